This is an optimization exercise on Yosys and OpenROAD, whose aim is small area, a short achievable clock period and few clock cycles, not a production implementation. Function was checked by simulation only, so behaviour that the tests miss may differ from the original. Order is by start time. A run may have started before the one above it ended, and the first run may already hold edits. Not every run is shown, and edits may drop behaviour that the tests do not exercise. Power figures rest on the tool's default switching activity, not on a simulated workload.

==> design/flow/config.mk <==
export PLATFORM = sky130hd
export DESIGN_NAME = exe_top
export DESIGN_NICKNAME = exe_top
export VERILOG_FILES = /design/flow/design.v
export SDC_FILE = /design/flow/constraint.sdc
export NUM_CORES = 4
export LEC_CHECK = 0
export CAP_MARGIN = 20
export CORE_MARGIN = 2
export CORE_UTILIZATION = 40
export SLEW_MARGIN = 20
==> design/flow/constraint.sdc <==
create_clock -name core_clock -period 10.5 [get_ports {clk}]
set_input_delay 2.1000 -clock core_clock [delete_from_list [all_inputs] [get_ports {clk}]]
set_output_delay 2.1000 -clock core_clock [all_outputs]
set_load 0.01 [all_outputs]
==> design/flow/design.v <==
`default_nettype none
package exe_pkg;
    typedef enum logic [1:0] {
        FU_ALU = 2'd0,
        FU_MUL = 2'd1,
        FU_DIV = 2'd2
    } fu_sel_e;
    typedef enum logic [3:0] {
        ADD, SUB, AND, OR, XOR, SLL, SRL, SRA, SLT, SLTU,
        MUL, MULH, MULHU, DIV, DIVU, REM
    } exe_op_e;
    localparam exe_op_e REMU = MULHU;
    typedef struct packed {
        fu_sel_e                fu_sel;
        exe_op_e                op;
        logic [32-1:0]   src_a;
        logic [32-1:0]   src_b;
        logic [3-1:0]  tag;
        logic [7-1:0]   rd;
    } exe_req_t;
    typedef struct packed {
        logic [32-1:0]   data;
        logic [3-1:0]  tag;
        logic [7-1:0]   rd;
    } exe_result_t;
endpackage
`default_nettype wire
`timescale 1ns/1ps
`default_nettype none
module exe_dispatch (
    input  logic                    i_valid,
    input  exe_pkg::exe_req_t       i_req,
    input  logic [3-1:0]  i_unit_ready,
    output logic                    o_ready,
    output logic [3-1:0]  o_unit_valid
);
    always_comb begin
        o_unit_valid = '0;
        for (int k = 0; k < 3; k++) begin
            o_unit_valid[k] = i_valid && (i_req.fu_sel == k);
        end
    end
    assign o_ready = (i_req.fu_sel < 3) ? i_unit_ready[i_req.fu_sel] : 1'b0;
endmodule
`default_nettype wire
`timescale 1ns/1ps
`default_nettype none
module exe_alu (
    input  logic                    i_valid,
    input  exe_pkg::exe_req_t       i_req,
    input  logic                    i_slot_ready,
    output logic                    o_ready,
    output logic                    o_valid,
    output exe_pkg::exe_result_t    o_result
);
    localparam int SHAMT_W = $clog2(32);
    logic [SHAMT_W-1:0]     shamt;
    logic [32-1:0]   res;
    assign shamt = i_req.src_b[SHAMT_W-1:0];
    always_comb begin
        case (i_req.op)
            exe_pkg::ADD:     res = i_req.src_a + i_req.src_b;
            exe_pkg::SUB:     res = i_req.src_a - i_req.src_b;
            exe_pkg::AND:     res = i_req.src_a & i_req.src_b;
            exe_pkg::OR:      res = i_req.src_a | i_req.src_b;
            exe_pkg::XOR:     res = i_req.src_a ^ i_req.src_b;
            exe_pkg::SLL:     res = i_req.src_a << shamt;
            exe_pkg::SRL:     res = i_req.src_a >> shamt;
            exe_pkg::SRA:     res = $signed(i_req.src_a) >>> shamt;
            exe_pkg::SLT:     res = {{(32-1){1'b0}}, $signed(i_req.src_a) < $signed(i_req.src_b)};
            exe_pkg::SLTU:    res = {{(32-1){1'b0}}, i_req.src_a < i_req.src_b};
            default: res = '0;
        endcase
    end
    assign o_ready       = i_slot_ready;
    assign o_valid       = i_valid && i_slot_ready;
    assign o_result.data = res;
    assign o_result.tag  = i_req.tag;
    assign o_result.rd   = i_req.rd;
endmodule
`default_nettype wire
`timescale 1ns/1ps
`default_nettype none
module exe_mul (
    input  logic                    clk,
    input  logic                    rst,
    input  logic                    i_valid,
    input  exe_pkg::exe_req_t       i_req,
    input  logic                    i_slot_ready,
    output logic                    o_ready,
    output logic                    o_valid,
    output exe_pkg::exe_result_t    o_result
);
    localparam int NS = 3;
    typedef struct packed {
        logic [2*32-1:0] prod;
        logic                   hi;
        logic [3-1:0]  tag;
        logic [7-1:0]   rd;
    } mul_stage_t;
    localparam int STG_W = 2*32 + 1 + 3 + 7;
    logic signed [32:0]      ext_a;
    logic signed [32:0]      ext_b;
    logic signed [2*32+1:0]  full;
    logic                           sext;
    mul_stage_t                     stg_in;
    logic [NS-1:0][STG_W-1:0]       stg_q;
    logic [NS-1:0]                  vld_q;
    mul_stage_t                     stg_last;
    assign sext  = (i_req.op == exe_pkg::MULH);
    assign ext_a = {sext & i_req.src_a[32-1], i_req.src_a};
    assign ext_b = {sext & i_req.src_b[32-1], i_req.src_b};
    assign full  = ext_a * ext_b;
    assign stg_in.prod = full[2*32-1:0];
    assign stg_in.hi   = (i_req.op == exe_pkg::MULH) || (i_req.op == exe_pkg::MULHU);
    assign stg_in.tag  = i_req.tag;
    assign stg_in.rd   = i_req.rd;
    always_ff @(posedge clk) begin
        if (rst) begin
            vld_q <= '0;
        end else if (i_slot_ready) begin
            vld_q <= {vld_q[NS-2:0], i_valid};
        end
    end
    always_ff @(posedge clk) begin
        if (i_slot_ready) begin
            stg_q[0] <= stg_in;
            for (int k = 1; k < NS; k++) begin
                stg_q[k] <= stg_q[k-1];
            end
        end
    end
    assign stg_last      = stg_q[NS-1];
    assign o_ready       = i_slot_ready;
    assign o_valid       = vld_q[NS-1] && i_slot_ready;
    assign o_result.data = stg_last.hi ? stg_last.prod[2*32-1:32]
                                          : stg_last.prod[32-1:0];
    assign o_result.tag  = stg_last.tag;
    assign o_result.rd   = stg_last.rd;
endmodule
`default_nettype wire
`timescale 1ns/1ps
`default_nettype none
module exe_div (
    input  logic                    clk,
    input  logic                    rst,
    input  logic                    i_valid,
    input  exe_pkg::exe_req_t       i_req,
    input  logic                    i_slot_ready,
    output logic                    o_ready,
    output logic                    o_valid,
    output exe_pkg::exe_result_t    o_result
);
    localparam int XL    = 32;
    localparam int CNT_W = $clog2(XL) + 1;
    typedef enum logic [1:0] {S_IDLE, S_BUSY, S_DONE} div_state_e;
    div_state_e         state_q;
    logic [CNT_W-1:0]   cnt_q;
    logic [XL-1:0]      quo_q;
    logic [XL-1:0]      rem_q;
    logic [XL-1:0]      dvs_q;
    logic               neg_quo_q;
    logic               neg_rem_q;
    logic               want_rem_q;
    logic               dvz_q;
    exe_pkg::exe_result_t        res_q;
    logic               accept;
    logic               sgn;
    logic               a_neg;
    logic               b_neg;
    logic [XL:0]        shifted;
    logic [XL+1:0]      diff;
    assign accept = i_valid && o_ready;
    assign sgn    = (i_req.op == exe_pkg::DIV) || (i_req.op == exe_pkg::REM);
    assign a_neg  = sgn && i_req.src_a[XL-1];
    assign b_neg  = sgn && i_req.src_b[XL-1];
    assign shifted = {rem_q, quo_q[XL-1]};
    assign diff    = {1'b0, shifted} - {2'b0, dvs_q};
    always_ff @(posedge clk) begin
        if (rst) begin
            state_q <= S_IDLE;
            cnt_q   <= '0;
        end else begin
            case (state_q)
                S_IDLE: begin
                    if (accept) begin
                        state_q <= S_BUSY;
                        cnt_q   <= '0;
                    end
                end
                S_BUSY: begin
                    cnt_q <= cnt_q + 1'b1;
                    if (cnt_q[CNT_W-1]) begin
                        state_q <= S_DONE;
                    end
                end
                default: begin
                    if (i_slot_ready) begin
                        state_q <= S_IDLE;
                    end
                end
            endcase
        end
    end
    always_ff @(posedge clk) begin
        if (accept) begin
            quo_q      <= a_neg ? -i_req.src_a : i_req.src_a;
            rem_q      <= '0;
            dvs_q      <= b_neg ? -i_req.src_b : i_req.src_b;
            neg_quo_q  <= a_neg ^ b_neg;
            neg_rem_q  <= a_neg;
            want_rem_q <= (i_req.op == exe_pkg::REM) || (i_req.op == exe_pkg::REMU);
            dvz_q      <= (i_req.src_b == '0);
            res_q.tag  <= i_req.tag;
            res_q.rd   <= i_req.rd;
        end else if (state_q == S_BUSY && !cnt_q[CNT_W-1]) begin
            quo_q <= {quo_q[XL-2:0], !diff[XL+1]};
            rem_q <= diff[XL+1] ? shifted[XL-1:0] : diff[XL-1:0];
        end else if (state_q == S_BUSY) begin
            if (want_rem_q) begin
                res_q.data <= neg_rem_q ? -rem_q : rem_q;
            end else if (dvz_q) begin
                res_q.data <= '1;
            end else begin
                res_q.data <= neg_quo_q ? -quo_q : quo_q;
            end
        end
    end
    assign o_ready  = (state_q == S_IDLE);
    assign o_valid  = (state_q == S_DONE) && i_slot_ready;
    assign o_result = res_q;
endmodule
`default_nettype wire
`timescale 1ns/1ps
`default_nettype none
module exe_result_slot (
    input  logic                    clk,
    input  logic                    rst,
    input  logic                    i_valid,
    input  exe_pkg::exe_result_t    i_result,
    input  logic                    i_grant,
    output logic                    o_unit_ready,
    output logic                    o_valid,
    output exe_pkg::exe_result_t    o_result
);
    logic           bypass_q;
    exe_pkg::exe_result_t    hold_q;
    always_ff @(posedge clk) begin
        if (rst) begin
            bypass_q <= 1'b1;
        end else if (bypass_q) begin
            if (i_valid && !i_grant) begin
                bypass_q <= 1'b0;
            end
        end else if (i_grant) begin
            bypass_q <= 1'b1;
        end
    end
    always_ff @(posedge clk) begin
        if (bypass_q && i_valid && !i_grant) begin
            hold_q <= i_result;
        end
    end
    assign o_unit_ready = bypass_q;
    assign o_valid      = bypass_q ? i_valid : 1'b1;
    assign o_result     = bypass_q ? i_result : hold_q;
endmodule
`default_nettype wire
`timescale 1ns/1ps
`default_nettype none
module exe_wb_arbiter (
    input  logic                    clk,
    input  logic                    rst,
    input  logic [3-1:0]  i_slot_valid,
    input  logic [3-1:0][(32 + 3 + 7)-1:0] i_slot_result,
    output logic [3-1:0]  o_grant,
    output logic                    o_wb_valid,
    output exe_pkg::exe_result_t    o_wb_result
);
    exe_pkg::exe_result_t            win_result;
    logic [3-1:0] lost;
    always_comb begin
        o_grant    = '0;
        win_result = i_slot_result[0];
        for (int k = 0; k < 3; k++) begin
            if (i_slot_valid[k]) begin
                o_grant    = '0;
                o_grant[k] = 1'b1;
                win_result = i_slot_result[k];
            end
        end
    end
    always_ff @(posedge clk) begin
        if (rst) begin
            o_wb_valid <= 1'b0;
        end else begin
            o_wb_valid <= |o_grant;
        end
    end
    always_ff @(posedge clk) begin
        if (|o_grant) begin
            o_wb_result <= win_result;
        end
    end
    assign lost = i_slot_valid & ~o_grant;
endmodule
`default_nettype wire
`timescale 1ns/1ps
`default_nettype none
module exe_stage (
    input  logic                    clk,
    input  logic                    rst,
    input  logic                    i_valid,
    input  exe_pkg::exe_req_t       i_req,
    output logic                    o_ready,
    output logic                    o_wb_valid,
    output exe_pkg::exe_result_t    o_wb_result
);
    logic [3-1:0] unit_valid;
    logic [3-1:0] unit_ready;
    logic [3-1:0] res_valid;
    logic [3-1:0][(32 + 3 + 7)-1:0] unit_res;
    logic [3-1:0] slot_ready;
    logic [3-1:0] slot_valid;
    logic [3-1:0][(32 + 3 + 7)-1:0] slot_res;
    logic [3-1:0] grant;
    exe_dispatch dispatch_i (
        .i_valid      (i_valid),
        .i_req        (i_req),
        .i_unit_ready (unit_ready),
        .o_ready      (o_ready),
        .o_unit_valid (unit_valid)
    );
    exe_alu alu_i (
        .i_valid      (unit_valid[exe_pkg::FU_ALU]),
        .i_req        (i_req),
        .i_slot_ready (slot_ready[exe_pkg::FU_ALU]),
        .o_ready      (unit_ready[exe_pkg::FU_ALU]),
        .o_valid      (res_valid[exe_pkg::FU_ALU]),
        .o_result     (unit_res[exe_pkg::FU_ALU])
    );
    exe_mul mul_i (
        .clk          (clk),
        .rst          (rst),
        .i_valid      (unit_valid[exe_pkg::FU_MUL]),
        .i_req        (i_req),
        .i_slot_ready (slot_ready[exe_pkg::FU_MUL]),
        .o_ready      (unit_ready[exe_pkg::FU_MUL]),
        .o_valid      (res_valid[exe_pkg::FU_MUL]),
        .o_result     (unit_res[exe_pkg::FU_MUL])
    );
    exe_div div_i (
        .clk          (clk),
        .rst          (rst),
        .i_valid      (unit_valid[exe_pkg::FU_DIV]),
        .i_req        (i_req),
        .i_slot_ready (slot_ready[exe_pkg::FU_DIV]),
        .o_ready      (unit_ready[exe_pkg::FU_DIV]),
        .o_valid      (res_valid[exe_pkg::FU_DIV]),
        .o_result     (unit_res[exe_pkg::FU_DIV])
    );
    for (genvar g = 0; g < 3; g++) begin : g_slot
        exe_result_slot slot_i (
            .clk          (clk),
            .rst          (rst),
            .i_valid      (res_valid[g]),
            .i_result     (unit_res[g]),
            .i_grant      (grant[g]),
            .o_unit_ready (slot_ready[g]),
            .o_valid      (slot_valid[g]),
            .o_result     (slot_res[g])
        );
    end
    exe_wb_arbiter wb_arbiter_i (
        .clk           (clk),
        .rst           (rst),
        .i_slot_valid  (slot_valid),
        .i_slot_result (slot_res),
        .o_grant       (grant),
        .o_wb_valid    (o_wb_valid),
        .o_wb_result   (o_wb_result)
    );
endmodule
`default_nettype wire
`timescale 1ns/1ps
`default_nettype none
module exe_top (
    input  logic                    clk,
    input  logic                    rst,
    input  logic                    i_valid,
    input  logic [1:0]              i_fu_sel,
    input  logic [3:0]              i_op,
    input  logic [32-1:0]    i_src_a,
    input  logic [32-1:0]    i_src_b,
    input  logic [3-1:0]   i_tag,
    input  logic [7-1:0]    i_rd,
    output logic                    o_ready,
    output logic                    o_wb_valid,
    output logic [32-1:0]    o_wb_data,
    output logic [3-1:0]   o_wb_tag,
    output logic [7-1:0]    o_wb_rd
);
    exe_pkg::exe_req_t       req;
    exe_pkg::exe_result_t    wb_result;
    assign req.fu_sel = exe_pkg::fu_sel_e'(i_fu_sel);
    assign req.op     = exe_pkg::exe_op_e'(i_op);
    assign req.src_a  = i_src_a;
    assign req.src_b  = i_src_b;
    assign req.tag    = i_tag;
    assign req.rd     = i_rd;
    exe_stage stage_i (
        .clk         (clk),
        .rst         (rst),
        .i_valid     (i_valid),
        .i_req       (req),
        .o_ready     (o_ready),
        .o_wb_valid  (o_wb_valid),
        .o_wb_result (wb_result)
    );
    assign o_wb_data = wb_result.data;
    assign o_wb_tag  = wb_result.tag;
    assign o_wb_rd   = wb_result.rd;
endmodule
`default_nettype wire
==> design/flow/run.sh <==
#!/bin/bash
# synth_recipe.tcl (not shown) runs the flow's synth.tcl, then flattens the netlist and writes it again
# the make line also repeats each setting of config.mk as NAME=value (left out here)
make -C /OpenROAD-flow-scripts/flow DESIGN_CONFIG=/design/flow/config.mk WORK_HOME=/design/flow/orfs CLKGATE_MAP_FILE= SYNTH_SCRIPT=/design/flow/synth_recipe.tcl finish
==> results of run 1 <==
-- cell type report --
cell class                      instances  area [um2]
Antenna cell                           12        30.0
Clock buffer                           77        1710
Clock inverter                         46         510
Fill cell                           16416       93100
Inverter                             1297        4870
Multi-Input combinational cell       5012       47200
Sequential cell                       550       16100
Tap cell                             2310        2890
Timing Repair Buffer                  676        5650
-- registers in the layout, indices dropped and copies added (netlist names), 2 cells and up --
name and count:
stage_i.div_i.cnt_q 6, stage_i.div_i.state_q 2, stage_i.div_i.dvs_q 32, stage_i.g_slot.slot_i.hold_q 126, stage_i.g_slot.slot_i.bypass_q 3, stage_i.div_i.rem_q 32
stage_i.mul_i.stg_q 225, stage_i.wb_arbiter_i.o_wb_result 42, stage_i.div_i.quo_q 32, stage_i.mul_i.vld_q 3, stage_i.div_i.res_q 42
-- synthesized netlist by cell type, types with 45 or more instances --
library cell  instances  area (um2)
mux2i_1             109        1090
nand3_1              73         365
fa_1               1128       22600
o21ai_0             269        1350
nor2_1              674        2530
o31ai_1              45         338
inv_1              1279        4800
xnor2_1             152        1330
a211oi_1             51         383
nand2_1             930        3490
a21o_1               68         510
buf_1               122         458
nor3_1               80         400
xor2_1               79         692
clkbuf_1            283        1060
edfxtp_1            503       15100
a21oi_1             262        1310
ha_1                346        4330
o211ai_1             45         338
dfxtp_1              47         941
mux2_2               47         529
-- per-layer routing --
layer / vias to the layer above / wire [um] / global-route usage, %
li1: 23994 / - / -
met1: 28608 / 111000 / 42.2
met2: 2575 / 121000 / 48.1
met3: 595 / 26400 / 8.12
met4: 20 / 18400 / 17.5
met5: - / 157 / 0
-- cells in the final DEF (no fill, tap or decap), types with 49 or more instances in the layout --
master | netlist | final
a211oi_1 | 51 | 49
a21o_1 | 68 | 68
a21oi_1 | 262 | 261
buf_4 | 0 | 518
clkbuf_16 | 0 | 67
clkdlybuf4s50_1 | 0 | 89
edfxtp_1 | 503 | 503
fa_1 | 1128 | 1128
ha_1 | 346 | 346
inv_1 | 1279 | 1276
mux2i_1 | 109 | 109
nand2_1 | 930 | 929
nand3_1 | 73 | 73
nor2_1 | 674 | 671
nor3_1 | 80 | 76
o21ai_0 | 269 | 269
xnor2_1 | 152 | 152
xor2_1 | 79 | 79
-- per-stage QoR --
step	setup WS (ps)	TNS [ps]	area (um2)
6_report	208	0	78900
5_1_grt	3.40	0	78800
4_1_cts	237	0	78800
3_5_place_dp	-718	-8640	76600
3_3_place_gp	-627	-7820	76600
2_1_floorplan	11.8	0	69600
-- what timing repair did --
item                                    in CTS  in global routing
hold endpoints to repair                     0                  0
cloned                                       0                  0
setup buffers                                0                  0
resized for setup                            1                  4
pin swaps                                    0                  1
endpoints found under the setup margin       1                  7
-- kinds of logic (layout without fill, tap and decap cells) --
kind of cell             count (synthesis)  in the layout  synth area share [%]
multiplexers                           198            198                  3.70
XOR/XNOR                               231            231                  2.92
adder cells (fa/ha/maj)               1474           1474                  38.8
AND/OR/NAND/NOR                       1963           1963                  11.8
flip-flops                             550            550                  23.1
buffers and inverters                 1710           2096                  9.30
other                                    2             55                0.0108
AO/OA/AOI/OAI                         1103           1103                  10.4
-- worst max-delay path, delay by kind of cell --
| family | cells | cell delay [ps] |
|---|---|---|
| fa+ha+maj | 9 | 4400 |
| compound gates | 9 | 2000 |
| buf+inv | 10 | 1570 |
| simple gates | 2 | 570 |
| xor+xnor | 1 | 90 |
-- path summary, 6_finish.rpt --
path                            from                  endpoint  slack (ps)  depth (start not counted)
max                      i_src_a[20]   stage_i.mul_i.stg_q[72]         210                         31
min          stage_i.mul_i.stg_q[51]  stage_i.mul_i.stg_q[126]         420                          0
max reg2reg   stage_i.div_i.quo_q[3]   stage_i.div_i.res_q[37]        6030                         11
min reg2reg  stage_i.mul_i.stg_q[51]  stage_i.mul_i.stg_q[126]         420                          0
==> flow_metrics.py, run 1 <==
metrics = {
    "status": {
        "outcome": "timing/DRC/antenna clean",
    },
    "critical_path": {
        "endpoint_kind": "register",
        "cp.required_ps": 10920,
        "worstPathArrival_ps": 10710,
        "cp-start-kind": "primary input",
        "cpPeakStageDelay_ps": 540,
        "cpMostUsedCell": "fa_1",
        "cpMaxStageDelayCell": "fa_1",
        "cp_max_fo": 5,
        "critical_path_class": "primary input to register",
    },
    "logic_synthesis": {
        "netlist_area_um2": 69400,
        "synth_edf_count": 503,
        "synth-main-ff-cell": "edfxtp_1",
        "syn_avg_cell_area_um2": 9.60,
        "ys_warn_count": 6,
        "ys_seq_elements": 550,
        "yosysSeqAreaShare_pct": 23.1,
        "synth_async_sr_flop_share_pct": 0,
        "synth_cell_types": 87,
        "syn_inst": 7231,
    },
    "timing": {
        "worst-slew-pin-transition_ps": 1140,
        "whs_ps": 417,
        "fin_crit_sh_pct": 98.0,
        "max_freq_mhz": 97.2,
        "setup_viol": 0,
        "finalHoldViolCount": 0,
        "fin_skew_ps": 44.4,
        "slew_headroom_pct": 23.9,
        "rsz0062_at_grt": "no",
        "period_needed_ps": 10290,
        "maxSlewViolCount": 0,
    },
    "place": {
        "place.gp.congestion": 1.03,
        "post-dp-hpwl_mm": 227,
        "placed_cells": 9845,
        "numPortBuffers": 126,
    },
    "die": {
        "io-pin-count": 127,
        "die-area_um2": 177000,
        "die_width_um": 421,
        "die_height_um": 421,
        "core_area_um2": 172000,
        "rows": 152,
        "start_util_pct": 40.4,
    },
    "job": {
        "drv_cap": 0,
    },
    "final_layout": {
        "area_growth_syn_to_layout_pct": 13.7,
        "fin_cells": 9980,
        "drive_above_1_share_pct": 11.2,
        "nNetsFinal": 9161,
        "final_core_util_pct": 45.9,
    },
    "clock_network": {
        "clk_path_buf_depth": 3,
        "h-tree-depth": 3,
        "hold_buffers": 0,
        "cts.sinks": 550,
        "ctsRootBufferMaster": "clkbuf_16",
        "cts_tree": "done",
        "numCtsBuffers": 67,
        "clk_pin_slew_ps": 50,
        "insertion_delay_ps": 710,
    },
    "grt": {
        "grt_pass1_vias": 57179,
        "antenna_found_initial": 26,
        "grt_pass1_wl_mm": 405,
        "grt_overflow": 0,
        "grt_use_total_pct": 32.0,
        "grt_max_degree": 80,
    },
    "route": {
        "firstDrtPassIters": 6,
        "viasPerCell": 5.59,
        "routed_wl_mm": 277,
        "avgRoutedWirePerCell_um": 27.8,
        "dr_total_vias": 55792,
        "ant_nets": 0,
        "drcViolationCount": 0,
        "drt-initial-drc-count": 5110,
    },
    "hold_path": {
        "hp-class": "register to register",
    },
}
Testbench counts, summed over its fixed seeds: cycles 12,261.
Power of run 1 is left out: the tool's default activity adds up to more than one toggle a clock period on the data nets, which glitch-free logic cannot reach.
--- run 2: outline of the changes from run 1 ---
design/flow/design.v: 424 -> 2320 lines; modules unchanged: 0
  exe_mul_tree: new, 1889 lines, shown in part
  exe_div: edited, 89 -> 128 lines
  exe_stage: edited, 74 -> 231 lines
  exe_top: edited, 37 -> 33 lines
  removed: exe_dispatch, exe_alu, exe_mul, exe_result_slot, exe_wb_arbiter
  code outside the modules changed too, not shown
==> module exe_mul_tree as of run 2, first 33 of 1889 lines <==
module exe_mul_tree (
    input  wire [32:0] i_x,
    input  wire [32:0] i_y,
    input  wire [32:0] i_e,
    input  wire        i_cin,
    output wire [63:0] o_s,
    output wire [63:0] o_c
);
    wire one_0 = i_y[0] ^ 1'b0;
    wire two_0 = (i_y[1] & ~i_y[0] & ~1'b0) | (~i_y[1] & i_y[0] & 1'b0);
    wire neg_0 = i_y[1] & ~(i_y[0] & 1'b0);
    wire pp_0_0 = (one_0 & i_x[0]) ^ neg_0;
    wire pp_0_1 = ((one_0 & i_x[1]) | (two_0 & i_x[0])) ^ neg_0;
    wire pp_0_2 = ((one_0 & i_x[2]) | (two_0 & i_x[1])) ^ neg_0;
    wire pp_0_3 = ((one_0 & i_x[3]) | (two_0 & i_x[2])) ^ neg_0;
    wire pp_0_4 = ((one_0 & i_x[4]) | (two_0 & i_x[3])) ^ neg_0;
    wire pp_0_5 = ((one_0 & i_x[5]) | (two_0 & i_x[4])) ^ neg_0;
    wire pp_0_6 = ((one_0 & i_x[6]) | (two_0 & i_x[5])) ^ neg_0;
    wire pp_0_7 = ((one_0 & i_x[7]) | (two_0 & i_x[6])) ^ neg_0;
    wire pp_0_8 = ((one_0 & i_x[8]) | (two_0 & i_x[7])) ^ neg_0;
    wire pp_0_9 = ((one_0 & i_x[9]) | (two_0 & i_x[8])) ^ neg_0;
    wire pp_0_10 = ((one_0 & i_x[10]) | (two_0 & i_x[9])) ^ neg_0;
    wire pp_0_11 = ((one_0 & i_x[11]) | (two_0 & i_x[10])) ^ neg_0;
    wire pp_0_12 = ((one_0 & i_x[12]) | (two_0 & i_x[11])) ^ neg_0;
    wire pp_0_13 = ((one_0 & i_x[13]) | (two_0 & i_x[12])) ^ neg_0;
    wire pp_0_14 = ((one_0 & i_x[14]) | (two_0 & i_x[13])) ^ neg_0;
    wire pp_0_15 = ((one_0 & i_x[15]) | (two_0 & i_x[14])) ^ neg_0;
    wire pp_0_16 = ((one_0 & i_x[16]) | (two_0 & i_x[15])) ^ neg_0;
    wire pp_0_17 = ((one_0 & i_x[17]) | (two_0 & i_x[16])) ^ neg_0;
    wire pp_0_18 = ((one_0 & i_x[18]) | (two_0 & i_x[17])) ^ neg_0;
    wire pp_0_19 = ((one_0 & i_x[19]) | (two_0 & i_x[18])) ^ neg_0;
    wire pp_0_20 = ((one_0 & i_x[20]) | (two_0 & i_x[19])) ^ neg_0;
    wire pp_0_21 = ((one_0 & i_x[21]) | (two_0 & i_x[20])) ^ neg_0;
==> module exe_div as of run 2 <==
module exe_div (
    input  logic                    clk,
    input  logic                    rst,
    input  logic                    i_load,
    input  logic [32-1:0]    i_a,
    input  logic [32-1:0]    i_b,
    input  logic                    i_sgn,
    input  logic                    i_rem,
    input  logic [3-1:0]   i_tag,
    input  logic [7-1:0]    i_rd,
    output logic                    o_ready,
    output logic                    o_valid,
    output logic [32-1:0]    o_data,
    output logic [3-1:0]   o_tag,
    output logic [7-1:0]    o_rd
);
    localparam int XL = 32;
    localparam logic [1:0] S_IDLE = 2'd0;
    localparam logic [1:0] S_PREP = 2'd1;
    localparam logic [1:0] S_ITER = 2'd2;
    localparam logic [1:0] S_DONE = 2'd3;
    logic [1:0]         state_q;
    logic [3:0]         cnt_q;
    logic [XL-1:0]      rem_q;
    logic [XL-1:0]      dvs_q;
    logic [XL+1:0]      dv3_q;
    logic [XL-1:0]      quo_q;
    logic               neg_quo_q;
    logic               neg_rem_q;
    logic               want_rem_q;
    logic               dvz_q;
    logic [3-1:0] tag_q;
    logic [7-1:0]  rd_q;
    logic               a_neg;
    logic               b_neg;
    assign a_neg = i_sgn && i_a[XL-1];
    assign b_neg = i_sgn && i_b[XL-1];
    logic [5:0]         za;
    logic [5:0]         zb;
    logic [5:0]         kd;
    logic               zero_q;
    logic [4:0]         sh;
    logic [XL+1:0]      dv3;
    always_comb begin
        za = 6'd32;
        zb = 6'd32;
        for (int i = 0; i < XL; i++) begin
            if (rem_q[i]) za = XL - 1 - i;
            if (dvs_q[i]) zb = XL - 1 - i;
        end
    end
    assign kd     = zb - za;
    assign zero_q = dvz_q || (za > zb);
    assign sh     = {kd[4:1], 1'b0};
    assign dv3    = {2'b0, dvs_q} + {1'b0, dvs_q, 1'b0};
    logic [XL+2:0]      r1;
    logic [XL+2:0]      r2;
    logic [XL+2:0]      r3;
    logic [1:0]         dig;
    logic [XL-1:0]      rem_nx;
    assign r1 = {3'b0, rem_q} - {3'b0, dvs_q};
    assign r2 = {3'b0, rem_q} - {2'b0, dvs_q, 1'b0};
    assign r3 = {3'b0, rem_q} - {1'b0, dv3_q};
    always_comb begin
        if (!r3[XL+2]) begin
            dig    = 2'd3;
            rem_nx = r3[XL-1:0];
        end else if (!r2[XL+2]) begin
            dig    = 2'd2;
            rem_nx = r2[XL-1:0];
        end else if (!r1[XL+2]) begin
            dig    = 2'd1;
            rem_nx = r1[XL-1:0];
        end else begin
            dig    = 2'd0;
            rem_nx = rem_q;
        end
    end
    always_ff @(posedge clk) begin
        if (rst) begin
            state_q <= S_IDLE;
        end else begin
            case (state_q)
                S_PREP:  state_q <= zero_q ? S_DONE : S_ITER;
                S_ITER:  state_q <= (cnt_q == '0) ? S_DONE : S_ITER;
                default: state_q <= i_load ? S_PREP : S_IDLE;
            endcase
        end
    end
    always_ff @(posedge clk) begin
        case (state_q)
            S_PREP: begin
                dvs_q <= dvs_q << sh;
                dv3_q <= dv3 << sh;
                quo_q <= dvz_q ? '1 : '0;
                cnt_q <= kd[4:1];
            end
            S_ITER: begin
                rem_q <= rem_nx;
                quo_q <= {quo_q[XL-3:0], dig};
                dvs_q <= dvs_q >> 2;
                dv3_q <= dv3_q >> 2;
                cnt_q <= cnt_q - 1'b1;
            end
            default: begin
                if (i_load) begin
                    rem_q      <= a_neg ? -i_a : i_a;
                    dvs_q      <= b_neg ? -i_b : i_b;
                    neg_quo_q  <= a_neg ^ b_neg;
                    neg_rem_q  <= a_neg;
                    want_rem_q <= i_rem;
                    dvz_q      <= (i_b == '0);
                    tag_q      <= i_tag;
                    rd_q       <= i_rd;
                end
            end
        endcase
    end
    logic [XL-1:0]      res_mag;
    logic               res_neg;
    assign res_mag = want_rem_q ? rem_q : quo_q;
    assign res_neg = want_rem_q ? neg_rem_q : (neg_quo_q && !dvz_q);
    assign o_ready = (state_q == S_IDLE) || (state_q == S_DONE);
    assign o_valid = (state_q == S_DONE);
    assign o_data  = res_neg ? (~res_mag + 1'b1) : res_mag;
    assign o_tag   = tag_q;
    assign o_rd    = rd_q;
endmodule
==> module exe_stage as of run 2 <==
module exe_stage (
    input  logic                    clk,
    input  logic                    rst,
    input  logic                    i_valid,
    input  logic [1:0]              i_fu_sel,
    input  logic [3:0]              i_op,
    input  logic [32-1:0]    i_src_a,
    input  logic [32-1:0]    i_src_b,
    input  logic [3-1:0]   i_tag,
    input  logic [7-1:0]    i_rd,
    output logic                    o_ready,
    output logic                    o_wb_valid,
    output logic [32-1:0]    o_wb_data,
    output logic [3-1:0]   o_wb_tag,
    output logic [7-1:0]    o_wb_rd
);
    localparam int XL = 32;
    localparam logic [1:0] SEL_LO = 2'd0;
    localparam logic [1:0] SEL_HI = 2'd1;
    localparam logic [1:0] SEL_LT = 2'd2;
    logic [4:0]         shamt;
    logic [4:0]         shpos;
    logic [XL-1:0]      shbit;
    logic               xa;
    logic [XL:0]        y_in;
    logic [XL:0]        e_in;
    logic               cin_in;
    logic [1:0]         sel_in;
    logic               div_in;
    assign shamt = i_src_b[4:0];
    assign shpos = (i_op == 4'd5) ? shamt : (5'd0 - shamt);
    assign shbit = 32'd1 << shpos;
    assign div_in = i_fu_sel[1];
    always_comb begin
        xa     = 1'b0;
        y_in   = {1'b0, i_src_b};
        e_in   = '0;
        cin_in = 1'b0;
        sel_in = SEL_LO;
        if (i_fu_sel == 2'd1) begin
            xa     = (i_op == 4'd11) && i_src_a[XL-1];
            y_in   = {(i_op == 4'd11) && i_src_b[XL-1], i_src_b};
            sel_in = (i_op == 4'd10) ? SEL_LO : SEL_HI;
        end else if (i_fu_sel == 2'd0) begin
            case (i_op)
                4'd0: begin
                    y_in = 33'd1;
                    e_in = {1'b0, i_src_b};
                end
                4'd1: begin
                    y_in   = 33'd1;
                    e_in   = ~{1'b0, i_src_b};
                    cin_in = 1'b1;
                end
                4'd2: begin
                    y_in = '0;
                    e_in = {1'b0, i_src_a & i_src_b};
                end
                4'd3: begin
                    y_in = '0;
                    e_in = {1'b0, i_src_a | i_src_b};
                end
                4'd4: begin
                    y_in = '0;
                    e_in = {1'b0, i_src_a ^ i_src_b};
                end
                4'd5: begin
                    y_in = {1'b0, shbit};
                end
                4'd6: begin
                    y_in   = {1'b0, shbit};
                    sel_in = (shamt == '0) ? SEL_LO : SEL_HI;
                end
                4'd7: begin
                    xa     = i_src_a[XL-1];
                    y_in   = {1'b0, shbit};
                    sel_in = (shamt == '0) ? SEL_LO : SEL_HI;
                end
                4'd8: begin
                    xa     = i_src_a[XL-1];
                    y_in   = 33'd1;
                    e_in   = ~{i_src_b[XL-1], i_src_b};
                    cin_in = 1'b1;
                    sel_in = SEL_LT;
                end
                4'd9: begin
                    y_in   = 33'd1;
                    e_in   = ~{1'b0, i_src_b};
                    cin_in = 1'b1;
                    sel_in = SEL_LT;
                end
                default: begin
                    y_in = '0;
                end
            endcase
        end
    end
    logic               a_v;
    logic               a_div;
    logic [XL:0]        a_x;
    logic [XL:0]        a_y;
    logic [XL:0]        a_e;
    logic               a_cin;
    logic [1:0]         a_sel;
    logic               a_dsgn;
    logic               a_drem;
    logic [3-1:0] a_tag;
    logic [7-1:0]  a_rd;
    logic               div_rdy;
    logic               div_load;
    assign o_ready  = !(a_v && a_div && !div_rdy);
    assign div_load = a_v && a_div && div_rdy;
    always_ff @(posedge clk) begin
        if (rst) begin
            a_v <= 1'b0;
        end else if (o_ready) begin
            a_v <= i_valid;
        end
    end
    always_ff @(posedge clk) begin
        if (o_ready) begin
            a_div  <= div_in;
            a_x    <= {xa, i_src_a};
            a_y    <= y_in;
            a_e    <= e_in;
            a_cin  <= cin_in;
            a_sel  <= sel_in;
            a_dsgn <= (i_op == 4'd13) || (i_op == 4'd15);
            a_drem <= (i_op == 4'd15) || (i_op == 4'd12);
            a_tag  <= i_tag;
            a_rd   <= i_rd;
        end
    end
    logic [2*XL-1:0]    t_s;
    logic [2*XL-1:0]    t_c;
    logic               m_v;
    logic [2*XL-1:0]    m_s;
    logic [2*XL-1:0]    m_c;
    logic [1:0]         m_sel;
    logic [3-1:0] m_tag;
    logic [7-1:0]  m_rd;
    exe_mul_tree tree_i (
        .i_x   (a_x),
        .i_y   (a_y),
        .i_e   (a_e),
        .i_cin (a_cin),
        .o_s   (t_s),
        .o_c   (t_c)
    );
    always_ff @(posedge clk) begin
        if (rst) begin
            m_v <= 1'b0;
        end else begin
            m_v <= a_v && !a_div;
        end
    end
    always_ff @(posedge clk) begin
        m_s   <= t_s;
        m_c   <= t_c;
        m_sel <= a_sel;
        m_tag <= a_tag;
        m_rd  <= a_rd;
    end
    logic [2*XL-1:0]    sum;
    logic [XL-1:0]      p_data;
    assign sum = m_s + m_c;
    always_comb begin
        case (m_sel)
            SEL_HI:  p_data = sum[2*XL-1:XL];
            SEL_LT:  p_data = {{(XL-1){1'b0}}, sum[XL]};
            default: p_data = sum[XL-1:0];
        endcase
    end
    logic               dv_v;
    logic [XL-1:0]      dv_data;
    logic [3-1:0] dv_tag;
    logic [7-1:0]  dv_rd;
    exe_div div_i (
        .clk     (clk),
        .rst     (rst),
        .i_load  (div_load),
        .i_a     (a_x[XL-1:0]),
        .i_b     (a_y[XL-1:0]),
        .i_sgn   (a_dsgn),
        .i_rem   (a_drem),
        .i_tag   (a_tag),
        .i_rd    (a_rd),
        .o_ready (div_rdy),
        .o_valid (dv_v),
        .o_data  (dv_data),
        .o_tag   (dv_tag),
        .o_rd    (dv_rd)
    );
    logic               h_v;
    logic [XL-1:0]      h_data;
    logic [3-1:0] h_tag;
    logic [7-1:0]  h_rd;
    logic               h_load;
    assign h_load = dv_v ? m_v : h_v;
    always_ff @(posedge clk) begin
        if (rst) begin
            h_v        <= 1'b0;
            o_wb_valid <= 1'b0;
        end else begin
            h_v        <= dv_v ? (h_v || m_v) : (h_v && m_v);
            o_wb_valid <= dv_v || h_v || m_v;
        end
    end
    always_ff @(posedge clk) begin
        if (h_load) begin
            h_data <= p_data;
            h_tag  <= m_tag;
            h_rd   <= m_rd;
        end
    end
    always_ff @(posedge clk) begin
        if (dv_v) begin
            o_wb_data <= dv_data;
            o_wb_tag  <= dv_tag;
            o_wb_rd   <= dv_rd;
        end else if (h_v) begin
            o_wb_data <= h_data;
            o_wb_tag  <= h_tag;
            o_wb_rd   <= h_rd;
        end else begin
            o_wb_data <= p_data;
            o_wb_tag  <= m_tag;
            o_wb_rd   <= m_rd;
        end
    end
endmodule
==> module exe_top as of run 2 <==
module exe_top (
    input  logic                    clk,
    input  logic                    rst,
    input  logic                    i_valid,
    input  logic [1:0]              i_fu_sel,
    input  logic [3:0]              i_op,
    input  logic [32-1:0]    i_src_a,
    input  logic [32-1:0]    i_src_b,
    input  logic [3-1:0]   i_tag,
    input  logic [7-1:0]    i_rd,
    output logic                    o_ready,
    output logic                    o_wb_valid,
    output logic [32-1:0]    o_wb_data,
    output logic [3-1:0]   o_wb_tag,
    output logic [7-1:0]    o_wb_rd
);
    exe_stage stage_i (
        .clk        (clk),
        .rst        (rst),
        .i_valid    (i_valid),
        .i_fu_sel   (i_fu_sel),
        .i_op       (i_op),
        .i_src_a    (i_src_a),
        .i_src_b    (i_src_b),
        .i_tag      (i_tag),
        .i_rd       (i_rd),
        .o_ready    (o_ready),
        .o_wb_valid (o_wb_valid),
        .o_wb_data  (o_wb_data),
        .o_wb_tag   (o_wb_tag),
        .o_wb_rd    (o_wb_rd)
    );
endmodule
==> run 2 against run 1 <==
Against the previous run:
- sequential cell count shrank 57
- non-clock buffer count down 428
- first-iteration DRC count up 31%
- clock skew grew 30 ps
- cell count fell by 16%
- global-route usage down 1.2 points
- hold slack got worse by 71 ps
- area after synthesis fell by 15%
- clock-buffer cell count is 3 higher
- critical path depth down 9
- fmax grew 58%
- worst setup slack improved by 3800 ps
- largest cell class unchanged
==> flow_metrics.py, run 2 <==
metrics = {
    "die": {
        "core_area_um2": 146000,
        "rows": 140,
        "die-area_um2": 150000,
        "die_height_um": 387,
        "start_util_pct": 40.3,
        "io-pin-count": 127,
        "die_width_um": 387,
    },
    "place": {
        "dp_worst_setup_slack_ps": 4190,
        "numPortBuffers": 126,
        "place.gp.congestion": 0.974,
        "post-dp-hpwl_mm": 163,
    },
    "clock_network": {
        "cts_resized": 0,
        "hold_buffers": 0,
        "h-tree-depth": 2,
        "ctsRootBufferMaster": "clkbuf_16",
        "numCtsBuffers": 60,
        "insertion_delay_ps": 740,
        "cts.sinks": 493,
        "clk_path_buf_depth": 3,
        "cts_tree": "done",
        "cts_setup_buffers": 0,
        "clk_pin_slew_ps": 70,
    },
    "final_layout": {
        "nFillCells": 14182,
        "area_growth_syn_to_layout_pct": 8.79,
        "final_cell_mix": "inv_1 (682), a22oi_1 (536), fa_1 (495)",
        "final_common_cell": "inv_1",
        "multiInputGateArea_um2": 41600,
        "regArea_um2": 12900,
        "nNetsFinal": 7376,
        "biggestRegsByFlops": "stage_i.m_c (64), stage_i.m_s (64), stage_i.div_i.dv3_q (34)",
        "drive_above_1_share_pct": 5.71,
    },
    "job": {
        "drv_cap": 0,
    },
    "critical_path": {
        "rr_worst_depth": 22,
        "cp-start-kind": "register",
        "cpMaxStageDelayCell": "edfxtp_1",
        "cpPeakStageDelay_ps": 600,
        "critical_path_class": "register to register",
        "critical-path-top-delay-family": "compound AO/OA/AOI/OAI gates",
        "cp_max_fo": 36,
        "r2r_end": "stage_i.div_i.dv3_q[28]",
        "path_buf_inv": 5,
        "endpoint_kind": "register",
        "crit_chain": "inv_1 -> ha_1 -> nor3_1 -> o311ai_0 -> a211oi_1 -> o31ai_1 -> a311oi_1 -> o311ai_0 -> a311oi_1 -> o31ai_1 -> inv_1 -> fa_2 -> buf_4 -> inv_1 -> buf_4 -> nand2_1 -> a21oi_1 -> a221oi_1 -> mux2_2 -> o21ai_0 -> o22ai_1 -> a211oi_1",
        "r2r_setup_slack_ps": 3980,
        "cp.required_ps": 10930,
        "cpMostUsedCell": "inv_1",
        "worstPathArrival_ps": 6950,
        "r2r_start": "stage_i.div_i.dvs_q[1]",
    },
    "timing": {
        "fin_crit_sh_pct": 62.1,
        "max_freq_mhz": 153,
        "finalHoldViolCount": 0,
        "maxSlewViolCount": 0,
        "setup_viol": 0,
        "slew_headroom_pct": 16.0,
        "fin_tns_setup_ps": 0,
        "period_needed_ps": 6520,
        "worst-slew-pin-transition_ps": 1260,
        "rsz0062_at_grt": "no",
        "worst_slack_ps": 3980,
        "fin_skew_ps": 74.4,
    },
    "route": {
        "drt-initial-drc-count": 6712,
        "routed_wl_mm": 237,
        "avgRoutedWirePerCell_um": 28.2,
        "drcViolationCount": 0,
        "firstDrtPassIters": 6,
        "dr_total_vias": 52543,
        "ant_nets": 0,
        "viasPerCell": 6.26,
    },
    "power": {
        "ir_drop_v": 0.000514,
        "powerDensity_nw_per_um2": 344,
        "p_leak_nw": 26.1,
    },
    "logic_synthesis": {
        "synth_cell_types": 90,
        "netlist_area_um2": 58600,
        "synth-main-ff-cell": "edfxtp_1",
        "synth_area_leader_cell": "fa_1",
        "post-synth-top-count-cell": "inv_1",
        "ys_warn_count": 2,
        "ys_seq_elements": 493,
        "synthTopCellsByCount": "inv_1 (683), a22oi_1 (536), fa_1 (496), nand2_1 (460), xnor2_1 (445)",
        "synth_edf_count": 305,
        "syn_inst": 6597,
        "synth_async_sr_flop_share_pct": 0,
        "synth_area_leaders": "fa_1 (17%), edfxtp_1 (16%), ha_1 (8.0%), a22oi_1 (6.9%), xnor2_1 (6.6%)",
        "yosysSeqAreaShare_pct": 22.0,
        "syn_avg_cell_area_um2": 8.89,
        "synth.top_cell.area_share_pct": 16.9,
    },
    "grt": {
        "grt_pass1_wl_mm": 347,
        "grt_use_total_pct": 30.7,
        "grt_pass1_vias": 51633,
        "grt_overflow": 0,
        "grt_max_degree": 77,
        "antenna_found_initial": 11,
    },
    "hold_path": {
        "hp-start": "stage_i.a_sel[0]",
        "hold_depth": 0,
        "hp-class": "register to register",
        "hold_end": "stage_i.m_sel[0]",
    },
    "status": {
        "outcome": "timing/DRC/antenna clean",
    },
}
==> run 2: cell count changes after synthesis, sizes merged, moves of 293 or more <==
| cell | before | now |
|---|---|---|
| xor2 | 79 | 374 |
| fa | 1128 | 496 |
| xnor2 | 152 | 445 |
| inv | 1282 | 690 |
| nand2 | 931 | 460 |
| a22oi | 42 | 536 |
==> run 2: layout make-up <==
cell class                      count  share of cell area [%]
Multi-Input combinational cell   4925                    65.2
Clock inverter                     33                   0.588
Inverter                          696                    4.10
Sequential cell                   493                    20.3
Antenna cell                        7                  0.0275
Clock buffer                       80                    2.68
Timing Repair Buffer              248                    3.41
Tap cell                         1917                    3.76
==> run 2: report_power, final <==
part | switching [mW] | total (mW) | leakage [nW] | internal (mW)
sequential | 0.258 | 3.12 | 4.63 | 2.86
combinational | 10.2 | 16.6 | 20.5 | 6.39
clock | 0.988 | 2.25 | 1.03 | 1.26
total | 11.5 | 22.0 | 26.1 | 10.5
==> run 2: worst max-delay path by stage <==
| stage | startpoint | endpoint | slack (ps) | cells past startpoint |
|---|---|---|---|---|
| after floorplan | stage_i.div_i.state_q[0] | o_ready | 4900 | 4 |
| after global placement | stage_i.div_i.dvs_q[1] | stage_i.div_i.dv3_q[30] | 4180 | 22 |
| after detailed placement | stage_i.div_i.dvs_q[1] | stage_i.div_i.dv3_q[30] | 4190 | 22 |
| after CTS | stage_i.div_i.dvs_q[1] | stage_i.div_i.dv3_q[30] | 4130 | 22 |
| after global routing | stage_i.div_i.dvs_q[1] | stage_i.div_i.dv3_q[28] | 3570 | 25 |
| final | stage_i.div_i.dvs_q[1] | stage_i.div_i.dv3_q[28] | 3980 | 22 |
==> run 2: layer usage <==
layer | GRT usage [%] | vias to the layer above | routed length (um)
li1 | - | 22590 | -
met1 | 41.6 | 25923 | 97100
met2 | 45.8 | 3258 | 100000
met3 | 8.19 | 760 | 27300
met4 | 13.8 | 12 | 12400
met5 | 0.0957 | - | 127
==> run 2: metrics by stage <==
stage,total power [mW],hold WS [ps],cell area (um2),std cells,util (%)
final,22.0,345,63800,8399,43.8
after detailed placement,19.0,332,61700,8279,42.4
after global routing,23.5,361,63800,8392,43.8
after global placement,18.6,332,61700,8279,42.4
after floorplan,12.9,323,58600,6597,-
after CTS,21.3,347,63800,8392,43.8
==> run 2: cells by family after synthesis <==
kind of cell	share of synthesized area, %
DFF	22.0
adders and majority gates	24.9
muxes	2.31
xor gates and xnor gates	12.2
buffers and inverters	7.60
and+or+nand+nor	10.0
AOI/OAI and AO/OA	20.9
Testbench counts for the RTL of run 2, summed over its fixed seeds: cycles 3,752.
==> run 3, diff against run 2 <==
--- a/design/flow/config.mk
+++ b/design/flow/config.mk
@@ -9,3 +9,4 @@
 export CORE_MARGIN = 2
 export CORE_UTILIZATION = 40
+export SETUP_SLACK_MARGIN = 5
 export SLEW_MARGIN = 20
==> run 3 against run 2 <==
Against the previous run:
- non-clock buffer count rose by 17
- sequential share of layout area barely moved
- register-to-register slack better by 1100 ps
- utilization is 0.097 points higher
- highest routed layer unchanged
- clock-buffer cell count rose by 1
- largest cell class unchanged
- synthesized cell count did not move
- fmax rose by 20%
- global-route usage grew 0.45 points
- wire length is 1.2% higher
- first-iteration DRC count decreased by 12%
- cell count increased by 0.13%
- via count barely moved
==> flow_metrics.py, run 3 <==
metrics = {
    "status": {
        "outcome": "timing/DRC/antenna clean",
    },
    "logic_synthesis": {
        "yosysSeqAreaShare_pct": 22.0,
        "synth.top_cell.area_share_pct": 16.9,
        "ys_warn_count": 2,
        "syn_inst": 6597,
        "netlist_area_um2": 58600,
        "syn_avg_cell_area_um2": 8.89,
        "synth_area_leader_cell": "fa_1",
        "ys_seq_elements": 493,
        "synth_async_sr_flop_share_pct": 0,
        "synth_cell_types": 90,
        "synth_edf_count": 305,
        "synthTopCellsByCount": "inv_1 (683), a22oi_1 (536), fa_1 (496), nand2_1 (460), xnor2_1 (445)",
        "post-synth-top-count-cell": "inv_1",
        "synth-main-ff-cell": "edfxtp_1",
        "synth_area_leaders": "fa_1 (17%), edfxtp_1 (16%), ha_1 (8.0%), a22oi_1 (6.9%), xnor2_1 (6.6%)",
    },
    "route": {
        "drcViolationCount": 0,
        "viasPerCell": 6.25,
        "routed_wl_mm": 240,
        "drt-initial-drc-count": 5936,
        "ant_nets": 0,
        "avgRoutedWirePerCell_um": 28.6,
        "firstDrtPassIters": 7,
        "dr_total_vias": 52574,
    },
    "die": {
        "die_height_um": 387,
        "io-pin-count": 127,
        "start_util_pct": 40.3,
        "rows": 140,
        "die-area_um2": 150000,
        "core_area_um2": 146000,
        "die_width_um": 387,
    },
    "critical_path": {
        "cp-start-kind": "register",
        "worstPathArrival_ps": 5940,
        "path_buf_inv": 4,
        "cpMostUsedCell": "fa_1",
        "cp.required_ps": 11030,
        "cpMaxStageDelayCell": "nor2_4",
        "critical_path_class": "register to register",
        "cp_max_fo": 16,
        "endpoint_kind": "register",
        "r2r_setup_slack_ps": 5090,
        "cpPeakStageDelay_ps": 620,
        "critical-path-top-delay-family": "adder cells",
        "crit_chain": "ha_1 -> nor2_4 -> buf_4 -> xnor2_1 -> fa_1 -> inv_1 -> fa_1 -> inv_1 -> fa_1 -> fa_1 -> fa_1 -> inv_1 -> fa_1",
    },
    "timing": {
        "fin_skew_ps": 21.3,
        "setup_viol": 0,
        "fin_crit_sh_pct": 51.5,
        "finalHoldViolCount": 0,
        "slew_headroom_pct": 20.8,
        "max_freq_mhz": 185,
        "worst-slew-pin-transition_ps": 1190,
        "worst_slack_ps": 5090,
        "rsz0062_at_grt": "no",
        "maxSlewViolCount": 0,
        "fin_tns_setup_ps": 0,
        "whs_ps": 368,
        "period_needed_ps": 5410,
    },
    "place": {
        "place.gp.congestion": 0.993,
        "dp_worst_setup_slack_ps": 4380,
        "post-dp-hpwl_mm": 166,
        "numPortBuffers": 126,
    },
    "final_layout": {
        "final_common_cell": "inv_1",
        "nFillCells": 14050,
        "multiInputGateArea_um2": 41600,
        "nNetsFinal": 7393,
        "area_growth_syn_to_layout_pct": 9.03,
        "biggestRegsByFlops": "stage_i.m_c (64), stage_i.m_s (64), stage_i.div_i.dv3_q (34)",
        "final_core_util_pct": 43.9,
        "final_cell_mix": "inv_1 (680), a22oi_1 (536), fa_1 (495)",
        "drive_above_1_share_pct": 5.99,
        "regArea_um2": 12900,
    },
    "clock_network": {
        "h-tree-depth": 2,
        "insertion_delay_ps": 700,
        "ctsRootBufferMaster": "clkbuf_16",
        "cts.sinks": 493,
        "numCtsBuffers": 59,
        "clk_pin_slew_ps": 60,
        "hold_buffers": 0,
        "clk_path_buf_depth": 3,
        "cts_tree": "done",
    },
    "grt": {
        "grt_overflow": 0,
        "grt_pass1_wl_mm": 351,
        "grt_use_total_pct": 31.2,
        "grt_max_degree": 76,
        "antenna_found_initial": 9,
        "grt_pass1_vias": 52118,
    },
    "hold_path": {
        "hp-class": "register to register",
    },
    "job": {
        "drv_cap": 0,
    },
}
run 3: cell types whose count changed in the layout (fill, tap and decap cells not counted), moves of 3 or more:
cell,change
inv_6,-7
buf_4,+9
clkbuf_1,+5
clkinvlp_4,+3
diode_2,-4
buf_6,+3
clkbuf_8,-4
buf_12,+4
run 3: cells by family (layout without fill, tap and decap cells):
logic type | count (synthesis) | in the layout | synth area share, %
AO/OA/AOI/OAI | 1822 | 1822 | 20.9
XOR/XNOR | 819 | 819 | 12.2
flip-flops | 493 | 493 | 22.0
adder cells (fa/ha/maj) | 869 | 869 | 24.9
multiplexers | 124 | 124 | 2.31
other | 0 | 3 | 0
buffers and inverters | 1179 | 1071 | 7.60
AND/OR/NAND/NOR | 1291 | 1292 | 10.0
run 3: layout make-up:
type                    count  share of cell area [%]
clock buffers              81                    2.62
diodes                      3                  0.0117
inverters                 696                    4.10
flip-flops and latches    493                    20.2
well taps                1917                    3.75
repair buffers            265                    3.71
clock inverters            29                   0.507
multi-input cells        4926                    65.1
run 3: worst register-to-register path, cell delays in order (launching register included):
cell and delay, ps:
edfxtp_1 500, ha_1 370, nor2_4 620, buf_4 480, xnor2_1 210, fa_1 550
inv_1 50, fa_1 470, inv_1 50, fa_1 380, fa_1 430, fa_1 560
inv_1 60, fa_1 540
run 3: stage by stage:
step	cell area, um2	instances
after global placement	61700	8281
after detailed placement	61700	8281
after floorplan	58600	6597
after CTS	63800	8398
after global routing	63900	8407
final	63900	8410
run 3: worst paths after layout:
| kind | from | endpoint | cells past startpoint |
|---|---|---|---|
| min reg2reg | stage_i.a_rd[0] | stage_i.m_rd[0] | 0 |
| max | stage_i.a_y[5] | stage_i.m_c[41] | 13 |
| min | stage_i.a_rd[0] | stage_i.m_rd[0] | 0 |
| max reg2reg | stage_i.a_y[5] | stage_i.m_c[41] | 13 |
run 3: repair_timing:
action	CTS	global route
resized for setup	7	27
endpoints found under the setup margin	62	84
gates cloned	0	1
endpoints found under the hold margin	0	0
setup buffers	7	8
pin swaps	3	1
run 3: per-layer routing:
metal	up-vias	share of wire (%)	routed length, um	GRT usage, %
li1	22631	-	-	-
met1	25880	40	96800	40.8
met5	-	0.065	155	0.447
met2	3288	43	102000	47.0
met3	765	12	27900	9.40
met4	10	5.4	12900	14.7
Power of run 3 is not shown: the default activity estimate is doubtful for this run.
--- run 4: outline of the changes from run 3 ---
design/flow/design.v: 2320 -> 2331 lines; modules unchanged: 1
  exe_mul_tree: edited, 1889 -> 1840 lines, shown in part
  exe_div: edited, 128 -> 132 lines
  exe_stage: edited, 231 -> 287 lines
==> module exe_mul_tree as of run 4, first 30 of 1840 lines <==
module exe_mul_tree (
    input  wire [32:0] i_x,
    input  wire [16:0] i_one,
    input  wire [16:0] i_two,
    input  wire [16:0] i_neg,
    input  wire [32:0] i_e,
    input  wire        i_cin,
    output wire [63:0] o_s,
    output wire [63:0] o_c
);
    wire pp_0_0 = (i_one[0] & i_x[0]) ^ i_neg[0];
    wire pp_0_1 = ((i_one[0] & i_x[1]) | (i_two[0] & i_x[0])) ^ i_neg[0];
    wire pp_0_2 = ((i_one[0] & i_x[2]) | (i_two[0] & i_x[1])) ^ i_neg[0];
    wire pp_0_3 = ((i_one[0] & i_x[3]) | (i_two[0] & i_x[2])) ^ i_neg[0];
    wire pp_0_4 = ((i_one[0] & i_x[4]) | (i_two[0] & i_x[3])) ^ i_neg[0];
    wire pp_0_5 = ((i_one[0] & i_x[5]) | (i_two[0] & i_x[4])) ^ i_neg[0];
    wire pp_0_6 = ((i_one[0] & i_x[6]) | (i_two[0] & i_x[5])) ^ i_neg[0];
    wire pp_0_7 = ((i_one[0] & i_x[7]) | (i_two[0] & i_x[6])) ^ i_neg[0];
    wire pp_0_8 = ((i_one[0] & i_x[8]) | (i_two[0] & i_x[7])) ^ i_neg[0];
    wire pp_0_9 = ((i_one[0] & i_x[9]) | (i_two[0] & i_x[8])) ^ i_neg[0];
    wire pp_0_10 = ((i_one[0] & i_x[10]) | (i_two[0] & i_x[9])) ^ i_neg[0];
    wire pp_0_11 = ((i_one[0] & i_x[11]) | (i_two[0] & i_x[10])) ^ i_neg[0];
    wire pp_0_12 = ((i_one[0] & i_x[12]) | (i_two[0] & i_x[11])) ^ i_neg[0];
    wire pp_0_13 = ((i_one[0] & i_x[13]) | (i_two[0] & i_x[12])) ^ i_neg[0];
    wire pp_0_14 = ((i_one[0] & i_x[14]) | (i_two[0] & i_x[13])) ^ i_neg[0];
    wire pp_0_15 = ((i_one[0] & i_x[15]) | (i_two[0] & i_x[14])) ^ i_neg[0];
    wire pp_0_16 = ((i_one[0] & i_x[16]) | (i_two[0] & i_x[15])) ^ i_neg[0];
    wire pp_0_17 = ((i_one[0] & i_x[17]) | (i_two[0] & i_x[16])) ^ i_neg[0];
    wire pp_0_18 = ((i_one[0] & i_x[18]) | (i_two[0] & i_x[17])) ^ i_neg[0];
    wire pp_0_19 = ((i_one[0] & i_x[19]) | (i_two[0] & i_x[18])) ^ i_neg[0];
==> module exe_div as of run 4 <==
module exe_div (
    input  logic                    clk,
    input  logic                    rst,
    input  logic                    i_load,
    input  logic [32-1:0]    i_a_mag,
    input  logic [32-1:0]    i_b_mag,
    input  logic                    i_a_neg,
    input  logic                    i_b_neg,
    input  logic                    i_rem,
    input  logic [3-1:0]   i_tag,
    input  logic [7-1:0]    i_rd,
    output logic                    o_ready,
    output logic                    o_valid,
    output logic [32-1:0]    o_data,
    output logic [3-1:0]   o_tag,
    output logic [7-1:0]    o_rd
);
    localparam int XL = 32;
    localparam logic [1:0] S_IDLE = 2'd0;
    localparam logic [1:0] S_ITER = 2'd2;
    localparam logic [1:0] S_DONE = 2'd3;
    logic [1:0]         state_q;
    logic [3:0]         cnt_q;
    logic [XL-1:0]      rem_q;
    logic [XL-1:0]      dvs_q;
    logic [XL+1:0]      dv3_q;
    logic [XL-1:0]      quo_q;
    logic               neg_quo_q;
    logic               neg_rem_q;
    logic               want_rem_q;
    logic               dvz_q;
    logic [3-1:0] tag_q;
    logic [7-1:0]  rd_q;
    logic [5:0]         za;
    logic [5:0]         zb;
    logic [5:0]         kd;
    logic               dvz;
    logic               zero_q;
    logic [4:0]         sh;
    logic [XL+1:0]      b3;
    always_comb begin
        za = 6'd32;
        zb = 6'd32;
        for (int i = 0; i < XL; i++) begin
            if (i_a_mag[i]) za = XL - 1 - i;
            if (i_b_mag[i]) zb = XL - 1 - i;
        end
    end
    assign kd     = zb - za;
    assign dvz    = (i_b_mag == '0);
    assign zero_q = dvz || (za > zb);
    assign sh     = {kd[4:1], 1'b0};
    assign b3     = {2'b0, i_b_mag} + {1'b0, i_b_mag, 1'b0};
    logic [XL+2:0]      r1;
    logic [XL+2:0]      r2;
    logic [XL+2:0]      r3;
    logic [1:0]         dig;
    logic [XL-1:0]      rem_nx;
    assign r1 = {3'b0, rem_q} - {3'b0, dvs_q};
    assign r2 = {3'b0, rem_q} - {2'b0, dvs_q, 1'b0};
    assign r3 = {3'b0, rem_q} - {1'b0, dv3_q};
    always_comb begin
        if (!r3[XL+2]) begin
            dig    = 2'd3;
            rem_nx = r3[XL-1:0];
        end else if (!r2[XL+2]) begin
            dig    = 2'd2;
            rem_nx = r2[XL-1:0];
        end else if (!r1[XL+2]) begin
            dig    = 2'd1;
            rem_nx = r1[XL-1:0];
        end else begin
            dig    = 2'd0;
            rem_nx = rem_q;
        end
    end
    always_ff @(posedge clk) begin
        if (rst) begin
            state_q <= S_IDLE;
        end else begin
            case (state_q)
                S_ITER:  state_q <= (cnt_q == '0) ? S_DONE : S_ITER;
                default: state_q <= !i_load ? S_IDLE : zero_q ? S_DONE : S_ITER;
            endcase
        end
    end
    always_ff @(posedge clk) begin
        case (state_q)
            S_ITER: begin
                rem_q <= rem_nx;
                quo_q <= {quo_q[XL-3:0], dig};
                dvs_q <= dvs_q >> 2;
                dv3_q <= dv3_q >> 2;
                cnt_q <= cnt_q - 1'b1;
            end
            default: begin
                if (i_load) begin
                    rem_q      <= i_a_mag;
                    dvs_q      <= i_b_mag << sh;
                    dv3_q      <= b3 << sh;
                    quo_q      <= dvz ? '1 : '0;
                    cnt_q      <= kd[4:1];
                    neg_quo_q  <= (i_a_neg ^ i_b_neg) && !dvz;
                    neg_rem_q  <= i_a_neg;
                    want_rem_q <= i_rem;
                    tag_q      <= i_tag;
                    rd_q       <= i_rd;
                end
            end
        endcase
    end
    logic [XL-1:0]      res_mag;
    logic               res_neg;
    logic [XL-1:0]      res_inv;
    logic [XL-1:0]      pfx;
    assign res_mag = want_rem_q ? rem_q : quo_q;
    assign res_neg = want_rem_q ? neg_rem_q : neg_quo_q;
    assign res_inv = res_mag ^ {XL{res_neg}};
    always_comb begin
        pfx = res_inv;
        for (int l = 1; l < XL; l = l * 2) begin
            for (int i = XL - 1; i >= l; i--) begin
                pfx[i] = pfx[i] & pfx[i-l];
            end
        end
    end
    assign o_ready = (state_q != S_ITER);
    assign o_valid = (state_q == S_DONE);
    assign o_data  = res_inv ^ {pfx[XL-2:0] & {(XL-1){res_neg}}, res_neg};
    assign o_tag   = tag_q;
    assign o_rd    = rd_q;
endmodule
==> module exe_stage, changes in run 4 <==
@@ -32,8 +32,34 @@
     assign shbit = 32'd1 << shpos;
     assign div_in = i_fu_sel[1];
+    logic               dsgn_in;
+    logic               an_in;
+    logic               bn_in;
+    logic [XL-1:0]      a_inv;
+    logic [XL-1:0]      b_inv;
+    logic [XL-1:0]      a_pfx;
+    logic [XL-1:0]      b_pfx;
+    logic [XL-1:0]      a_mag;
+    logic [XL-1:0]      b_mag;
+    assign dsgn_in = (i_op == 4'd13) || (i_op == 4'd15);
+    assign an_in   = dsgn_in && i_src_a[XL-1];
+    assign bn_in   = dsgn_in && i_src_b[XL-1];
+    assign a_inv   = i_src_a ^ {XL{an_in}};
+    assign b_inv   = i_src_b ^ {XL{bn_in}};
+    always_comb begin
+        a_pfx = a_inv;
+        b_pfx = b_inv;
+        for (int l = 1; l < XL; l = l * 2) begin
+            for (int i = XL - 1; i >= l; i--) begin
+                a_pfx[i] = a_pfx[i] & a_pfx[i-l];
+                b_pfx[i] = b_pfx[i] & b_pfx[i-l];
+            end
+        end
+    end
+    assign a_mag = a_inv ^ {a_pfx[XL-2:0] & {(XL-1){an_in}}, an_in};
+    assign b_mag = b_inv ^ {b_pfx[XL-2:0] & {(XL-1){bn_in}}, bn_in};
     always_comb begin
         xa     = 1'b0;
         y_in   = {1'b0, i_src_b};
-        e_in   = '0;
+        e_in   = {1'b0, b_mag};
         cin_in = 1'b0;
         sel_in = SEL_LO;
@@ -41,4 +67,5 @@
             xa     = (i_op == 4'd11) && i_src_a[XL-1];
             y_in   = {(i_op == 4'd11) && i_src_b[XL-1], i_src_b};
+            e_in   = '0;
             sel_in = (i_op == 4'd10) ? SEL_LO : SEL_HI;
         end else if (i_fu_sel == 2'd0) begin
@@ -67,7 +94,9 @@
                 4'd5: begin
                     y_in = {1'b0, shbit};
+                    e_in = '0;
                 end
                 4'd6: begin
                     y_in   = {1'b0, shbit};
+                    e_in   = '0;
                     sel_in = (shamt == '0) ? SEL_LO : SEL_HI;
                 end
@@ -75,4 +104,5 @@
                     xa     = i_src_a[XL-1];
                     y_in   = {1'b0, shbit};
+                    e_in   = '0;
                     sel_in = (shamt == '0) ? SEL_LO : SEL_HI;
                 end
@@ -92,6 +122,21 @@
                 default: begin
                     y_in = '0;
+                    e_in = '0;
                 end
             endcase
+        end
+    end
+    localparam int ND = (XL + 2) / 2;
+    logic [ND-1:0]      one_in;
+    logic [ND-1:0]      two_in;
+    logic [ND-1:0]      neg_in;
+    logic [XL+2:0]      y_ext;
+    assign y_ext = {y_in[XL], y_in, 1'b0};
+    always_comb begin
+        for (int j = 0; j < ND; j++) begin
+            one_in[j] = y_ext[2*j+1] ^ y_ext[2*j];
+            two_in[j] = (y_ext[2*j+2] & ~y_ext[2*j+1] & ~y_ext[2*j]) |
+                        (~y_ext[2*j+2] & y_ext[2*j+1] & y_ext[2*j]);
+            neg_in[j] = y_ext[2*j+2] & ~(y_ext[2*j+1] & y_ext[2*j]);
         end
     end
@@ -99,9 +144,12 @@
     logic               a_div;
     logic [XL:0]        a_x;
-    logic [XL:0]        a_y;
+    logic [ND-1:0]      a_one;
+    logic [ND-1:0]      a_two;
+    logic [ND-1:0]      a_neg;
     logic [XL:0]        a_e;
     logic               a_cin;
     logic [1:0]         a_sel;
-    logic               a_dsgn;
+    logic               a_an;
+    logic               a_bn;
     logic               a_drem;
     logic [3-1:0] a_tag;
@@ -121,14 +169,19 @@
         if (o_ready) begin
             a_div  <= div_in;
-            a_x    <= {xa, i_src_a};
-            a_y    <= y_in;
+            a_x    <= div_in ? {1'b0, a_mag} : {xa, i_src_a};
             a_e    <= e_in;
-            a_cin  <= cin_in;
-            a_sel  <= sel_in;
-            a_dsgn <= (i_op == 4'd13) || (i_op == 4'd15);
+            a_an   <= an_in;
+            a_bn   <= bn_in;
             a_drem <= (i_op == 4'd15) || (i_op == 4'd12);
             a_tag  <= i_tag;
             a_rd   <= i_rd;
         end
+    end
+    always_ff @(posedge clk) begin
+        a_one <= one_in;
+        a_two <= two_in;
+        a_neg <= neg_in;
+        a_cin <= cin_in;
+        a_sel <= sel_in;
     end
     logic [2*XL-1:0]    t_s;
@@ -142,5 +195,7 @@
     exe_mul_tree tree_i (
         .i_x   (a_x),
-        .i_y   (a_y),
+        .i_one (a_one),
+        .i_two (a_two),
+        .i_neg (a_neg),
         .i_e   (a_e),
         .i_cin (a_cin),
@@ -180,7 +235,8 @@
         .rst     (rst),
         .i_load  (div_load),
-        .i_a     (a_x[XL-1:0]),
-        .i_b     (a_y[XL-1:0]),
-        .i_sgn   (a_dsgn),
+        .i_a_mag (a_x[XL-1:0]),
+        .i_b_mag (a_e[XL-1:0]),
+        .i_a_neg (a_an),
+        .i_b_neg (a_bn),
         .i_rem   (a_drem),
         .i_tag   (a_tag),
--- a/design/flow/config.mk
+++ b/design/flow/config.mk
@@ -9,4 +9,3 @@
 export CORE_MARGIN = 2
 export CORE_UTILIZATION = 40
-export SETUP_SLACK_MARGIN = 5
 export SLEW_MARGIN = 20
==> run 4 against run 3 <==
Against the previous run:
- register-to-register slack worse by 1200 ps
- critical endpoint is now stage_i.a_e[26]
- largest cell class unchanged
- highest routed layer unchanged
- still clean on timing, DRC and antenna
- non-clock buffer count decreased by 14
- critical path type is now primary input to register
- hold slack got worse by 37 ps
==> flow_metrics.py, run 4 <==
metrics = {
    "timing": {
        "worst-slew-pin-transition_ps": 1170,
        "slew_headroom_pct": 21.9,
        "max_freq_mhz": 139,
        "finalHoldViolCount": 0,
        "fin_crit_sh_pct": 68.8,
        "setup_viol": 0,
        "period_needed_ps": 7220,
        "worst_slack_ps": 3280,
        "rsz0062_at_grt": "no",
        "fin_skew_ps": 42.3,
        "maxSlewViolCount": 0,
        "fin_tns_setup_ps": 0,
    },
    "critical_path": {
        "endpoint_kind": "register",
        "crit_chain": "clkdlybuf4s50_1 -> and3_1 -> nand2_2 -> inv_1 -> buf_4 -> ha_1 -> or4_4 -> or3_4 -> or4_4 -> or3_1 -> or3_1 -> nor4_4 -> o2111ai_1 -> o31ai_2 -> xnor2_1 -> a22o_1",
        "cp.required_ps": 10910,
        "cpPeakStageDelay_ps": 780,
        "path_buf_inv": 3,
        "rr_worst_depth": 20,
        "endpoint": "stage_i.a_e[26]",
        "r2r_start": "stage_i.a_e[1]",
        "cp_max_fo": 33,
        "r2r_end": "stage_i.div_i.dv3_q[31]",
        "critical_path_class": "primary input to register",
        "crit_start": "i_op[3]",
        "cp-start-kind": "primary input",
        "critical-path-top-delay-family": "simple AND/OR/NAND/NOR gates",
        "r2r_setup_slack_ps": 3840,
        "cpMaxStageDelayCell": "clkdlybuf4s50_1",
        "cp.depth": 16,
        "worstPathArrival_ps": 7630,
    },
    "route": {
        "drt-initial-drc-count": 6660,
        "wl_met3_mm": 26.8,
        "drcViolationCount": 0,
        "met2_wirelength_mm": 98.3,
        "firstDrtPassIters": 6,
        "routed_wl_mm": 230,
        "drt-met1-wl_mm": 92.5,
        "avgRoutedWirePerCell_um": 27.2,
        "dr_total_vias": 52461,
        "viasPerCell": 6.20,
        "highest_layer": "met5",
        "ant_nets": 0,
    },
    "final_layout": {
        "final_common_cell": "inv_1",
        "final_cell_mix": "inv_1 (677), a22oi_1 (536), fa_1 (495)",
        "fin_cells": 8468,
        "area_growth_syn_to_layout_pct": 8.62,
        "multiInputGateArea_um2": 42000,
        "nFillCells": 14362,
        "regArea_um2": 12900,
        "biggestRegsByFlops": "stage_i.m_c (64), stage_i.m_s (64), stage_i.div_i.dv3_q (34)",
        "finish.instance_area_um2": 64400,
        "nNetsFinal": 7429,
        "drive_above_1_share_pct": 5.05,
    },
    "die": {
        "core_area_um2": 147000,
        "die-area_um2": 151000,
        "die_width_um": 389,
        "start_util_pct": 40.2,
        "rows": 141,
        "io-pin-count": 127,
        "die_height_um": 389,
    },
    "grt": {
        "grt_pass1_vias": 52062,
        "grt_pass1_wl_mm": 339,
        "antenna_found_initial": 12,
        "grt_overflow": 0,
        "grt_max_degree": 86,
        "grt_use_total_pct": 29.6,
    },
    "logic_synthesis": {
        "post-synth-top-count-cell": "inv_1",
        "syn_avg_cell_area_um2": 8.85,
        "synth_area_leader_cell": "fa_1",
        "ys_warn_count": 2,
        "ys_seq_elements": 510,
        "yosysSeqAreaShare_pct": 21.7,
        "synth_edf_count": 265,
        "syn_inst": 6697,
        "netlist_area_um2": 59300,
        "synth-main-ff-cell": "edfxtp_1",
        "synth_area_leaders": "fa_1 (17%), edfxtp_1 (13%), dfxtp_1 (8.3%), ha_1 (7.8%), xnor2_1 (6.9%)",
        "synth.top_cell.area_share_pct": 16.8,
        "synthTopCellsByCount": "inv_1 (678), a22oi_1 (536), fa_1 (496), xnor2_1 (470), nand2_1 (444)",
        "synth_cell_types": 84,
        "synth_async_sr_flop_share_pct": 0,
    },
    "place": {
        "post-dp-hpwl_mm": 158,
        "place.gp.congestion": 0.963,
        "placed_cells": 8350,
        "numPortBuffers": 126,
        "dp_worst_setup_slack_ps": 2640,
        "dpl_cell_area_um2": 62100,
    },
    "clock_network": {
        "cts_setup_buffers": 0,
        "numCtsBuffers": 60,
        "insertion_delay_ps": 690,
        "cts.sinks": 510,
        "ctsRootBufferMaster": "clkbuf_16",
        "clk_path_buf_depth": 3,
        "h-tree-depth": 2,
        "cts_tree": "done",
        "cts_resized": 0,
        "hold_buffers": 0,
        "clk_pin_slew_ps": 60,
    },
    "status": {
        "outcome": "timing/DRC/antenna clean",
    },
    "hold_path": {
        "hp-class": "register to register",
    },
    "job": {
        "drv_cap": 0,
    },
}
[run 4: metrics by stage]
step / hold slack [ps] / util, %
after detailed placement: 319 / 42.1
after CTS: 333 / 43.6
final: 330 / 43.6
after global routing: 338 / 43.6
after global placement: 314 / 42.1
after floorplan: 310 / -
[run 4: worst reg2reg max path, cell delays in order (launching register included)]
cell and delay [ps]:
edfxtp_1 720, inv_1 170, ha_1 270, nor3_1 150, o311ai_0 150, a311oi_1 380, o311ai_0 160, a311oi_1 300
o311ai_0 140, a311oi_1 320, o31ai_1 170, fa_2 940, buf_4 490, clkinv_1 290, buf_4 360, a2111o_1 440
o211ai_1 180, mux2_2 240, mux2i_1 110, a211oi_1 290, o22ai_1 120
[run 4: logic make-up after synthesis]
logic type,synth area share [%]
AO/OA/AOI/OAI,21.4
adder cells (fa/ha/maj),24.5
AND/OR/NAND/NOR,9.75
flip-flops,21.7
XOR/XNOR,12.9
buffers and inverters,7.72
multiplexers,2.02
[run 4: how the worst min path moves through the flow]
stage / startpoint / endpoint / slack [ps] / depth (start not counted)
6_report: stage_i.a_sel[0] / stage_i.m_sel[0] / 330 / 0
5_1_grt: stage_i.a_sel[1] / stage_i.m_sel[1] / 340 / 0
4_1_cts: stage_i.a_sel[0] / stage_i.m_sel[0] / 330 / 0
3_5_place_dp: stage_i.a_sel[0] / stage_i.m_sel[0] / 320 / 0
3_3_place_gp: stage_i.a_sel[0] / stage_i.m_sel[0] / 310 / 0
2_1_floorplan: stage_i.a_sel[0] / stage_i.m_sel[0] / 310 / 0
[run 4: area by class of cell]
class / instances / share of cell area (%)
Multi-Input combinational cell: 4972 / 65.3
Tap cell: 1930 / 3.75
Antenna cell: 6 / 0.0233
Sequential cell: 510 / 20.0
Clock buffer: 73 / 2.62
Clock inverter: 39 / 0.873
Inverter: 687 / 4.01
Timing Repair Buffer: 251 / 3.45
[run 4: per-layer routing]
| metal | vias to the layer above | GRT usage [%] |
|---|---|---|
| met2 | 3343 | 44.8 |
| met3 | 732 | 7.81 |
| li1 | 22840 | - |
| met4 | 6 | 13.8 |
| met1 | 25540 | 39.3 |
| met5 | - | 0 |
Testbench counts for the RTL of run 4, summed over its fixed seeds: cycles 3,655.
Power of run 4 is not shown: the default activity estimate is doubtful for this run.
==> run 5, diff against run 4 <==
--- a/design/flow/design.v
+++ b/design/flow/design.v
@@ -35,6 +35,7 @@
     input  wire [32:0] i_e,
     input  wire        i_cin,
-    output wire [63:0] o_s,
-    output wire [63:0] o_c
+    output wire [63:0] o_r0,
+    output wire [63:0] o_r1,
+    output wire [63:0] o_r2
 );
     wire pp_0_0 = (i_one[0] & i_x[0]) ^ i_neg[0];
@@ -1611,260 +1612,196 @@
     wire s993 = pp_15_32 ^ pp_16_30;
     wire c994 = pp_15_32 & pp_16_30;
-    wire s995 = pp_0_0 ^ nb_0;
-    wire c996 = pp_0_0 & nb_0;
-    wire s997 = pp_0_1 ^ i_e[1];
-    wire c998 = pp_0_1 & i_e[1];
-    wire s999 = i_neg[1] ^ i_e[2] ^ s873;
-    wire c1000 = (i_neg[1] & i_e[2]) | (s873 & (i_neg[1] ^ i_e[2]));
-    wire s1001 = i_e[3] ^ c874 ^ s875;
-    wire c1002 = (i_e[3] & c874) | (s875 & (i_e[3] ^ c874));
-    wire s1003 = s653 ^ c876 ^ s877;
-    wire c1004 = (s653 & c876) | (s877 & (s653 ^ c876));
-    wire s1005 = s655 ^ c878 ^ s879;
-    wire c1006 = (s655 & c878) | (s879 & (s655 ^ c878));
-    wire s1007 = s659 ^ c880 ^ s881;
-    wire c1008 = (s659 & c880) | (s881 & (s659 ^ c880));
-    wire s1009 = s663 ^ c882 ^ s883;
-    wire c1010 = (s663 & c882) | (s883 & (s663 ^ c882));
-    wire s1011 = s667 ^ c884 ^ s885;
-    wire c1012 = (s667 & c884) | (s885 & (s667 ^ c884));
-    wire s1013 = s671 ^ c886 ^ s887;
-    wire c1014 = (s671 & c886) | (s887 & (s671 ^ c886));
-    wire s1015 = s675 ^ c888 ^ s889;
-    wire c1016 = (s675 & c888) | (s889 & (s675 ^ c888));
-    wire s1017 = s679 ^ c890 ^ s891;
-    wire c1018 = (s679 & c890) | (s891 & (s679 ^ c890));
-    wire s1019 = s683 ^ c892 ^ s893;
-    wire c1020 = (s683 & c892) | (s893 & (s683 ^ c892));
-    wire s1021 = s687 ^ c894 ^ s895;
-    wire c1022 = (s687 & c894) | (s895 & (s687 ^ c894));
-    wire s1023 = s691 ^ c896 ^ s897;
-    wire c1024 = (s691 & c896) | (s897 & (s691 ^ c896));
-    wire s1025 = s695 ^ c898 ^ s899;
-    wire c1026 = (s695 & c898) | (s899 & (s695 ^ c898));
-    wire s1027 = s699 ^ c900 ^ s901;
-    wire c1028 = (s699 & c900) | (s901 & (s699 ^ c900));
-    wire s1029 = s703 ^ c902 ^ s903;
-    wire c1030 = (s703 & c902) | (s903 & (s703 ^ c902));
-    wire s1031 = s707 ^ c904 ^ s905;
-    wire c1032 = (s707 & c904) | (s905 & (s707 ^ c904));
-    wire s1033 = s711 ^ c906 ^ s907;
-    wire c1034 = (s711 & c906) | (s907 & (s711 ^ c906));
-    wire s1035 = s715 ^ c908 ^ s909;
-    wire c1036 = (s715 & c908) | (s909 & (s715 ^ c908));
-    wire s1037 = s719 ^ c910 ^ s911;
-    wire c1038 = (s719 & c910) | (s911 & (s719 ^ c910));
-    wire s1039 = s723 ^ c912 ^ s913;
-    wire c1040 = (s723 & c912) | (s913 & (s723 ^ c912));
-    wire s1041 = s727 ^ c914 ^ s915;
-    wire c1042 = (s727 & c914) | (s915 & (s727 ^ c914));
-    wire s1043 = s731 ^ c916 ^ s917;
-    wire c1044 = (s731 & c916) | (s917 & (s731 ^ c916));
-    wire s1045 = s735 ^ c918 ^ s919;
-    wire c1046 = (s735 & c918) | (s919 & (s735 ^ c918));
-    wire s1047 = s739 ^ c920 ^ s921;
-    wire c1048 = (s739 & c920) | (s921 & (s739 ^ c920));
-    wire s1049 = s743 ^ c922 ^ s923;
-    wire c1050 = (s743 & c922) | (s923 & (s743 ^ c922));
-    wire s1051 = s747 ^ c924 ^ s925;
-    wire c1052 = (s747 & c924) | (s925 & (s747 ^ c924));
-    wire s1053 = s751 ^ c926 ^ s927;
-    wire c1054 = (s751 & c926) | (s927 & (s751 ^ c926));
-    wire s1055 = s755 ^ c928 ^ s929;
-    wire c1056 = (s755 & c928) | (s929 & (s755 ^ c928));
-    wire s1057 = s759 ^ c930 ^ s931;
-    wire c1058 = (s759 & c930) | (s931 & (s759 ^ c930));
-    wire s1059 = s763 ^ c932 ^ s933;
-    wire c1060 = (s763 & c932) | (s933 & (s763 ^ c932));
-    wire s1061 = s767 ^ c934 ^ s935;
-    wire c1062 = (s767 & c934) | (s935 & (s767 ^ c934));
-    wire s1063 = s771 ^ c936 ^ s937;
-    wire c1064 = (s771 & c936) | (s937 & (s771 ^ c936));
-    wire s1065 = s775 ^ c938 ^ s939;
-    wire c1066 = (s775 & c938) | (s939 & (s775 ^ c938));
-    wire s1067 = s779 ^ c940 ^ s941;
-    wire c1068 = (s779 & c940) | (s941 & (s779 ^ c940));
-    wire s1069 = s783 ^ c942 ^ s943;
-    wire c1070 = (s783 & c942) | (s943 & (s783 ^ c942));
-    wire s1071 = s787 ^ c944 ^ s945;
-    wire c1072 = (s787 & c944) | (s945 & (s787 ^ c944));
-    wire s1073 = s791 ^ c946 ^ s947;
-    wire c1074 = (s791 & c946) | (s947 & (s791 ^ c946));
-    wire s1075 = s795 ^ c948 ^ s949;
-    wire c1076 = (s795 & c948) | (s949 & (s795 ^ c948));
-    wire s1077 = s799 ^ c950 ^ s951;
-    wire c1078 = (s799 & c950) | (s951 & (s799 ^ c950));
-    wire s1079 = s803 ^ c952 ^ s953;
-    wire c1080 = (s803 & c952) | (s953 & (s803 ^ c952));
-    wire s1081 = s807 ^ c954 ^ s955;
-    wire c1082 = (s807 & c954) | (s955 & (s807 ^ c954));
-    wire s1083 = s811 ^ c956 ^ s957;
-    wire c1084 = (s811 & c956) | (s957 & (s811 ^ c956));
-    wire s1085 = s815 ^ c958 ^ s959;
-    wire c1086 = (s815 & c958) | (s959 & (s815 ^ c958));
-    wire s1087 = s819 ^ c960 ^ s961;
-    wire c1088 = (s819 & c960) | (s961 & (s819 ^ c960));
-    wire s1089 = s823 ^ c962 ^ s963;
-    wire c1090 = (s823 & c962) | (s963 & (s823 ^ c962));
-    wire s1091 = s827 ^ c964 ^ s965;
-    wire c1092 = (s827 & c964) | (s965 & (s827 ^ c964));
-    wire s1093 = s831 ^ c966 ^ s967;
-    wire c1094 = (s831 & c966) | (s967 & (s831 ^ c966));
-    wire s1095 = s835 ^ c968 ^ s969;
-    wire c1096 = (s835 & c968) | (s969 & (s835 ^ c968));
-    wire s1097 = s839 ^ c970 ^ s971;
-    wire c1098 = (s839 & c970) | (s971 & (s839 ^ c970));
-    wire s1099 = s843 ^ c972 ^ s973;
-    wire c1100 = (s843 & c972) | (s973 & (s843 ^ c972));
-    wire s1101 = s847 ^ c974 ^ s975;
-    wire c1102 = (s847 & c974) | (s975 & (s847 ^ c974));
-    wire s1103 = s851 ^ c976 ^ s977;
-    wire c1104 = (s851 & c976) | (s977 & (s851 ^ c976));
-    wire s1105 = s855 ^ c978 ^ s979;
-    wire c1106 = (s855 & c978) | (s979 & (s855 ^ c978));
-    wire s1107 = s859 ^ c980 ^ s981;
-    wire c1108 = (s859 & c980) | (s981 & (s859 ^ c980));
-    wire s1109 = s863 ^ c982 ^ s983;
-    wire c1110 = (s863 & c982) | (s983 & (s863 ^ c982));
-    wire s1111 = s867 ^ c984 ^ s985;
-    wire c1112 = (s867 & c984) | (s985 & (s867 ^ c984));
-    wire s1113 = s869 ^ c986 ^ s987;
-    wire c1114 = (s869 & c986) | (s987 & (s869 ^ c986));
-    wire s1115 = s871 ^ c988 ^ s989;
-    wire c1116 = (s871 & c988) | (s989 & (s871 ^ c988));
-    wire s1117 = c872 ^ c990 ^ s991;
-    wire c1118 = (c872 & c990) | (s991 & (c872 ^ c990));
-    wire s1119 = 1'b1 ^ c992 ^ s993;
-    wire c1120 = (1'b1 & c992) | (s993 & (1'b1 ^ c992));
-    wire s1121 = ~pp_15_33 ^ pp_16_31 ^ c994;
-    wire c1122 = (~pp_15_33 & pp_16_31) | (c994 & (~pp_15_33 ^ pp_16_31));
-    assign o_s[0] = i_e[0];
-    assign o_c[0] = s995;
-    assign o_s[1] = c996;
-    assign o_c[1] = s997;
-    assign o_s[2] = c998;
-    assign o_c[2] = s999;
-    assign o_s[3] = c1000;
-    assign o_c[3] = s1001;
-    assign o_s[4] = c1002;
-    assign o_c[4] = s1003;
-    assign o_s[5] = c1004;
-    assign o_c[5] = s1005;
-    assign o_s[6] = c1006;
-    assign o_c[6] = s1007;
-    assign o_s[7] = c1008;
-    assign o_c[7] = s1009;
-    assign o_s[8] = c1010;
-    assign o_c[8] = s1011;
-    assign o_s[9] = c1012;
-    assign o_c[9] = s1013;
-    assign o_s[10] = c1014;
-    assign o_c[10] = s1015;
-    assign o_s[11] = c1016;
-    assign o_c[11] = s1017;
-    assign o_s[12] = c1018;
-    assign o_c[12] = s1019;
-    assign o_s[13] = c1020;
-    assign o_c[13] = s1021;
-    assign o_s[14] = c1022;
-    assign o_c[14] = s1023;
-    assign o_s[15] = c1024;
-    assign o_c[15] = s1025;
-    assign o_s[16] = c1026;
-    assign o_c[16] = s1027;
-    assign o_s[17] = c1028;
-    assign o_c[17] = s1029;
-    assign o_s[18] = c1030;
-    assign o_c[18] = s1031;
-    assign o_s[19] = c1032;
-    assign o_c[19] = s1033;
-    assign o_s[20] = c1034;
-    assign o_c[20] = s1035;
-    assign o_s[21] = c1036;
-    assign o_c[21] = s1037;
-    assign o_s[22] = c1038;
-    assign o_c[22] = s1039;
-    assign o_s[23] = c1040;
-    assign o_c[23] = s1041;
-    assign o_s[24] = c1042;
-    assign o_c[24] = s1043;
-    assign o_s[25] = c1044;
-    assign o_c[25] = s1045;
-    assign o_s[26] = c1046;
-    assign o_c[26] = s1047;
-    assign o_s[27] = c1048;
-    assign o_c[27] = s1049;
-    assign o_s[28] = c1050;
-    assign o_c[28] = s1051;
-    assign o_s[29] = c1052;
-    assign o_c[29] = s1053;
-    assign o_s[30] = c1054;
-    assign o_c[30] = s1055;
-    assign o_s[31] = c1056;
-    assign o_c[31] = s1057;
-    assign o_s[32] = c1058;
-    assign o_c[32] = s1059;
-    assign o_s[33] = c1060;
-    assign o_c[33] = s1061;
-    assign o_s[34] = c1062;
-    assign o_c[34] = s1063;
-    assign o_s[35] = c1064;
-    assign o_c[35] = s1065;
-    assign o_s[36] = c1066;
-    assign o_c[36] = s1067;
-    assign o_s[37] = c1068;
-    assign o_c[37] = s1069;
-    assign o_s[38] = c1070;
-    assign o_c[38] = s1071;
-    assign o_s[39] = c1072;
-    assign o_c[39] = s1073;
-    assign o_s[40] = c1074;
-    assign o_c[40] = s1075;
-    assign o_s[41] = c1076;
-    assign o_c[41] = s1077;
-    assign o_s[42] = c1078;
-    assign o_c[42] = s1079;
-    assign o_s[43] = c1080;
-    assign o_c[43] = s1081;
-    assign o_s[44] = c1082;
-    assign o_c[44] = s1083;
-    assign o_s[45] = c1084;
-    assign o_c[45] = s1085;
-    assign o_s[46] = c1086;
-    assign o_c[46] = s1087;
-    assign o_s[47] = c1088;
-    assign o_c[47] = s1089;
-    assign o_s[48] = c1090;
-    assign o_c[48] = s1091;
-    assign o_s[49] = c1092;
-    assign o_c[49] = s1093;
-    assign o_s[50] = c1094;
-    assign o_c[50] = s1095;
-    assign o_s[51] = c1096;
-    assign o_c[51] = s1097;
-    assign o_s[52] = c1098;
-    assign o_c[52] = s1099;
-    assign o_s[53] = c1100;
-    assign o_c[53] = s1101;
-    assign o_s[54] = c1102;
-    assign o_c[54] = s1103;
-    assign o_s[55] = c1104;
-    assign o_c[55] = s1105;
-    assign o_s[56] = c1106;
-    assign o_c[56] = s1107;
-    assign o_s[57] = c1108;
-    assign o_c[57] = s1109;
-    assign o_s[58] = c1110;
-    assign o_c[58] = s1111;
-    assign o_s[59] = c1112;
-    assign o_c[59] = s1113;
-    assign o_s[60] = c1114;
-    assign o_c[60] = s1115;
-    assign o_s[61] = c1116;
-    assign o_c[61] = s1117;
-    assign o_s[62] = c1118;
-    assign o_c[62] = s1119;
-    assign o_s[63] = c1120;
-    assign o_c[63] = s1121;
+    assign o_r0[0] = pp_0_0;
+    assign o_r1[0] = nb_0;
+    assign o_r2[0] = i_e[0];
+    assign o_r0[1] = pp_0_1;
+    assign o_r1[1] = i_e[1];
+    assign o_r2[1] = 1'b0;
+    assign o_r0[2] = i_neg[1];
+    assign o_r1[2] = i_e[2];
+    assign o_r2[2] = s873;
+    assign o_r0[3] = i_e[3];
+    assign o_r1[3] = c874;
+    assign o_r2[3] = s875;
+    assign o_r0[4] = s653;
+    assign o_r1[4] = c876;
+    assign o_r2[4] = s877;
+    assign o_r0[5] = s655;
+    assign o_r1[5] = c878;
+    assign o_r2[5] = s879;
+    assign o_r0[6] = s659;
+    assign o_r1[6] = c880;
+    assign o_r2[6] = s881;
+    assign o_r0[7] = s663;
+    assign o_r1[7] = c882;
+    assign o_r2[7] = s883;
+    assign o_r0[8] = s667;
+    assign o_r1[8] = c884;
+    assign o_r2[8] = s885;
+    assign o_r0[9] = s671;
+    assign o_r1[9] = c886;
+    assign o_r2[9] = s887;
+    assign o_r0[10] = s675;
+    assign o_r1[10] = c888;
+    assign o_r2[10] = s889;
+    assign o_r0[11] = s679;
+    assign o_r1[11] = c890;
+    assign o_r2[11] = s891;
+    assign o_r0[12] = s683;
+    assign o_r1[12] = c892;
+    assign o_r2[12] = s893;
+    assign o_r0[13] = s687;
+    assign o_r1[13] = c894;
+    assign o_r2[13] = s895;
+    assign o_r0[14] = s691;
+    assign o_r1[14] = c896;
+    assign o_r2[14] = s897;
+    assign o_r0[15] = s695;
+    assign o_r1[15] = c898;
+    assign o_r2[15] = s899;
+    assign o_r0[16] = s699;
+    assign o_r1[16] = c900;
+    assign o_r2[16] = s901;
+    assign o_r0[17] = s703;
+    assign o_r1[17] = c902;
+    assign o_r2[17] = s903;
+    assign o_r0[18] = s707;
+    assign o_r1[18] = c904;
+    assign o_r2[18] = s905;
+    assign o_r0[19] = s711;
+    assign o_r1[19] = c906;
+    assign o_r2[19] = s907;
+    assign o_r0[20] = s715;
+    assign o_r1[20] = c908;
+    assign o_r2[20] = s909;
+    assign o_r0[21] = s719;
+    assign o_r1[21] = c910;
+    assign o_r2[21] = s911;
+    assign o_r0[22] = s723;
+    assign o_r1[22] = c912;
+    assign o_r2[22] = s913;
+    assign o_r0[23] = s727;
+    assign o_r1[23] = c914;
+    assign o_r2[23] = s915;
+    assign o_r0[24] = s731;
+    assign o_r1[24] = c916;
+    assign o_r2[24] = s917;
+    assign o_r0[25] = s735;
+    assign o_r1[25] = c918;
+    assign o_r2[25] = s919;
+    assign o_r0[26] = s739;
+    assign o_r1[26] = c920;
+    assign o_r2[26] = s921;
+    assign o_r0[27] = s743;
+    assign o_r1[27] = c922;
+    assign o_r2[27] = s923;
+    assign o_r0[28] = s747;
+    assign o_r1[28] = c924;
+    assign o_r2[28] = s925;
+    assign o_r0[29] = s751;
+    assign o_r1[29] = c926;
+    assign o_r2[29] = s927;
+    assign o_r0[30] = s755;
+    assign o_r1[30] = c928;
+    assign o_r2[30] = s929;
+    assign o_r0[31] = s759;
+    assign o_r1[31] = c930;
+    assign o_r2[31] = s931;
+    assign o_r0[32] = s763;
+    assign o_r1[32] = c932;
+    assign o_r2[32] = s933;
+    assign o_r0[33] = s767;
+    assign o_r1[33] = c934;
+    assign o_r2[33] = s935;
+    assign o_r0[34] = s771;
+    assign o_r1[34] = c936;
+    assign o_r2[34] = s937;
+    assign o_r0[35] = s775;
+    assign o_r1[35] = c938;
+    assign o_r2[35] = s939;
+    assign o_r0[36] = s779;
+    assign o_r1[36] = c940;
+    assign o_r2[36] = s941;
+    assign o_r0[37] = s783;
+    assign o_r1[37] = c942;
+    assign o_r2[37] = s943;
+    assign o_r0[38] = s787;
+    assign o_r1[38] = c944;
+    assign o_r2[38] = s945;
+    assign o_r0[39] = s791;
+    assign o_r1[39] = c946;
+    assign o_r2[39] = s947;
+    assign o_r0[40] = s795;
+    assign o_r1[40] = c948;
+    assign o_r2[40] = s949;
+    assign o_r0[41] = s799;
+    assign o_r1[41] = c950;
+    assign o_r2[41] = s951;
+    assign o_r0[42] = s803;
+    assign o_r1[42] = c952;
+    assign o_r2[42] = s953;
+    assign o_r0[43] = s807;
+    assign o_r1[43] = c954;
+    assign o_r2[43] = s955;
+    assign o_r0[44] = s811;
+    assign o_r1[44] = c956;
+    assign o_r2[44] = s957;
+    assign o_r0[45] = s815;
+    assign o_r1[45] = c958;
+    assign o_r2[45] = s959;
+    assign o_r0[46] = s819;
+    assign o_r1[46] = c960;
+    assign o_r2[46] = s961;
+    assign o_r0[47] = s823;
+    assign o_r1[47] = c962;
+    assign o_r2[47] = s963;
+    assign o_r0[48] = s827;
+    assign o_r1[48] = c964;
+    assign o_r2[48] = s965;
+    assign o_r0[49] = s831;
+    assign o_r1[49] = c966;
+    assign o_r2[49] = s967;
+    assign o_r0[50] = s835;
+    assign o_r1[50] = c968;
+    assign o_r2[50] = s969;
+    assign o_r0[51] = s839;
+    assign o_r1[51] = c970;
+    assign o_r2[51] = s971;
+    assign o_r0[52] = s843;
+    assign o_r1[52] = c972;
+    assign o_r2[52] = s973;
+    assign o_r0[53] = s847;
+    assign o_r1[53] = c974;
+    assign o_r2[53] = s975;
+    assign o_r0[54] = s851;
+    assign o_r1[54] = c976;
+    assign o_r2[54] = s977;
+    assign o_r0[55] = s855;
+    assign o_r1[55] = c978;
+    assign o_r2[55] = s979;
+    assign o_r0[56] = s859;
+    assign o_r1[56] = c980;
+    assign o_r2[56] = s981;
+    assign o_r0[57] = s863;
+    assign o_r1[57] = c982;
+    assign o_r2[57] = s983;
+    assign o_r0[58] = s867;
+    assign o_r1[58] = c984;
+    assign o_r2[58] = s985;
+    assign o_r0[59] = s869;
+    assign o_r1[59] = c986;
+    assign o_r2[59] = s987;
+    assign o_r0[60] = s871;
+    assign o_r1[60] = c988;
+    assign o_r2[60] = s989;
+    assign o_r0[61] = c872;
+    assign o_r1[61] = c990;
+    assign o_r2[61] = s991;
+    assign o_r0[62] = 1'b1;
+    assign o_r1[62] = c992;
+    assign o_r2[62] = s993;
+    assign o_r0[63] = ~pp_15_33;
+    assign o_r1[63] = pp_16_31;
+    assign o_r2[63] = c994;
 endmodule
 `default_nettype wire
@@ -2192,9 +2129,11 @@
         a_sel <= sel_in;
     end
-    logic [2*XL-1:0]    t_s;
-    logic [2*XL-1:0]    t_c;
+    logic [2*XL-1:0]    t_r0;
+    logic [2*XL-1:0]    t_r1;
+    logic [2*XL-1:0]    t_r2;
     logic               m_v;
-    logic [2*XL-1:0]    m_s;
-    logic [2*XL-1:0]    m_c;
+    logic [2*XL-1:0]    m_r0;
+    logic [2*XL-1:0]    m_r1;
+    logic [2*XL-1:0]    m_r2;
     logic [1:0]         m_sel;
     logic [3-1:0] m_tag;
@@ -2207,6 +2146,7 @@
         .i_e   (a_e),
         .i_cin (a_cin),
-        .o_s   (t_s),
-        .o_c   (t_c)
+        .o_r0  (t_r0),
+        .o_r1  (t_r1),
+        .o_r2  (t_r2)
     );
     always_ff @(posedge clk) begin
@@ -2218,6 +2158,7 @@
     end
     always_ff @(posedge clk) begin
-        m_s   <= t_s;
-        m_c   <= t_c;
+        m_r0  <= t_r0;
+        m_r1  <= t_r1;
+        m_r2  <= t_r2;
         m_sel <= a_sel;
         m_tag <= a_tag;
@@ -2225,6 +2166,10 @@
     end
     logic [2*XL-1:0]    sum;
+    logic [2*XL-1:0]    cs_s;
+    logic [2*XL-1:0]    cs_c;
     logic [XL-1:0]      p_data;
-    assign sum = m_s + m_c;
+    assign cs_s = m_r0 ^ m_r1 ^ m_r2;
+    assign cs_c = {(m_r0[2*XL-2:0] & m_r1[2*XL-2:0]) | (m_r2[2*XL-2:0] & (m_r0[2*XL-2:0] ^ m_r1[2*XL-2:0])), 1'b0};
+    assign sum  = cs_s + cs_c;
     always_comb begin
         case (m_sel)
--- a/design/flow/config.mk
+++ b/design/flow/config.mk
@@ -8,4 +8,5 @@
 export CAP_MARGIN = 20
 export CORE_MARGIN = 2
-export CORE_UTILIZATION = 40
+export CORE_UTILIZATION = 55
+export SETUP_SLACK_MARGIN = 5
 export SLEW_MARGIN = 20
==> run 5 against run 4 <==
Against the previous run:
- worst setup slack improved by 1900 ps
- first-iteration DRC count down 5.5%
- synthesized cell count is 0.22% lower
- critical path depth rose by 6
- clock-buffer cell count grew 35
- clock skew decreased by 5.9 ps
- utilization grew 16 points
- fmax rose by 35%
- register-to-register slack improved by 1300 ps
- non-clock buffer count increased by 9
- die area is 26% lower
- critical path type is now register to register
==> flow_metrics.py, run 5 <==
metrics = {
    "status": {
        "outcome": "timing/DRC/antenna clean",
    },
    "final_layout": {
        "area_growth_syn_to_layout_pct": 7.90,
        "final_cell_mix": "inv_1 (629), a22oi_1 (535), fa_1 (496)",
        "fin_cells": 7961,
        "diodes": 0,
        "regArea_um2": 14100,
        "multiInputGateArea_um2": 42200,
        "biggestRegsByFlops": "stage_i.m_r1 (64), stage_i.m_r0 (63), stage_i.m_r2 (63)",
        "regMostFlops": "stage_i.m_r1",
        "largest_reg_flops": 64,
        "final_common_cell": "inv_1",
        "nFillCells": 9708,
        "nNetsFinal": 7432,
        "drive_above_1_share_pct": 5.93,
    },
    "die": {
        "start_util_pct": 55.5,
        "die-area_um2": 113000,
        "rows": 121,
        "die_height_um": 336,
        "die_width_um": 336,
        "core_area_um2": 109000,
        "io-pin-count": 127,
    },
    "timing": {
        "setup_viol": 0,
        "finalHoldViolCount": 0,
        "fin_tns_setup_ps": 0,
        "worst_slack_ps": 5150,
        "fin_crit_sh_pct": 51.0,
        "maxSlewViolCount": 0,
        "slew_headroom_pct": 22.0,
        "max_freq_mhz": 187,
        "fin_skew_ps": 36.4,
        "rsz0062_at_grt": "yes",
        "worst-slew-pin-transition_ps": 1170,
        "period_needed_ps": 5350,
    },
    "logic_synthesis": {
        "synth_area_leader_cell": "fa_1",
        "synth_area_leaders": "fa_1 (16%), edfxtp_1 (13%), dfxtp_1 (10%), ha_1 (7.6%), a22oi_1 (6.6%)",
        "synthTopCellsByCount": "inv_1 (631), a22oi_1 (535), fa_1 (497), xnor2_1 (443), nand2_1 (422)",
        "yosysSeqAreaShare_pct": 23.3,
        "synth_edf_count": 265,
        "ys_warn_count": 2,
        "ys_seq_elements": 572,
        "post-synth-top-count-cell": "inv_1",
        "netlist_area_um2": 60500,
        "synth.top_cell.area_share_pct": 16.4,
        "synth_cell_types": 101,
        "synth-main-ff-cell": "dfxtp_1",
        "syn_avg_cell_area_um2": 9.05,
        "syn_inst": 6682,
        "synth_async_sr_flop_share_pct": 0,
    },
    "route": {
        "avgRoutedWirePerCell_um": 29.4,
        "routed_wl_mm": 234,
        "drcViolationCount": 0,
        "ant_nets": 0,
        "drt-initial-drc-count": 6294,
        "firstDrtPassIters": 9,
        "dr_total_vias": 53047,
        "viasPerCell": 6.66,
    },
    "hold_path": {
        "hp-start": "stage_i.a_sel[1]",
        "hold_depth": 0,
        "hold_end": "stage_i.m_sel[1]",
        "hp-class": "register to register",
    },
    "critical_path": {
        "cp.required_ps": 10890,
        "r2r_setup_slack_ps": 5150,
        "cp_max_fo": 43,
        "r2r_end": "stage_i.div_i.dv3_q[29]",
        "endpoint_kind": "register",
        "critical_path_class": "register to register",
        "rr_worst_depth": 22,
        "r2r_start": "stage_i.a_x[1]",
        "cp-start-kind": "register",
        "worstPathArrival_ps": 5750,
    },
    "grt": {
        "antenna_found_initial": 8,
        "grt_overflow": 0,
        "grt_use_total_pct": 40.8,
        "grt_pass1_wl_mm": 341,
        "grt_pass1_vias": 51571,
        "grt_max_degree": 78,
    },
    "clock_network": {
        "numCtsBuffers": 73,
        "hold_buffers": 0,
        "cts_tree": "done",
        "clk_path_buf_depth": 3,
        "h-tree-depth": 3,
        "cts.sinks": 572,
        "ctsRootBufferMaster": "clkbuf_16",
        "clk_pin_slew_ps": 60,
        "insertion_delay_ps": 690,
    },
    "place": {
        "placed_cells": 7815,
        "post-dp-hpwl_mm": 161,
        "numPortBuffers": 126,
        "place.gp.congestion": 0.962,
        "dp_worst_setup_slack_ps": 3380,
    },
    "power": {
        "powerDensity_nw_per_um2": 338,
        "ir_drop_v": 0.000289,
        "total_power_mw": 22.0,
        "p_leak_nw": 27.1,
    },
    "job": {
        "drv_cap": 0,
    },
}
run 5: cell types whose count changed after synthesis, moves of 22 or more:
cell / before / now
a21oi_1: 334 / 306
a22o_1: 22 / 48
clkbuf_1: 439 / 413
dfxtp_1: 245 / 307
inv_1: 678 / 631
nand2_1: 444 / 422
nor2_1: 326 / 296
o211ai_1: 36 / 68
o21ai_0: 348 / 315
xnor2_1: 470 / 443
run 5: power by group:
group	switching (mW)	internal [mW]	leakage, nW
clock network	1.11	1.44	1.16
logic	9.87	5.99	20.7
registers	0.387	3.25	5.20
total	11.4	10.7	27.1
run 5: repair_timing:
item,4_1_cts,5_1_grt
pin swaps,0,4
cloned,1,2
setup buffers,1,6
resized for setup,28,23
endpoints found under the hold margin,0,0
setup endpoints to repair,92,82
run 5: layer usage:
layer | track usage [%] | vias up | share of wire (%)
met5 | 0.130 | - | 0.040
met1 | 53.7 | 25932 | 39
met2 | 61.1 | 3345 | 43
met4 | 22.0 | 14 | 6.3
li1 | - | 22984 | -
met3 | 10.7 | 772 | 11
run 5: worst max-delay path, cell delays in order (launching register included):
cell      delay, ps
edfxtp_1        340
buf_6           340
nand2b_1        160
a21oi_1          70
o21bai_1        150
a21oi_1          80
o21bai_1        180
a21oi_1         100
o21ai_0         250
a221oi_1        120
o31a_1          300
o31a_1          290
ha_1            230
fa_2            580
buf_12          160
clkinv_1         90
buf_6           230
nor4_1          320
a311oi_1        120
mux2i_1         340
nand2_1         140
a311oi_2        310
o22ai_1         110
run 5: cell families (layout without fill, tap and decap cells):
group,Yosys count,in the layout,synth area share [%]
multiplexers,110,110,2.00
adder cells (fa/ha/maj),863,863,24.0
flip-flops,572,572,23.3
buffers and inverters,1169,1034,7.34
AO/OA/AOI/OAI,1892,1892,21.4
AND/OR/NAND/NOR,1225,1225,9.57
XOR/XNOR,851,851,12.3
run 5: per-stage QoR:
| stage | cell area (um2) | hold WS [ps] | util, % |
|---|---|---|---|
| 2_1_floorplan | 60500 | 310 | - |
| 3_3_place_gp | 62600 | 311 | 57.4 |
| 3_5_place_dp | 62600 | 312 | 57.4 |
| 4_1_cts | 65100 | 323 | 59.7 |
| 5_1_grt | 65300 | 332 | 59.9 |
| 6_report | 65300 | 324 | 59.9 |
run 5: area by class of cell:
class,instances,share of cell area (%)
flip-flops and latches,572,21.6
repair inverters,1,0.00767
well taps,1414,2.71
clock buffers,108,3.27
repair buffers,260,3.59
multi-input cells,4941,64.7
clock inverters,28,0.420
inverters,637,3.67
run 5: worst max path at each step:
stage | from | endpoint | depth (start not counted)
3_3_place_gp | i_op[0] | stage_i.a_x[29] | 13
4_1_cts | stage_i.a_e[1] | stage_i.div_i.dv3_q[29] | 19
3_5_place_dp | i_op[0] | stage_i.a_x[29] | 13
6_report | stage_i.a_x[1] | stage_i.div_i.dv3_q[29] | 22
5_1_grt | stage_i.a_x[1] | stage_i.div_i.dv3_q[28] | 23
2_1_floorplan | i_op[2] | stage_i.a_e[21] | 15
Testbench counts for the RTL of run 5, summed over its fixed seeds: cycles 3,655.
==> run 6, diff against run 5 <==
--- a/design/flow/design.v
+++ b/design/flow/design.v
@@ -1812,6 +1812,6 @@
     input  logic                    rst,
     input  logic                    i_load,
-    input  logic [32-1:0]    i_a_mag,
-    input  logic [32-1:0]    i_b_mag,
+    input  logic [32-1:0]    i_a_inv,
+    input  logic [32-1:0]    i_b_inv,
     input  logic                    i_a_neg,
     input  logic                    i_b_neg,
@@ -1820,4 +1820,5 @@
     input  logic [7-1:0]    i_rd,
     output logic                    o_ready,
+    output logic                    o_ready_nx,
     output logic                    o_valid,
     output logic [32-1:0]    o_data,
@@ -1832,6 +1833,6 @@
     logic [3:0]         cnt_q;
     logic [XL-1:0]      rem_q;
-    logic [XL-1:0]      dvs_q;
-    logic [XL+1:0]      dv3_q;
+    logic [XL:0]        dvs_q;
+    logic [XL+2:0]      dv3_q;
     logic [XL-1:0]      quo_q;
     logic               neg_quo_q;
@@ -1843,8 +1844,11 @@
     logic [5:0]         za;
     logic [5:0]         zb;
-    logic [5:0]         kd;
+    logic [6:0]         kd;
     logic               dvz;
     logic               zero_q;
     logic [4:0]         sh;
+    logic [3:0]         cnt0;
+    logic [XL-1:0]      a_mag;
+    logic [XL-1:0]      b_mag;
     logic [XL+1:0]      b3;
     always_comb begin
@@ -1852,29 +1856,32 @@
         zb = 6'd32;
         for (int i = 0; i < XL; i++) begin
-            if (i_a_mag[i]) za = XL - 1 - i;
-            if (i_b_mag[i]) zb = XL - 1 - i;
+            if (i_a_inv[i]) za = XL - 1 - i;
+            if (i_b_inv[i]) zb = XL - 1 - i;
         end
     end
-    assign kd     = zb - za;
-    assign dvz    = (i_b_mag == '0);
-    assign zero_q = dvz || (za > zb);
-    assign sh     = {kd[4:1], 1'b0};
-    assign b3     = {2'b0, i_b_mag} + {1'b0, i_b_mag, 1'b0};
-    logic [XL+2:0]      r1;
-    logic [XL+2:0]      r2;
-    logic [XL+2:0]      r3;
+    assign kd     = {1'b0, zb} - ({1'b0, za} - {6'b0, i_a_neg});
+    assign dvz    = (i_b_inv == '0) && !i_b_neg;
+    assign zero_q = dvz || kd[6];
+    assign sh     = kd[5] ? 5'd30 : {kd[4:1], 1'b0};
+    assign cnt0   = kd[5] ? 4'd15 : kd[4:1];
+    assign a_mag  = i_a_inv + {{(XL-1){1'b0}}, i_a_neg};
+    assign b_mag  = i_b_inv + {{(XL-1){1'b0}}, i_b_neg};
+    assign b3     = {2'b0, i_b_inv} + {1'b0, i_b_inv, 1'b0} + {{XL{1'b0}}, i_b_neg, i_b_neg};
+    logic [XL+3:0]      r1;
+    logic [XL+3:0]      r2;
+    logic [XL+3:0]      r3;
     logic [1:0]         dig;
     logic [XL-1:0]      rem_nx;
-    assign r1 = {3'b0, rem_q} - {3'b0, dvs_q};
-    assign r2 = {3'b0, rem_q} - {2'b0, dvs_q, 1'b0};
-    assign r3 = {3'b0, rem_q} - {1'b0, dv3_q};
+    assign r1 = {4'b0, rem_q} - {3'b0, dvs_q};
+    assign r2 = {4'b0, rem_q} - {2'b0, dvs_q, 1'b0};
+    assign r3 = {4'b0, rem_q} - {1'b0, dv3_q};
     always_comb begin
-        if (!r3[XL+2]) begin
+        if (!r3[XL+3]) begin
             dig    = 2'd3;
             rem_nx = r3[XL-1:0];
-        end else if (!r2[XL+2]) begin
+        end else if (!r2[XL+3]) begin
             dig    = 2'd2;
             rem_nx = r2[XL-1:0];
-        end else if (!r1[XL+2]) begin
+        end else if (!r1[XL+3]) begin
             dig    = 2'd1;
             rem_nx = r1[XL-1:0];
@@ -1905,9 +1912,9 @@
             default: begin
                 if (i_load) begin
-                    rem_q      <= i_a_mag;
-                    dvs_q      <= i_b_mag << sh;
-                    dv3_q      <= b3 << sh;
+                    rem_q      <= a_mag;
+                    dvs_q      <= {1'b0, b_mag} << sh;
+                    dv3_q      <= {1'b0, b3} << sh;
                     quo_q      <= dvz ? '1 : '0;
-                    cnt_q      <= kd[4:1];
+                    cnt_q      <= cnt0;
                     neg_quo_q  <= (i_a_neg ^ i_b_neg) && !dvz;
                     neg_rem_q  <= i_a_neg;
@@ -1935,4 +1942,5 @@
     end
     assign o_ready = (state_q != S_ITER);
+    assign o_ready_nx = (state_q == S_ITER) ? (cnt_q == '0) : (!i_load || zero_q);
     assign o_valid = (state_q == S_DONE);
     assign o_data  = res_inv ^ {pfx[XL-2:0] & {(XL-1){res_neg}}, res_neg};
@@ -1981,8 +1989,4 @@
     logic [XL-1:0]      a_inv;
     logic [XL-1:0]      b_inv;
-    logic [XL-1:0]      a_pfx;
-    logic [XL-1:0]      b_pfx;
-    logic [XL-1:0]      a_mag;
-    logic [XL-1:0]      b_mag;
     assign dsgn_in = (i_op == 4'd13) || (i_op == 4'd15);
     assign an_in   = dsgn_in && i_src_a[XL-1];
@@ -1991,19 +1995,7 @@
     assign b_inv   = i_src_b ^ {XL{bn_in}};
     always_comb begin
-        a_pfx = a_inv;
-        b_pfx = b_inv;
-        for (int l = 1; l < XL; l = l * 2) begin
-            for (int i = XL - 1; i >= l; i--) begin
-                a_pfx[i] = a_pfx[i] & a_pfx[i-l];
-                b_pfx[i] = b_pfx[i] & b_pfx[i-l];
-            end
-        end
-    end
-    assign a_mag = a_inv ^ {a_pfx[XL-2:0] & {(XL-1){an_in}}, an_in};
-    assign b_mag = b_inv ^ {b_pfx[XL-2:0] & {(XL-1){bn_in}}, bn_in};
-    always_comb begin
         xa     = 1'b0;
         y_in   = {1'b0, i_src_b};
-        e_in   = {1'b0, b_mag};
+        e_in   = {1'b0, b_inv};
         cin_in = 1'b0;
         sel_in = SEL_LO;
@@ -2100,7 +2092,20 @@
     logic [7-1:0]  a_rd;
     logic               div_rdy;
+    logic               div_rdy_nx;
     logic               div_load;
-    assign o_ready  = !(a_v && a_div && !div_rdy);
+    logic               rdy_q;
+    logic               a_v_nx;
+    logic               a_div_nx;
+    assign o_ready  = rdy_q;
     assign div_load = a_v && a_div && div_rdy;
+    assign a_v_nx   = rdy_q ? i_valid : a_v;
+    assign a_div_nx = rdy_q ? div_in : a_div;
+    always_ff @(posedge clk) begin
+        if (rst) begin
+            rdy_q <= 1'b1;
+        end else begin
+            rdy_q <= !(a_v_nx && a_div_nx && !div_rdy_nx);
+        end
+    end
     always_ff @(posedge clk) begin
         if (rst) begin
@@ -2113,5 +2118,5 @@
         if (o_ready) begin
             a_div  <= div_in;
-            a_x    <= div_in ? {1'b0, a_mag} : {xa, i_src_a};
+            a_x    <= div_in ? {1'b0, a_inv} : {xa, i_src_a};
             a_e    <= e_in;
             a_an   <= an_in;
@@ -2187,6 +2192,6 @@
         .rst     (rst),
         .i_load  (div_load),
-        .i_a_mag (a_x[XL-1:0]),
-        .i_b_mag (a_e[XL-1:0]),
+        .i_a_inv (a_x[XL-1:0]),
+        .i_b_inv (a_e[XL-1:0]),
         .i_a_neg (a_an),
         .i_b_neg (a_bn),
@@ -2195,4 +2200,5 @@
         .i_rd    (a_rd),
         .o_ready (div_rdy),
+        .o_ready_nx (div_rdy_nx),
         .o_valid (dv_v),
         .o_data  (dv_data),
==> run 6 against run 5 <==
Against the previous run:
- worst setup slack lost 140 ps
- hold slack better by 40 ps
- synthesized cell count shrank 0.43%
- cell area increased by 3.4%
- fmax fell by 2.6%
- non-clock buffer count increased by 73
- global-route usage barely moved
- area after synthesis rose by 0.40%
- clock skew rose by 14 ps
- cell count rose by 1.6%
- sequential share of layout area decreased by 0.61 points
- still clean on timing, DRC and antenna
==> flow_metrics.py, run 6 <==
metrics = {
    "final_layout": {
        "regArea_um2": 14200,
        "area_growth_syn_to_layout_pct": 11.1,
        "nFillCells": 9381,
        "final_common_cell": "inv_1",
        "nNetsFinal": 7530,
        "regMostFlops": "stage_i.m_r1",
        "drive_above_1_share_pct": 8.23,
        "largest_reg_flops": 64,
        "biggestRegsByFlops": "stage_i.m_r1 (64), stage_i.m_r0 (63), stage_i.m_r2 (63)",
        "multiInputGateArea_um2": 43100,
        "final_cell_mix": "inv_1 (635), a22oi_1 (571), fa_1 (497)",
    },
    "hold_path": {
        "hold_depth": 0,
        "hp-class": "register to register",
        "hp-start": "stage_i.a_rd[2]",
        "hold_end": "stage_i.m_rd[2]",
    },
    "critical_path": {
        "cp-start-kind": "register",
        "r2r_end": "stage_i.div_i.dvs_q[24]",
        "worstPathArrival_ps": 5900,
        "cp.depth": 24,
        "r2r_setup_slack_ps": 5010,
        "cp.required_ps": 10900,
        "r2r_start": "stage_i.a_x[5]",
        "cpMaxStageDelayCell": "edfxtp_1",
        "path_buf_inv": 3,
        "crit_chain": "buf_12 -> nor2_4 -> o31ai_4 -> a211oi_2 -> o31ai_1 -> a211oi_1 -> nor3_1 -> nor3_1 -> nor3_2 -> nor3_2 -> nor3_2 -> o31ai_4 -> ha_4 -> ha_4 -> nand2_4 -> o31a_1 -> nor3_4 -> nor2_4 -> buf_12 -> buf_12 -> mux2i_2 -> mux2_4 -> mux2_4 -> a221o_1",
        "cpPeakStageDelay_ps": 450,
        "critical_path_class": "register to register",
        "endpoint_kind": "register",
        "cp_max_fo": 5,
        "rr_worst_depth": 24,
        "critical-path-top-delay-family": "compound AO/OA/AOI/OAI gates",
    },
    "logic_synthesis": {
        "synth_cell_types": 90,
        "synth_area_leaders": "fa_1 (16%), edfxtp_1 (13%), dfxtp_1 (10%), ha_1 (8.2%), a22oi_1 (7.1%)",
        "ys_warn_count": 2,
        "synthTopCellsByCount": "inv_1 (636), a22oi_1 (571), fa_1 (498), xnor2_1 (486), xor2_1 (426)",
        "synth_area_leader_cell": "fa_1",
        "synth_edf_count": 266,
        "synth.top_cell.area_share_pct": 16.4,
        "syn_avg_cell_area_um2": 9.13,
        "netlist_area_um2": 60700,
        "post-synth-top-count-cell": "inv_1",
        "synth-main-ff-cell": "dfxtp_1",
        "syn_inst": 6653,
        "synth_async_sr_flop_share_pct": 0,
        "ys_seq_elements": 575,
        "yosysSeqAreaShare_pct": 23.3,
    },
    "die": {
        "die_width_um": 336,
        "die-area_um2": 113000,
        "die_height_um": 336,
        "core_area_um2": 109000,
        "start_util_pct": 55.6,
        "io-pin-count": 127,
        "rows": 121,
    },
    "timing": {
        "period_needed_ps": 5490,
        "worst-slew-pin-transition_ps": 1200,
        "fin_skew_ps": 50.3,
        "rsz0062_at_grt": "yes",
        "fin_crit_sh_pct": 52.3,
        "max_freq_mhz": 182,
        "maxSlewViolCount": 0,
        "fin_tns_setup_ps": 0,
        "setup_viol": 0,
        "finalHoldViolCount": 0,
        "slew_headroom_pct": 19.8,
    },
    "status": {
        "outcome": "timing/DRC/antenna clean",
    },
    "grt": {
        "grt_pass1_vias": 51686,
        "grt_overflow": 0,
        "grt_pass1_wl_mm": 340,
        "grt_max_degree": 73,
        "grt_use_total_pct": 40.8,
        "antenna_found_initial": 26,
    },
    "route": {
        "firstDrtPassIters": 8,
        "drcViolationCount": 0,
        "viasPerCell": 6.53,
        "dr_total_vias": 52877,
        "routed_wl_mm": 235,
        "avgRoutedWirePerCell_um": 29.0,
        "drt-initial-drc-count": 6443,
        "ant_nets": 0,
    },
    "clock_network": {
        "numCtsBuffers": 72,
        "cts_tree": "done",
        "clk_path_buf_depth": 3,
        "insertion_delay_ps": 700,
        "clk_pin_slew_ps": 60,
        "h-tree-depth": 3,
        "hold_buffers": 0,
        "ctsRootBufferMaster": "clkbuf_16",
        "cts.sinks": 575,
    },
    "place": {
        "post-dp-hpwl_mm": 165,
        "numPortBuffers": 126,
        "place.gp.congestion": 0.992,
    },
    "job": {
        "drv_cap": 0,
    },
}
[run 6: routing by layer]
metal | global-route usage (%) | vias up | share of wire (%)
li1 | - | 22966 | -
met1 | 53.8 | 25671 | 39
met2 | 60.7 | 3426 | 42
met3 | 11.6 | 788 | 12
met4 | 21.6 | 26 | 6.4
met5 | 0 | - | 0.070
[run 6: area by class of cell]
| type | count | share of cell area [%] |
|---|---|---|
| Multi-Input combinational cell | 4928 | 63.8 |
| Sequential cell | 575 | 21.0 |
| Timing Repair Buffer | 333 | 4.91 |
| Inverter | 643 | 3.58 |
| Clock buffer | 92 | 3.06 |
| Tap cell | 1476 | 2.74 |
| Clock inverter | 41 | 0.838 |
| Antenna cell | 4 | 0.0148 |
[run 6: logic make-up (layout without fill, tap and decap cells)]
kind of cell,count (synthesis),after routing,synth area share [%]
AO/OA/AOI/OAI,1766,1766,19.7
AND/OR/NAND/NOR,1194,1195,9.33
buffers and inverters,1152,1109,7.19
XOR/XNOR,912,912,13.2
adder cells (fa/ha/maj),894,894,24.6
flip-flops,575,575,23.3
multiplexers,160,161,2.72
other,0,4,0
[run 6: repair_timing]
item / in CTS / in global routing
resized for setup: 76 / 129
pin swaps: 15 / 42
hold endpoints to repair: 0 / 0
setup endpoints to repair: 72 / 71
gates cloned: 7 / 12
setup buffers: 26 / 41
[run 6: worst reg2reg max path: stages (launching register included)]
cell      delay, ps
edfxtp_1        450
buf_12          170
nor2_4          140
o31ai_4          90
a211oi_2        230
o31ai_1         100
a211oi_1        230
nor3_1           90
nor3_1          250
nor3_2           80
nor3_2          200
nor3_2           90
o31ai_4         360
ha_4            280
ha_4            290
nand2_4          50
o31a_1          420
nor3_4          270
nor2_4           70
buf_12          140
buf_12          140
mux2i_2         180
mux2_4          320
mux2_4          280
a221o_1         330
[run 6: how the worst max path moves through the flow]
stage / from / end / slack, ps
5_1_grt: stage_i.a_x[5] / stage_i.div_i.dvs_q[24] / 4830
4_1_cts: stage_i.a_x[4] / stage_i.div_i.dv3_q[31] / 5000
3_3_place_gp: stage_i.a_x[5] / stage_i.div_i.dv3_q[25] / 3650
3_5_place_dp: stage_i.a_x[5] / stage_i.div_i.dv3_q[25] / 3700
6_report: stage_i.a_x[5] / stage_i.div_i.dvs_q[24] / 5010
2_1_floorplan: stage_i.a_x[0] / stage_i.div_i.dv3_q[28] / 5430
[run 6: metrics by stage]
| stage | hold WS [ps] | cell area (um2) | instances | setup WS, ps | util (%) |
|---|---|---|---|---|---|
| 2_1_floorplan | 310 | 60700 | 6653 | 5430 | - |
| 3_3_place_gp | 346 | 62900 | 7869 | 3650 | 57.6 |
| 3_5_place_dp | 352 | 62900 | 7869 | 3700 | 57.6 |
| 4_1_cts | 366 | 66300 | 8035 | 5000 | 60.7 |
| 5_1_grt | 370 | 67500 | 8089 | 4830 | 61.8 |
| 6_report | 364 | 67500 | 8092 | 5010 | 61.8 |
Testbench counts for the RTL of run 6, summed over its fixed seeds: cycles 3,662.
Power of run 6 is not shown: the default activity estimate is doubtful for this run.
==> run 7, diff against run 6 <==
==> design/flow/flow/run.sh (new file) <==
#!/bin/bash
set -euo pipefail
bash standard.sh SETUP_SLACK_MARGIN=7 finish > standard_flow.log 2>&1
==> design/flow/standard.sh (new file) <==
#!/bin/bash
# synth_recipe.tcl (not shown) runs the flow's synth.tcl, then flattens the netlist and writes it again
# the make line also repeats each setting of config.mk as NAME=value (left out here)
make -C /OpenROAD-flow-scripts/flow DESIGN_CONFIG=/design/flow/config.mk WORK_HOME=/design/flow/orfs CLKGATE_MAP_FILE= SYNTH_SCRIPT=/design/flow/synth_recipe.tcl "${@:-finish}"
removed: design/flow/run.sh
==> run 7 against run 6 <==
Against the previous run:
- non-clock buffer count up 254
- fmax is 3.3% higher
- highest routed layer is now met4
- first-iteration DRC count grew 14%
- clock skew fell by 3.7 ps
- worst setup slack gained 180 ps
- cell area increased by 10%
==> flow_metrics.py, run 7 <==
metrics = {
    "final_layout": {
        "nNetsFinal": 7789,
        "final_cell_mix": "inv_1 (597), xnor2_1 (468), a22oi_1 (451)",
        "nFillCells": 8631,
        "regMostFlops": "stage_i.m_r1",
        "final_core_util_pct": 68.1,
        "final_common_cell": "inv_1",
        "regArea_um2": 14200,
        "multiInputGateArea_um2": 46900,
        "biggestRegsByFlops": "stage_i.m_r1 (64), stage_i.m_r0 (63), stage_i.m_r2 (63)",
        "largest_reg_flops": 64,
        "drive_above_1_share_pct": 21.1,
        "area_growth_syn_to_layout_pct": 22.4,
    },
    "timing": {
        "slew_headroom_pct": 25.4,
        "period_needed_ps": 5320,
        "worst-slew-pin-transition_ps": 1110,
        "maxSlewViolCount": 0,
        "fin_tns_setup_ps": 0,
        "setup_viol": 0,
        "worst_slack_ps": 5180,
        "fin_skew_ps": 46.6,
        "rsz0062_at_grt": "yes",
        "max_freq_mhz": 188,
        "fin_crit_sh_pct": 50.7,
        "whs_ps": 321,
        "finalHoldViolCount": 0,
    },
    "place": {
        "place.gp.congestion": 0.982,
        "post-dp-hpwl_mm": 166,
        "numPortBuffers": 126,
        "dp_worst_setup_slack_ps": 4030,
    },
    "critical_path": {
        "cpPeakStageDelay_ps": 480,
        "cp-start-kind": "register",
        "r2r_end": "stage_i.div_i.dvs_q[19]",
        "cp.required_ps": 10920,
        "r2r_start": "stage_i.a_x[0]",
        "crit_chain": "nor2_2 -> o31ai_4 -> a211oi_2 -> o31ai_2 -> a211oi_2 -> nor3_2 -> nor3_1 -> nor3_1 -> nor3_1 -> nor3_1 -> o31ai_2 -> ha_1 -> ha_4 -> nand2_4 -> o31a_4 -> nor2_4 -> mux2i_4 -> buf_12 -> buf_16 -> mux2i_1 -> mux2i_1 -> a221o_1",
        "r2r_setup_slack_ps": 5180,
        "critical_path_class": "register to register",
        "worstPathArrival_ps": 5740,
        "cpMostUsedCell": "nor3_1",
        "cpMaxStageDelayCell": "edfxtp_1",
        "cp.depth": 22,
        "rr_worst_depth": 22,
        "critical-path-top-delay-family": "compound AO/OA/AOI/OAI gates",
        "cp_max_fo": 5,
        "path_buf_inv": 2,
        "endpoint_kind": "register",
    },
    "job": {
        "drv_cap": 0,
    },
    "clock_network": {
        "clk_path_buf_depth": 3,
        "numCtsBuffers": 72,
        "insertion_delay_ps": 690,
        "cts.sinks": 575,
        "h-tree-depth": 3,
        "clk_pin_slew_ps": 80,
        "ctsRootBufferMaster": "clkbuf_16",
        "hold_buffers": 0,
        "cts_tree": "done",
    },
    "die": {
        "die-area_um2": 113000,
        "rows": 121,
        "die_width_um": 336,
        "start_util_pct": 55.6,
        "io-pin-count": 127,
        "core_area_um2": 109000,
        "die_height_um": 336,
    },
    "logic_synthesis": {
        "synth_edf_count": 266,
        "syn_avg_cell_area_um2": 9.13,
        "post-synth-top-count-cell": "inv_1",
        "syn_inst": 6653,
        "synth.top_cell.area_share_pct": 16.4,
        "yosysSeqAreaShare_pct": 23.3,
        "synthTopCellsByCount": "inv_1 (636), a22oi_1 (571), fa_1 (498), xnor2_1 (486), xor2_1 (426)",
        "synth_async_sr_flop_share_pct": 0,
        "netlist_area_um2": 60700,
        "ys_seq_elements": 575,
        "synth_area_leaders": "fa_1 (16%), edfxtp_1 (13%), dfxtp_1 (10%), ha_1 (8.2%), a22oi_1 (7.1%)",
        "synth-main-ff-cell": "dfxtp_1",
        "synth_cell_types": 90,
        "ys_warn_count": 2,
        "synth_area_leader_cell": "fa_1",
    },
    "route": {
        "avgRoutedWirePerCell_um": 30.3,
        "viasPerCell": 6.70,
        "drcViolationCount": 0,
        "drt-initial-drc-count": 7338,
        "firstDrtPassIters": 6,
        "dr_total_vias": 55951,
        "routed_wl_mm": 253,
        "ant_nets": 0,
    },
    "hold_path": {
        "hold_depth": 0,
        "hp-class": "register to register",
        "hold_end": "stage_i.m_sel[0]",
        "hp-start": "stage_i.a_sel[0]",
    },
    "status": {
        "outcome": "timing/DRC/antenna clean",
    },
    "grt": {
        "grt_use_total_pct": 43.6,
        "antenna_found_initial": 11,
        "grt_pass1_wl_mm": 363,
        "grt_max_degree": 71,
        "grt_pass1_vias": 54612,
        "grt_overflow": 0,
    },
}
[run 7: cell types whose count changed in the layout (fill, tap and decap cells not counted), sizes merged, moves of 2 or more]
| cell | delta |
|---|---|
| nor2 | +2 |
| clkinv | +6 |
| buf | +254 |
| bufbuf | +8 |
| clkinvlp | +6 |
| dlymetal6s2s | +17 |
| clkdlybuf4s50 | -73 |
| inv | +2 |
| bufinv | -9 |
| dlygate4sd2 | +45 |
| clkbuf | -4 |
| diode | +4 |
[run 7: stage by stage]
step                      cells  instance area (um2)
after global routing       8346                74300
after global placement     7859                64100
after detailed placement   7859                64100
after CTS                  8234                71500
after floorplan            6653                62800
final                      8354                74300
[run 7: worst max path at each step]
stage / startpoint / to / slack (ps)
2_1_floorplan: stage_i.a_e[0] / stage_i.div_i.dvs_q[18] / 5900
3_3_place_gp: stage_i.a_x[0] / stage_i.div_i.dv3_q[28] / 4090
3_5_place_dp: stage_i.a_x[11] / stage_i.div_i.dv3_q[28] / 4030
4_1_cts: stage_i.a_e[1] / stage_i.div_i.dv3_q[2] / 5260
5_1_grt: stage_i.a_e[2] / stage_i.div_i.dvs_q[19] / 5090
6_report: stage_i.a_x[0] / stage_i.div_i.dvs_q[19] / 5180
[run 7: area by class of cell]
cell class,instances,area share [%]
Clock buffer,86,2.55
Inverter,643,3.30
Clock inverter,46,0.602
Tap cell,1476,2.48
Timing Repair Buffer,587,8.78
Antenna cell,8,0.0269
Sequential cell,575,19.1
Multi-Input combinational cell,4933,63.1
[run 7: worst register-to-register path, stage by stage (launching register included)]
cell      delay (ps)
edfxtp_1         480
nor2_2           190
o31ai_4           70
a211oi_2         240
o31ai_2          100
a211oi_2         270
nor3_2            70
nor3_1           150
nor3_1            80
nor3_1           210
nor3_1            90
o31ai_2          310
ha_1             350
ha_4             310
nand2_4           50
o31a_4           390
nor2_4           200
mux2i_4          280
buf_12           160
buf_16           120
mux2i_1          420
mux2i_1          170
a221o_1          340
[run 7: kinds of logic (layout without fill, tap and decap cells)]
| kind of cell | count (synthesis) | after routing | synth area share [%] |
|---|---|---|---|
| compound gates | 1766 | 1767 | 19.7 |
| buf+inv | 1152 | 1362 | 7.19 |
| fa+ha+maj | 894 | 894 | 24.6 |
| xor+xnor | 912 | 912 | 13.2 |
| mux | 160 | 162 | 2.72 |
| flops | 575 | 575 | 23.3 |
| other cells | 0 | 8 | 0 |
| simple gates | 1194 | 1198 | 9.33 |
[run 7: metal layers]
| metal | global-route usage, % | up-vias | wire (um) |
|---|---|---|---|
| li1 | - | 23513 | - |
| met1 | 56.0 | 27065 | 93400 |
| met2 | 64.1 | 4222 | 106000 |
| met3 | 13.5 | 1151 | 33700 |
| met4 | 26.8 | 0 | 20000 |
| met5 | 0 | - | 0 |
[run 7: repair_timing]
action	in CTS	in global routing
setup endpoints to repair	457	404
gates cloned	35	8
gates resized for setup	707	422
setup buffers	208	104
pin swaps	212	208
Power of run 7 is not shown: the default activity estimate is doubtful for this run.
==> run 8, diff against run 7 <==
--- a/design/flow/design.v
+++ b/design/flow/design.v
@@ -1816,4 +1816,6 @@
     input  logic                    i_a_neg,
     input  logic                    i_b_neg,
+    input  logic [5:0]              i_a_lz,
+    input  logic [5:0]              i_b_lz,
     input  logic                    i_rem,
     input  logic [3-1:0]   i_tag,
@@ -1833,6 +1835,6 @@
     logic [3:0]         cnt_q;
     logic [XL-1:0]      rem_q;
-    logic [XL:0]        dvs_q;
-    logic [XL+2:0]      dv3_q;
+    logic [XL-1:0]      dvs_q;
+    logic [XL+1:0]      dv3_q;
     logic [XL-1:0]      quo_q;
     logic               neg_quo_q;
@@ -1847,25 +1849,22 @@
     logic               dvz;
     logic               zero_q;
-    logic [4:0]         sh;
     logic [3:0]         cnt0;
+    logic [4:0]         sft;
     logic [XL-1:0]      a_mag;
     logic [XL-1:0]      b_mag;
     logic [XL+1:0]      b3;
-    always_comb begin
-        za = 6'd32;
-        zb = 6'd32;
-        for (int i = 0; i < XL; i++) begin
-            if (i_a_inv[i]) za = XL - 1 - i;
-            if (i_b_inv[i]) zb = XL - 1 - i;
-        end
-    end
+    logic [2*XL-1:0]    split;
+    assign za = i_a_lz;
+    assign zb = i_b_lz;
     assign kd     = {1'b0, zb} - ({1'b0, za} - {6'b0, i_a_neg});
     assign dvz    = (i_b_inv == '0) && !i_b_neg;
     assign zero_q = dvz || kd[6];
-    assign sh     = kd[5] ? 5'd30 : {kd[4:1], 1'b0};
     assign cnt0   = kd[5] ? 4'd15 : kd[4:1];
+    assign sft    = 5'd30 - {cnt0, 1'b0};
     assign a_mag  = i_a_inv + {{(XL-1){1'b0}}, i_a_neg};
     assign b_mag  = i_b_inv + {{(XL-1){1'b0}}, i_b_neg};
     assign b3     = {2'b0, i_b_inv} + {1'b0, i_b_inv, 1'b0} + {{XL{1'b0}}, i_b_neg, i_b_neg};
+    assign split  = {{XL{1'b0}}, a_mag} << sft;
+    logic [XL+1:0]      px;
     logic [XL+3:0]      r1;
     logic [XL+3:0]      r2;
@@ -1873,7 +1872,8 @@
     logic [1:0]         dig;
     logic [XL-1:0]      rem_nx;
-    assign r1 = {4'b0, rem_q} - {3'b0, dvs_q};
-    assign r2 = {4'b0, rem_q} - {2'b0, dvs_q, 1'b0};
-    assign r3 = {4'b0, rem_q} - {1'b0, dv3_q};
+    assign px = {rem_q, quo_q[XL-1:XL-2]};
+    assign r1 = {2'b0, px} - {4'b0, dvs_q};
+    assign r2 = {2'b0, px} - {3'b0, dvs_q, 1'b0};
+    assign r3 = {2'b0, px} - {2'b0, dv3_q};
     always_comb begin
         if (!r3[XL+3]) begin
@@ -1888,5 +1888,5 @@
         end else begin
             dig    = 2'd0;
-            rem_nx = rem_q;
+            rem_nx = px[XL-1:0];
         end
     end
@@ -1906,14 +1906,12 @@
                 rem_q <= rem_nx;
                 quo_q <= {quo_q[XL-3:0], dig};
-                dvs_q <= dvs_q >> 2;
-                dv3_q <= dv3_q >> 2;
                 cnt_q <= cnt_q - 1'b1;
             end
             default: begin
                 if (i_load) begin
-                    rem_q      <= a_mag;
-                    dvs_q      <= {1'b0, b_mag} << sh;
-                    dv3_q      <= {1'b0, b3} << sh;
-                    quo_q      <= dvz ? '1 : '0;
+                    rem_q      <= zero_q ? a_mag : split[2*XL-1:XL];
+                    quo_q      <= zero_q ? {XL{dvz}} : split[XL-1:0];
+                    dvs_q      <= b_mag;
+                    dv3_q      <= b3;
                     cnt_q      <= cnt0;
                     neg_quo_q  <= (i_a_neg ^ i_b_neg) && !dvz;
@@ -1994,4 +1992,24 @@
     assign a_inv   = i_src_a ^ {XL{an_in}};
     assign b_inv   = i_src_b ^ {XL{bn_in}};
+    logic [5:0]         a_lz0;
+    logic [5:0]         a_lo1;
+    logic [5:0]         b_lz0;
+    logic [5:0]         b_lo1;
+    logic [5:0]         a_lz_in;
+    logic [5:0]         b_lz_in;
+    always_comb begin
+        a_lz0 = 6'd32;
+        a_lo1 = 6'd32;
+        b_lz0 = 6'd32;
+        b_lo1 = 6'd32;
+        for (int i = 0; i < XL; i++) begin
+            if (i_src_a[i])  a_lz0 = XL - 1 - i;
+            if (!i_src_a[i]) a_lo1 = XL - 1 - i;
+            if (i_src_b[i])  b_lz0 = XL - 1 - i;
+            if (!i_src_b[i]) b_lo1 = XL - 1 - i;
+        end
+    end
+    assign a_lz_in = an_in ? a_lo1 : a_lz0;
+    assign b_lz_in = bn_in ? b_lo1 : b_lz0;
     always_comb begin
         xa     = 1'b0;
@@ -2088,4 +2106,6 @@
     logic               a_an;
     logic               a_bn;
+    logic [5:0]         a_alz;
+    logic [5:0]         a_blz;
     logic               a_drem;
     logic [3-1:0] a_tag;
@@ -2122,4 +2142,6 @@
             a_an   <= an_in;
             a_bn   <= bn_in;
+            a_alz  <= a_lz_in;
+            a_blz  <= b_lz_in;
             a_drem <= (i_op == 4'd15) || (i_op == 4'd12);
             a_tag  <= i_tag;
@@ -2196,4 +2218,6 @@
         .i_a_neg (a_an),
         .i_b_neg (a_bn),
+        .i_a_lz  (a_alz),
+        .i_b_lz  (a_blz),
         .i_rem   (a_drem),
         .i_tag   (a_tag),
==> design/flow/flow/run.sh (replaced) <==
#!/bin/bash
set -euo pipefail
bash standard.sh SETUP_SLACK_MARGIN=6.5 "BUFFER_PORTS_ARGS=-buffer_cell sky130_fd_sc_hd__buf_2" finish > standard_flow.log 2>&1
--- a/design/flow/config.mk
+++ b/design/flow/config.mk
@@ -9,4 +9,6 @@
 export CORE_MARGIN = 2
 export CORE_UTILIZATION = 55
+export CTS_CLUSTER_DIAMETER = 80
+export CTS_CLUSTER_SIZE = 30
 export SETUP_SLACK_MARGIN = 5
 export SLEW_MARGIN = 20
==> run 8 against run 7 <==
Against the previous run:
- wire length shrank 3.5%
- highest routed layer is now met5
- area after synthesis is 0.16% lower
- worst setup slack improved by 1300 ps
- sequential share of layout area is 2.6 points higher
- largest cell class unchanged
- first-iteration DRC count down 0.55%
- critical endpoint is now stage_i.div_i.rem_q[6]
- sequential cell count increased by 9
- utilization is 6.8 points lower
- clock skew down 8.7 ps
==> flow_metrics.py, run 8 <==
metrics = {
    "status": {
        "outcome": "timing/DRC/antenna clean",
    },
    "grt": {
        "grt_pass1_vias": 52222,
        "grt_overflow": 0,
        "antenna_found_initial": 8,
        "grt_pass1_wl_mm": 352,
        "grt_max_degree": 70,
        "grt_use_total_pct": 42.2,
    },
    "final_layout": {
        "final_cell_mix": "inv_1 (628), a22oi_1 (514), xnor2_1 (507)",
        "final_core_util_pct": 61.3,
        "regMostFlops": "stage_i.m_r1",
        "biggestRegsByFlops": "stage_i.m_r1 (64), stage_i.m_r0 (63), stage_i.m_r2 (63)",
        "diodes": 0,
        "drive_above_1_share_pct": 11.9,
        "nNetsFinal": 7560,
        "final_common_cell": "inv_1",
        "area_growth_syn_to_layout_pct": 10.3,
        "largest_reg_flops": 64,
    },
    "critical_path": {
        "critical_path_class": "register to register",
        "endpoint_kind": "register",
        "r2r_setup_slack_ps": 6440,
        "cp.required_ps": 11030,
        "crit_chain": "ha_4 -> buf_4 -> fa_2 -> xnor2_1 -> and2_4 -> mux2_2 -> mux2i_2 -> nand2_1 -> a221oi_2 -> a311o_1",
        "cpPeakStageDelay_ps": 810,
        "cp_max_fo": 11,
        "cpMaxStageDelayCell": "xnor2_1",
        "worstPathArrival_ps": 4600,
        "cp-start-kind": "register",
    },
    "die": {
        "die_width_um": 336,
        "die_height_um": 336,
        "rows": 121,
        "die-area_um2": 113000,
        "start_util_pct": 55.5,
        "core_area_um2": 109000,
        "io-pin-count": 127,
    },
    "clock_network": {
        "clk_pin_slew_ps": 100,
        "insertion_delay_ps": 690,
        "h-tree-depth": 2,
        "hold_buffers": 0,
        "cts_tree": "done",
        "numCtsBuffers": 41,
        "ctsRootBufferMaster": "clkbuf_16",
        "clk_path_buf_depth": 3,
        "cts.sinks": 584,
    },
    "job": {
        "drv_cap": 0,
    },
    "logic_synthesis": {
        "post-synth-top-count-cell": "inv_1",
        "syn_avg_cell_area_um2": 9.13,
        "synth_cell_types": 93,
        "synth_area_leaders": "fa_1 (16%), edfxtp_1 (14%), dfxtp_1 (10%), ha_1 (8.3%), xnor2_1 (7.4%)",
        "synth_edf_count": 279,
        "netlist_area_um2": 60600,
        "synth_async_sr_flop_share_pct": 0,
        "synth-main-ff-cell": "dfxtp_1",
        "synth.top_cell.area_share_pct": 16.4,
        "ys_warn_count": 2,
        "synthTopCellsByCount": "inv_1 (638), a22oi_1 (536), xnor2_1 (509), fa_1 (498), nand2_1 (419)",
        "syn_inst": 6644,
        "synth_area_leader_cell": "fa_1",
        "yosysSeqAreaShare_pct": 23.9,
        "ys_seq_elements": 584,
    },
    "route": {
        "drcViolationCount": 0,
        "routed_wl_mm": 244,
        "viasPerCell": 6.70,
        "dr_total_vias": 54182,
        "ant_nets": 0,
        "drt-initial-drc-count": 7298,
        "avgRoutedWirePerCell_um": 30.2,
        "firstDrtPassIters": 8,
    },
    "place": {
        "post-dp-hpwl_mm": 164,
        "numPortBuffers": 126,
        "place.gp.congestion": 1.02,
    },
    "timing": {
        "slew_headroom_pct": 29.0,
        "setup_viol": 0,
        "finalHoldViolCount": 0,
        "fin_tns_setup_ps": 0,
        "worst-slew-pin-transition_ps": 1060,
        "period_needed_ps": 4060,
        "fin_skew_ps": 38.0,
        "rsz0062_at_grt": "yes",
        "maxSlewViolCount": 0,
        "max_freq_mhz": 246,
        "fin_crit_sh_pct": 38.7,
    },
    "power": {
        "powerDensity_nw_per_um2": 328,
        "p_leak_nw": 27.6,
        "ir_drop_v": 0.000277,
    },
    "hold_path": {
        "hp-class": "register to register",
    },
}
run 8: changes by cell type after synthesis, sizes merged, moves of 18 or more:
cell    before  now
a21oi      263  325
nand2      372  419
mux2i      134   92
nor3       108   66
a221oi      15   52
a22oi      571  536
o21ai      327  362
a22o         7   36
a211oi      69   43
a21o       116   90
xnor2      486  509
xor2       426  407
nand3      119  101
run 8: cell families (layout without fill, tap and decap cells):
group,after synthesis,in the layout,synth area share (%)
AND/OR/NAND/NOR,1148,1156,8.83
adder cells (fa/ha/maj),900,900,24.7
buffers and inverters,1155,1112,7.22
AO/OA/AOI/OAI,1836,1837,20.3
multiplexers,105,105,1.78
XOR/XNOR,916,916,13.2
flip-flops,584,584,23.9
run 8: layout make-up:
cell class | count | area, um2
multi-input combinational | 4914 | 43400
inverter | 647 | 2470
timing repair buffer | 389 | 3110
sequential | 584 | 14500
clock buffer | 45 | 1040
clock inverter | 31 | 500
tap | 1476 | 1850
fill | 9405 | 42300
run 8: critical path: cells and delay by family, from the launching register on:
kind	cells	cell delay (ps)
buffers and inverters	1	140
AND/OR/NAND/NOR	2	560
adder cells (fa/ha/maj)	2	680
flip-flops	1	470
multiplexers	2	720
XOR/XNOR	1	810
AO/OA/AOI/OAI	2	540
run 8: final timing paths:
check,cells past startpoint,end,from
max,10,stage_i.div_i.rem_q[6],stage_i.a_blz[1]
min reg2reg,0,stage_i.m_sel[1],stage_i.a_sel[1]
max reg2reg,10,stage_i.div_i.rem_q[6],stage_i.a_blz[1]
min,0,stage_i.m_sel[1],stage_i.a_sel[1]
run 8: per-stage QoR:
step / hold slack [ps] / setup WS, ps / instance area [um2] / instances / power [mW]
2_1_floorplan: 310 / 6180 / 60900 / 6644 / 13.4
3_3_place_gp: 314 / 5530 / 62400 / 7862 / 18.1
3_5_place_dp: 314 / 5510 / 62400 / 7862 / 18.3
4_1_cts: 335 / 6430 / 65000 / 7985 / 20.7
5_1_grt: 348 / 6350 / 66900 / 8086 / 23.4
6_report: 337 / 6440 / 66900 / 8086 / 21.9
run 8: report_power, final:
| group | switching, mW | total (mW) | internal, mW |
|---|---|---|---|
| Sequential | 0.362 | 3.64 | 3.28 |
| Clock | 1.07 | 1.90 | 0.834 |
| Combinational | 9.93 | 16.4 | 6.45 |
| Total | 11.4 | 21.9 | 10.6 |
run 8: per-layer routing:
metal	track usage, %	up-vias	routed length [um]
met5	0.0426	-	47
met4	23.6	8	16900
met3	13.0	856	32700
met2	60.8	3814	99900
met1	56.4	26459	94300
li1	-	23045	-
run 8: what timing repair did:
action,4_1_cts,5_1_grt
cloned,8,6
setup buffers,39,95
pin swaps,26,68
resized for setup,156,238
endpoints found under the setup margin,149,139
Testbench counts for the RTL of run 8, summed over its fixed seeds: cycles 3,662.
==> run 9, diff against run 8 <==
==> design/flow/run.sh (new file) <==
#!/bin/bash
# synth_recipe.tcl (not shown) runs the flow's synth.tcl, then flattens the netlist and writes it again
# the make line also repeats each setting of config.mk as NAME=value (left out here)
make -C /OpenROAD-flow-scripts/flow DESIGN_CONFIG=/design/flow/config.mk WORK_HOME=/design/flow/orfs CLKGATE_MAP_FILE= SYNTH_SCRIPT=/design/flow/synth_recipe.tcl finish
--- a/design/flow/config.mk
+++ b/design/flow/config.mk
@@ -9,6 +9,4 @@
 export CORE_MARGIN = 2
 export CORE_UTILIZATION = 55
-export CTS_CLUSTER_DIAMETER = 80
-export CTS_CLUSTER_SIZE = 30
 export SETUP_SLACK_MARGIN = 5
 export SLEW_MARGIN = 20
removed: design/flow/flow/run.sh
removed: design/flow/standard.sh
==> run 9 against run 8 <==
Against the previous run:
- hold slack improved by 6.0 ps
- critical endpoint is now stage_i.a_two[14]
- utilization decreased by 1.3 points
- register-to-register slack got worse by 1000 ps
- critical path type is now primary input to register
==> flow_metrics.py, run 9 <==
metrics = {
    "status": {
        "outcome": "timing/DRC/antenna clean",
    },
    "clock_network": {
        "cts_tree": "done",
        "numCtsBuffers": 73,
        "clk_path_buf_depth": 3,
        "cts_setup_buffers": 0,
        "clk_pin_slew_ps": 60,
        "h-tree-depth": 3,
        "cts.sinks": 584,
        "insertion_delay_ps": 700,
        "ctsRootBufferMaster": "clkbuf_16",
    },
    "grt": {
        "grt_pass1_wl_mm": 343,
        "grt_overflow": 0,
        "grt_use_total_pct": 41.3,
        "grt_max_degree": 69,
        "antenna_found_initial": 9,
        "grt_pass1_vias": 52012,
    },
    "logic_synthesis": {
        "netlist_area_um2": 60600,
        "ys_warn_count": 2,
        "synth-main-ff-cell": "dfxtp_1",
        "synth_edf_count": 279,
        "synth_area_leader_cell": "fa_1",
        "synth_cell_types": 93,
        "synthTopCellsByCount": "inv_1 (638), a22oi_1 (536), xnor2_1 (509), fa_1 (498), nand2_1 (419)",
        "syn_avg_cell_area_um2": 9.13,
        "syn_inst": 6644,
        "synth.top_cell.area_share_pct": 16.4,
        "yosysSeqAreaShare_pct": 23.9,
        "synth_async_sr_flop_share_pct": 0,
        "post-synth-top-count-cell": "inv_1",
        "ys_seq_elements": 584,
        "synth_area_leaders": "fa_1 (16%), edfxtp_1 (14%), dfxtp_1 (10%), ha_1 (8.3%), xnor2_1 (7.4%)",
    },
    "die": {
        "start_util_pct": 55.5,
        "die_height_um": 336,
        "core_area_um2": 109000,
        "io-pin-count": 127,
        "die-area_um2": 113000,
        "rows": 121,
        "die_width_um": 336,
    },
    "route": {
        "viasPerCell": 6.64,
        "avgRoutedWirePerCell_um": 29.4,
        "drt-initial-drc-count": 6701,
        "dr_total_vias": 53122,
        "ant_nets": 0,
        "routed_wl_mm": 235,
        "drcViolationCount": 0,
        "firstDrtPassIters": 7,
    },
    "hold_path": {
        "hp-class": "register to register",
    },
    "power": {
        "p_int_mw": 10.6,
        "switching_share_pct": 50.6,
        "p_leak_nw": 27.0,
        "powerDensity_nw_per_um2": 328,
        "switchingPower_mw": 10.9,
        "p_clk_share_pct": 12.9,
        "p_comb_share_pct": 70.0,
        "ir_drop_v": 0.000262,
        "power_frac_seq_pct": 17.1,
        "total_power_mw": 21.5,
    },
    "timing": {
        "worst-slew-pin-transition_ps": 1240,
        "fin_crit_sh_pct": 48.9,
        "whs_ps": 343,
        "fin_tns_setup_ps": 0,
        "max_freq_mhz": 195,
        "maxSlewViolCount": 0,
        "finalHoldViolCount": 0,
        "worst_slack_ps": 5360,
        "rsz0062_at_grt": "no",
        "period_needed_ps": 5140,
        "slew_headroom_pct": 17.0,
        "fin_skew_ps": 56.7,
        "setup_viol": 0,
    },
    "final_layout": {
        "area_growth_syn_to_layout_pct": 7.94,
        "nFillCells": 9686,
        "fin_cells": 7998,
        "final_common_cell": "inv_1",
        "nNetsFinal": 7442,
        "largest_reg_flops": 64,
        "drive_above_1_share_pct": 5.25,
        "final_core_util_pct": 60.0,
        "final_cell_mix": "inv_1 (638), a22oi_1 (536), xnor2_1 (509)",
        "finish.instance_area_um2": 65400,
        "regMostFlops": "stage_i.m_r1",
        "biggestRegsByFlops": "stage_i.m_r1 (64), stage_i.m_r0 (63), stage_i.m_r2 (63)",
    },
    "critical_path": {
        "path_buf_inv": 3,
        "cp.required_ps": 11100,
        "cpPeakStageDelay_ps": 800,
        "cp_max_fo": 12,
        "r2r_setup_slack_ps": 5440,
        "worstPathArrival_ps": 5740,
        "critical-path-top-delay-family": "simple AND/OR/NAND/NOR gates",
        "critical_path_class": "primary input to register",
        "crit_chain": "clkdlybuf4s50_1 -> inv_1 -> ha_1 -> inv_1 -> nor3_1 -> ha_1 -> a22oi_1 -> nor3_2 -> nand2_1 -> nor2_1 -> a22oi_1 -> or3_1 -> nand2_1",
        "endpoint_kind": "register",
        "cpMaxStageDelayCell": "clkdlybuf4s50_1",
        "cp-start-kind": "primary input",
    },
    "place": {
        "numPortBuffers": 126,
        "dp_worst_setup_slack_ps": 4430,
        "place.gp.congestion": 1.03,
        "post-dp-hpwl_mm": 162,
        "dpl_cell_area_um2": 62800,
        "placed_cells": 7860,
    },
    "job": {
        "drv_cap": 0,
    },
}
==> run 9: changes by cell type in the layout (fill, tap and decap cells not counted), moves of 16 or more <==
cell and change:
buf_2 -121, clkdlybuf4s50_1 +125, ha_4 -29, a21oi_1 +22, buf_4 -83, ha_1 +40
o21ai_0 +28, clkbuf_16 +28, buf_6 -29, a22oi_2 -22, a21oi_2 -20, a22oi_1 +22
clkinv_2 +16
==> run 9: metal layers <==
metal	global-route usage [%]	vias to the layer above	wire length, um
li1	-	22793	-
met1	54.7	25717	90800
met2	60.4	3735	97800
met3	12.2	867	30600
met4	22.7	10	15500
met5	0	-	160
==> run 9: cell type report <==
cell class	count	area [um2]	area share, %
Inverter	647	2430	3.71
Multi-Input combinational cell	4905	41900	64.0
Sequential cell	584	14500	22.2
Tap cell	1476	1850	2.82
Clock inverter	48	622	0.950
Timing Repair Buffer	248	2170	3.32
Antenna cell	2	5.00	0.00765
Clock buffer	88	1970	3.01
==> run 9: worst paths after layout <==
| check | endpoint | cells past startpoint | start |
|---|---|---|---|
| worst min register to register | stage_i.m_sel[1] | 0 | stage_i.a_sel[1] |
| worst max register to register | stage_i.div_i.rem_q[3] | 15 | stage_i.div_i.quo_q[30] |
| worst min-delay path | stage_i.m_sel[1] | 0 | stage_i.a_sel[1] |
| worst max-delay path | stage_i.a_two[14] | 13 | i_src_b[0] |
==> run 9: cell families after synthesis <==
kind of cell	synth area share (%)
compound gates	20.3
xor+xnor	13.2
fa+ha+maj	24.7
buf+inv	7.22
flops	23.9
mux	1.78
simple gates	8.83
==> run 9: timing repair <==
action	4_1_cts	5_1_grt
setup endpoints to repair	0	20
endpoints found under the hold margin	0	0
resized for setup	0	1
hold buffers	0	0
==> run 9: power by group through the flow <==
| stage | Combinational (mW) | Clock (mW) | Sequential (mW) |
|---|---|---|---|
| 3_3_place_gp | 14.4 | 0 | 3.69 |
| 6_report | 15.0 | 2.77 | 3.66 |
| 2_1_floorplan | 9.82 | 0 | 3.58 |
| 4_1_cts | 14.6 | 2.79 | 3.66 |
| 5_1_grt | 16.4 | 2.87 | 3.71 |
| 3_5_place_dp | 14.6 | 0 | 3.71 |
==> run 10, diff against run 9 <==
==> design/flow/flow/run.sh (new file) <==
#!/bin/bash
set -euo pipefail
bash standard.sh SETUP_SLACK_MARGIN=6.7 "BUFFER_PORTS_ARGS=-buffer_cell sky130_fd_sc_hd__buf_2" finish > standard_flow.log 2>&1
==> design/flow/standard.sh (new file) <==
#!/bin/bash
# synth_recipe.tcl (not shown) runs the flow's synth.tcl, then flattens the netlist and writes it again
# the make line also repeats each setting of config.mk as NAME=value (left out here)
make -C /OpenROAD-flow-scripts/flow DESIGN_CONFIG=/design/flow/config.mk WORK_HOME=/design/flow/orfs CLKGATE_MAP_FILE= SYNTH_SCRIPT=/design/flow/synth_recipe.tcl "${@:-finish}"
--- a/design/flow/config.mk
+++ b/design/flow/config.mk
@@ -6,7 +6,10 @@
 export NUM_CORES = 4
 export LEC_CHECK = 0
+export ABC_AREA = 1
 export CAP_MARGIN = 20
 export CORE_MARGIN = 2
 export CORE_UTILIZATION = 55
+export CTS_CLUSTER_DIAMETER = 80
+export CTS_CLUSTER_SIZE = 30
 export SETUP_SLACK_MARGIN = 5
 export SLEW_MARGIN = 20
removed: design/flow/run.sh
==> run 10 against run 9 <==
Against the previous run:
- still clean on timing, DRC and antenna
- clock power decreased by 29%
- sequential power about the same
- cell count up 14%
- sequential cell count did not move
- wire length up 13%
- clock skew is 7.9 ps lower
- highest routed layer unchanged
==> flow_metrics.py, run 10 <==
metrics = {
    "status": {
        "outcome": "timing/DRC/antenna clean",
    },
    "logic_synthesis": {
        "synth.top_cell.area_share_pct": 16.5,
        "synth_async_sr_flop_share_pct": 0,
        "synth_area_leaders": "fa_1 (17%), edfxtp_1 (14%), xor2_1 (11%), dfxtp_1 (10%), ha_1 (8.3%)",
        "synth_edf_count": 279,
        "synthTopCellsByCount": "nand2_1 (1159), inv_1 (1022), xor2_1 (763), o22ai_1 (559), fa_1 (498)",
        "syn_avg_cell_area_um2": 8.12,
        "post-synth-top-count-cell": "nand2_1",
        "netlist_area_um2": 60300,
        "ys_warn_count": 2,
        "synth_area_leader_cell": "fa_1",
        "yosysSeqAreaShare_pct": 24.0,
        "synth-main-ff-cell": "dfxtp_1",
        "syn_inst": 7429,
        "ys_seq_elements": 584,
        "synth_cell_types": 75,
    },
    "timing": {
        "fin_tns_setup_ps": 0,
        "worst-slew-pin-transition_ps": 1290,
        "period_needed_ps": 3940,
        "fin_skew_ps": 48.8,
        "max_freq_mhz": 254,
        "fin_crit_sh_pct": 37.6,
        "setup_viol": 0,
        "maxSlewViolCount": 0,
        "slew_headroom_pct": 13.3,
        "rsz0062_at_grt": "yes",
        "finalHoldViolCount": 0,
    },
    "clock_network": {
        "ctsRootBufferMaster": "clkbuf_16",
        "clk_pin_slew_ps": 120,
        "insertion_delay_ps": 690,
        "hold_buffers": 0,
        "clk_path_buf_depth": 3,
        "h-tree-depth": 2,
        "cts.sinks": 584,
        "numCtsBuffers": 43,
        "cts_tree": "done",
    },
    "final_layout": {
        "drive_above_1_share_pct": 15.1,
        "largest_reg_flops": 64,
        "nFillCells": 9422,
        "regMostFlops": "stage_i.m_r1",
        "area_growth_syn_to_layout_pct": 15.9,
        "nNetsFinal": 8624,
        "biggestRegsByFlops": "stage_i.m_r1 (64), stage_i.m_r0 (63), stage_i.m_r2 (63)",
        "final_common_cell": "nand2_1",
        "final_cell_mix": "nand2_1 (1112), inv_1 (957), xor2_1 (728)",
    },
    "critical_path": {
        "cpMostUsedCell": "fa_2",
        "cpPeakStageDelay_ps": 590,
        "endpoint_kind": "register",
        "rr_worst_depth": 11,
        "critical_path_class": "register to register",
        "r2r_start": "stage_i.a_x[14]",
        "cp_max_fo": 7,
        "path_buf_inv": 4,
        "critical-path-top-delay-family": "adder cells",
        "cp.required_ps": 11100,
        "cpMaxStageDelayCell": "edfxtp_1",
        "crit_start": "stage_i.a_x[14]",
        "cp.depth": 11,
        "crit_chain": "clkinvlp_4 -> buf_6 -> buf_12 -> o22ai_4 -> xor2_2 -> fa_1 -> fa_2 -> fa_2 -> inv_2 -> fa_2 -> fa_2",
        "worstPathArrival_ps": 4540,
        "cp-start-kind": "register",
    },
    "die": {
        "die_height_um": 335,
        "core_area_um2": 109000,
        "die-area_um2": 112000,
        "die_width_um": 335,
        "start_util_pct": 55.4,
        "rows": 121,
        "io-pin-count": 127,
    },
    "power": {
        "p_leak_nw": 31.3,
        "p_clk_share_pct": 9.0,
        "total_power_mw": 21.9,
        "switchingPower_mw": 11.9,
        "switching_share_pct": 54.4,
        "powerDensity_nw_per_um2": 313,
        "p_int_mw": 9.96,
        "p_comb_share_pct": 74.3,
        "ir_drop_v": 0.000285,
        "power_frac_seq_pct": 16.7,
    },
    "grt": {
        "grt_use_total_pct": 45.2,
        "grt_overflow": 0,
        "antenna_found_initial": 6,
        "grt_pass1_vias": 55202,
        "grt_max_degree": 74,
        "grt_pass1_wl_mm": 371,
    },
    "place": {
        "post-dp-hpwl_mm": 183,
        "numPortBuffers": 126,
        "place.gp.congestion": 1.03,
    },
    "job": {
        "drv_cap": 0,
    },
    "hold_path": {
        "hold_depth": 0,
        "hp-class": "register to register",
        "hp-start": "stage_i.a_sel[0]",
    },
    "route": {
        "dr_total_vias": 58570,
        "drcViolationCount": 0,
        "avgRoutedWirePerCell_um": 29.1,
        "drt-initial-drc-count": 8611,
        "viasPerCell": 6.44,
        "routed_wl_mm": 264,
        "firstDrtPassIters": 10,
        "ant_nets": 0,
    },
}
[run 10: logic make-up after synthesis]
family / count (synthesis) / share of synthesized area [%]
multiplexers: 16 / 0.270
AO/OA/AOI/OAI: 1677 / 16.2
adder cells (fa/ha/maj): 900 / 24.9
flip-flops: 584 / 24.0
XOR/XNOR: 821 / 11.9
buffers and inverters: 1449 / 9.11
AND/OR/NAND/NOR: 1982 / 13.5
[run 10: what timing repair did]
action | 4_1_cts | 5_1_grt
setup endpoints to repair | 270 | 218
pin swaps | 27 | 163
gates cloned | 15 | 17
setup buffers | 133 | 149
gates resized for setup | 339 | 491
[run 10: layout make-up]
type / instances / area [um2] / area share [%]
repair buffers: 533 / 5000 / 7.15
well taps: 1414 / 1770 / 2.53
flip-flops and latches: 584 / 14500 / 20.8
clock buffers: 50 / 1140 / 1.64
inverters: 1067 / 4500 / 6.43
repair inverters: 9 / 93.8 / 0.134
diodes: 1 / 2.50 / 0.00358
multi-input cells: 5403 / 42400 / 60.6
clock inverters: 29 / 509 / 0.728
[run 10: worst reg2reg max path: cells and delay by family (launching register included)]
kind / cells / cell delay, ps
AO/OA/AOI/OAI: 1 / 190
XOR/XNOR: 1 / 160
adder cells (fa/ha/maj): 5 / 2400
buffers and inverters: 4 / 520
flip-flops: 1 / 590
[run 10: stage by stage]
stage / hold WS (ps) / util [%] / instances / cell area (um2) / setup slack [ps]
floorplan: 310 / - / 7429 / 60400 / 6470
global placement: 318 / 57.2 / 8695 / 62200 / 5580
detailed placement: 318 / 57.2 / 8695 / 62200 / 5470
finish: 340 / 64.2 / 9090 / 69900 / 6560
CTS: 349 / 61.0 / 8922 / 66400 / 6640
global route: 351 / 64.2 / 9089 / 69900 / 6380
[run 10: routing by layer]
layer	part of all wire, %	vias up	routed length, um	GRT usage [%]
li1	-	25096	-	-
met1	37	27801	97500	58.1
met2	40	4447	105000	64.0
met3	15	1210	38700	16.5
met4	8.8	16	23200	29.2
met5	0.070	-	186	0
[run 10: power by group through the flow]
stage	sequential, mW	combinational [mW]	clock [mW]
4_1_cts	3.65	14.7	1.98
2_1_floorplan	3.58	9.23	0
6_report	3.66	16.2	1.97
3_5_place_dp	3.71	14.3	0
5_1_grt	3.70	17.6	2.05
3_3_place_gp	3.70	14.1	0
[run 10: worst paths after layout]
kind / slack [ps] / end
setup / recovery: 6560 / stage_i.m_r2[31]
hold / removal: 340 / stage_i.m_sel[0]
setup reg to reg: 6560 / stage_i.m_r2[31]
hold reg to reg: 340 / stage_i.m_sel[0]
==> run 11, diff against run 10 <==
==> design/flow/flow/run.sh (replaced) <==
#!/bin/bash
set -euo pipefail
bash standard.sh SETUP_SLACK_MARGIN=6.9 "BUFFER_PORTS_ARGS=-buffer_cell sky130_fd_sc_hd__buf_2" finish > standard_flow.log 2>&1
==> run 11 against run 10 <==
Against the previous run:
- die area unchanged
- area after synthesis is the same
- utilization up 3.9 points
- clock-buffer cell count fell by 3
- largest power group unchanged
- highest routed layer unchanged
==> flow_metrics.py, run 11 <==
metrics = {
    "grt": {
        "grt_use_total_pct": 47.2,
        "grt_max_degree": 79,
        "antenna_found_initial": 19,
        "grt_overflow": 0,
        "grt_pass1_vias": 56491,
        "grt_pass1_wl_mm": 384,
    },
    "logic_synthesis": {
        "synth_async_sr_flop_share_pct": 0,
        "post-synth-top-count-cell": "nand2_1",
        "ys_seq_elements": 584,
        "synth.top_cell.area_share_pct": 16.5,
        "synth-main-ff-cell": "dfxtp_1",
        "yosysSeqAreaShare_pct": 24.0,
        "ys_warn_count": 2,
        "syn_avg_cell_area_um2": 8.12,
        "synth_edf_count": 279,
        "synth_area_leader_cell": "fa_1",
        "synth_cell_types": 75,
        "netlist_area_um2": 60300,
        "synth_area_leaders": "fa_1 (17%), edfxtp_1 (14%), xor2_1 (11%), dfxtp_1 (10%), ha_1 (8.3%)",
        "syn_inst": 7429,
        "synthTopCellsByCount": "nand2_1 (1159), inv_1 (1022), xor2_1 (763), o22ai_1 (559), fa_1 (498)",
    },
    "route": {
        "viasPerCell": 6.57,
        "met2_wirelength_mm": 109,
        "drcViolationCount": 0,
        "firstDrtPassIters": 12,
        "routed_wl_mm": 282,
        "highest_layer": "met5",
        "ant_nets": 0,
        "drt-initial-drc-count": 9353,
        "avgRoutedWirePerCell_um": 30.5,
        "dr_total_vias": 60642,
        "wl_met3_mm": 43.2,
        "drt-met1-wl_mm": 99.9,
    },
    "final_layout": {
        "nFillCells": 8805,
        "largest_reg_flops": 64,
        "area_growth_syn_to_layout_pct": 22.9,
        "final_common_cell": "nand2_1",
        "final_core_util_pct": 68.1,
        "finish.instance_area_um2": 74100,
        "final_cell_mix": "nand2_1 (1090), inv_1 (913), xor2_1 (694)",
        "nNetsFinal": 8760,
        "regMostFlops": "stage_i.m_r1",
        "drive_above_1_share_pct": 21.1,
        "biggestRegsByFlops": "stage_i.m_r1 (64), stage_i.m_r0 (63), stage_i.m_r2 (63)",
    },
    "timing": {
        "worst_slack_ps": 6510,
        "setup_viol": 0,
        "fin_skew_ps": 49.4,
        "finalHoldViolCount": 0,
        "fin_crit_sh_pct": 38.0,
        "period_needed_ps": 3990,
        "maxSlewViolCount": 0,
        "rsz0062_at_grt": "yes",
        "fin_tns_setup_ps": 0,
        "worst-slew-pin-transition_ps": 1300,
        "slew_headroom_pct": 12.3,
        "max_freq_mhz": 250,
    },
    "job": {
        "drv_cap": 0,
    },
    "hold_path": {
        "hp-class": "register to register",
    },
    "clock_network": {
        "insertion_delay_ps": 690,
        "clk_pin_slew_ps": 110,
        "cts_tree": "done",
        "hold_buffers": 0,
        "cts.sinks": 584,
        "ctsRootBufferMaster": "clkbuf_16",
        "numCtsBuffers": 42,
        "clk_path_buf_depth": 3,
        "h-tree-depth": 2,
    },
    "place": {
        "place.gp.congestion": 1.02,
        "dp_worst_setup_slack_ps": 5470,
        "dpl_cell_area_um2": 62200,
        "post-dp-hpwl_mm": 180,
        "numPortBuffers": 126,
    },
    "die": {
        "io-pin-count": 127,
        "core_area_um2": 109000,
        "start_util_pct": 55.4,
        "die_height_um": 335,
        "rows": 121,
        "die-area_um2": 112000,
        "die_width_um": 335,
    },
    "critical_path": {
        "endpoint_kind": "register",
        "cp.required_ps": 11110,
        "r2r_setup_slack_ps": 6560,
        "worstPathArrival_ps": 4600,
        "critical_path_class": "primary input to register",
        "cp-start-kind": "primary input",
        "cp_max_fo": 7,
    },
    "power": {
        "powerDensity_nw_per_um2": 313,
        "p_leak_nw": 32.7,
        "ir_drop_v": 0.000338,
    },
    "status": {
        "outcome": "timing/DRC/antenna clean",
    },
}
==> run 11: cell counts after synthesis <==
No cell type changed its count.
==> run 11: area by class of cell <==
class | instances | area [um2] | share of cell area, %
Multi-Input combinational cell | 5402 | 44400 | 59.9
Timing Repair Buffer | 660 | 6890 | 9.30
Inverter | 1067 | 4550 | 6.14
Tap cell | 1414 | 1770 | 2.39
Clock inverter | 29 | 626 | 0.844
Clock buffer | 47 | 1100 | 1.49
Timing Repair inverter | 20 | 228 | 0.307
Sequential cell | 584 | 14500 | 19.6
Antenna cell | 14 | 35.0 | 0.0473
==> run 11: cells by family (layout without fill, tap and decap cells) <==
family,Yosys count,count (layout),share of synthesized area (%)
multiplexers,16,16,0.270
AO/OA/AOI/OAI,1677,1677,16.2
XOR/XNOR,821,821,11.9
buffers and inverters,1449,1823,9.11
AND/OR/NAND/NOR,1982,1988,13.5
adder cells (fa/ha/maj),900,900,24.9
flip-flops,584,584,24.0
other,0,14,0
==> run 11: worst paths after layout <==
kind	from	endpoint	depth (start not counted)
min	stage_i.a_sel[1]	stage_i.m_sel[1]	0
max reg2reg	stage_i.a_one[15]	stage_i.m_r2[32]	11
min reg2reg	stage_i.a_sel[1]	stage_i.m_sel[1]	0
max	i_src_b[0]	stage_i.a_two[4]	19
==> run 11: worst max-delay path, stage by stage <==
cell and delay (ps):
buf_12 90, clkinvlp_4 130, buf_4 170, buf_6 110, ha_4 160, inv_4 60, nor3_2 30, ha_1 270
nand2_1 90, o21ai_2 90, nor4_4 320, buf_4 170, clkinvlp_2 100, buf_6 170, o22ai_4 200, inv_2 100
nor2_2 110, nand2_1 60, nand2_1 60
==> run 11: metal layers <==
metal  GRT usage, %  up-vias
li1               -    25338
met1           58.7    28684
met2           65.8     4993
met3           20.6     1591
met4           31.7       36
met5           1.48        -
==> run 11: stage by stage <==
stage / power, mW / std cells / hold slack, ps
final: 23.2 / 9237 / 346
after global routing: 24.6 / 9230 / 359
after CTS: 20.8 / 9030 / 348
after detailed placement: 18.0 / 8688 / 323
after global placement: 17.7 / 8688 / 318
after floorplan: 12.8 / 7429 / 310
==> run 11: timing repair <==
action,in CTS,in global routing
hold endpoints to repair,0,0
gates resized for setup,551,842
setup endpoints to repair,315,285
setup buffers,226,164
pin swaps,96,278
cloned,40,28
==> run 11: where the power goes <==
| part | leakage, nW | switching, mW | internal, mW | total (mW) |
|---|---|---|---|---|
| clock | 0.805 | 1.13 | 0.883 | 2.01 |
| combinational | 26.6 | 11.1 | 6.48 | 17.5 |
| sequential | 5.32 | 0.388 | 3.27 | 3.66 |

## afterwards: timing with drivers on the ports
How much do the figures lean on ideal ports? The routed layouts below were timed once more, with nothing changed but the port constraints.
Step 1 assumes that a clkbuf_16 drives the clock port and a buf_2 every other input.
Step 2, shift: input delay + t, output delay - t, t = (earliest + latest rising clock arrival at the registers) / 2. This alone moves slack from input paths to output paths.
Three values: ideal ports, drivers, drivers and shift; two values: the first two.
| run | shift t [ns] | slack for setup (ns) | worst hold slack (ns) | worst data-port slew with drivers (ns) |
|---|---|---|---|---|
| run 1 | 0.779 | 0.208 / 0.261 / -0.518 | 0.417 / 0.417 / 0.417 | 0.22 |
| run 2 | 0.788 | 3.981 / 3.981 / 3.981 | 0.345 / 0.345 / 0.345 | 0.06 |
| run 3 | 0.760 | 5.089 / 5.089 / 5.089 | 0.368 / 0.368 / 0.368 | 0.07 |
| run 4 | 0.752 | 3.281 / 3.337 / 2.585 | 0.330 / 0.330 / 0.330 | 0.13 |
| run 5 | 0.746 | 5.148 / 5.148 / 4.493 | 0.324 / 0.324 / 0.324 | 0.05 |
| run 6 | 0.754 | 5.006 / 5.006 / 4.791 | 0.364 / 0.364 / 0.364 | 0.07 |
| run 7 | 0.753 | 5.182 / 5.182 / 5.182 | 0.321 / 0.321 / 0.321 | 0.10 |
| run 8 | 0.748 | 6.437 / 6.437 / 5.839 | 0.337 / 0.337 / 0.337 | 0.08 |
| run 9 | 0.758 | 5.363 / 5.422 / 4.664 | 0.343 / 0.343 / 0.343 | 0.06 |
| run 10 | 0.756 | 6.556 / 6.556 / 5.974 | 0.340 / 0.340 / 0.340 | 0.06 |
| run 11 | 0.748 | 6.507 / 6.522 / 5.773 | 0.346 / 0.346 / 0.346 | 0.07 |
With both steps, setup timing fails in run 1, where it was met with ideal ports. The setup slack of run 11, which loses most, moves by +0.015 ns with the drivers and by -0.734 ns with both steps.
